Context: an optimization exercise on an open-source flow, tuned for small area. The choices shown serve that exercise and are no tape-out recipe. At most, simulation tests tie the RTL to the original design; equivalence was not proved. Order is by start time. A run may have started before the one above it ended, and the first run may already hold edits. The series may have gaps, and a smaller design here may also do less where the tests do not look. No functional check of the RTL was part of runs 6, 8, 10 to 15, 19 and 23. Power figures rest on the tool's default switching activity, not on a simulated workload. The clock port is modelled as an ideal driver; clocking choices that lean on that would not hold on a real chip.

==> flow/run.sh <==
#!/bin/bash
# synth_recipe.tcl (not shown) runs the flow's synth.tcl, then flattens the netlist and writes it again
# the make line also repeats each setting of config.mk as NAME=value (left out here)
make -C /OpenROAD-flow-scripts/flow DESIGN_CONFIG=/design/flow/config.mk WORK_HOME=/design/flow/orfs CLKGATE_MAP_FILE= SYNTH_SCRIPT=/design/flow/synth_recipe.tcl finish
==> flow/config.mk <==
export PLATFORM = sky130hd
export DESIGN_NAME = double_ended_queue_unit
export DESIGN_NICKNAME = double_ended_queue_unit
export VERILOG_FILES = /design/flow/design.v
export SDC_FILE = /design/flow/constraint.sdc
export NUM_CORES = 4
export LEC_CHECK = 0
export CAP_MARGIN = 20
export CORE_MARGIN = 2
export CORE_UTILIZATION = 40
export SLEW_MARGIN = 20
==> flow/constraint.sdc <==
create_clock -name core_clock -period 5.0 [get_ports {clk}]
set_input_delay 1.0000 -clock core_clock [delete_from_list [all_inputs] [get_ports {clk}]]
set_output_delay 1.0000 -clock core_clock [all_outputs]
set_load 0.01 [all_outputs]
==> flow/design.v <==
package deq_pkg;
  localparam int WORD_W  = 32;
  localparam int COUNT_W = 5;
  localparam logic [WORD_W-1:0] WORD_NONE = '1;
  typedef enum logic [2:0] {
    KIND_PUSH_FRONT = 3'd0,
    KIND_PUSH_BACK  = 3'd1,
    KIND_POP_FRONT  = 3'd2,
    KIND_POP_BACK   = 3'd3,
    KIND_CLEAR      = 3'd4,
    KIND_REVERSE    = 3'd5
  } deq_kind_t;
  typedef enum logic {
    ST_IDLE,
    ST_FILL
  } deq_state_t;
  typedef struct packed {
    logic                push_dropped;
    logic                is_empty;
    logic [COUNT_W-1:0]  entry_count;
    logic [WORD_W-1:0]   back_value;
    logic [WORD_W-1:0]   front_value;
    logic                popped_ok;
    logic [WORD_W-1:0]   popped_value;
  } deq_res_t;
endpackage
module deq_store #(
  parameter int DEPTH = 16
) (
  input  logic                       clk,
  input  logic                       wr_now,
  input  logic [deq_pkg::WORD_W-1:0] wr_data,
  output logic [deq_pkg::WORD_W-1:0] tap
);
  localparam int W = deq_pkg::WORD_W;
  logic [DEPTH*W-1:0] ring;
  assign tap = wr_now ? wr_data : ring[DEPTH*W-1 -: W];
  always_ff @(posedge clk) begin
    ring <= {ring[(DEPTH-1)*W-1:0], tap};
  end
endmodule
module deq_ctrl #(
  parameter int AW = 4,
  parameter int CW = 5
) (
  input  logic          clk,
  input  logic          rst_n,
  input  logic [2:0]    kind,
  input  logic          accept,
  output logic [CW-1:0] count,
  output logic          do_push,
  output logic          do_pop,
  output logic          dropped,
  output logic          none_after,    
  output logic [AW-1:0] w_slot,        
  output logic [AW-1:0] p_slot,        
  output logic [AW-1:0] f_slot,        
  output logic [AW-1:0] b_slot         
);
  localparam logic [CW-1:0] ZERO = '0;
  logic [AW-1:0] lo_r, hi_r;           
  logic [CW-1:0] cnt_r;
  logic          rev_r;
  logic [AW-1:0] lo_dec, hi_inc, lo_nxt, hi_nxt;
  logic [CW-1:0] cnt_nxt;
  logic          rev_nxt;
  logic          is_push, is_pop, is_clr, is_rev, low_side, full, empty;
  assign is_push  = (kind[2:1] == 2'b00);
  assign is_pop   = (kind[2:1] == 2'b01);
  assign is_clr   = (kind == 3'd4);
  assign is_rev   = (kind == 3'd5);
  assign low_side = ~(kind[0] ^ rev_r);
  assign full     = cnt_r[CW-1];
  assign empty    = (cnt_r == ZERO);
  assign do_push  = is_push & ~full;
  assign do_pop   = is_pop & ~empty;
  assign dropped  = is_push & full;
  assign lo_dec = lo_r - 1'b1;
  assign hi_inc = hi_r + 1'b1;
  always_comb begin
    lo_nxt  = lo_r;
    hi_nxt  = hi_r;
    cnt_nxt = cnt_r;
    if (do_push) begin
      cnt_nxt = cnt_r + 1'b1;
      if (low_side) lo_nxt = lo_dec;
      else          hi_nxt = hi_inc;
    end else if (do_pop) begin
      cnt_nxt = cnt_r - 1'b1;
      if (low_side) lo_nxt = lo_r + 1'b1;
      else          hi_nxt = hi_r - 1'b1;
    end else if (is_clr) begin
      cnt_nxt = '0;
      hi_nxt  = lo_dec;
    end
  end
  assign rev_nxt    = rev_r ^ is_rev;
  assign none_after = (cnt_nxt == ZERO);
  assign w_slot     = low_side ? lo_dec : hi_inc;
  assign p_slot     = low_side ? lo_r : hi_r;
  assign f_slot     = rev_nxt ? hi_nxt : lo_nxt;
  assign b_slot     = rev_nxt ? lo_nxt : hi_nxt;
  assign count      = cnt_r;
  always_ff @(posedge clk) begin
    if (!rst_n) begin
      lo_r  <= '0;
      hi_r  <= '1;
      cnt_r <= '0;
      rev_r <= 1'b0;
    end else if (accept) begin
      lo_r  <= lo_nxt;
      hi_r  <= hi_nxt;
      cnt_r <= cnt_nxt;
      rev_r <= rev_nxt;
    end
  end
endmodule
module double_ended_queue_unit #(
  parameter int DEPTH = 16
) (
  input  logic         clk,
  input  logic         rst_n,
  input  logic         in_tvalid,
  output logic         in_tready,
  input  logic [39:0]  in_tdata,
  input  logic [2:0]   in_tuser,
  output logic         out_tvalid,
  input  logic         out_tready,
  output logic [103:0] out_tdata
);
  localparam int W  = deq_pkg::WORD_W;
  localparam int AW = $clog2(DEPTH);
  localparam int CW = $clog2(DEPTH + 1);
  logic [AW-1:0] ph;
  logic          busy;
  logic          out_valid_r;
  logic          pok_r, drop_r;
  logic [W-1:0]  pop_r, front_r, back_r;
  logic          last, start, accept, wr_now, force_ones;
  logic [W-1:0]  tap, tap_or;
  logic [CW-1:0] count;
  logic          do_push, do_pop, dropped, none_after;
  logic [AW-1:0] w_slot, p_slot, f_slot, b_slot;
  assign last      = (ph == AW'(DEPTH - 1));
  assign start     = ~busy & last & in_tvalid & (~out_valid_r | out_tready);
  assign in_tready = busy & last;
  assign accept    = in_tvalid & in_tready;
  deq_ctrl #(
    .AW(AW),
    .CW(CW)
  ) u_ctrl (
    .clk       (clk),
    .rst_n     (rst_n),
    .kind      (in_tuser),
    .accept    (accept),
    .count     (count),
    .do_push   (do_push),
    .do_pop    (do_pop),
    .dropped   (dropped),
    .none_after(none_after),
    .w_slot    (w_slot),
    .p_slot    (p_slot),
    .f_slot    (f_slot),
    .b_slot    (b_slot)
  );
  assign wr_now = busy & do_push & (ph == w_slot);
  deq_store #(
    .DEPTH(DEPTH)
  ) u_store (
    .clk    (clk),
    .wr_now (wr_now),
    .wr_data(in_tdata[W-1:0]),
    .tap    (tap)
  );
  assign force_ones = start;
  assign tap_or     = tap | {W{force_ones}};
  always_ff @(posedge clk) begin
    if (!rst_n) begin
      ph          <= '0;
      busy        <= 1'b0;
      out_valid_r <= 1'b0;
    end else begin
      ph          <= ph + 1'b1;
      busy        <= busy ? ~last : start;
      out_valid_r <= accept | (out_valid_r & ~out_tready);
    end
  end
  always_ff @(posedge clk) begin
    if (accept) begin
      pok_r  <= do_pop;
      drop_r <= dropped;
    end
    if (force_ones ? ~do_pop : (busy & do_pop & (ph == p_slot))) begin
      pop_r <= tap_or;
    end
    if (force_ones ? none_after : (busy & ~none_after & (ph == f_slot))) begin
      front_r <= tap_or;
    end
    if (force_ones ? none_after : (busy & ~none_after & (ph == b_slot))) begin
      back_r <= tap_or;
    end
  end
  assign out_tvalid = out_valid_r;
  assign out_tdata  = {drop_r, (count == '0), count, back_r, front_r, pok_r, pop_r};
endmodule
==> results.py, run 1 <==
metrics = {
    "final_layout": {
        "final_nets": 1184,
        "area_delta_synth_final_pct": 25.10,
        "drive_above_1_share_pct": 12.67,
        "layout_common_cells": "dfxtp_1 (532), clkdlybuf4s50_1 (144), edfxtp_1 (98), clkbuf_16 (59), nand2b_1 (37)",
        "diodes": 0,
        "final_core_util_pct": 51.00,
        "n_fill_cell": 3255,
        "final_common_cell": "dfxtp_1",
    },
    "logic_synthesis": {
        "ys_seq_elements": 630,
        "yosysSeqAreaShare_pct": 85.68,
        "synth_largest_area_cell": "dfxtp_1",
        "syn_nets": 999,
        "synth_cell_types": 68,
        "synthCells": 945,
        "yosysWarnings": 3,
        "syn-cell-area_um2": 15870,
        "synth.top_cell.area_share_pct": 67.13,
        "syn_avg_cell_area_um2": 16.79,
        "synth.area.top_cells": "dfxtp_1 (67%), edfxtp_1 (19%), mux2_2 (2.2%)",
        "async_reset_ff_share_pct": 0,
        "synth_edf_count": 98,
        "synth-main-ff-cell": "dfxtp_1",
    },
    "placed_design": {
        "place_hpwl_um": 14260,
        "gp_congestion": 0.8010,
        "numPortBuffers": 144,
    },
    "outcome": {
        "status": "complete, no violations",
    },
    "routing": {
        "viasPerCell": 4.240,
        "drtIter0Drc": 275,
        "wl_met1_um": 11420,
        "drcViolationCount": 0,
        "routed_wl_um": 24040,
        "met2_wirelength_um": 10670,
        "vias": 7182,
        "wire_per_inst_um": 14.19,
        "antenna_left": 0,
        "wl_met3_um": 1352,
        "firstDrtPassIters": 4,
        "highest_layer": "met4",
    },
    "clock_tree": {
        "numCtsBuffers": 57,
        "ctsResizeCount": 0,
        "clock-sinks": 630,
        "cts_tree": "done",
        "cts_max_level": 2,
        "clock_latency_ps": 600,
        "cts.clk_slew.worst_paths_ps": 60,
        "cts_max_path_buffers": 3,
        "cts_setup_buffers": 0,
        "hold_buffers": 0,
        "root_buffer": "clkbuf_16",
    },
    "critical_path": {
        "cp_data_required_time_ps": 5270,
        "cp_top_family": "simple AND/OR/NAND/NOR gates",
        "crit_path_start_kind": "input port",
        "path_buf_inv": 2,
        "cp_slowest_cell": "or3_1",
        "cp.arrival_ps": 4220,
        "cp-end-kind": "register",
        "path_cells": "clkdlybuf4s50_1 -> or3_1 -> or4_1 -> and4_1 -> and2_1 -> o21ai_0 -> nand3b_1 -> o41ai_4 -> buf_12",
        "crit_type": "input port to register",
        "crit_fanout": 32,
        "crit_path_max_incr_delay_ps": 650,
    },
    "pwr": {
        "sw_frac_of_total_pct": 19.48,
        "power_density_nw_per_um2": 475.1,
        "switchingPower_w": 0.001836,
        "clkPwrFrac_pct": 44.5,
        "pwr-share-seq_pct": 54.5,
        "vdd_ir_drop_max_uv": 265.3,
        "leakage_nw": 7.964,
        "p_comb_share_pct": 1.0,
        "p_int_w": 0.007592,
    },
    "floorplanning": {
        "die_w_um": 203.2,
        "rows": 72,
        "die_area_um2": 41270,
        "core_um2": 38920,
        "ios": 153,
        "initial_utilization_pct": 40.77,
        "fp.dieH_um": 203.2,
    },
    "timing": {
        "tns_ps": 0,
        "setup_viol": 0,
        "fmax_mhz": 253.0,
        "relSlewSlack_pct": 32.90,
        "maxSlewViolCount": 0,
        "worst_pin_slew_ps": 999.3,
        "skew_ps": 18.32,
        "final_hold_viol_count": 0,
        "period_share_pct": 79.05,
        "whs_ps": 316.9,
        "min_period_ps": 3953,
        "rsz0062_at_grt": "false",
    },
    "global_route": {
        "grt_max_degree": 34,
        "grtUsageTotal_pct": 11.99,
        "grt_pass1_wl_um": 38470,
        "globalRouteOverflowTotal": 0,
        "antenna_found_initial": 0,
        "grt_pass1_vias": 7207,
    },
    "worst_hold_path": {
        "hold_class": "register to register",
    },
    "flow_run": {
        "cap_violations": 0,
    },
}
==> Yosys cell counts (4+ instances only) <==
library cell / instances
clkbuf_1: 12
or4_1: 4
buf_4: 5
xnor2_1: 18
inv_1: 9
nor2b_1: 8
nor2_1: 18
nand2_1: 20
nand3_1: 7
o21ai_0: 9
and2_1: 6
nor3_1: 9
mux2i_1: 9
a21boi_0: 4
mux2_2: 31
nand2b_1: 37
buf_2: 8
edfxtp_1: 98
ha_1: 7
dfxtp_1: 532
xor2_1: 7
a21oi_1: 14
==> power by group through the flow <==
stage	Sequential (W)	Clock, W	Combinational [W]
after floorplan	0.00524	0	0.0000584
after global placement	0.00525	0	0.0000977
after detailed placement	0.00525	0	0.0000984
after CTS	0.00514	0.00433	0.0000989
after global routing	0.00513	0.00454	0.000107
final	0.00514	0.00419	0.0000983
==> worst paths after layout <==
path | cells past startpoint | slack [ps] | to | start
worst min register to register | 0 | 320 | u_store.ring[121]$_DFF_P_ | u_store.ring[89]$_DFF_P_
worst min-delay path | 0 | 320 | u_store.ring[121]$_DFF_P_ | u_store.ring[89]$_DFF_P_
worst max register to register | 11 | 1460 | back_r[17]$_DFFE_PP_ | u_ctrl.cnt_r[1]$_SDFFE_PN0P_
worst max-delay path | 9 | 1050 | front_r[4]$_DFFE_PP_ | in_tuser[1]
==> per-layer routing <==
metal  GRT usage, %  vias to the layer above
li1               -                     3567
met3          3.643                       44
met2          18.16                      169
met4          5.083                        0
met5              0                        -
met1          16.02                     3402
==> metrics by stage <==
| step | instances | total power, W | worst slack, ps | area (µm²) |
|---|---|---|---|---|
| 6_report | 1694 | 0.009429 | 1047 | 19850 |
| 5_1_grt | 1694 | 0.009778 | 803.2 | 19850 |
| 4_1_cts | 1694 | 0.009562 | 1071 | 19850 |
| 3_5_place_dp | 1589 | 0.005347 | 433.0 | 17980 |
| 3_3_place_gp | 1588 | 0.005347 | 477.8 | 17950 |
| 2_1_floorplan | 945 | 0.005302 | 25.30 | 15880 |
==> cells by family (layout without fill, tap and decap cells) <==
logic type / count (synthesis) / in the layout / share of synthesized area, %
buffers and inverters: 39 / 270 / 1.214
xor gates and xnor gates: 26 / 26 / 1.483
DFF: 630 / 630 / 85.68
AOI/OAI and AO/OA: 66 / 66 / 3.241
and+or+nand+nor: 136 / 136 / 4.992
adders and majority gates: 7 / 7 / 0.5520
muxes: 41 / 41 / 2.839
==> registers in the layout (all words and copies together), names as in the netlist, 4 cells and up <==
name / flops
back_r: 32
front_r: 32
ph: 4
pop_r: 32
u_ctrl.cnt_r: 5
u_ctrl.hi_r: 4
u_ctrl.lo_r: 4
u_store.ring: 512
==> area by class of cell <==
| type | instances | area [µm²] | share of cell area, % |
|---|---|---|---|
| sequential | 630 | 13590 | 68.49 |
| multi-input combinational | 276 | 2118 | 10.67 |
| clock buffer | 80 | 1637 | 8.246 |
| timing repair buffer | 154 | 1574 | 7.930 |
| tap | 518 | 648.1 | 3.265 |
| clock inverter | 25 | 234.0 | 1.179 |
| inverter | 11 | 43.79 | 0.2206 |
==> run 2: changes to the inputs <==
==> flow/design.v (replaced) <==
package deq_pkg;
  localparam int WORD_W  = 32;
  localparam int COUNT_W = 5;
  localparam logic [WORD_W-1:0] WORD_NONE = '1;
  typedef enum logic [2:0] {
    KIND_PUSH_FRONT = 3'd0,
    KIND_PUSH_BACK  = 3'd1,
    KIND_POP_FRONT  = 3'd2,
    KIND_POP_BACK   = 3'd3,
    KIND_CLEAR      = 3'd4,
    KIND_REVERSE    = 3'd5
  } deq_kind_t;
  typedef enum logic {
    ST_IDLE,
    ST_FILL
  } deq_state_t;
  typedef struct packed {
    logic                push_dropped;
    logic                is_empty;
    logic [COUNT_W-1:0]  entry_count;
    logic [WORD_W-1:0]   back_value;
    logic [WORD_W-1:0]   front_value;
    logic                popped_ok;
    logic [WORD_W-1:0]   popped_value;
  } deq_res_t;
endpackage
module deq_store #(
  parameter int DEPTH = 16
) (
  input  logic                       clk,
  input  logic                       wr_now,
  input  logic [deq_pkg::WORD_W-1:0] wr_data,
  output logic [deq_pkg::WORD_W-1:0] tap
);
  localparam int W = deq_pkg::WORD_W;
  logic [DEPTH*W-1:0] ring;
  assign tap = wr_now ? wr_data : ring[DEPTH*W-1 -: W];
  always_ff @(posedge clk) begin
    ring <= {ring[(DEPTH-1)*W-1:0], tap};
  end
endmodule
module deq_ctrl #(
  parameter int AW = 4,
  parameter int CW = 5
) (
  input  logic          clk,
  input  logic          rst_n,
  input  logic [2:0]    kind,
  input  logic          accept,
  output logic          last,          
  output logic [CW-1:0] count,
  output logic          do_pop,
  output logic          dropped,
  output logic          none_after,    
  output logic          w_hit,         
  output logic          p_hit,         
  output logic          f_hit,         
  output logic          b_hit          
);
  localparam logic [AW-1:0] ONE = 1;
  localparam logic [AW-1:0] MINUS_TWO = {AW{1'b1}} - 1'b1;
  logic [AW-1:0] off_r, off_nxt;
  logic [CW-1:0] cnt_r, cnt_nxt;
  logic          rev_r, rev_nxt;
  logic [AW-1:0] e;                    
  logic          is_push, is_pop, is_clr, is_rev, low_side, full, empty, do_push;
  logic          d_m1, d_0, d_p1, e_0, e_m1, e_m2, lo_hit, hi_hit;
  assign is_push  = (kind[2:1] == 2'b00);
  assign is_pop   = (kind[2:1] == 2'b01);
  assign is_clr   = (kind == 3'd4);
  assign is_rev   = (kind == 3'd5);
  assign low_side = ~(kind[0] ^ rev_r);
  assign full     = cnt_r[CW-1];
  assign empty    = (cnt_r == '0);
  assign do_push  = is_push & ~full;
  assign do_pop   = is_pop & ~empty;
  assign dropped  = is_push & full;
  assign e    = off_r - cnt_r[AW-1:0];
  assign d_m1 = (off_r == '1);
  assign d_0  = (off_r == '0);
  assign d_p1 = (off_r == ONE);
  assign e_0  = (e == '0);
  assign e_m1 = (e == '1);
  assign e_m2 = (e == MINUS_TWO);
  assign last = d_m1;
  always_comb begin
    cnt_nxt = cnt_r;
    off_nxt = off_r + 1'b1;
    lo_hit  = d_0;
    hi_hit  = e_m1;
    w_hit   = 1'b0;
    p_hit   = 1'b0;
    if (do_push) begin
      cnt_nxt = cnt_r + 1'b1;
      if (low_side) begin
        off_nxt = off_r + 2'd2;
        lo_hit  = d_m1;
        w_hit   = d_m1;
      end else begin
        hi_hit  = e_0;
        w_hit   = e_0;
      end
    end else if (do_pop) begin
      cnt_nxt = cnt_r - 1'b1;
      if (low_side) begin
        off_nxt = off_r;
        lo_hit  = d_p1;
        p_hit   = d_0;
      end else begin
        hi_hit  = e_m2;
        p_hit   = e_m1;
      end
    end else if (is_clr) begin
      cnt_nxt = '0;
    end
  end
  assign rev_nxt    = rev_r ^ is_rev;
  assign none_after = (cnt_nxt == '0);
  assign f_hit      = rev_nxt ? hi_hit : lo_hit;
  assign b_hit      = rev_nxt ? lo_hit : hi_hit;
  assign count      = cnt_r;
  always_ff @(posedge clk) begin
    if (!rst_n) begin
      off_r <= '0;
      cnt_r <= '0;
      rev_r <= 1'b0;
    end else begin
      off_r <= accept ? off_nxt : off_r + 1'b1;
      if (accept) begin
        cnt_r <= cnt_nxt;
        rev_r <= rev_nxt;
      end
    end
  end
endmodule
module double_ended_queue_unit #(
  parameter int DEPTH = 16
) (
  input  logic         clk,
  input  logic         rst_n,
  input  logic         in_tvalid,
  output logic         in_tready,
  input  logic [39:0]  in_tdata,
  input  logic [2:0]   in_tuser,
  output logic         out_tvalid,
  input  logic         out_tready,
  output logic [103:0] out_tdata
);
  localparam int W  = deq_pkg::WORD_W;
  localparam int AW = $clog2(DEPTH);
  localparam int CW = $clog2(DEPTH + 1);
  logic          busy;
  logic          out_valid_r;
  logic          pok_r, drop_r;
  logic [W-1:0]  pop_r, front_r, back_r;
  logic          last, start, accept, wr_now, force_ones;
  logic [W-1:0]  tap, tap_or;
  logic [CW-1:0] count;
  logic          do_pop, dropped, none_after, w_hit, p_hit, f_hit, b_hit;
  assign start     = ~busy & last & in_tvalid & (~out_valid_r | out_tready);
  assign in_tready = busy & last;
  assign accept    = in_tvalid & in_tready;
  deq_ctrl #(
    .AW(AW),
    .CW(CW)
  ) u_ctrl (
    .clk       (clk),
    .rst_n     (rst_n),
    .kind      (in_tuser),
    .accept    (accept),
    .last      (last),
    .count     (count),
    .do_pop    (do_pop),
    .dropped   (dropped),
    .none_after(none_after),
    .w_hit     (w_hit),
    .p_hit     (p_hit),
    .f_hit     (f_hit),
    .b_hit     (b_hit)
  );
  assign wr_now = busy & w_hit;
  deq_store #(
    .DEPTH(DEPTH)
  ) u_store (
    .clk    (clk),
    .wr_now (wr_now),
    .wr_data(in_tdata[W-1:0]),
    .tap    (tap)
  );
  assign force_ones = start;
  assign tap_or     = tap | {W{force_ones}};
  always_ff @(posedge clk) begin
    if (!rst_n) begin
      busy        <= 1'b0;
      out_valid_r <= 1'b0;
    end else begin
      busy        <= busy ? ~last : start;
      out_valid_r <= accept | (out_valid_r & ~out_tready);
    end
  end
  always_ff @(posedge clk) begin
    if (accept) begin
      pok_r  <= do_pop;
      drop_r <= dropped;
    end
    if (force_ones ? ~do_pop : (busy & p_hit)) begin
      pop_r <= tap_or;
    end
    if (force_ones ? none_after : (busy & ~none_after & f_hit)) begin
      front_r <= tap_or;
    end
    if (force_ones ? none_after : (busy & ~none_after & b_hit)) begin
      back_r <= tap_or;
    end
  end
  assign out_tvalid = out_valid_r;
  assign out_tdata  = {drop_r, (count == '0), count, back_r, front_r, pok_r, pop_r};
endmodule
--- a/flow/config.mk
+++ b/flow/config.mk
@@ -8,4 +8,7 @@
 export CAP_MARGIN = 20
 export CORE_MARGIN = 2
 export CORE_UTILIZATION = 40
+export CTS_BUF_LIST = sky130_fd_sc_hd__clkbuf_16
+export CTS_CLUSTER_DIAMETER = 60
+export CTS_CLUSTER_SIZE = 36
 export SLEW_MARGIN = 20
==> run 2 against run 1 <==
- fmax up 4.3%
- register-to-register slack got worse by 110 ps
- clock power fell by 17%
- utilization decreased by 1.2 points
- via count decreased by 2.8%
- sequential share of layout area grew 3.3 points
- highest routed layer unchanged
- critical endpoint is now front_r[20]$_DFFE_PP_
- synthesized cell count decreased by 3.7%
- global-route usage up 0.39 points
- cell area fell by 5.7%
- cell count decreased by 4.8%
==> results.py, run 2 <==
metrics = {
    "timing": {
        "period_share_pct": 75.78,
        "maxSlewViolCount": 0,
        "min_period_ps": 3789,
        "relSlewSlack_pct": 49.47,
        "fmax_mhz": 263.9,
        "skew_ps": 26.10,
        "final_hold_viol_count": 0,
        "setup_viol": 0,
        "rsz0062_at_grt": "false",
        "postLayoutSetupSlackWorst_ps": 1211,
        "worst_pin_slew_ps": 757.9,
        "tns_ps": 0,
    },
    "logic_synthesis": {
        "synth.top_cell.area_share_pct": 68.87,
        "syn_nets": 967,
        "synth.most_common_cell": "dfxtp_1",
        "synth-main-ff-cell": "dfxtp_1",
        "synth_largest_area_cell": "dfxtp_1",
        "yosysSeqAreaShare_pct": 88.20,
        "synth_cell_types": 56,
        "syn_avg_cell_area_um2": 16.74,
        "synth_edf_count": 98,
        "yosysWarnings": 3,
        "synthCells": 910,
        "syn-cell-area_um2": 15230,
        "synth_commonest_cells": "dfxtp_1 (524), edfxtp_1 (98), o211ai_1 (66), inv_1 (40), o21ai_0 (31)",
        "async_reset_ff_share_pct": 0,
        "synth.area.top_cells": "dfxtp_1 (69%), edfxtp_1 (19%), o211ai_1 (3.3%)",
        "ys_seq_elements": 622,
    },
    "clock_tree": {
        "root_buffer": "clkbuf_16",
        "cts.clk_slew.worst_paths_ps": 100,
        "numCtsBuffers": 37,
        "cts_setup_buffers": 0,
        "clock_latency_ps": 540,
        "ctsResizeCount": 0,
        "cts_max_path_buffers": 3,
        "clock-sinks": 622,
        "cts_max_level": 2,
        "hold_buffers": 0,
        "cts_tree": "done",
    },
    "global_route": {
        "grtUsageTotal_pct": 12.39,
        "grt_pass1_vias": 6857,
        "grt_pass1_wl_um": 37720,
        "globalRouteOverflowTotal": 0,
        "grt_max_degree": 35,
        "antenna_found_initial": 0,
    },
    "final_layout": {
        "final_core_util_pct": 49.82,
        "final_nets": 1133,
        "layout_common_cells": "dfxtp_1 (524), clkdlybuf4s50_1 (144), edfxtp_1 (98), o211ai_1 (66), inv_1 (42)",
        "largest_reg_flops": 512,
        "drive_above_1_share_pct": 7.623,
        "diodes": 0,
        "final_common_cell": "dfxtp_1",
        "design_area_um2": 18720,
        "top_register": "u_store.ring",
        "area_delta_synth_final_pct": 22.91,
    },
    "floorplanning": {
        "die_w_um": 199.1,
        "fp.dieH_um": 199.1,
        "initial_utilization_pct": 40.53,
        "ios": 153,
        "core_um2": 37580,
        "die_area_um2": 39650,
        "rows": 71,
    },
    "outcome": {
        "status": "complete, no violations",
    },
    "worst_hold_path": {
        "hold-path-cell-count": 0,
        "hold_class": "register to register",
        "hold_start": "u_store.ring[94]$_DFF_P_",
        "hold_path_end": "u_store.ring[126]$_DFF_P_",
    },
    "critical_path": {
        "timing.rr.start": "u_ctrl.cnt_r[1]$_SDFFE_PN0P_",
        "cp.arrival_ps": 4010,
        "path_cells": "clkdlybuf4s50_1 -> or3_1 -> o21ai_2 -> mux2i_1 -> or4_1 -> o21ai_0 -> o31ai_4 -> buf_4",
        "crit_path_start_kind": "input port",
        "cp_top_family": "compound AO/OA/AOI/OAI gates",
        "crit_path_max_incr_delay_ps": 760,
        "cp_data_required_time_ps": 5220,
        "path_buf_inv": 2,
        "crit_fanout": 13,
        "rr_worst_depth": 10,
        "cp-end-kind": "register",
        "crit_type": "input port to register",
        "r2r-end": "front_r[20]$_DFFE_PP_",
        "cp_slowest_cell": "o31ai_4",
        "r2r_slack_ps": 1350,
    },
    "pwr": {
        "vdd_ir_drop_max_uv": 257.7,
        "clkPwrFrac_pct": 40.0,
        "pwr-share-seq_pct": 58.6,
        "leakage_nw": 7.271,
        "switchingPower_w": 0.001872,
        "sw_frac_of_total_pct": 21.57,
        "p_int_w": 0.006807,
        "p_comb_share_pct": 1.4,
        "power_density_nw_per_um2": 463.6,
        "finalPower_w": 0.008679,
    },
    "routing": {
        "drtIter0Drc": 381,
        "wire_per_inst_um": 14.93,
        "routed_wl_um": 24080,
        "viasPerCell": 4.326,
        "antenna_left": 0,
        "vias": 6978,
        "firstDrtPassIters": 4,
        "drcViolationCount": 0,
    },
    "placed_design": {
        "numPortBuffers": 144,
        "dpl-instance-area_um2": 17320,
        "place_hpwl_um": 14820,
        "pre_cts_slack_ps": 587.9,
        "gp_congestion": 0.8076,
    },
    "flow_run": {
        "cap_violations": 0,
    },
}
==> run 2: changes by cell type after synthesis, moves of 4 or more <==
cell | before | now
buf_4 | 5 | 9
nor3_1 | 9 | 3
mux2i_1 | 9 | 1
xnor2_1 | 18 | 5
xor2_1 | 7 | 3
inv_1 | 9 | 40
o21ai_0 | 9 | 31
dfxtp_1 | 532 | 524
nand2b_1 | 37 | 2
a21oi_1 | 14 | 3
mux2_2 | 31 | 0
o211ai_1 | 2 | 66
nor2b_1 | 8 | 2
nor2_1 | 18 | 8
==> run 2: worst max path at each step <==
stage | from | endpoint | slack (ps) | cells after the start
floorplan | u_ctrl.cnt_r[0]$_SDFFE_PN0P_ | front_r[0]$_DFFE_PP_ | 940 | 8
global placement | in_tuser[1] | back_r[18]$_DFFE_PP_ | 710 | 8
detailed placement | in_tuser[1] | front_r[18]$_DFFE_PP_ | 590 | 8
CTS | in_tuser[1] | front_r[20]$_DFFE_PP_ | 1160 | 8
global route | in_tuser[1] | front_r[20]$_DFFE_PP_ | 1010 | 8
finish | in_tuser[1] | front_r[20]$_DFFE_PP_ | 1210 | 8
==> run 2: cells by family (layout without fill, tap and decap cells) <==
family | count (synthesis) | in the layout | synth area share (%)
simple gates | 60 | 60 | 2.152
buf+inv | 72 | 264 | 2.062
xor+xnor | 8 | 8 | 0.4601
compound gates | 137 | 137 | 6.194
flops | 622 | 622 | 88.20
mux | 1 | 1 | 0.06572
fa+ha+maj | 10 | 10 | 0.8708
==> run 2: per-stage QoR <==
stage,instances,hold WS (ps)
after floorplan,910,309.6
after global placement,1548,310.0
after detailed placement,1548,312.1
after CTS,1613,316.6
after global routing,1613,312.2
final,1613,314.8
==> run 2: metal layers <==
metal | vias to the layer above | global-route usage (%) | wire length (µm)
met5 | - | 0 | 0
met4 | 0 | 3.593 | 476
met3 | 39 | 2.380 | 1066
met2 | 145 | 19.62 | 11040
met1 | 3392 | 17.35 | 11500
li1 | 3402 | - | -
==> run 2: area by class of cell <==
cell class	instances	area, µm²
Clock buffer	39	975.9
Clock inverter	26	424.2
Fill cell	3127	18860
Inverter	42	157.7
Multi-Input combinational cell	216	1539
Sequential cell	622	13430
Tap cell	511	639.4
Timing Repair Buffer	157	1551
==> run 2: power groups by stage <==
| stage | Combinational [W] | Sequential [W] | Clock (W) |
|---|---|---|---|
| after floorplan | 0.0000649 | 0.00520 | 0 |
| after global placement | 0.000123 | 0.00520 | 0 |
| after detailed placement | 0.000126 | 0.00520 | 0 |
| after global routing | 0.000140 | 0.00509 | 0.00378 |
| after CTS | 0.000126 | 0.00509 | 0.00358 |
| final | 0.000125 | 0.00508 | 0.00347 |
==> run 3: changes to the inputs <==
--- a/flow/config.mk
+++ b/flow/config.mk
@@ -8,7 +8,7 @@
 export CAP_MARGIN = 20
 export CORE_MARGIN = 2
 export CORE_UTILIZATION = 40
-export CTS_BUF_LIST = sky130_fd_sc_hd__clkbuf_16
+export CTS_BUF_LIST = sky130_fd_sc_hd__clkbuf_8
 export CTS_CLUSTER_DIAMETER = 60
-export CTS_CLUSTER_SIZE = 36
+export CTS_CLUSTER_SIZE = 20
 export SLEW_MARGIN = 20
==> run 3 against run 2 <==
- highest routed layer unchanged
- synthesized area unchanged
- cell count down 0.12%
- synthesized cell count unchanged
- worst setup slack better by 27 ps
- wire length up 1.1%
- global-route usage up 0.15 points
- register-to-register slack worse by 30 ps
- sequential cell count unchanged
- clock skew up 5.6 ps
- count of clock-buffer cells in the layout up 3
- cell area down 3.2%
==> results.py, run 3 <==
metrics = {
    "outcome": {
        "status": "complete, no violations",
    },
    "floorplanning": {
        "die_area_um2": 39650,
        "rows": 71,
        "ios": 153,
        "die_w_um": 199.1,
        "core_um2": 37580,
        "initial_utilization_pct": 40.53,
        "fp.dieH_um": 199.1,
    },
    "timing": {
        "rsz0062_at_grt": "false",
        "period_share_pct": 75.24,
        "final_hold_viol_count": 0,
        "tns_ps": 0,
        "worst_pin_slew_ps": 772.7,
        "setup_viol": 0,
        "fmax_mhz": 265.8,
        "min_period_ps": 3762,
        "maxSlewViolCount": 0,
        "skew_ps": 31.71,
        "relSlewSlack_pct": 48.49,
    },
    "placed_design": {
        "numPortBuffers": 144,
        "place_hpwl_um": 14820,
        "dp_cells": 1548,
        "gp_congestion": 0.8076,
    },
    "final_layout": {
        "top_register": "u_store.ring",
        "multi_input_area_um2": 1539,
        "final_nets": 1137,
        "layout_common_cells": "dfxtp_1 (524), clkdlybuf4s50_1 (144), edfxtp_1 (98), o211ai_1 (66), inv_1 (49)",
        "drive_above_1_share_pct": 6.909,
        "largest_reg_flops": 512,
        "diodes": 0,
        "n_fill_cell": 3188,
        "area_delta_synth_final_pct": 18.98,
        "seqCellArea_um2": 13430,
        "final_common_cell": "dfxtp_1",
        "fin_cells": 1611,
    },
    "logic_synthesis": {
        "yosysSeqAreaShare_pct": 88.20,
        "syn_nets": 967,
        "synth_commonest_cells": "dfxtp_1 (524), edfxtp_1 (98), o211ai_1 (66), inv_1 (40), o21ai_0 (31)",
        "syn-cell-area_um2": 15230,
        "async_reset_ff_share_pct": 0,
        "synth.most_common_cell": "dfxtp_1",
        "synth_largest_area_cell": "dfxtp_1",
        "synth.area.top_cells": "dfxtp_1 (69%), edfxtp_1 (19%), o211ai_1 (3.3%)",
        "synth_edf_count": 98,
        "synth_cell_types": 56,
        "synth-main-ff-cell": "dfxtp_1",
        "synth.top_cell.area_share_pct": 68.87,
        "yosysWarnings": 3,
        "ys_seq_elements": 622,
        "syn_avg_cell_area_um2": 16.74,
        "synthCells": 910,
    },
    "critical_path": {
        "crit_path_start_kind": "input port",
        "cp_slowest_cell": "o31ai_4",
        "cp_data_required_time_ps": 5280,
        "crit_path_max_incr_delay_ps": 770,
        "path_cells": "clkdlybuf4s50_1 -> or3_1 -> o21ai_2 -> mux2i_1 -> or4_1 -> o21ai_0 -> o31ai_4 -> buf_4",
        "cp.arrival_ps": 4040,
        "crit_start": "in_tuser[1]",
        "r2r-end": "back_r[10]$_DFFE_PP_",
        "cp-end-kind": "register",
        "timing.rr.start": "u_ctrl.cnt_r[1]$_SDFFE_PN0P_",
        "setup.worst_path.end": "back_r[10]$_DFFE_PP_",
        "rr_worst_depth": 10,
        "crit_fanout": 13,
        "r2r_slack_ps": 1320,
        "crit_type": "input port to register",
    },
    "clock_tree": {
        "cts_setup_buffers": 0,
        "clock_latency_ps": 580,
        "numCtsBuffers": 41,
        "ctsResizeCount": 0,
        "hold_buffers": 0,
        "root_buffer": "clkbuf_8",
        "cts_max_path_buffers": 3,
        "cts_max_level": 2,
        "cts.clk_slew.worst_paths_ps": 110,
        "clock-sinks": 622,
        "cts_tree": "done",
    },
    "worst_hold_path": {
        "hold-path-cell-count": 0,
        "hold_class": "register to register",
    },
    "global_route": {
        "antenna_found_initial": 0,
        "grtUsageTotal_pct": 12.53,
        "globalRouteOverflowTotal": 0,
        "grt_max_degree": 35,
        "grt_pass1_wl_um": 37870,
        "grt_pass1_vias": 6885,
    },
    "routing": {
        "drtIter0Drc": 317,
        "wire_per_inst_um": 15.12,
        "firstDrtPassIters": 4,
        "antenna_left": 0,
        "routed_wl_um": 24350,
        "viasPerCell": 4.302,
        "drcViolationCount": 0,
        "vias": 6931,
    },
    "pwr": {
        "vdd_ir_drop_max_uv": 207.7,
        "power_density_nw_per_um2": 424.5,
        "leakage_nw": 7.032,
        "finalPower_w": 0.007693,
    },
    "flow_run": {
        "cap_violations": 0,
    },
}
run 3: layout make-up:
class | count | share of cell area, %
multi-input cells | 216 | 8.492
well taps | 511 | 3.528
repair buffers | 157 | 8.561
flip-flops and latches | 622 | 74.12
clock inverters | 21 | 1.236
inverters | 42 | 0.8699
clock buffers | 42 | 3.190
run 3: worst min path at each step:
stage	to	slack, ps	startpoint
global route	u_store.ring[355]$_DFF_P_	320	u_store.ring[323]$_DFF_P_
global placement	u_store.ring[61]$_DFF_P_	310	u_store.ring[29]$_DFF_P_
finish	u_store.ring[341]$_DFF_P_	310	u_store.ring[309]$_DFF_P_
CTS	u_store.ring[489]$_DFF_P_	310	u_store.ring[457]$_DFF_P_
detailed placement	u_store.ring[44]$_DFF_P_	310	u_store.ring[12]$_DFF_P_
floorplan	u_store.ring[100]$_DFF_P_	310	u_store.ring[68]$_DFF_P_
run 3: critical path: cells and delay by family:
family                 cells  cell delay (ps)
AOI/OAI and AO/OA          3             1160
muxes                      1              270
buffers and inverters      2              900
and+or+nand+nor            2              720
run 3: power breakdown:
part	leakage (nW)	total, W	switching, W	internal, W
clock network	0.440	0.00248	0.00150	0.000981
registers	5.27	0.00509	0.00000989	0.00508
logic	1.32	0.000126	0.0000676	0.0000580
total	7.03	0.00769	0.00158	0.00612
run 3: kinds of logic (layout without fill, tap and decap cells):
group / after synthesis / count (layout) / synth area share [%]
mux: 1 / 1 / 0.06572
compound gates: 137 / 137 / 6.194
fa+ha+maj: 10 / 10 / 0.8708
buf+inv: 72 / 262 / 2.062
xor+xnor: 8 / 8 / 0.4601
simple gates: 60 / 60 / 2.152
flops: 622 / 622 / 88.20
run 3: stage by stage:
step	setup WS, ps	cell area [µm²]	hold WS, ps	utilization [%]
after floorplan	937.6	15240	309.6	-
after global placement	711.7	17320	310.0	46.09
after detailed placement	587.9	17320	312.1	46.09
after CTS	1240	18120	312.5	48.23
after global routing	1105	18120	316.4	48.23
final	1238	18120	314.4	48.23
run 3: per-layer routing:
metal / vias up / wire length [µm] / global-route usage (%) / part of all wire, %
li1: 3408 / - / - / -
met1: 3338 / 11760 / 17.45 / 48
met2: 138 / 11130 / 19.50 / 46
met3: 47 / 920 / 2.700 / 3.8
met4: 0 / 534 / 4.174 / 2.2
met5: - / 0 / 0 / 0
==> run 4: changes to the inputs <==
==> flow/flow/run.sh (new file) <==
#!/bin/bash
# Standard layout, with the port buffers made of the smallest buffer cell.
set -euo pipefail
export BUFFER_PORTS_ARGS="-buffer_cell sky130_fd_sc_hd__buf_1"
bash standard.sh > flow.log 2>&1
==> flow/standard.sh (new file) <==
#!/bin/bash
# synth_recipe.tcl (not shown) runs the flow's synth.tcl, then flattens the netlist and writes it again
# the make line also repeats each setting of config.mk as NAME=value (left out here)
make -C /OpenROAD-flow-scripts/flow DESIGN_CONFIG=/design/flow/config.mk WORK_HOME=/design/flow/orfs CLKGATE_MAP_FILE= SYNTH_SCRIPT=/design/flow/synth_recipe.tcl "${@:-finish}"
removed: flow/run.sh
==> run 4 against run 3 <==
- clock power barely moved
- synthesized area did not move
- worst setup slack improved by 63 ps
- critical path depth rose by 2
- combinational power fell by 17%
- sequential power barely moved
- largest cell class unchanged
- fmax rose by 1.7%
- largest power group unchanged
==> results.py, run 4 <==
metrics = {
    "global_route": {
        "antenna_found_initial": 1,
        "grt_pass1_wl_um": 36510,
        "grt_max_degree": 33,
        "grtUsageTotal_pct": 12.06,
        "globalRouteOverflowTotal": 0,
        "grt_pass1_vias": 6723,
    },
    "timing": {
        "worst_pin_slew_ps": 858.5,
        "period_share_pct": 73.99,
        "whs_ps": 312.0,
        "maxSlewViolCount": 0,
        "skew_ps": 25.95,
        "fmax_mhz": 270.3,
        "relSlewSlack_pct": 42.32,
        "rsz0062_at_grt": "false",
        "setup_viol": 0,
        "final_hold_viol_count": 0,
        "postLayoutSetupSlackWorst_ps": 1301,
        "tns_ps": 0,
        "min_period_ps": 3699,
    },
    "clock_tree": {
        "ctsResizeCount": 0,
        "cts_max_path_buffers": 3,
        "cts.clk_slew.worst_paths_ps": 110,
        "hold_buffers": 0,
        "cts_setup_buffers": 0,
        "cts_tree": "done",
        "cts_max_level": 2,
        "clock_latency_ps": 590,
        "clock-sinks": 622,
        "root_buffer": "clkbuf_8",
        "numCtsBuffers": 42,
    },
    "flow_run": {
        "cap_violations": 0,
    },
    "routing": {
        "viasPerCell": 4.277,
        "routed_wl_um": 23930,
        "antenna_left": 0,
        "wire_per_inst_um": 14.80,
        "drcViolationCount": 0,
        "firstDrtPassIters": 4,
        "vias": 6916,
        "drtIter0Drc": 360,
    },
    "logic_synthesis": {
        "async_reset_ff_share_pct": 0,
        "synth.most_common_cell": "dfxtp_1",
        "synth.area.top_cells": "dfxtp_1 (69%), edfxtp_1 (19%), o211ai_1 (3.3%)",
        "synth_cell_types": 56,
        "synth_commonest_cells": "dfxtp_1 (524), edfxtp_1 (98), o211ai_1 (66), inv_1 (40), o21ai_0 (31)",
        "syn-cell-area_um2": 15230,
        "syn_avg_cell_area_um2": 16.74,
        "synthCells": 910,
        "yosysWarnings": 3,
        "synth-main-ff-cell": "dfxtp_1",
        "yosysSeqAreaShare_pct": 88.20,
        "synth_largest_area_cell": "dfxtp_1",
        "ys_seq_elements": 622,
        "syn_nets": 967,
        "synth.top_cell.area_share_pct": 68.87,
        "synth_edf_count": 98,
    },
    "placed_design": {
        "gp_congestion": 0.8185,
        "place_hpwl_um": 14680,
        "pre_cts_slack_ps": 825.8,
        "numPortBuffers": 144,
    },
    "pwr": {
        "leakage_nw": 6.696,
        "clkPwrFrac_pct": 32.5,
        "p_int_w": 0.006087,
        "power_density_nw_per_um2": 446.0,
        "vdd_ir_drop_max_uv": 209.2,
        "pwr-share-seq_pct": 66.1,
        "switchingPower_w": 0.001611,
        "sw_frac_of_total_pct": 20.93,
        "p_comb_share_pct": 1.4,
    },
    "final_layout": {
        "drive_above_1_share_pct": 7.149,
        "layout_common_cells": "dfxtp_1 (524), buf_1 (144), edfxtp_1 (98), o211ai_1 (66), inv_1 (51)",
        "final_nets": 1136,
        "final_common_cell": "dfxtp_1",
        "largest_reg_flops": 512,
        "area_delta_synth_final_pct": 13.32,
        "top_register": "u_store.ring",
        "n_fill_cell": 3320,
        "final_core_util_pct": 45.93,
    },
    "floorplanning": {
        "core_um2": 37580,
        "rows": 71,
        "initial_utilization_pct": 40.53,
        "die_w_um": 199.1,
        "fp.dieH_um": 199.1,
        "ios": 153,
        "die_area_um2": 39650,
    },
    "outcome": {
        "status": "complete, no violations",
    },
    "critical_path": {
        "timing.rr.start": "u_ctrl.cnt_r[1]$_SDFFE_PN0P_",
        "cp.arrival_ps": 4030,
        "r2r-end": "back_r[17]$_DFFE_PP_",
        "crit_fanout": 13,
        "crit_path_start_kind": "register",
        "rr_worst_depth": 10,
        "r2r_slack_ps": 1300,
        "cp-end-kind": "register",
        "cp_data_required_time_ps": 5340,
        "crit_type": "register to register",
    },
    "worst_hold_path": {
        "hold_start": "u_store.ring[169]$_DFF_P_",
        "hold_class": "register to register",
        "hold-path-cell-count": 0,
        "hold_path_end": "u_store.ring[201]$_DFF_P_",
    },
}
==> run 4: cell counts after synthesis <==
No cell type changed its count.
==> run 4: metrics by stage <==
step	std cells	instance area, µm²	power, W
2_1_floorplan	910	15240	0.005263
3_3_place_gp	1546	16400	0.005302
3_5_place_dp	1546	16400	0.005307
4_1_cts	1616	17260	0.007813
5_1_grt	1617	17260	0.008015
6_report	1617	17260	0.007697
==> run 4: power groups by stage <==
stage                     logic [W]  registers [W]  clock network, W
final                      0.000105        0.00509           0.00251
after global placement     0.000102        0.00520                 0
after global routing       0.000117        0.00509           0.00281
after detailed placement   0.000106        0.00520                 0
after CTS                  0.000106        0.00509           0.00262
after floorplan           0.0000649        0.00520                 0
==> run 4: critical path, stage by stage, from the launching register on <==
cell	delay, ps
dfxtp_1	410
inv_1	200
ha_1	230
or4b_4	490
inv_2	120
o21ai_2	110
mux2i_1	160
or4_1	540
o21ai_0	570
o31ai_4	310
buf_4	300
==> run 4: worst max-delay path by stage <==
| stage | from | endpoint | slack [ps] | depth (start not counted) |
|---|---|---|---|---|
| after global routing | in_tuser[1] | front_r[17]$_DFFE_PP_ | 1060 | 7 |
| after global placement | in_tuser[1] | front_r[20]$_DFFE_PP_ | 910 | 7 |
| after floorplan | u_ctrl.cnt_r[0]$_SDFFE_PN0P_ | front_r[0]$_DFFE_PP_ | 940 | 8 |
| after CTS | u_ctrl.cnt_r[1]$_SDFFE_PN0P_ | back_r[17]$_DFFE_PP_ | 1320 | 10 |
| final | u_ctrl.cnt_r[1]$_SDFFE_PN0P_ | back_r[17]$_DFFE_PP_ | 1300 | 10 |
| after detailed placement | in_tuser[1] | back_r[20]$_DFFE_PP_ | 830 | 7 |
==> run 4: logic make-up after synthesis <==
family	Yosys count	synth area share (%)
AOI/OAI and AO/OA	137	6.194
xor gates and xnor gates	8	0.4601
adders and majority gates	10	0.8708
buffers and inverters	72	2.062
DFF	622	88.20
muxes	1	0.06572
and+or+nand+nor	60	2.152
==> run 4: cell type report <==
cell class | count | area [µm²] | area share, %
Clock buffer | 47 | 646.9 | 3.748
Tap cell | 511 | 639.4 | 3.704
Multi-Input combinational cell | 216 | 1539 | 8.917
Inverter | 42 | 157.7 | 0.9134
Sequential cell | 622 | 13430 | 77.83
Timing Repair Buffer | 155 | 635.6 | 3.683
Clock inverter | 23 | 205.2 | 1.189
Antenna cell | 1 | 2.502 | 0.01450
==> run 4: per-layer routing <==
| layer | track usage [%] | vias up | part of all wire (%) |
|---|---|---|---|
| met4 | 4.837 | 0 | 2.8 |
| li1 | - | 3407 | - |
| met2 | 18.38 | 156 | 45 |
| met5 | 0 | - | 0 |
| met3 | 2.734 | 41 | 4.9 |
| met1 | 16.69 | 3312 | 47 |
==> run 5: changes to the inputs <==
--- a/flow/config.mk
+++ b/flow/config.mk
@@ -8,7 +8,7 @@
 export CAP_MARGIN = 20
 export CORE_MARGIN = 2
 export CORE_UTILIZATION = 40
-export CTS_BUF_LIST = sky130_fd_sc_hd__clkbuf_8
-export CTS_CLUSTER_DIAMETER = 60
-export CTS_CLUSTER_SIZE = 20
+export CTS_BUF_LIST = sky130_fd_sc_hd__clkbuf_16
+export CTS_CLUSTER_DIAMETER = 80
+export CTS_CLUSTER_SIZE = 30
 export SLEW_MARGIN = 20
==> run 5 against run 4 <==
- hold slack better by 9.7 ps
- register-to-register slack barely moved
- die area unchanged
- sequential share of layout area up 0.15 points
- critical path type unchanged
- combinational power barely moved
- cell count decreased by 1.5%
- critical endpoint is now back_r[18]$_DFFE_PP_
- utilization shrank 0.087 points
- wire length down 0.91%
- still clean on timing, DRC and antenna
- count of clock-buffer cells in the layout fell by 20
- cell area shrank 0.19%
==> results.py, run 5 <==
metrics = {
    "floorplanning": {
        "die_area_um2": 39650,
        "rows": 71,
        "ios": 153,
        "fp.dieH_um": 199.1,
        "initial_utilization_pct": 40.53,
        "core_um2": 37580,
        "die_w_um": 199.1,
    },
    "global_route": {
        "grt_max_degree": 33,
        "antenna_found_initial": 1,
        "globalRouteOverflowTotal": 0,
        "grt_pass1_wl_um": 36200,
        "grtUsageTotal_pct": 11.86,
        "grt_pass1_vias": 6621,
    },
    "final_layout": {
        "n_fill_cell": 3313,
        "top_register": "u_store.ring",
        "drive_above_1_share_pct": 5.005,
        "seqCellArea_um2": 13430,
        "multi_input_area_um2": 1539,
        "area_delta_synth_final_pct": 13.10,
        "final_nets": 1120,
        "layout_common_cells": "dfxtp_1 (524), buf_1 (144), edfxtp_1 (98), o211ai_1 (66), inv_1 (50)",
        "final_common_cell": "dfxtp_1",
        "largest_reg_flops": 512,
        "fin_cells": 1592,
    },
    "routing": {
        "viasPerCell": 4.308,
        "met2_wirelength_um": 10840,
        "wl_met3_um": 1051,
        "wire_per_inst_um": 14.89,
        "firstDrtPassIters": 4,
        "drcViolationCount": 0,
        "highest_layer": "met4",
        "routed_wl_um": 23710,
        "antenna_left": 0,
        "wl_met1_um": 11320,
        "vias": 6859,
        "drtIter0Drc": 391,
    },
    "placed_design": {
        "gp_congestion": 0.8185,
        "pre_cts_slack_ps": 825.8,
        "dp_cells": 1546,
        "place_hpwl_um": 14680,
        "numPortBuffers": 144,
    },
    "logic_synthesis": {
        "synth_commonest_cells": "dfxtp_1 (524), edfxtp_1 (98), o211ai_1 (66), inv_1 (40), o21ai_0 (31)",
        "synth_edf_count": 98,
        "syn_nets": 967,
        "synth.most_common_cell": "dfxtp_1",
        "yosysSeqAreaShare_pct": 88.20,
        "syn_avg_cell_area_um2": 16.74,
        "synth_largest_area_cell": "dfxtp_1",
        "yosysWarnings": 3,
        "synth-main-ff-cell": "dfxtp_1",
        "ys_seq_elements": 622,
        "async_reset_ff_share_pct": 0,
        "synthCells": 910,
        "syn-cell-area_um2": 15230,
        "synth.area.top_cells": "dfxtp_1 (69%), edfxtp_1 (19%), o211ai_1 (3.3%)",
        "synth_cell_types": 56,
        "synth.top_cell.area_share_pct": 68.87,
    },
    "critical_path": {
        "crit_fanout": 13,
        "cp_data_required_time_ps": 5310,
        "rr_worst_depth": 10,
        "crit_type": "register to register",
        "crit_path_start_kind": "register",
        "cp.arrival_ps": 4010,
        "path_cells": "inv_1 -> ha_1 -> or4b_4 -> inv_2 -> o21ai_2 -> mux2i_1 -> or4_1 -> o21ai_0 -> o31ai_4 -> buf_4",
        "cp_slowest_cell": "o21ai_0",
        "crit_path_max_incr_delay_ps": 580,
        "r2r-end": "back_r[18]$_DFFE_PP_",
        "r2r_slack_ps": 1300,
        "cp-end-kind": "register",
        "timing.rr.start": "u_ctrl.cnt_r[1]$_SDFFE_PN0P_",
    },
    "worst_hold_path": {
        "hold_class": "register to register",
        "hold_start": "u_store.ring[386]$_DFF_P_",
        "hold_path_end": "u_store.ring[418]$_DFF_P_",
        "hold-path-cell-count": 0,
    },
    "timing": {
        "postLayoutSetupSlackWorst_ps": 1303,
        "setup_viol": 0,
        "worst_pin_slew_ps": 872.3,
        "skew_ps": 20.94,
        "relSlewSlack_pct": 41.40,
        "period_share_pct": 73.93,
        "tns_ps": 0,
        "maxSlewViolCount": 0,
        "fmax_mhz": 270.5,
        "final_hold_viol_count": 0,
        "rsz0062_at_grt": "false",
        "min_period_ps": 3697,
    },
    "clock_tree": {
        "ctsResizeCount": 0,
        "cts_max_level": 1,
        "clock-sinks": 622,
        "cts.clk_slew.worst_paths_ps": 110,
        "cts_setup_buffers": 0,
        "clock_latency_ps": 570,
        "numCtsBuffers": 26,
        "root_buffer": "clkbuf_16",
        "hold_buffers": 0,
        "cts_max_path_buffers": 3,
        "cts_tree": "done",
    },
    "pwr": {
        "power_density_nw_per_um2": 448.5,
        "vdd_ir_drop_max_uv": 185.5,
        "leakage_nw": 6.658,
    },
    "flow_run": {
        "cap_violations": 0,
    },
    "outcome": {
        "status": "complete, no violations",
    },
}
-- run 5: cell count changes in the layout (fill, tap and decap cells not counted), sizes merged --
| cell | previous run | this run |
|---|---|---|
| clkbuf | 47 | 27 |
| clkinv | 7 | 3 |
| inv | 57 | 55 |
| diode | 1 | 2 |
-- run 5: routing by layer --
| metal | global-route usage (%) | vias to the layer above |
|---|---|---|
| met5 | 0 | - |
| met4 | 4.146 | 0 |
| met3 | 2.110 | 30 |
| met2 | 18.42 | 140 |
| met1 | 16.74 | 3316 |
| li1 | - | 3373 |
-- run 5: worst max path at each step --
stage                                 start  depth (start not counted)  slack [ps]                    end
2_1_floorplan  u_ctrl.cnt_r[0]$_SDFFE_PN0P_                          8         940   front_r[0]$_DFFE_PP_
3_3_place_gp                    in_tuser[1]                          7         910  front_r[20]$_DFFE_PP_
3_5_place_dp                    in_tuser[1]                          7         830   back_r[20]$_DFFE_PP_
4_1_cts        u_ctrl.cnt_r[1]$_SDFFE_PN0P_                         10        1330   back_r[17]$_DFFE_PP_
5_1_grt                         in_tuser[1]                          7        1020  front_r[17]$_DFFE_PP_
6_report       u_ctrl.cnt_r[1]$_SDFFE_PN0P_                         10        1300   back_r[18]$_DFFE_PP_
-- run 5: stage by stage --
| stage | total power [W] | hold slack, ps | cell area, µm² | utilization, % |
|---|---|---|---|---|
| finish | 0.007727 | 321.7 | 17230 | 45.84 |
| global route | 0.008026 | 323.2 | 17220 | 45.84 |
| CTS | 0.007837 | 322.7 | 17220 | 45.83 |
| detailed placement | 0.005307 | 312.1 | 16400 | 43.66 |
| global placement | 0.005302 | 309.7 | 16400 | 43.66 |
| floorplan | 0.005263 | 309.6 | 15240 | - |
-- run 5: cell type report --
class                           instances  share of cell area [%]
Antenna cell                            2                 0.02905
Clock buffer                           27                   3.922
Clock inverter                         17                  0.8207
Inverter                               42                  0.9152
Multi-Input combinational cell        216                   8.934
Sequential cell                       622                   77.98
Tap cell                              511                   3.712
Timing Repair Buffer                  155                   3.690
-- run 5: worst max-delay path, delay by kind of cell, from the launching register on --
kind / cells / cell delay [ps]
mux: 1 / 160
flops: 1 / 410
compound gates: 3 / 990
buf+inv: 3 / 610
simple gates: 2 / 1030
fa+ha+maj: 1 / 230
-- run 5: cells by family (layout without fill, tap and decap cells) --
kind of cell / Yosys count / count (layout) / synth area share, %
AOI/OAI and AO/OA: 137 / 137 / 6.194
xor gates and xnor gates: 8 / 8 / 0.4601
adders and majority gates: 10 / 10 / 0.8708
buffers and inverters: 72 / 241 / 2.062
DFF: 622 / 622 / 88.20
muxes: 1 / 1 / 0.06572
other: 0 / 2 / 0
and+or+nand+nor: 60 / 60 / 2.152
-- run 5: power breakdown --
group	total, W	switching (W)	internal (W)
clock network	0.00254	0.00146	0.00107
registers	0.00509	0.00000994	0.00508
logic	0.000105	0.0000671	0.0000382
==> run 6: changes to the inputs <==
--- a/flow/design.v
+++ b/flow/design.v
@@ -48,6 +48,7 @@
   input  logic [2:0]    kind,
   input  logic          accept,
   output logic          last,          
+  output logic          ahead,         
   output logic [CW-1:0] count,
   output logic          do_pop,
   output logic          dropped,
@@ -57,9 +58,10 @@
   output logic          f_hit,         
   output logic          b_hit          
 );
-  localparam logic [AW-1:0] ONE = 1;
+  localparam logic [AW-1:0] ONE       = 1;
+  localparam logic [AW-1:0] MINUS_ONE = {AW{1'b1}};
   localparam logic [AW-1:0] MINUS_TWO = {AW{1'b1}} - 1'b1;
-  logic [AW-1:0] off_r, off_nxt;
+  logic [AW-1:0] off_r, off_nxt, nxt;
   logic [CW-1:0] cnt_r, cnt_nxt;
   logic          rev_r, rev_nxt;
   logic [AW-1:0] e;                    
@@ -75,17 +77,19 @@
   assign do_push  = is_push & ~full;
   assign do_pop   = is_pop & ~empty;
   assign dropped  = is_push & full;
-  assign e    = off_r - cnt_r[AW-1:0];
-  assign d_m1 = (off_r == '1);
-  assign d_0  = (off_r == '0);
-  assign d_p1 = (off_r == ONE);
-  assign e_0  = (e == '0);
-  assign e_m1 = (e == '1);
-  assign e_m2 = (e == MINUS_TWO);
-  assign last = d_m1;
+  assign nxt   = off_r + 1'b1;
+  assign e     = nxt - cnt_r[AW-1:0];
+  assign d_m1  = (nxt == MINUS_ONE);
+  assign d_0   = (nxt == '0);
+  assign d_p1  = (nxt == ONE);
+  assign e_0   = (e == '0);
+  assign e_m1  = (e == MINUS_ONE);
+  assign e_m2  = (e == MINUS_TWO);
+  assign last  = (off_r == MINUS_ONE);
+  assign ahead = d_m1;
   always_comb begin
     cnt_nxt = cnt_r;
-    off_nxt = off_r + 1'b1;
+    off_nxt = nxt;
     lo_hit  = d_0;
     hi_hit  = e_m1;
     w_hit   = 1'b0;
@@ -125,7 +129,7 @@
       cnt_r <= '0;
       rev_r <= 1'b0;
     end else begin
-      off_r <= accept ? off_nxt : off_r + 1'b1;
+      off_r <= accept ? off_nxt : nxt;
       if (accept) begin
         cnt_r <= cnt_nxt;
         rev_r <= rev_nxt;
@@ -149,17 +153,18 @@
   localparam int W  = deq_pkg::WORD_W;
   localparam int AW = $clog2(DEPTH);
   localparam int CW = $clog2(DEPTH + 1);
-  logic          busy;
+  logic          busy, force_r, wr_r, ldp_r, ldf_r, ldb_r;
   logic          out_valid_r;
   logic          pok_r, drop_r;
   logic [W-1:0]  pop_r, front_r, back_r;
-  logic          last, start, accept, wr_now, force_ones;
+  logic          last, ahead, begin_now, sweep_next, accept;
   logic [W-1:0]  tap, tap_or;
   logic [CW-1:0] count;
   logic          do_pop, dropped, none_after, w_hit, p_hit, f_hit, b_hit;
-  assign start     = ~busy & last & in_tvalid & (~out_valid_r | out_tready);
-  assign in_tready = busy & last;
-  assign accept    = in_tvalid & in_tready;
+  assign begin_now  = ~busy & ~force_r & ahead & in_tvalid & (~out_valid_r | out_tready);
+  assign sweep_next = force_r | (busy & ~last);
+  assign in_tready  = busy & last;
+  assign accept     = in_tvalid & in_tready;
   deq_ctrl #(
     .AW(AW),
     .CW(CW)
@@ -169,6 +174,7 @@
     .kind      (in_tuser),
     .accept    (accept),
     .last      (last),
+    .ahead     (ahead),
     .count     (count),
     .do_pop    (do_pop),
     .dropped   (dropped),
@@ -178,23 +184,31 @@
     .f_hit     (f_hit),
     .b_hit     (b_hit)
   );
-  assign wr_now = busy & w_hit;
   deq_store #(
     .DEPTH(DEPTH)
   ) u_store (
     .clk    (clk),
-    .wr_now (wr_now),
+    .wr_now (wr_r),
     .wr_data(in_tdata[W-1:0]),
     .tap    (tap)
   );
-  assign force_ones = start;
-  assign tap_or     = tap | {W{force_ones}};
+  assign tap_or = tap | {W{force_r}};
   always_ff @(posedge clk) begin
     if (!rst_n) begin
       busy        <= 1'b0;
+      force_r     <= 1'b0;
+      wr_r        <= 1'b0;
+      ldp_r       <= 1'b0;
+      ldf_r       <= 1'b0;
+      ldb_r       <= 1'b0;
       out_valid_r <= 1'b0;
     end else begin
-      busy        <= busy ? ~last : start;
+      busy        <= sweep_next;
+      force_r     <= begin_now;
+      wr_r        <= sweep_next & w_hit;
+      ldp_r       <= begin_now ? ~do_pop : (sweep_next & p_hit);
+      ldf_r       <= begin_now ? none_after : (sweep_next & ~none_after & f_hit);
+      ldb_r       <= begin_now ? none_after : (sweep_next & ~none_after & b_hit);
       out_valid_r <= accept | (out_valid_r & ~out_tready);
     end
   end
@@ -203,13 +217,13 @@
       pok_r  <= do_pop;
       drop_r <= dropped;
     end
-    if (force_ones ? ~do_pop : (busy & p_hit)) begin
+    if (ldp_r) begin
       pop_r <= tap_or;
     end
-    if (force_ones ? none_after : (busy & ~none_after & f_hit)) begin
+    if (ldf_r) begin
       front_r <= tap_or;
     end
-    if (force_ones ? none_after : (busy & ~none_after & b_hit)) begin
+    if (ldb_r) begin
       back_r <= tap_or;
     end
   end
==> run 6 against run 5 <==
- register-to-register slack improved by 790 ps
- first-iteration DRC count shrank 27%
- worst setup slack better by 550 ps
- cell count is 2.5% lower
==> results.py, run 6 <==
metrics = {
    "outcome": {
        "status": "complete, no violations",
    },
    "worst_hold_path": {
        "hold_start": "u_store.ring[253]$_DFF_P_",
        "hold_class": "register to register",
        "hold_path_end": "u_store.ring[285]$_DFF_P_",
        "hold-path-cell-count": 0,
    },
    "logic_synthesis": {
        "synth.area.top_cells": "dfxtp_1 (69%), edfxtp_1 (19%), mux2_2 (2.4%)",
        "syn-cell-area_um2": 15270,
        "synth_edf_count": 98,
        "synth.most_common_cell": "dfxtp_1",
        "synthCells": 864,
        "ys_seq_elements": 627,
        "synth_cell_types": 62,
        "syn_avg_cell_area_um2": 17.67,
        "yosysSeqAreaShare_pct": 88.63,
        "async_reset_ff_share_pct": 0,
        "synth_largest_area_cell": "dfxtp_1",
        "synth.top_cell.area_share_pct": 69.35,
        "synth-main-ff-cell": "dfxtp_1",
        "yosysWarnings": 3,
        "synth_commonest_cells": "dfxtp_1 (529), edfxtp_1 (98), mux2_2 (32), or2_2 (32), nand2_1 (18)",
        "syn_nets": 923,
    },
    "critical_path": {
        "cp_slowest_cell": "or4b_4",
        "crit_type": "register to primary output",
        "r2r_slack_ps": 2090,
        "path_cells": "inv_1 -> ha_1 -> or4b_4 -> clkinv_2 -> buf_1",
        "cp-end-kind": "primary output",
        "timing.rr.start": "u_ctrl.off_r[1]$_SDFFE_PN0P_",
        "crit_fanout": 8,
        "crit_path_start_kind": "register",
        "r2r-end": "ldb_r$_SDFF_PN0_",
        "crit_path_max_incr_delay_ps": 510,
        "cp_data_required_time_ps": 4000,
        "cp.arrival_ps": 2150,
        "rr_worst_depth": 10,
    },
    "pwr": {
        "vdd_ir_drop_max_uv": 294.8,
        "finalPower_w": 0.007848,
        "power_density_nw_per_um2": 453.9,
        "leakage_nw": 6.682,
    },
    "final_layout": {
        "largest_reg_flops": 512,
        "fin_cells": 1552,
        "layout_common_cells": "dfxtp_1 (525), buf_1 (144), edfxtp_1 (98), mux2_2 (32), or2_2 (32)",
        "final_nets": 1081,
        "area_delta_synth_final_pct": 13.23,
        "final_common_cell": "dfxtp_1",
        "drive_above_1_share_pct": 11.35,
        "design_area_um2": 17290,
        "top_register": "u_store.ring",
    },
    "clock_tree": {
        "hold_buffers": 0,
        "cts_tree": "done",
        "cts_setup_buffers": 0,
        "clock_latency_ps": 580,
        "clock-sinks": 627,
        "cts_max_path_buffers": 3,
        "root_buffer": "clkbuf_16",
        "ctsResizeCount": 0,
        "numCtsBuffers": 27,
        "cts.clk_slew.worst_paths_ps": 110,
        "cts_max_level": 1,
    },
    "global_route": {
        "grtUsageTotal_pct": 10.63,
        "grt_pass1_wl_um": 32780,
        "grt_max_degree": 33,
        "globalRouteOverflowTotal": 0,
        "antenna_found_initial": 2,
        "grt_pass1_vias": 6017,
    },
    "routing": {
        "drtIter0Drc": 286,
        "firstDrtPassIters": 7,
        "antenna_left": 0,
        "drcViolationCount": 0,
        "viasPerCell": 4.131,
        "routed_wl_um": 21040,
        "wire_per_inst_um": 13.56,
        "vias": 6412,
    },
    "timing": {
        "maxSlewViolCount": 0,
        "setup_viol": 0,
        "tns_ps": 0,
        "worst_pin_slew_ps": 1071,
        "min_period_ps": 3145,
        "skew_ps": 19.94,
        "rsz0062_at_grt": "false",
        "period_share_pct": 62.91,
        "fmax_mhz": 317.9,
        "relSlewSlack_pct": 28.59,
        "final_hold_viol_count": 0,
    },
    "flow_run": {
        "cap_violations": 0,
    },
    "floorplanning": {
        "ios": 153,
        "die_w_um": 199.4,
        "die_area_um2": 39750,
        "rows": 71,
        "initial_utilization_pct": 40.54,
        "fp.dieH_um": 199.4,
        "core_um2": 37670,
    },
    "placed_design": {
        "dp_cells": 1504,
        "numPortBuffers": 144,
        "dpl-instance-area_um2": 16370,
        "place_hpwl_um": 12290,
        "gp_congestion": 0.8035,
    },
}
-- run 6: cell type report --
type / instances / area (µm²)
diodes: 1 / 2.502
clock buffers: 30 / 750.7
clock inverters: 17 / 165.2
fillers: 3281 / 20380
inverters: 13 / 50.05
multi-input cells: 207 / 1589
flip-flops and latches: 627 / 13540
well taps: 511 / 639.4
repair buffers: 146 / 555.5
-- run 6: where the power goes --
part	switching, W	internal (W)	total, W	leakage (nW)
combinational	0.0000346	0.0000258	0.0000604	0.959
clock	0.00149	0.00118	0.00268	0.483
sequential	0.00000423	0.00511	0.00511	5.24
total	0.00153	0.00632	0.00785	6.68
-- run 6: per-stage QoR --
step	hold WS, ps	util (%)	worst slack (ps)
2_1_floorplan	309.6	-	2442
3_3_place_gp	309.8	43.47	1910
3_5_place_dp	312.1	43.47	1856
4_1_cts	316.6	45.90	1808
5_1_grt	318.3	45.90	1718
6_report	313.5	45.90	1855
-- run 6: layer usage --
layer  vias up  GRT usage, %  routed length, µm
met3        28         2.835               1184
li1       3190             -                  -
met2       127         15.71               8779
met5         -             0                  0
met4         0         2.689                473
met1      3067         15.52              10610
-- run 6: worst max-delay path by stage --
stage,start,endpoint,slack (ps),cells past startpoint
after global placement,in_tuser[1],ldb_r$_SDFF_PN0_,1910,7
after detailed placement,in_tuser[1],ldb_r$_SDFF_PN0_,1860,7
after global routing,u_ctrl.cnt_r[0]$_SDFFE_PN0P_,out_tdata[102],1720,5
after floorplan,in_tuser[1],ldf_r$_SDFF_PN0_,2440,7
final,u_ctrl.cnt_r[1]$_SDFFE_PN0P_,out_tdata[102],1850,5
after CTS,u_ctrl.cnt_r[1]$_SDFFE_PN0P_,out_tdata[102],1810,5
-- run 6: cells by family after synthesis --
family / count (synthesis) / share of synthesized area, %
flops: 627 / 88.63
simple gates: 107 / 4.048
compound gates: 45 / 2.286
mux: 32 / 2.360
buf+inv: 30 / 0.9668
fa+ha+maj: 12 / 1.032
xor+xnor: 11 / 0.6801
-- run 6: worst max-delay path, delay by kind of cell (launching register included) --
family	cells	cell delay [ps]
adder cells (fa/ha/maj)	1	200
buffers and inverters	3	440
AND/OR/NAND/NOR	1	510
flip-flops	1	420
==> run 7: changes to the inputs <==
==> flow/design.v: back to that of run 2 <==
--- a/flow/config.mk
+++ b/flow/config.mk
@@ -9,6 +9,6 @@
 export CORE_MARGIN = 2
 export CORE_UTILIZATION = 40
 export CTS_BUF_LIST = sky130_fd_sc_hd__clkbuf_16
-export CTS_CLUSTER_DIAMETER = 80
-export CTS_CLUSTER_SIZE = 30
+export CTS_CLUSTER_DIAMETER = 90
+export CTS_CLUSTER_SIZE = 36
 export SLEW_MARGIN = 20
==> run 7 against run 6 <==
- hold slack worse by 7.9 ps
- via count grew 6.5%
- utilization decreased by 0.40 points
- clock power down 14%
- synthesized area down 0.25%
- critical endpoint is now back_r[14]$_DFFE_PP_
- clock skew rose by 7.4 ps
- die area decreased by 0.25%
- still clean
- cell area down 1.1%
- synthesized cell count is 5.3% higher
- wire length is 11% higher
==> results.py, run 7 <==
metrics = {
    "clock_tree": {
        "hold_buffers": 0,
        "root_buffer": "clkbuf_16",
        "cts_setup_buffers": 0,
        "cts_max_level": 1,
        "clock-sinks": 622,
        "cts.clk_slew.worst_paths_ps": 120,
        "numCtsBuffers": 22,
        "clock_latency_ps": 550,
        "cts_max_path_buffers": 3,
        "ctsResizeCount": 0,
        "cts_tree": "done",
    },
    "routing": {
        "viasPerCell": 4.315,
        "firstDrtPassIters": 4,
        "drtIter0Drc": 377,
        "drcViolationCount": 0,
        "routed_wl_um": 23430,
        "antenna_left": 0,
        "vias": 6826,
        "wire_per_inst_um": 14.81,
    },
    "logic_synthesis": {
        "synth_commonest_cells": "dfxtp_1 (524), edfxtp_1 (98), o211ai_1 (66), inv_1 (40), o21ai_0 (31)",
        "synth_mux_area_share_pct": 0.06572,
        "synth_comb_area_leader": "compound AO/OA/AOI/OAI gates",
        "synthAdderAreaFrac_pct": 0.8708,
        "synth_largest_area_cell": "dfxtp_1",
        "async_reset_ff_share_pct": 0,
        "synth.top_cell.area_share_pct": 68.87,
        "synth_compound_gate_area_share_pct": 6.194,
        "syn-cell-area_um2": 15230,
        "yosysSeqAreaShare_pct": 88.20,
        "synth.most_common_cell": "dfxtp_1",
        "synth_edf_count": 98,
        "synthCells": 910,
        "synth_xor_area_share_pct": 0.4600,
        "synth-simple-area-share_pct": 2.152,
        "yosysWarnings": 3,
        "ys_seq_elements": 622,
        "synth-main-ff-cell": "dfxtp_1",
        "syn_avg_cell_area_um2": 16.74,
        "syn_nets": 967,
        "synth.area.top_cells": "dfxtp_1 (69%), edfxtp_1 (19%), o211ai_1 (3.3%)",
        "synth_cell_types": 56,
    },
    "final_layout": {
        "drive_above_1_share_pct": 4.397,
        "final_core_util_pct": 45.50,
        "final_nets": 1116,
        "largest_reg_flops": 512,
        "final_common_cell": "dfxtp_1",
        "area_delta_synth_final_pct": 12.26,
        "top_register": "u_store.ring",
        "layout_common_cells": "dfxtp_1 (524), buf_1 (144), edfxtp_1 (98), o211ai_1 (66), inv_1 (47)",
        "fin_cells": 1582,
    },
    "critical_path": {
        "r2r_slack_ps": 1310,
        "crit_type": "register to register",
        "cp.arrival_ps": 3990,
        "cp_data_required_time_ps": 5300,
        "crit_fanout": 13,
        "timing.rr.start": "u_ctrl.cnt_r[1]$_SDFFE_PN0P_",
        "rr_worst_depth": 10,
        "r2r-end": "back_r[14]$_DFFE_PP_",
        "cp-end-kind": "register",
        "crit_path_start_kind": "register",
    },
    "placed_design": {
        "gp_congestion": 0.8185,
        "numPortBuffers": 144,
        "place_hpwl_um": 14680,
        "dp_cells": 1546,
    },
    "outcome": {
        "status": "complete, no violations",
    },
    "worst_hold_path": {
        "hold_class": "register to register",
        "hold_path_end": "u_store.ring[294]$_DFF_P_",
        "hold-path-cell-count": 0,
        "hold_start": "u_store.ring[262]$_DFF_P_",
    },
    "global_route": {
        "grt_pass1_vias": 6539,
        "grt_pass1_wl_um": 35760,
        "grtUsageTotal_pct": 11.67,
        "grt_max_degree": 38,
        "globalRouteOverflowTotal": 0,
        "antenna_found_initial": 1,
    },
    "pwr": {
        "vdd_ir_drop_max_uv": 253.0,
        "p_int_w": 0.006023,
        "clkPwrFrac_pct": 30.7,
        "p_comb_share_pct": 1.4,
        "switchingPower_w": 0.001472,
        "power_density_nw_per_um2": 438.3,
        "pwr-share-seq_pct": 67.9,
        "sw_frac_of_total_pct": 19.64,
        "leakage_nw": 6.579,
    },
    "timing": {
        "fmax_mhz": 271.0,
        "maxSlewViolCount": 0,
        "period_share_pct": 73.81,
        "relSlewSlack_pct": 41.66,
        "final_hold_viol_count": 0,
        "skew_ps": 27.38,
        "worst_pin_slew_ps": 868.4,
        "rsz0062_at_grt": "false",
        "min_period_ps": 3690,
        "whs_ps": 305.6,
        "tns_ps": 0,
        "setup_viol": 0,
    },
    "floorplanning": {
        "core_um2": 37580,
        "die_w_um": 199.1,
        "rows": 71,
        "die_area_um2": 39650,
        "fp.dieH_um": 199.1,
        "initial_utilization_pct": 40.53,
        "ios": 153,
    },
    "flow_run": {
        "cap_violations": 0,
    },
}
==> run 7: changes by cell type in the layout (fill, tap and decap cells not counted), moves of 3 or more <==
cell       change
nor3_1         -7
nor4_1         -3
o31ai_1        -5
dfxtp_2        -4
a21boi_0       +3
clkbuf_16      -6
a21oi_1        -5
or2_2         -32
buf_4          +8
o21ai_1        +4
inv_1         +26
o21ai_0       +26
mux2_2        -32
o211ai_1      +65
==> run 7: cell type report <==
class / instances / area (µm²)
multi-input cells: 216 / 1539
repair buffers: 155 / 635.6
clock inverters: 10 / 88.84
diodes: 2 / 5.005
flip-flops and latches: 622 / 13430
inverters: 42 / 157.7
fillers: 3341 / 20480
well taps: 511 / 639.4
clock buffers: 24 / 600.6
==> run 7: through the flow <==
step	power (W)	area [µm²]	worst slack, ps
2_1_floorplan	0.005263	15240	937.6
3_3_place_gp	0.005302	16400	909.0
3_5_place_dp	0.005307	16400	825.8
4_1_cts	0.007606	17090	1300
5_1_grt	0.007788	17100	1011
6_report	0.007494	17100	1310
==> run 7: critical path: stages (launching register included) <==
cell and delay [ps]:
dfxtp_1 410, inv_1 200, ha_1 230, or4b_4 490, inv_2 120, o21ai_2 110
mux2i_1 160, or4_1 540, o21ai_0 580, o31ai_4 310, buf_4 290
==> run 7: routing by layer <==
layer / global-route usage, % / routed length, µm / vias up
met5: 0 / 0 / -
met4: 3.261 / 435 / 0
met3: 2.110 / 983 / 29
met2: 18.44 / 10830 / 134
met1: 16.52 / 11180 / 3303
li1: - / - / 3360
==> run 7: cell families (layout without fill, tap and decap cells) <==
family,after synthesis,in the layout
adder cells (fa/ha/maj),10,10
multiplexers,1,1
other,0,2
flip-flops,622,622
XOR/XNOR,8,8
buffers and inverters,72,231
AND/OR/NAND/NOR,60,60
AO/OA/AOI/OAI,137,137
==> run 7: worst max-delay path by stage <==
stage | startpoint | endpoint | slack, ps | cells after the start
5_1_grt | in_tuser[1] | front_r[30]$_DFFE_PP_ | 1010 | 7
3_5_place_dp | in_tuser[1] | back_r[20]$_DFFE_PP_ | 830 | 7
4_1_cts | u_ctrl.cnt_r[1]$_SDFFE_PN0P_ | back_r[16]$_DFFE_PP_ | 1300 | 10
3_3_place_gp | in_tuser[1] | front_r[20]$_DFFE_PP_ | 910 | 7
2_1_floorplan | u_ctrl.cnt_r[0]$_SDFFE_PN0P_ | front_r[0]$_DFFE_PP_ | 940 | 8
6_report | u_ctrl.cnt_r[1]$_SDFFE_PN0P_ | back_r[14]$_DFFE_PP_ | 1310 | 10
==> run 7: power groups by stage <==
stage / logic, W / clock network (W) / registers [W]
final: 0.000105 / 0.00230 / 0.00509
after global routing: 0.000118 / 0.00258 / 0.00509
after CTS: 0.000107 / 0.00241 / 0.00509
after detailed placement: 0.000106 / 0 / 0.00520
after global placement: 0.000102 / 0 / 0.00520
after floorplan: 0.0000649 / 0 / 0.00520
==> run 8: changes to the inputs <==
==> flow/design.v: back to that of run 6 <==
==> run 8 against run 7 <==
- worst setup slack better by 560 ps
- register-to-register slack better by 740 ps
- still clean on timing, DRC and antenna
- utilization down 0.27 points
- critical path type is now register to primary output
- global-route usage down 1.2 points
- sequential cell count up 5
- largest power group unchanged
==> results.py, run 8 <==
metrics = {
    "floorplanning": {
        "rows": 71,
        "die_area_um2": 39750,
        "initial_utilization_pct": 40.54,
        "fp.dieH_um": 199.4,
        "die_w_um": 199.4,
        "core_um2": 37670,
        "ios": 153,
    },
    "global_route": {
        "grt_pass1_vias": 5921,
        "grt_pass1_wl_um": 32360,
        "grt_max_degree": 38,
        "grtUsageTotal_pct": 10.44,
        "globalRouteOverflowTotal": 0,
        "antenna_found_initial": 2,
    },
    "critical_path": {
        "r2r_slack_ps": 2050,
        "crit_path_start_kind": "register",
        "crit_fanout": 8,
        "crit_type": "register to primary output",
        "cp.arrival_ps": 2130,
        "cp-end-kind": "primary output",
        "cp_data_required_time_ps": 4000,
    },
    "logic_synthesis": {
        "synth.area.top_cells": "dfxtp_1 (69%), edfxtp_1 (19%), mux2_2 (2.4%)",
        "synth_cell_types": 62,
        "async_reset_ff_share_pct": 0,
        "synth-main-ff-cell": "dfxtp_1",
        "yosysSeqAreaShare_pct": 88.63,
        "synth_commonest_cells": "dfxtp_1 (529), edfxtp_1 (98), mux2_2 (32), or2_2 (32), nand2_1 (18)",
        "synthCells": 864,
        "syn-cell-area_um2": 15270,
        "synth_largest_area_cell": "dfxtp_1",
        "ys_seq_elements": 627,
        "synth.top_cell.area_share_pct": 69.35,
        "synth.most_common_cell": "dfxtp_1",
        "synth_edf_count": 98,
        "syn_nets": 923,
        "yosysWarnings": 3,
        "syn_avg_cell_area_um2": 17.67,
    },
    "worst_hold_path": {
        "hold_class": "register to register",
    },
    "clock_tree": {
        "cts_max_path_buffers": 3,
        "cts.clk_slew.worst_paths_ps": 120,
        "clock_latency_ps": 560,
        "cts_tree": "done",
        "ctsResizeCount": 0,
        "numCtsBuffers": 22,
        "root_buffer": "clkbuf_16",
        "clock-sinks": 627,
        "hold_buffers": 0,
        "cts_setup_buffers": 0,
        "cts_max_level": 1,
    },
    "routing": {
        "drcViolationCount": 0,
        "antenna_left": 0,
        "viasPerCell": 4.112,
        "vias": 6345,
        "drtIter0Drc": 270,
        "routed_wl_um": 20870,
        "firstDrtPassIters": 5,
        "wire_per_inst_um": 13.52,
    },
    "placed_design": {
        "numPortBuffers": 144,
        "gp_congestion": 0.8035,
        "place_hpwl_um": 12290,
    },
    "flow_run": {
        "cap_violations": 0,
    },
    "timing": {
        "worst_pin_slew_ps": 1098,
        "setup_viol": 0,
        "tns_ps": 0,
        "period_share_pct": 62.64,
        "skew_ps": 46.71,
        "final_hold_viol_count": 0,
        "fmax_mhz": 319.3,
        "rsz0062_at_grt": "false",
        "min_period_ps": 3132,
        "maxSlewViolCount": 0,
        "relSlewSlack_pct": 26.78,
    },
    "outcome": {
        "status": "complete, no violations",
    },
    "final_layout": {
        "top_register": "u_store.ring",
        "area_delta_synth_final_pct": 11.59,
        "multi_input_area_um2": 1589,
        "n_fill_cell": 3292,
        "layout_common_cells": "dfxtp_1 (525), buf_1 (144), edfxtp_1 (98), mux2_2 (32), or2_2 (32)",
        "final_common_cell": "dfxtp_1",
        "final_nets": 1076,
        "largest_reg_flops": 512,
        "final_core_util_pct": 45.24,
        "drive_above_1_share_pct": 10.48,
        "seqCellArea_um2": 13540,
    },
    "pwr": {
        "leakage_nw": 6.559,
        "vdd_ir_drop_max_uv": 313.0,
        "power_density_nw_per_um2": 435.3,
    },
}
[run 8: cell count changes in the layout (fill, tap and decap cells not counted), moves of 3 or more]
cell,change
o21ai_0,-26
a21oi_1,+5
o211ai_1,-65
mux2_2,+32
or2_2,+32
inv_1,-26
o31ai_1,+5
o21ai_1,-4
dfxtp_2,+4
a21boi_0,-3
nor3_1,+7
nor4_1,+3
buf_4,-8
[run 8: layer usage]
layer  global-route usage, %  routed length (µm)
met2                   15.50                8704
met4                   2.579                 454
met1                   15.56               10700
met3                   2.228                1009
met5                       0                   0
[run 8: cells by family after synthesis]
family / share of synthesized area, %
compound gates: 2.286
xor+xnor: 0.6801
fa+ha+maj: 1.032
buf+inv: 0.9668
flops: 88.63
mux: 2.360
simple gates: 4.048
[run 8: per-stage QoR]
| step | std cells | setup WS, ps | cell area, µm² | total power (W) | hold WS [ps] |
|---|---|---|---|---|---|
| finish | 1543 | 1868 | 17040 | 0.007417 | 328.1 |
| global route | 1542 | 1737 | 17040 | 0.007703 | 329.0 |
| CTS | 1542 | 1828 | 17040 | 0.007527 | 326.4 |
| detailed placement | 1504 | 1856 | 16370 | 0.005286 | 312.1 |
| global placement | 1504 | 1910 | 16370 | 0.005285 | 309.8 |
| floorplan | 864 | 2442 | 15270 | 0.005263 | 309.6 |
[run 8: worst paths after layout]
check	cells after the start	start	end
setup / recovery	5	u_ctrl.cnt_r[1]$_SDFFE_PN0P_	out_tdata[102]
setup reg to reg	10	u_ctrl.off_r[1]$_SDFFE_PN0P_	ldb_r$_SDFF_PN0_
hold / removal	0	u_store.ring[250]$_DFF_P_	u_store.ring[282]$_DFF_P_
hold reg to reg	0	u_store.ring[250]$_DFF_P_	u_store.ring[282]$_DFF_P_
[run 8: cell type report]
type / count / share of cell area [%]
clock buffer: 22 / 3.231
inverter: 13 / 0.2937
multi-input combinational: 207 / 9.326
sequential: 627 / 79.45
timing repair buffer: 146 / 3.260
tap: 511 / 3.752
clock inverter: 16 / 0.6682
antenna: 1 / 0.01469
[run 8: worst max-delay path, cell delays in order, from the launching register on]
cell      delay [ps]
dfxtp_1          420
inv_1            200
ha_1             200
or4b_4           510
clkinv_2          90
buf_1            150
[run 8: report_power, final]
part	leakage [nW]	total (W)	internal, W	switching [W]
Combinational	0.959	0.0000601	0.0000258	0.0000343
Clock	0.359	0.00224	0.000845	0.00140
Sequential	5.24	0.00511	0.00511	0.00000423
==> run 9: changes to the inputs <==
==> flow/design.v: back to that of run 2 <==
--- a/flow/config.mk
+++ b/flow/config.mk
@@ -7,8 +7,9 @@
 export LEC_CHECK = 0
 export CAP_MARGIN = 20
 export CORE_MARGIN = 2
-export CORE_UTILIZATION = 40
+export CORE_UTILIZATION = 55
 export CTS_BUF_LIST = sky130_fd_sc_hd__clkbuf_16
 export CTS_CLUSTER_DIAMETER = 90
 export CTS_CLUSTER_SIZE = 36
+export PLACE_DENSITY = 0.7
 export SLEW_MARGIN = 20
==> run 9 against run 8 <==
- register-to-register slack got worse by 1000 ps
- critical path type is now register to register
- largest cell class unchanged
- wire length increased by 4.7%
- cell area decreased by 1.3%
- hold slack got worse by 1.2 ps
- highest routed layer unchanged
- sequential cell count decreased by 5
- clock power decreased by 5%
- critical endpoint is now back_r[1]$_DFFE_PP_
==> results.py, run 9 <==
metrics = {
    "outcome": {
        "status": "complete, no violations",
    },
    "worst_hold_path": {
        "hold_class": "register to register",
        "hold-path-cell-count": 0,
        "hold_start": "u_store.ring[259]$_DFF_P_",
        "hold_path_end": "u_store.ring[291]$_DFF_P_",
    },
    "critical_path": {
        "path_cells": "ha_1 -> inv_1 -> fa_1 -> xor2_1 -> or4b_1 -> a21oi_4 -> a221oi_1 -> o31ai_4 -> buf_4",
        "cp-end-kind": "register",
        "timing.rr.start": "u_ctrl.cnt_r[0]$_SDFFE_PN0P_",
        "cp_slowest_cell": "o31ai_4",
        "cp_top_family": "compound AO/OA/AOI/OAI gates",
        "crit_fanout": 16,
        "crit_type": "register to register",
        "path_buf_inv": 2,
        "rr_worst_depth": 9,
        "cp_data_required_time_ps": 5250,
        "crit_path_max_incr_delay_ps": 750,
        "r2r_slack_ps": 1020,
        "r2r-end": "back_r[1]$_DFFE_PP_",
        "crit_path_start_kind": "register",
        "path_depth": 9,
        "cp.arrival_ps": 4230,
    },
    "routing": {
        "routed_wl_um": 21850,
        "drcViolationCount": 0,
        "wire_per_inst_um": 15.17,
        "firstDrtPassIters": 4,
        "viasPerCell": 4.699,
        "antenna_left": 0,
        "vias": 6771,
        "drtIter0Drc": 360,
    },
    "clock_tree": {
        "clock_latency_ps": 540,
        "cts.clk_slew.worst_paths_ps": 120,
        "cts_max_path_buffers": 3,
        "ctsResizeCount": 0,
        "clock-sinks": 622,
        "root_buffer": "clkbuf_16",
        "numCtsBuffers": 21,
        "cts_max_level": 1,
        "hold_buffers": 0,
        "cts_setup_buffers": 0,
        "cts_tree": "done",
    },
    "floorplanning": {
        "die_area_um2": 29040,
        "core_um2": 27100,
        "ios": 153,
        "die_w_um": 170.4,
        "rows": 60,
        "initial_utilization_pct": 56.20,
        "fp.dieH_um": 170.4,
    },
    "pwr": {
        "vdd_ir_drop_max_uv": 340.2,
        "leakage_nw": 6.548,
        "power_density_nw_per_um2": 435.7,
    },
    "timing": {
        "tns_ps": 0,
        "worst_pin_slew_ps": 973.5,
        "relSlewSlack_pct": 35.10,
        "final_hold_viol_count": 0,
        "fmax_mhz": 251.4,
        "setup_viol": 0,
        "skew_ps": 20.70,
        "maxSlewViolCount": 0,
        "whs_ps": 326.9,
        "min_period_ps": 3978,
        "rsz0062_at_grt": "false",
        "period_share_pct": 79.56,
    },
    "logic_synthesis": {
        "synth.top_cell.area_share_pct": 68.87,
        "ys_seq_elements": 622,
        "syn_avg_cell_area_um2": 16.74,
        "synthCells": 910,
        "yosysWarnings": 3,
        "synth-main-ff-cell": "dfxtp_1",
        "yosysSeqAreaShare_pct": 88.20,
        "syn-cell-area_um2": 15230,
        "syn_nets": 967,
        "synth_cell_types": 56,
        "synth_commonest_cells": "dfxtp_1 (524), edfxtp_1 (98), o211ai_1 (66), inv_1 (40), o21ai_0 (31)",
        "synth_edf_count": 98,
        "synth.most_common_cell": "dfxtp_1",
        "synth_largest_area_cell": "dfxtp_1",
        "async_reset_ff_share_pct": 0,
        "synth.area.top_cells": "dfxtp_1 (69%), edfxtp_1 (19%), o211ai_1 (3.3%)",
    },
    "final_layout": {
        "largest_reg_flops": 512,
        "final_common_cell": "dfxtp_1",
        "n_fill_cell": 1996,
        "top_register": "u_store.ring",
        "final_nets": 1115,
        "drive_above_1_share_pct": 4.022,
        "layout_common_cells": "dfxtp_1 (524), buf_1 (144), edfxtp_1 (98), o211ai_1 (66), inv_1 (51)",
        "area_delta_synth_final_pct": 10.39,
        "diodes": 0,
    },
    "placed_design": {
        "numPortBuffers": 144,
        "place_hpwl_um": 13860,
        "gp_congestion": 0.8218,
    },
    "global_route": {
        "globalRouteOverflowTotal": 0,
        "grt_pass1_wl_um": 33210,
        "grt_max_degree": 38,
        "grtUsageTotal_pct": 14.86,
        "grt_pass1_vias": 6361,
        "antenna_found_initial": 0,
    },
    "flow_run": {
        "cap_violations": 0,
    },
}
[run 9: cell families after synthesis]
kind of cell             after synthesis  synth area share [%]
XOR/XNOR                               8                0.4601
multiplexers                           1               0.06572
flip-flops                           622                 88.20
AO/OA/AOI/OAI                        137                 6.194
AND/OR/NAND/NOR                       60                 2.152
buffers and inverters                 72                 2.062
adder cells (fa/ha/maj)               10                0.8708
[run 9: power breakdown]
group	switching, W	internal, W	total [W]	leakage [nW]
clock network	0.00134	0.000795	0.00213	0.332
registers	0.0000104	0.00508	0.00509	5.27
logic	0.0000650	0.0000387	0.000104	0.944
total	0.00141	0.00591	0.00733	6.55
[run 9: layout make-up]
type	count	area (µm²)	share of cell area, %
sequential	622	13430	79.89
multi-input combinational	216	1539	9.153
timing repair buffer	155	623.1	3.706
clock buffer	21	525.5	3.125
tap	372	465.4	2.768
inverter	42	157.7	0.9376
clock inverter	13	70.07	0.4167
[run 9: how the worst max path moves through the flow]
stage,to,startpoint
after floorplan,front_r[0]$_DFFE_PP_,u_ctrl.cnt_r[0]$_SDFFE_PN0P_
after global placement,back_r[8]$_DFFE_PP_,in_tuser[0]
after detailed placement,back_r[8]$_DFFE_PP_,in_tuser[0]
after CTS,back_r[0]$_DFFE_PP_,u_ctrl.cnt_r[0]$_SDFFE_PN0P_
after global routing,back_r[9]$_DFFE_PP_,u_ctrl.cnt_r[0]$_SDFFE_PN0P_
final,back_r[1]$_DFFE_PP_,u_ctrl.cnt_r[0]$_SDFFE_PN0P_
[run 9: routing by layer]
layer	wire length, µm	share of wire, %	track usage [%]	vias to the layer above
li1	-	-	-	3349
met1	10800	49	21.65	3269
met2	9888	45	23.56	120
met3	711	3.3	2.000	33
met4	451	2.1	4.199	0
met5	0	0	0	-
[run 9: per-stage QoR]
step	setup WS (ps)	instance area, µm²	utilization (%)	std cells	total power, W
after floorplan	937.6	15240	-	910	0.005263
after global placement	942.2	16220	59.84	1407	0.005301
after detailed placement	864.1	16220	59.84	1407	0.005305
after CTS	1012	16810	62.04	1441	0.007404
after global routing	797.4	16810	62.04	1441	0.007571
final	1022	16810	62.04	1441	0.007326
==> run 10: changes to the inputs <==
==> flow/design.v: back to that of run 6 <==
==> run 10 against run 9 <==
- still clean on timing, DRC and antenna
- largest cell class unchanged
- sequential power about the same
- cell count is 2.9% lower
- global-route usage shrank 0.71 points
- fmax grew 27%
- clock power about the same
- highest routed layer unchanged
- critical endpoint is now out_tdata[102]
==> results.py, run 10 <==
metrics = {
    "timing": {
        "relSlewSlack_pct": 30.28,
        "maxSlewViolCount": 0,
        "rsz0062_at_grt": "false",
        "fmax_mhz": 319.6,
        "tns_ps": 0,
        "period_share_pct": 62.58,
        "postLayoutSetupSlackWorst_ps": 1871,
        "worst_pin_slew_ps": 1046,
        "min_period_ps": 3129,
        "whs_ps": 324.0,
        "final_hold_viol_count": 0,
        "skew_ps": 15.21,
        "setup_viol": 0,
    },
    "clock_tree": {
        "ctsResizeCount": 0,
        "cts_tree": "done",
        "cts_max_path_buffers": 3,
        "cts.clk_slew.worst_paths_ps": 120,
        "clock_latency_ps": 540,
        "cts_setup_buffers": 0,
        "root_buffer": "clkbuf_16",
        "cts_max_level": 1,
        "numCtsBuffers": 21,
        "hold_buffers": 0,
        "clock-sinks": 627,
    },
    "logic_synthesis": {
        "ys_seq_elements": 627,
        "yosysSeqAreaShare_pct": 88.63,
        "synth.top_cell.area_share_pct": 69.35,
        "synth_largest_area_cell": "dfxtp_1",
        "synth.area.top_cells": "dfxtp_1 (69%), edfxtp_1 (19%), mux2_2 (2.4%)",
        "synth_edf_count": 98,
        "synth.most_common_cell": "dfxtp_1",
        "syn-cell-area_um2": 15270,
        "yosysWarnings": 3,
        "synth_commonest_cells": "dfxtp_1 (529), edfxtp_1 (98), mux2_2 (32), or2_2 (32), nand2_1 (18)",
        "synthCells": 864,
        "async_reset_ff_share_pct": 0,
        "synth-main-ff-cell": "dfxtp_1",
        "syn_avg_cell_area_um2": 17.67,
        "syn_nets": 923,
        "synth_cell_types": 62,
    },
    "final_layout": {
        "layout_common_cells": "dfxtp_1 (525), buf_1 (144), edfxtp_1 (98), mux2_2 (32), or2_2 (32)",
        "top_register": "u_store.ring",
        "largest_reg_flops": 512,
        "final_nets": 1074,
        "final_common_cell": "dfxtp_1",
        "n_fill_cell": 2004,
        "area_delta_synth_final_pct": 9.956,
        "final_core_util_pct": 61.95,
        "fin_cells": 1399,
        "drive_above_1_share_pct": 10.13,
        "diodes": 0,
    },
    "routing": {
        "routed_wl_um": 20590,
        "vias": 6382,
        "drcViolationCount": 0,
        "antenna_left": 0,
        "firstDrtPassIters": 4,
        "drtIter0Drc": 333,
        "wire_per_inst_um": 14.72,
        "viasPerCell": 4.562,
    },
    "floorplanning": {
        "die_w_um": 170.6,
        "initial_utilization_pct": 56.34,
        "ios": 153,
        "rows": 60,
        "fp.dieH_um": 170.6,
        "core_um2": 27100,
        "die_area_um2": 29110,
    },
    "global_route": {
        "grtUsageTotal_pct": 14.15,
        "grt_pass1_vias": 6275,
        "grt_max_degree": 38,
        "antenna_found_initial": 1,
        "grt_pass1_wl_um": 32260,
        "globalRouteOverflowTotal": 0,
    },
    "critical_path": {
        "crit_type": "register to primary output",
        "cp.arrival_ps": 2130,
        "crit_fanout": 10,
        "crit_path_start_kind": "register",
        "cp_data_required_time_ps": 4000,
        "cp-end-kind": "primary output",
    },
    "pwr": {
        "vdd_ir_drop_max_uv": 355.0,
        "power_density_nw_per_um2": 435.2,
        "leakage_nw": 6.524,
    },
    "placed_design": {
        "numPortBuffers": 144,
        "pre_cts_slack_ps": 1869,
        "dp_cells": 1364,
        "place_hpwl_um": 12480,
        "gp_congestion": 0.8305,
    },
    "flow_run": {
        "cap_violations": 0,
    },
    "outcome": {
        "status": "complete, no violations",
    },
    "worst_hold_path": {
        "hold_class": "register to register",
    },
}
-- run 10: changes by cell type in the layout (fill, tap and decap cells not counted), moves of 3 or more --
cell      change
o211ai_1     -65
a21boi_0      -3
or2_2        +32
inv_1        -29
nor4_1        +3
dfxtp_2       +4
nor3_1        +7
o21ai_1       -4
a21oi_1       +5
mux2_2       +32
o21ai_0      -26
buf_4        -10
o31ai_1       +5
-- run 10: layout make-up --
class | instances | area (µm²) | share of cell area [%]
multi-input combinational | 207 | 1589 | 9.464
tap | 372 | 465.4 | 2.772
timing repair buffer | 145 | 548.0 | 3.264
clock buffer | 21 | 525.5 | 3.130
clock inverter | 14 | 73.82 | 0.4397
sequential | 627 | 13540 | 80.63
inverter | 13 | 50.05 | 0.2981
-- run 10: layer usage --
| metal | global-route usage [%] | wire length (µm) |
|---|---|---|
| met5 | 0 | 0 |
| met4 | 3.382 | 395 |
| met3 | 2.637 | 851 |
| met2 | 22.55 | 9324 |
| met1 | 20.29 | 10020 |
-- run 10: cell families (layout without fill, tap and decap cells) --
group	Yosys count	in the layout	synth area share [%]
AND/OR/NAND/NOR	107	107	4.048
XOR/XNOR	11	11	0.6801
AO/OA/AOI/OAI	45	45	2.286
flip-flops	627	627	88.63
multiplexers	32	32	2.360
adder cells (fa/ha/maj)	12	12	1.032
buffers and inverters	30	193	0.9668
-- run 10: final timing paths --
check | startpoint | cells past startpoint | endpoint | slack (ps)
worst max-delay path | u_ctrl.cnt_r[0]$_SDFFE_PN0P_ | 5 | out_tdata[102] | 1870
worst min-delay path | u_store.ring[0]$_DFF_P_ | 0 | u_store.ring[32]$_DFF_P_ | 320
worst max register to register | u_ctrl.off_r[1]$_SDFFE_PN0P_ | 10 | ldf_r$_SDFF_PN0_ | 2210
worst min register to register | u_store.ring[0]$_DFF_P_ | 0 | u_store.ring[32]$_DFF_P_ | 320
-- run 10: report_power, final --
group | internal [W] | leakage, nW | total (W) | switching, W
Combinational | 0.0000257 | 0.954 | 0.0000594 | 0.0000337
Clock | 0.000795 | 0.329 | 0.00214 | 0.00134
Sequential | 0.00511 | 5.24 | 0.00511 | 0.00000404
Total | 0.00593 | 6.52 | 0.00731 | 0.00138
-- run 10: critical path, cell delays in order, from the launching register on --
cell      delay (ps)
dfxtp_1          440
inv_1            190
ha_1             200
or4b_4           520
clkinv_2          90
buf_1            150
-- run 10: per-stage QoR --
stage	instance area, µm²	total power (W)
final	16790	0.007307
after global routing	16790	0.007553
after CTS	16790	0.007365
after detailed placement	16190	0.005285
after global placement	16190	0.005284
after floorplan	15270	0.005263
==> run 11: changes to the inputs <==
--- a/flow/config.mk
+++ b/flow/config.mk
@@ -5,11 +5,11 @@
 export SDC_FILE = /design/flow/constraint.sdc
 export NUM_CORES = 4
 export LEC_CHECK = 0
-export CAP_MARGIN = 20
+export CAP_MARGIN = 0
 export CORE_MARGIN = 2
 export CORE_UTILIZATION = 55
 export CTS_BUF_LIST = sky130_fd_sc_hd__clkbuf_16
 export CTS_CLUSTER_DIAMETER = 90
 export CTS_CLUSTER_SIZE = 36
 export PLACE_DENSITY = 0.7
-export SLEW_MARGIN = 20
+export SLEW_MARGIN = 0
==> run 11 against run 10 <==
- cell count is the same
- via count stayed put
- synthesized cell count unchanged
==> results.py, run 11 <==
metrics = {
    "clock_tree": {
        "clock_latency_ps": 540,
        "cts_setup_buffers": 0,
        "cts_max_path_buffers": 3,
        "clock-sinks": 627,
        "cts.clk_slew.worst_paths_ps": 120,
        "root_buffer": "clkbuf_16",
        "cts_max_level": 1,
        "numCtsBuffers": 21,
        "ctsResizeCount": 0,
        "cts_tree": "done",
        "hold_buffers": 0,
    },
    "floorplanning": {
        "core_um2": 27100,
        "rows": 60,
        "initial_utilization_pct": 56.34,
        "die_w_um": 170.6,
        "die_area_um2": 29110,
        "fp.dieH_um": 170.6,
        "ios": 153,
    },
    "global_route": {
        "grt_pass1_wl_um": 32260,
        "grtUsageMet2_pct": 22.55,
        "grt_pass1_vias": 6275,
        "busiest_layer": "met2",
        "globalRouteOverflowTotal": 0,
        "use_met3_pct": 2.637,
        "antenna_found_initial": 1,
        "grt_use_met1_pct": 20.29,
        "grtUsageTotal_pct": 14.15,
        "grt_max_degree": 38,
    },
    "routing": {
        "vias": 6382,
        "antenna_left": 0,
        "drcViolationCount": 0,
        "drtIter0Drc": 333,
        "routed_wl_um": 20590,
        "firstDrtPassIters": 4,
        "wire_per_inst_um": 14.72,
        "viasPerCell": 4.562,
    },
    "critical_path": {
        "crit_path_max_incr_delay_ps": 520,
        "crit_path_start_kind": "register",
        "cp-end-kind": "primary output",
        "timing.rr.start": "u_ctrl.off_r[1]$_SDFFE_PN0P_",
        "crit_start": "u_ctrl.cnt_r[0]$_SDFFE_PN0P_",
        "rr_worst_depth": 10,
        "cp_data_required_time_ps": 4000,
        "path_cells": "inv_1 -> ha_1 -> or4b_4 -> clkinv_2 -> buf_1",
        "crit_fanout": 10,
        "r2r-end": "ldf_r$_SDFF_PN0_",
        "cp.arrival_ps": 2130,
        "crit_type": "register to primary output",
        "cp_slowest_cell": "or4b_4",
        "r2r_slack_ps": 2210,
    },
    "timing": {
        "worst_pin_slew_ps": 1046,
        "final_hold_viol_count": 0,
        "min_period_ps": 3129,
        "tns_ps": 0,
        "whs_ps": 324.0,
        "skew_ps": 15.21,
        "fmax_mhz": 319.6,
        "maxSlewViolCount": 0,
        "relSlewSlack_pct": 30.28,
        "rsz0062_at_grt": "false",
        "setup_viol": 0,
        "period_share_pct": 62.58,
    },
    "final_layout": {
        "drive_above_1_share_pct": 10.13,
        "fin_cells": 1399,
        "area_delta_synth_final_pct": 9.956,
        "layout_common_cells": "dfxtp_1 (525), buf_1 (144), edfxtp_1 (98), mux2_2 (32), or2_2 (32)",
        "final_common_cell": "dfxtp_1",
        "top_register": "u_store.ring",
        "largest_reg_flops": 512,
        "n_fill_cell": 2004,
        "diodes": 0,
        "final_nets": 1074,
    },
    "flow_run": {
        "cap_violations": 0,
    },
    "logic_synthesis": {
        "async_reset_ff_share_pct": 0,
        "synth_cell_types": 62,
        "yosysSeqAreaShare_pct": 88.63,
        "synth.top_cell.area_share_pct": 69.35,
        "synth-main-ff-cell": "dfxtp_1",
        "synth_largest_area_cell": "dfxtp_1",
        "syn_nets": 923,
        "yosysWarnings": 3,
        "synth.area.top_cells": "dfxtp_1 (69%), edfxtp_1 (19%), mux2_2 (2.4%)",
        "syn-cell-area_um2": 15270,
        "synth.most_common_cell": "dfxtp_1",
        "synth_edf_count": 98,
        "ys_seq_elements": 627,
        "synthCells": 864,
        "synth_commonest_cells": "dfxtp_1 (529), edfxtp_1 (98), mux2_2 (32), or2_2 (32), nand2_1 (18)",
        "syn_avg_cell_area_um2": 17.67,
    },
    "worst_hold_path": {
        "hold_path_end": "u_store.ring[32]$_DFF_P_",
        "hold_class": "register to register",
        "hold-path-cell-count": 0,
        "hold_start": "u_store.ring[0]$_DFF_P_",
    },
    "placed_design": {
        "place_hpwl_um": 12480,
        "numPortBuffers": 144,
        "gp_congestion": 0.8305,
        "dp_cells": 1364,
    },
    "pwr": {
        "vdd_ir_drop_max_uv": 355.0,
        "leakage_nw": 6.524,
        "power_density_nw_per_um2": 435.2,
    },
    "outcome": {
        "status": "complete, no violations",
    },
}
-- run 11: cell counts in the layout (fill, tap and decap cells not counted) --
Identical to the previous run, type by type.
-- run 11: logic make-up after synthesis --
kind of cell	Yosys count	share of synthesized area (%)
AOI/OAI and AO/OA	45	2.286
xor gates and xnor gates	11	0.6801
adders and majority gates	12	1.032
buffers and inverters	30	0.9668
DFF	627	88.63
muxes	32	2.360
and+or+nand+nor	107	4.048
-- run 11: routing by layer --
layer / vias up / part of all wire, % / routed length (µm)
met4: 0 / 1.9 / 395
met2: 130 / 45 / 9324
met3: 29 / 4.1 / 851
met5: - / 0 / 0
li1: 3160 / - / -
met1: 3063 / 49 / 10020
-- run 11: per-stage QoR --
step                      worst slack, ps  total power, W  area [µm²]  util, %
after floorplan                      2442        0.005263       15270        -
after global placement               1900        0.005284       16190    59.74
after detailed placement             1869        0.005285       16190    59.74
after CTS                            1849        0.007365       16790    61.95
after global routing                 1744        0.007553       16790    61.95
final                                1871        0.007307       16790    61.95
-- run 11: worst max-delay path by stage --
stage | depth (start not counted) | end | slack (ps)
after floorplan | 7 | ldf_r$_SDFF_PN0_ | 2440
after global placement | 7 | ldb_r$_SDFF_PN0_ | 1900
after detailed placement | 7 | ldf_r$_SDFF_PN0_ | 1870
after CTS | 5 | out_tdata[102] | 1850
after global routing | 5 | out_tdata[102] | 1740
final | 5 | out_tdata[102] | 1870
-- run 11: cell type report --
class,instances,area (µm²),area share (%)
Inverter,13,50.05,0.2981
Tap cell,372,465.4,2.772
Multi-Input combinational cell,207,1589,9.464
Clock buffer,21,525.5,3.130
Timing Repair Buffer,145,548.0,3.264
Clock inverter,14,73.82,0.4397
Sequential cell,627,13540,80.63
-- run 11: report_power, final --
| group | total [W] | leakage [nW] | internal [W] | switching (W) |
|---|---|---|---|---|
| Clock | 0.00214 | 0.329 | 0.000795 | 0.00134 |
| Sequential | 0.00511 | 5.24 | 0.00511 | 0.00000404 |
| Combinational | 0.0000594 | 0.954 | 0.0000257 | 0.0000337 |
-- run 11: critical path: cells and delay by family, from the launching register on --
family | cells | cell delay (ps)
buffers and inverters | 3 | 430
and+or+nand+nor | 1 | 520
adders and majority gates | 1 | 200
DFF | 1 | 440
==> run 12: changes to the inputs <==
--- a/flow/design.v
+++ b/flow/design.v
@@ -58,15 +58,16 @@
   output logic          f_hit,         
   output logic          b_hit          
 );
-  localparam logic [AW-1:0] ONE       = 1;
-  localparam logic [AW-1:0] MINUS_ONE = {AW{1'b1}};
-  localparam logic [AW-1:0] MINUS_TWO = {AW{1'b1}} - 1'b1;
-  logic [AW-1:0] off_r, off_nxt, nxt;
-  logic [CW-1:0] cnt_r, cnt_nxt;
+  localparam logic [AW-1:0] M1 = {AW{1'b1}};
+  localparam logic [AW-1:0] M2 = {AW{1'b1}} - 1'b1;
+  localparam logic [AW-1:0] M3 = {AW{1'b1}} - 2'd2;
+  logic [AW-1:0] off_r, off_step;
+  logic [CW-1:0] cnt_r, cnt_step;
   logic          rev_r, rev_nxt;
-  logic [AW-1:0] e;                    
+  logic [AW-1:0] f;                    
   logic          is_push, is_pop, is_clr, is_rev, low_side, full, empty, do_push;
-  logic          d_m1, d_0, d_p1, e_0, e_m1, e_m2, lo_hit, hi_hit;
+  logic          push_lo, push_hi, pop_lo, pop_hi;
+  logic          o_m2, o_m1, o_0, f_m1, f_m2, f_m3, lo_hit, hi_hit;
   assign is_push  = (kind[2:1] == 2'b00);
   assign is_pop   = (kind[2:1] == 2'b01);
   assign is_clr   = (kind == 3'd4);
@@ -77,49 +78,27 @@
   assign do_push  = is_push & ~full;
   assign do_pop   = is_pop & ~empty;
   assign dropped  = is_push & full;
-  assign nxt   = off_r + 1'b1;
-  assign e     = nxt - cnt_r[AW-1:0];
-  assign d_m1  = (nxt == MINUS_ONE);
-  assign d_0   = (nxt == '0);
-  assign d_p1  = (nxt == ONE);
-  assign e_0   = (e == '0);
-  assign e_m1  = (e == MINUS_ONE);
-  assign e_m2  = (e == MINUS_TWO);
-  assign last  = (off_r == MINUS_ONE);
-  assign ahead = d_m1;
-  always_comb begin
-    cnt_nxt = cnt_r;
-    off_nxt = nxt;
-    lo_hit  = d_0;
-    hi_hit  = e_m1;
-    w_hit   = 1'b0;
-    p_hit   = 1'b0;
-    if (do_push) begin
-      cnt_nxt = cnt_r + 1'b1;
-      if (low_side) begin
-        off_nxt = off_r + 2'd2;
-        lo_hit  = d_m1;
-        w_hit   = d_m1;
-      end else begin
-        hi_hit  = e_0;
-        w_hit   = e_0;
-      end
-    end else if (do_pop) begin
-      cnt_nxt = cnt_r - 1'b1;
-      if (low_side) begin
-        off_nxt = off_r;
-        lo_hit  = d_p1;
-        p_hit   = d_0;
-      end else begin
-        hi_hit  = e_m2;
-        p_hit   = e_m1;
-      end
-    end else if (is_clr) begin
-      cnt_nxt = '0;
-    end
-  end
+  assign push_lo  = do_push & low_side;
+  assign push_hi  = do_push & ~low_side;
+  assign pop_lo   = do_pop & low_side;
+  assign pop_hi   = do_pop & ~low_side;
+  assign f     = off_r - cnt_r[AW-1:0];
+  assign o_m2  = (off_r == M2);
+  assign o_m1  = (off_r == M1);
+  assign o_0   = (off_r == '0);
+  assign f_m1  = (f == M1);
+  assign f_m2  = (f == M2);
+  assign f_m3  = (f == M3);
+  assign last  = o_m1;
+  assign ahead = o_m2;
+  assign w_hit  = push_lo ? o_m2 : (push_hi & f_m1);
+  assign p_hit  = pop_lo ? o_m1 : (pop_hi & f_m2);
+  assign lo_hit = push_lo ? o_m2 : (pop_lo ? o_0 : o_m1);
+  assign hi_hit = push_hi ? f_m1 : (pop_hi ? f_m3 : f_m2);
+  assign off_step = (accept & push_lo) ? 2'd2 : (accept & pop_lo) ? 2'd0 : 2'd1;
+  assign cnt_step = do_push ? 1 : (do_pop ? '1 : '0);
   assign rev_nxt    = rev_r ^ is_rev;
-  assign none_after = (cnt_nxt == '0);
+  assign none_after = is_clr | (empty & ~do_push) | (pop_lo | pop_hi) & (cnt_r == 1);
   assign f_hit      = rev_nxt ? hi_hit : lo_hit;
   assign b_hit      = rev_nxt ? lo_hit : hi_hit;
   assign count      = cnt_r;
@@ -129,9 +108,9 @@
       cnt_r <= '0;
       rev_r <= 1'b0;
     end else begin
-      off_r <= accept ? off_nxt : nxt;
+      off_r <= off_r + off_step;
       if (accept) begin
-        cnt_r <= cnt_nxt;
+        cnt_r <= is_clr ? '0 : cnt_r + cnt_step;
         rev_r <= rev_nxt;
       end
     end
--- a/flow/config.mk
+++ b/flow/config.mk
@@ -5,11 +5,11 @@
 export SDC_FILE = /design/flow/constraint.sdc
 export NUM_CORES = 4
 export LEC_CHECK = 0
-export CAP_MARGIN = 0
+export CAP_MARGIN = 20
 export CORE_MARGIN = 2
 export CORE_UTILIZATION = 55
 export CTS_BUF_LIST = sky130_fd_sc_hd__clkbuf_16
 export CTS_CLUSTER_DIAMETER = 90
 export CTS_CLUSTER_SIZE = 36
 export PLACE_DENSITY = 0.7
-export SLEW_MARGIN = 0
+export SLEW_MARGIN = 20
==> run 12 against run 11 <==
- largest power group unchanged
- cell count is 4.2% lower
- utilization decreased by 0.34 points
- clock power is essentially flat
- wire length is 0.90% higher
- hold slack better by 4.8 ps
- clock skew up 4.6 ps
- total power about the same
- count of clock-buffer cells in the layout did not move
- first-iteration DRC count decreased by 8.4%
- cell area shrank 1.1%
- worst setup slack improved by 180 ps
==> results.py, run 12 <==
metrics = {
    "clock_tree": {
        "root_buffer": "clkbuf_16",
        "clock-sinks": 627,
        "cts_max_level": 1,
        "numCtsBuffers": 21,
        "cts_max_path_buffers": 3,
        "hold_buffers": 0,
        "clock_latency_ps": 540,
        "cts_tree": "done",
        "cts_setup_buffers": 0,
        "cts.clk_slew.worst_paths_ps": 120,
        "ctsResizeCount": 0,
    },
    "pwr": {
        "finalPower_w": 0.007310,
        "power_density_nw_per_um2": 440.2,
        "leakage_nw": 6.472,
        "vdd_ir_drop_max_uv": 281.5,
    },
    "timing": {
        "whs_ps": 328.8,
        "min_period_ps": 2946,
        "maxSlewViolCount": 0,
        "relSlewSlack_pct": 28.11,
        "worst_pin_slew_ps": 1078,
        "rsz0062_at_grt": "false",
        "final_hold_viol_count": 0,
        "period_share_pct": 58.92,
        "postLayoutSetupSlackWorst_ps": 2054,
        "fmax_mhz": 339.5,
        "skew_ps": 19.80,
        "tns_ps": 0,
        "setup_viol": 0,
    },
    "logic_synthesis": {
        "synthCells": 835,
        "synth_cell_types": 61,
        "syn-cell-area_um2": 15110,
        "syn_avg_cell_area_um2": 18.10,
        "synth.top_cell.area_share_pct": 70.08,
        "synth.area.top_cells": "dfxtp_1 (70%), edfxtp_1 (19%), mux2_2 (2.0%)",
        "yosysSeqAreaShare_pct": 89.55,
        "ys_seq_elements": 627,
        "synth_commonest_cells": "dfxtp_1 (529), edfxtp_1 (98), or2_2 (31), mux2_2 (27), inv_1 (12)",
        "syn_nets": 894,
        "synth_largest_area_cell": "dfxtp_1",
        "synth.most_common_cell": "dfxtp_1",
        "synth-main-ff-cell": "dfxtp_1",
        "yosysWarnings": 3,
        "async_reset_ff_share_pct": 0,
        "synth_edf_count": 98,
    },
    "final_layout": {
        "final_nets": 1046,
        "top_register": "u_store.ring",
        "n_fill_cell": 1993,
        "layout_common_cells": "dfxtp_1 (525), buf_1 (144), edfxtp_1 (98), or2_2 (31), mux2_2 (27)",
        "largest_reg_flops": 512,
        "area_delta_synth_final_pct": 9.878,
        "fin_cells": 1340,
        "final_common_cell": "dfxtp_1",
        "drive_above_1_share_pct": 9.529,
    },
    "routing": {
        "routed_wl_um": 20770,
        "antenna_left": 0,
        "drcViolationCount": 0,
        "drtIter0Drc": 305,
        "vias": 6064,
        "viasPerCell": 4.525,
        "wire_per_inst_um": 15.50,
        "firstDrtPassIters": 4,
    },
    "critical_path": {
        "cp_data_required_time_ps": 4000,
        "crit_type": "register to primary output",
        "crit_path_start_kind": "register",
        "crit_fanout": 5,
        "timing.rr.start": "u_ctrl.cnt_r[0]$_SDFFE_PN0P_",
        "path_buf_inv": 2,
        "cp-end-kind": "primary output",
        "crit_path_max_incr_delay_ps": 560,
        "path_cells": "or4_4 -> or2_4 -> inv_2 -> buf_1",
        "cp_slowest_cell": "or4_4",
        "cp.arrival_ps": 1950,
        "cp_top_family": "simple AND/OR/NAND/NOR gates",
        "crit_start": "u_ctrl.cnt_r[0]$_SDFFE_PN0P_",
    },
    "global_route": {
        "grt_max_degree": 38,
        "antenna_found_initial": 2,
        "grtUsageTotal_pct": 14.35,
        "globalRouteOverflowTotal": 0,
        "grt_pass1_vias": 5910,
        "grt_pass1_wl_um": 32120,
    },
    "floorplanning": {
        "rows": 60,
        "die_area_um2": 28820,
        "fp.dieH_um": 169.8,
        "die_w_um": 169.8,
        "ios": 153,
        "initial_utilization_pct": 56.07,
        "core_um2": 26950,
    },
    "placed_design": {
        "numPortBuffers": 144,
        "gp_congestion": 0.7957,
        "pre_cts_slack_ps": 1545,
        "dp_cells": 1305,
        "place_hpwl_um": 12200,
    },
    "outcome": {
        "status": "complete, no violations",
    },
    "worst_hold_path": {
        "hold_class": "register to register",
        "hold_start": "u_store.ring[89]$_DFF_P_",
    },
    "flow_run": {
        "cap_violations": 0,
    },
}
run 12: layout make-up:
type                       count  area, µm²  area share, %
antenna                        2      5.005        0.03014
tap                          341      426.7          2.570
inverter                      15      56.30         0.3391
clock buffer                  21      525.5          3.165
multi-input combinational    177       1434          8.635
clock inverter                12      71.32         0.4295
timing repair buffer         145      548.0          3.300
sequential                   627      13540          81.53
run 12: kinds of logic (layout without fill, tap and decap cells):
group,Yosys count,count (layout),share of synthesized area [%]
AOI/OAI and AO/OA,36,36,1.689
and+or+nand+nor,88,88,3.627
muxes,32,32,2.384
buffers and inverters,31,193,0.9604
DFF,627,627,89.55
other,0,2,0
xor gates and xnor gates,9,9,0.6458
adders and majority gates,12,12,1.143
run 12: worst reg2reg max path: stages (launching register included):
cell and delay (ps):
dfxtp_1 380, or4_4 560, or2_4 260, and3_4 230, ha_1 330, a21o_1 190, a21oi_1 350, xnor2_4 160
o211ai_1 90, and3b_1 180
run 12: per-stage QoR:
step           util (%)  instance area, µm²
3_5_place_dp      59.38               16000
3_3_place_gp      59.38               16000
5_1_grt           61.59               16600
6_report          61.61               16600
2_1_floorplan         -               15110
4_1_cts           61.59               16600
run 12: final timing paths:
path	endpoint	slack (ps)	cells after the start
worst max register to register	u_ctrl.cnt_r[4]$_SDFFE_PN0P_	2180	9
worst max-delay path	out_tdata[102]	2050	4
worst min-delay path	u_store.ring[121]$_DFF_P_	330	0
worst min register to register	u_store.ring[121]$_DFF_P_	330	0
run 12: power by group:
| part | leakage (nW) | switching, W | total (W) | internal [W] |
|---|---|---|---|---|
| clock network | 0.329 | 0.00136 | 0.00215 | 0.000792 |
| registers | 5.19 | 0.00000543 | 0.00511 | 0.00511 |
| logic | 0.953 | 0.0000224 | 0.0000417 | 0.0000193 |
| total | 6.47 | 0.00139 | 0.00731 | 0.00592 |
run 12: layer usage:
layer  vias to the layer above  track usage (%)  wire, µm
li1                       3036                -         -
met1                      2904            20.86     10280
met2                       105            22.61      9316
met3                        19            2.799       882
met4                         0            3.233       300
met5                         -                0         0
==> run 13: changes to the inputs <==
--- a/flow/config.mk
+++ b/flow/config.mk
@@ -7,9 +7,9 @@
 export LEC_CHECK = 0
 export CAP_MARGIN = 20
 export CORE_MARGIN = 2
-export CORE_UTILIZATION = 55
+export CORE_UTILIZATION = 65
 export CTS_BUF_LIST = sky130_fd_sc_hd__clkbuf_16
 export CTS_CLUSTER_DIAMETER = 90
 export CTS_CLUSTER_SIZE = 36
-export PLACE_DENSITY = 0.7
+export PLACE_DENSITY = 0.8
 export SLEW_MARGIN = 20
==> run 13 against run 12 <==
- total power barely moved
- sequential power hardly changed
- hold slack lost 6.6 ps
- cell area shrank 0.33%
- via count about the same
- critical endpoint unchanged
- sequential cell count is the same
- critical path type unchanged
- non-clock buffer count did not move
- still clean on timing, DRC and antenna
- clock skew grew 5.3 ps
==> results.py, run 13 <==
metrics = {
    "pwr": {
        "pwr-share-seq_pct": 70.0,
        "clkPwrFrac_pct": 29.5,
        "switchingPower_w": 0.001384,
        "sw_frac_of_total_pct": 18.93,
        "p_int_w": 0.005926,
        "power_density_nw_per_um2": 441.7,
        "vdd_ir_drop_max_uv": 363.6,
        "finalPower_w": 0.007310,
        "leakage_nw": 6.492,
        "p_comb_share_pct": 0.6,
    },
    "logic_synthesis": {
        "synthCells": 835,
        "ys_seq_elements": 627,
        "synth_largest_area_cell": "dfxtp_1",
        "synth_edf_count": 98,
        "synth.top_cell.area_share_pct": 70.08,
        "synth.most_common_cell": "dfxtp_1",
        "syn_avg_cell_area_um2": 18.10,
        "yosysWarnings": 3,
        "async_reset_ff_share_pct": 0,
        "synth_cell_types": 61,
        "synth.area.top_cells": "dfxtp_1 (70%), edfxtp_1 (19%), mux2_2 (2.0%)",
        "synth_commonest_cells": "dfxtp_1 (529), edfxtp_1 (98), or2_2 (31), mux2_2 (27), inv_1 (12)",
        "syn_nets": 894,
        "syn-cell-area_um2": 15110,
        "yosysSeqAreaShare_pct": 89.55,
        "synth-main-ff-cell": "dfxtp_1",
    },
    "critical_path": {
        "cp_slowest_cell": "or4_4",
        "r2r-end": "u_ctrl.cnt_r[4]$_SDFFE_PN0P_",
        "rr_worst_depth": 9,
        "path_buf_inv": 2,
        "crit_start": "u_ctrl.cnt_r[0]$_SDFFE_PN0P_",
        "cp_top_family": "simple AND/OR/NAND/NOR gates",
        "setup.worst_path.end": "out_tdata[102]",
        "cp_data_required_time_ps": 4000,
        "crit_path_start_kind": "register",
        "crit_path_max_incr_delay_ps": 560,
        "cp-end-kind": "primary output",
        "timing.rr.start": "u_ctrl.cnt_r[0]$_SDFFE_PN0P_",
        "path_cells": "or4_4 -> or2_4 -> inv_2 -> buf_1",
        "crit_fanout": 5,
        "cp.arrival_ps": 1950,
        "crit_type": "register to primary output",
        "r2r_slack_ps": 2190,
        "path_depth": 4,
    },
    "placed_design": {
        "gp_congestion": 0.8278,
        "place_hpwl_um": 12430,
        "dpl-instance-area_um2": 15930,
        "numPortBuffers": 144,
        "pre_cts_slack_ps": 1537,
    },
    "routing": {
        "antenna_left": 0,
        "vias": 6062,
        "firstDrtPassIters": 4,
        "viasPerCell": 4.714,
        "routed_wl_um": 20740,
        "wire_per_inst_um": 16.12,
        "drtIter0Drc": 272,
        "drcViolationCount": 0,
    },
    "final_layout": {
        "diodes": 0,
        "seqCellArea_um2": 13540,
        "top_register": "u_store.ring",
        "area_delta_synth_final_pct": 9.513,
        "final_common_cell": "dfxtp_1",
        "drive_above_1_share_pct": 9.590,
        "n_fill_cell": 1406,
        "design_area_um2": 16550,
        "final_nets": 1046,
        "layout_common_cells": "dfxtp_1 (525), buf_1 (144), edfxtp_1 (98), or2_2 (31), mux2_2 (27)",
        "multi_input_area_um2": 1434,
        "final_core_util_pct": 72.88,
        "largest_reg_flops": 512,
    },
    "global_route": {
        "grt_max_degree": 38,
        "globalRouteOverflowTotal": 0,
        "grt_use_met1_pct": 23.98,
        "busiest_layer": "met2",
        "use_met3_pct": 2.769,
        "antenna_found_initial": 0,
        "grtUsageTotal_pct": 16.62,
        "grt_pass1_vias": 5899,
        "grtUsageMet2_pct": 26.83,
        "grt_pass1_wl_um": 31170,
    },
    "floorplanning": {
        "die_w_um": 156.5,
        "initial_utilization_pct": 66.55,
        "rows": 55,
        "core_um2": 22710,
        "fp.dieH_um": 156.5,
        "ios": 153,
        "die_area_um2": 24480,
    },
    "clock_tree": {
        "ctsResizeCount": 0,
        "cts_max_level": 1,
        "cts_tree": "done",
        "cts_setup_buffers": 0,
        "hold_buffers": 0,
        "cts_max_path_buffers": 3,
        "clock-sinks": 627,
        "numCtsBuffers": 21,
        "cts.clk_slew.worst_paths_ps": 120,
        "root_buffer": "clkbuf_16",
        "clock_latency_ps": 550,
    },
    "timing": {
        "postLayoutSetupSlackWorst_ps": 2046,
        "final_hold_viol_count": 0,
        "setup_viol": 0,
        "min_period_ps": 2954,
        "rsz0062_at_grt": "false",
        "skew_ps": 25.05,
        "worst_pin_slew_ps": 1030,
        "tns_ps": 0,
        "fmax_mhz": 338.5,
        "period_share_pct": 59.09,
        "maxSlewViolCount": 0,
        "relSlewSlack_pct": 31.32,
    },
    "flow_run": {
        "cap_violations": 0,
    },
    "outcome": {
        "status": "complete, no violations",
    },
    "worst_hold_path": {
        "hold_class": "register to register",
        "hold_start": "u_store.ring[214]$_DFF_P_",
    },
}
==> run 13: cell counts after synthesis <==
No cell type changed its count.
==> run 13: worst register-to-register path, stage by stage (launching register included) <==
cell and delay (ps):
dfxtp_1 370, or4_4 570, or2_4 260, and3_4 230, ha_1 330, a21o_1 200, a21oi_1 330, xnor2_4 160
o211ai_1 90, and3b_1 180
==> run 13: how the worst min path moves through the flow <==
stage	to	slack [ps]	depth (start not counted)
finish	u_store.ring[246]$_DFF_P_	320	0
floorplan	u_store.ring[100]$_DFF_P_	310	0
global route	u_store.ring[246]$_DFF_P_	330	0
global placement	u_store.ring[37]$_DFF_P_	310	0
CTS	u_store.ring[246]$_DFF_P_	330	0
detailed placement	u_store.ring[429]$_DFF_P_	310	0
==> run 13: layout make-up <==
class	count	area share (%)
clock buffer	21	3.175
clock inverter	16	0.5519
inverter	15	0.3402
multi-input combinational	177	8.664
sequential	627	81.80
tap	285	2.155
timing repair buffer	145	3.311
==> run 13: logic make-up after synthesis <==
logic type | count (synthesis) | share of synthesized area (%)
buf+inv | 31 | 0.9604
xor+xnor | 9 | 0.6458
mux | 32 | 2.384
compound gates | 36 | 1.689
fa+ha+maj | 12 | 1.143
simple gates | 88 | 3.627
flops | 627 | 89.55
==> run 13: metrics by stage <==
| stage | hold slack [ps] | cells |
|---|---|---|
| after detailed placement | 312.1 | 1249 |
| after floorplan | 309.6 | 835 |
| after global routing | 327.2 | 1286 |
| after global placement | 309.8 | 1249 |
| after CTS | 328.0 | 1286 |
| final | 322.2 | 1286 |
==> run 13: per-layer routing <==
layer,part of all wire (%),vias to the layer above
met5,0,-
met4,1.4,0
met3,3.6,22
met2,46,107
met1,49,2902
li1,-,3031
==> run 13: power groups by stage <==
stage / registers (W) / logic (W) / clock network [W]
finish: 0.00511 / 0.0000417 / 0.00215
detailed placement: 0.00523 / 0.0000416 / 0
global placement: 0.00523 / 0.0000400 / 0
global route: 0.00512 / 0.0000469 / 0.00236
CTS: 0.00511 / 0.0000419 / 0.00221
floorplan: 0.00523 / 0.0000253 / 0
==> run 14: changes to the inputs <==
--- a/flow/design.v
+++ b/flow/design.v
@@ -29,12 +29,14 @@
 ) (
   input  logic                       clk,
   input  logic                       wr_now,
+  input  logic                       keep_now,    
+  input  logic                       ones_now,
   input  logic [deq_pkg::WORD_W-1:0] wr_data,
   output logic [deq_pkg::WORD_W-1:0] tap
 );
   localparam int W = deq_pkg::WORD_W;
   logic [DEPTH*W-1:0] ring;
-  assign tap = wr_now ? wr_data : ring[DEPTH*W-1 -: W];
+  assign tap = (wr_data & {W{wr_now}}) | (ring[DEPTH*W-1 -: W] & {W{keep_now}}) | {W{ones_now}};
   always_ff @(posedge clk) begin
     ring <= {ring[(DEPTH-1)*W-1:0], tap};
   end
@@ -132,15 +134,16 @@
   localparam int W  = deq_pkg::WORD_W;
   localparam int AW = $clog2(DEPTH);
   localparam int CW = $clog2(DEPTH + 1);
-  logic          busy, force_r, wr_r, ldp_r, ldf_r, ldb_r;
+  logic          busy, force_r, ones_r, wr_r, keep_r, ldp_r, ldf_r, ldb_r;
   logic          out_valid_r;
   logic          pok_r, drop_r;
   logic [W-1:0]  pop_r, front_r, back_r;
-  logic          last, ahead, begin_now, sweep_next, accept;
-  logic [W-1:0]  tap, tap_or;
+  logic          last, ahead, begin_now, ones_ok, sweep_next, accept;
+  logic [W-1:0]  tap;
   logic [CW-1:0] count;
   logic          do_pop, dropped, none_after, w_hit, p_hit, f_hit, b_hit;
   assign begin_now  = ~busy & ~force_r & ahead & in_tvalid & (~out_valid_r | out_tready);
+  assign ones_ok    = begin_now & (~count[CW-1] | none_after);
   assign sweep_next = force_r | (busy & ~last);
   assign in_tready  = busy & last;
   assign accept     = in_tvalid & in_tready;
@@ -166,17 +169,20 @@
   deq_store #(
     .DEPTH(DEPTH)
   ) u_store (
-    .clk    (clk),
-    .wr_now (wr_r),
-    .wr_data(in_tdata[W-1:0]),
-    .tap    (tap)
+    .clk     (clk),
+    .wr_now  (wr_r),
+    .keep_now(keep_r),
+    .ones_now(ones_r),
+    .wr_data (in_tdata[W-1:0]),
+    .tap     (tap)
   );
-  assign tap_or = tap | {W{force_r}};
   always_ff @(posedge clk) begin
     if (!rst_n) begin
       busy        <= 1'b0;
       force_r     <= 1'b0;
+      ones_r      <= 1'b0;
       wr_r        <= 1'b0;
+      keep_r      <= 1'b1;
       ldp_r       <= 1'b0;
       ldf_r       <= 1'b0;
       ldb_r       <= 1'b0;
@@ -184,8 +190,10 @@
     end else begin
       busy        <= sweep_next;
       force_r     <= begin_now;
+      ones_r      <= ones_ok;
       wr_r        <= sweep_next & w_hit;
-      ldp_r       <= begin_now ? ~do_pop : (sweep_next & p_hit);
+      keep_r      <= ~(sweep_next & w_hit);
+      ldp_r       <= begin_now ? (ones_ok & ~do_pop) : (sweep_next & p_hit);
       ldf_r       <= begin_now ? none_after : (sweep_next & ~none_after & f_hit);
       ldb_r       <= begin_now ? none_after : (sweep_next & ~none_after & b_hit);
       out_valid_r <= accept | (out_valid_r & ~out_tready);
@@ -197,13 +205,13 @@
       drop_r <= dropped;
     end
     if (ldp_r) begin
-      pop_r <= tap_or;
+      pop_r <= tap;
     end
     if (ldf_r) begin
-      front_r <= tap_or;
+      front_r <= tap;
     end
     if (ldb_r) begin
-      back_r <= tap_or;
+      back_r <= tap;
     end
   end
   assign out_tvalid = out_valid_r;
--- a/flow/config.mk
+++ b/flow/config.mk
@@ -7,9 +7,9 @@
 export LEC_CHECK = 0
 export CAP_MARGIN = 20
 export CORE_MARGIN = 2
-export CORE_UTILIZATION = 65
+export CORE_UTILIZATION = 55
 export CTS_BUF_LIST = sky130_fd_sc_hd__clkbuf_16
-export CTS_CLUSTER_DIAMETER = 90
-export CTS_CLUSTER_SIZE = 36
-export PLACE_DENSITY = 0.8
+export CTS_CLUSTER_DIAMETER = 80
+export CTS_CLUSTER_SIZE = 32
+export PLACE_DENSITY = 0.7
 export SLEW_MARGIN = 20
==> run 14 against run 13 <==
- still clean
- wire length fell by 1.6%
- cell area fell by 0.63%
- utilization fell by 12 points
- via count rose by 1.5%
- synthesized cell count fell by 3.1%
- sequential power barely moved
- cell count rose by 2.6%
- total power rose by 1.2%
- critical path type is now input port to register
- critical endpoint is now u_ctrl.cnt_r[4]$_SDFFE_PN0P_
==> results.py, run 14 <==
metrics = {
    "outcome": {
        "status": "complete, no violations",
    },
    "logic_synthesis": {
        "syn-cell-area_um2": 14890,
        "synth_edf_count": 98,
        "syn_avg_cell_area_um2": 18.40,
        "synth.area.top_cells": "dfxtp_1 (71%), edfxtp_1 (20%), a221o_1 (2.2%)",
        "synth.top_cell.area_share_pct": 71.41,
        "async_reset_ff_share_pct": 0,
        "synth_largest_area_cell": "dfxtp_1",
        "synth_cell_types": 49,
        "synthCells": 809,
        "yosysSeqAreaShare_pct": 91.17,
        "synth-main-ff-cell": "dfxtp_1",
        "syn_nets": 868,
        "synth_commonest_cells": "dfxtp_1 (531), edfxtp_1 (98), a221o_1 (32), inv_1 (12)",
        "ys_seq_elements": 629,
        "yosysWarnings": 3,
        "synth.most_common_cell": "dfxtp_1",
    },
    "timing": {
        "tns_ps": 0,
        "maxSlewViolCount": 0,
        "min_period_ps": 2853,
        "worst_pin_slew_ps": 1044,
        "relSlewSlack_pct": 30.42,
        "setup_viol": 0,
        "fmax_mhz": 350.5,
        "rsz0062_at_grt": "false",
        "period_share_pct": 57.07,
        "skew_ps": 17.25,
        "final_hold_viol_count": 0,
    },
    "placed_design": {
        "dp_cells": 1280,
        "place_hpwl_um": 12440,
        "dpl-instance-area_um2": 15790,
        "numPortBuffers": 144,
        "gp_congestion": 0.8487,
    },
    "critical_path": {
        "cp_data_required_time_ps": 5440,
        "crit_path_max_incr_delay_ps": 470,
        "cp.arrival_ps": 3300,
        "crit_path_start_kind": "input port",
        "cp_slowest_cell": "a311oi_2",
        "crit_fanout": 9,
        "rr_worst_depth": 11,
        "crit_type": "input port to register",
        "r2r_slack_ps": 2280,
        "r2r-end": "u_ctrl.cnt_r[4]$_SDFFE_PN0P_",
        "path_cells": "buf_1 -> nor2b_1 -> a311oi_2 -> ha_1 -> inv_1 -> fa_1 -> inv_1 -> a21o_1 -> a21oi_1 -> xnor2_2 -> a21oi_1 -> and3b_1",
        "cp-end-kind": "register",
        "crit_start": "in_tuser[1]",
        "timing.rr.start": "u_ctrl.cnt_r[4]$_SDFFE_PN0P_",
        "setup.worst_path.end": "u_ctrl.cnt_r[4]$_SDFFE_PN0P_",
    },
    "routing": {
        "routed_wl_um": 20410,
        "wire_per_inst_um": 15.48,
        "firstDrtPassIters": 4,
        "drtIter0Drc": 356,
        "antenna_left": 0,
        "vias": 6151,
        "drcViolationCount": 0,
        "viasPerCell": 4.663,
    },
    "floorplanning": {
        "die_w_um": 168.5,
        "fp.dieH_um": 168.5,
        "initial_utilization_pct": 55.55,
        "ios": 153,
        "core_um2": 26800,
        "die_area_um2": 28400,
        "rows": 60,
    },
    "pwr": {
        "power_density_nw_per_um2": 449.6,
        "switchingPower_w": 0.001384,
        "vdd_ir_drop_max_uv": 297.9,
        "pwr-share-seq_pct": 69.5,
        "sw_frac_of_total_pct": 18.71,
        "p_int_w": 0.006011,
        "clkPwrFrac_pct": 29.9,
        "p_comb_share_pct": 0.6,
        "finalPower_w": 0.007394,
        "leakage_nw": 6.206,
    },
    "global_route": {
        "grt_pass1_wl_um": 31430,
        "antenna_found_initial": 0,
        "grtUsageTotal_pct": 14.19,
        "grt_max_degree": 34,
        "globalRouteOverflowTotal": 0,
        "grt_pass1_vias": 5933,
    },
    "clock_tree": {
        "hold_buffers": 0,
        "ctsResizeCount": 0,
        "clock_latency_ps": 550,
        "root_buffer": "clkbuf_16",
        "cts_tree": "done",
        "cts_max_path_buffers": 3,
        "clock-sinks": 629,
        "numCtsBuffers": 23,
        "cts_max_level": 1,
        "cts_setup_buffers": 0,
        "cts.clk_slew.worst_paths_ps": 110,
    },
    "final_layout": {
        "multi_input_area_um2": 1177,
        "design_area_um2": 16450,
        "area_delta_synth_final_pct": 10.47,
        "largest_reg_flops": 512,
        "top_register": "u_store.ring",
        "layout_common_cells": "dfxtp_1 (528), buf_1 (144), edfxtp_1 (98), a221o_1 (32), inv_1 (26)",
        "diodes": 0,
        "seqCellArea_um2": 13580,
        "final_core_util_pct": 61.36,
        "n_fill_cell": 1988,
        "final_common_cell": "dfxtp_1",
        "fin_cells": 1319,
        "drive_above_1_share_pct": 4.090,
        "final_nets": 1023,
    },
    "worst_hold_path": {
        "hold_class": "register to register",
    },
    "flow_run": {
        "cap_violations": 0,
    },
}
run 14: cell count changes in the layout (fill, tap and decap cells not counted), sizes merged, moves of 3 or more:
cell   delta
or2      -32
nand3     +3
a221o    +32
mux2     -32
o31ai     -3
run 14: power by group through the flow:
stage | registers [W] | clock network [W] | logic, W
2_1_floorplan | 0.00525 | 0 | 0.0000241
3_3_place_gp | 0.00526 | 0 | 0.0000397
3_5_place_dp | 0.00526 | 0 | 0.0000412
4_1_cts | 0.00514 | 0.00229 | 0.0000416
5_1_grt | 0.00515 | 0.00246 | 0.0000481
6_report | 0.00514 | 0.00221 | 0.0000420
run 14: cells by family (layout without fill, tap and decap cells):
family / after synthesis / in the layout / share of synthesized area (%)
AOI/OAI and AO/OA: 71 / 71 / 3.942
xor gates and xnor gates: 9 / 9 / 0.5800
adders and majority gates: 12 / 12 / 1.160
buffers and inverters: 30 / 199 / 0.9160
DFF: 629 / 629 / 91.18
and+or+nand+nor: 58 / 58 / 2.227
run 14: worst min-delay path by stage:
stage                              start                        end  slack, ps  cells after the start
2_1_floorplan   u_store.ring[68]$_DFF_P_  u_store.ring[100]$_DFF_P_        310                      0
3_3_place_gp   u_store.ring[205]$_DFF_P_  u_store.ring[237]$_DFF_P_        310                      0
3_5_place_dp   u_store.ring[226]$_DFF_P_  u_store.ring[258]$_DFF_P_        310                      0
4_1_cts        u_store.ring[385]$_DFF_P_  u_store.ring[417]$_DFF_P_        320                      0
5_1_grt        u_store.ring[295]$_DFF_P_  u_store.ring[327]$_DFF_P_        330                      0
6_report       u_store.ring[385]$_DFF_P_  u_store.ring[417]$_DFF_P_        330                      0
run 14: layer usage:
layer	GRT usage [%]	up-vias	wire length, µm
li1	-	3036	-
met2	21.76	127	8928
met5	0	-	0
met3	2.712	27	904
met4	3.523	0	299
met1	21.12	2961	10280
run 14: critical path, delay by kind of cell:
family / cells / cell delay, ps
fa+ha+maj: 2 / 660
compound gates: 4 / 810
xor+xnor: 1 / 140
buf+inv: 3 / 310
simple gates: 2 / 370
run 14: final cells by class:
type	instances	share of cell area, %
Clock inverter	16	0.4717
Clock buffer	23	3.500
Sequential cell	629	82.55
Timing Repair Buffer	147	3.424
Inverter	13	0.2967
Multi-Input combinational cell	150	7.159
Tap cell	341	2.594
run 14: stage by stage:
step                      hold WS [ps]  worst slack (ps)
after global placement           309.8              1646
after CTS                        324.6              2111
after global routing             333.7              1954
after detailed placement         312.1              1597
after floorplan                  309.6              1966
final                            327.0              2147
==> run 15: changes to the inputs <==
--- a/flow/config.mk
+++ b/flow/config.mk
@@ -9,7 +9,7 @@
 export CORE_MARGIN = 2
 export CORE_UTILIZATION = 55
 export CTS_BUF_LIST = sky130_fd_sc_hd__clkbuf_16
-export CTS_CLUSTER_DIAMETER = 80
-export CTS_CLUSTER_SIZE = 32
+export CTS_CLUSTER_DIAMETER = 90
+export CTS_CLUSTER_SIZE = 36
 export PLACE_DENSITY = 0.7
 export SLEW_MARGIN = 20
==> run 15 against run 14 <==
- total power fell by 0.65%
- via count fell by 0.49%
- sequential share of layout area rose by 0.21 points
- still clean on timing, DRC and antenna
- critical path type is now register to primary output
- worst setup slack got worse by 12 ps
- clock power fell by 2%
- synthesized area did not move
- highest routed layer unchanged
==> results.py, run 15 <==
metrics = {
    "placed_design": {
        "place_hpwl_um": 12440,
        "gp_congestion": 0.8487,
        "numPortBuffers": 144,
    },
    "timing": {
        "min_period_ps": 2866,
        "maxSlewViolCount": 0,
        "whs_ps": 332.6,
        "relSlewSlack_pct": 30.67,
        "worst_pin_slew_ps": 1040,
        "tns_ps": 0,
        "final_hold_viol_count": 0,
        "setup_viol": 0,
        "fmax_mhz": 348.9,
        "rsz0062_at_grt": "false",
        "period_share_pct": 57.32,
        "skew_ps": 15.45,
    },
    "logic_synthesis": {
        "yosysSeqAreaShare_pct": 91.17,
        "syn-cell-area_um2": 14890,
        "synth_commonest_cells": "dfxtp_1 (531), edfxtp_1 (98), a221o_1 (32), inv_1 (12)",
        "yosysWarnings": 3,
        "synth.top_cell.area_share_pct": 71.41,
        "synthCells": 809,
        "synth_largest_area_cell": "dfxtp_1",
        "synth_cell_types": 49,
        "synth.area.top_cells": "dfxtp_1 (71%), edfxtp_1 (20%), a221o_1 (2.2%)",
        "synth-main-ff-cell": "dfxtp_1",
        "syn_nets": 868,
        "async_reset_ff_share_pct": 0,
        "syn_avg_cell_area_um2": 18.40,
        "synth.most_common_cell": "dfxtp_1",
        "ys_seq_elements": 629,
        "synth_edf_count": 98,
    },
    "clock_tree": {
        "cts_setup_buffers": 0,
        "cts_tree": "done",
        "root_buffer": "clkbuf_16",
        "cts_max_level": 1,
        "hold_buffers": 0,
        "clock_latency_ps": 540,
        "cts.clk_slew.worst_paths_ps": 120,
        "cts_max_path_buffers": 3,
        "numCtsBuffers": 21,
        "ctsResizeCount": 0,
        "clock-sinks": 629,
    },
    "critical_path": {
        "path_cells": "or4_4 -> nor2_1 -> buf_1",
        "cp-end-kind": "primary output",
        "crit_path_start_kind": "register",
        "crit_fanout": 6,
        "crit_path_max_incr_delay_ps": 590,
        "cp_slowest_cell": "or4_4",
        "crit_start": "u_ctrl.cnt_r[0]$_SDFFE_PN0P_",
        "cp.arrival_ps": 1870,
        "crit_type": "register to primary output",
        "cp_data_required_time_ps": 4000,
        "timing.rr.start": "u_ctrl.cnt_r[4]$_SDFFE_PN0P_",
    },
    "final_layout": {
        "area_delta_synth_final_pct": 10.20,
        "final_nets": 1021,
        "layout_common_cells": "dfxtp_1 (528), buf_1 (144), edfxtp_1 (98), a221o_1 (32), inv_1 (24)",
        "drive_above_1_share_pct": 3.901,
        "diodes": 0,
        "largest_reg_flops": 512,
        "top_register": "u_store.ring",
        "final_common_cell": "dfxtp_1",
        "n_fill_cell": 1991,
    },
    "routing": {
        "vias": 6121,
        "antenna_left": 0,
        "routed_wl_um": 20390,
        "firstDrtPassIters": 4,
        "viasPerCell": 4.655,
        "drcViolationCount": 0,
        "wire_per_inst_um": 15.50,
        "drtIter0Drc": 356,
    },
    "pwr": {
        "switchingPower_w": 0.001371,
        "p_comb_share_pct": 0.6,
        "leakage_nw": 6.179,
        "vdd_ir_drop_max_uv": 307.2,
        "clkPwrFrac_pct": 29.4,
        "p_int_w": 0.005975,
        "sw_frac_of_total_pct": 18.67,
        "power_density_nw_per_um2": 447.8,
        "pwr-share-seq_pct": 70.0,
        "finalPower_w": 0.007346,
    },
    "floorplanning": {
        "rows": 60,
        "fp.dieH_um": 168.5,
        "core_um2": 26800,
        "die_area_um2": 28400,
        "initial_utilization_pct": 55.55,
        "die_w_um": 168.5,
        "ios": 153,
    },
    "global_route": {
        "grt_pass1_wl_um": 31390,
        "grtUsageTotal_pct": 14.17,
        "grt_pass1_vias": 5921,
        "globalRouteOverflowTotal": 0,
        "antenna_found_initial": 0,
        "grt_max_degree": 38,
    },
    "worst_hold_path": {
        "hold_class": "register to register",
        "hold_start": "u_store.ring[474]$_DFF_P_",
    },
    "outcome": {
        "status": "complete, no violations",
    },
    "flow_run": {
        "cap_violations": 0,
    },
}
==> run 15: changes by cell type in the layout (fill, tap and decap cells not counted) <==
cell,previous run,this run
inv_1,26,24
inv_6,1,0
clkinv_8,1,0
clkbuf_16,23,22
inv_12,0,1
==> run 15: critical path, delay by kind of cell, from the launching register on <==
| kind | cells | cell delay, ps |
|---|---|---|
| and+or+nand+nor | 2 | 760 |
| DFF | 1 | 400 |
| buffers and inverters | 1 | 170 |
==> run 15: logic make-up after synthesis <==
kind of cell / after synthesis / share of synthesized area [%]
fa+ha+maj: 12 / 1.160
flops: 629 / 91.18
compound gates: 71 / 3.942
xor+xnor: 9 / 0.5800
simple gates: 58 / 2.227
buf+inv: 30 / 0.9160
==> run 15: metrics by stage <==
stage / cells / cell area (µm²) / utilization [%] / setup slack [ps]
after detailed placement: 1280 / 15790 / 58.93 / 1597
after global placement: 1280 / 15790 / 58.93 / 1646
after floorplan: 809 / 14890 / - / 1966
final: 1315 / 16400 / 61.21 / 2134
after global routing: 1315 / 16400 / 61.21 / 1955
after CTS: 1315 / 16400 / 61.21 / 2101
==> run 15: final timing paths <==
check                                 endpoint  slack, ps  cells after the start
setup / recovery                out_tdata[102]       2130                      3
hold / removal       u_store.ring[506]$_DFF_P_        330                      0
setup reg to reg  u_ctrl.cnt_r[4]$_SDFFE_PN0P_       2270                     11
hold reg to reg      u_store.ring[506]$_DFF_P_        330                      0
==> run 15: area by class of cell <==
cell class	instances	area (µm²)	share of cell area (%)
clock buffer	22	550.5	3.356
clock inverter	13	61.31	0.3737
inverter	13	48.80	0.2975
multi-input combinational	150	1177	7.177
sequential	629	13580	82.76
tap	341	426.7	2.601
timing repair buffer	147	563.0	3.432
==> run 15: power groups by stage <==
stage               sequential (W)  clock (W)  combinational, W
floorplan                  0.00525          0         0.0000241
global placement           0.00526          0         0.0000397
detailed placement         0.00526          0         0.0000412
CTS                        0.00514    0.00224         0.0000415
global route               0.00515    0.00240         0.0000480
finish                     0.00514    0.00216         0.0000419
==> run 15: layer usage <==
layer / routed length [µm] / global-route usage [%] / share of wire (%) / up-vias
met4: 453 / 3.636 / 2.2 / 0
met1: 10260 / 21.10 / 50 / 2951
met5: 0 / 0 / 0 / -
li1: - / - / - / 3023
met2: 8915 / 21.76 / 44 / 118
met3: 758 / 2.595 / 3.7 / 29
==> run 16: changes to the inputs <==
--- a/flow/design.v
+++ b/flow/design.v
@@ -180,24 +180,20 @@
     if (!rst_n) begin
       busy        <= 1'b0;
       force_r     <= 1'b0;
-      ones_r      <= 1'b0;
-      wr_r        <= 1'b0;
-      keep_r      <= 1'b1;
-      ldp_r       <= 1'b0;
-      ldf_r       <= 1'b0;
-      ldb_r       <= 1'b0;
       out_valid_r <= 1'b0;
     end else begin
       busy        <= sweep_next;
       force_r     <= begin_now;
-      ones_r      <= ones_ok;
-      wr_r        <= sweep_next & w_hit;
-      keep_r      <= ~(sweep_next & w_hit);
-      ldp_r       <= begin_now ? (ones_ok & ~do_pop) : (sweep_next & p_hit);
-      ldf_r       <= begin_now ? none_after : (sweep_next & ~none_after & f_hit);
-      ldb_r       <= begin_now ? none_after : (sweep_next & ~none_after & b_hit);
       out_valid_r <= accept | (out_valid_r & ~out_tready);
     end
+  end
+  always_ff @(posedge clk) begin
+    ones_r <= ones_ok;
+    wr_r   <= sweep_next & w_hit;
+    keep_r <= ~(sweep_next & w_hit);
+    ldp_r  <= begin_now ? (ones_ok & ~do_pop) : (sweep_next & p_hit);
+    ldf_r  <= begin_now ? none_after : (sweep_next & ~none_after & f_hit);
+    ldb_r  <= begin_now ? none_after : (sweep_next & ~none_after & b_hit);
   end
   always_ff @(posedge clk) begin
     if (accept) begin
==> run 16 against run 15 <==
- critical path type unchanged
- utilization up 0.060 points
- cell area decreased by 0.18%
- worst setup slack improved by 59 ps
- critical endpoint unchanged
- cell count shrank 0.15%
- still clean
- global-route usage down 0.29 points
- largest power group unchanged
- largest cell class unchanged
==> results.py, run 16 <==
metrics = {
    "clock_tree": {
        "hold_buffers": 0,
        "clock-sinks": 629,
        "cts.clk_slew.worst_paths_ps": 120,
        "cts_max_level": 1,
        "cts_max_path_buffers": 3,
        "cts_setup_buffers": 0,
        "numCtsBuffers": 21,
        "cts_tree": "done",
        "clock_latency_ps": 550,
        "ctsResizeCount": 0,
        "root_buffer": "clkbuf_16",
    },
    "critical_path": {
        "cp_slowest_cell": "or4_4",
        "r2r_slack_ps": 2320,
        "cp_data_required_time_ps": 4000,
        "cp.arrival_ps": 1810,
        "path_depth": 3,
        "timing.rr.start": "u_ctrl.cnt_r[0]$_SDFFE_PN0P_",
        "r2r-end": "u_ctrl.cnt_r[4]$_SDFFE_PN0P_",
        "cp_top_family": "simple AND/OR/NAND/NOR gates",
        "path_cells": "or4_4 -> nor2_1 -> buf_1",
        "crit_path_max_incr_delay_ps": 620,
        "cp-end-kind": "primary output",
        "crit_path_start_kind": "register",
        "crit_fanout": 6,
        "crit_type": "register to primary output",
        "path_buf_inv": 1,
        "rr_worst_depth": 10,
    },
    "logic_synthesis": {
        "synth_largest_area_cell": "dfxtp_1",
        "synth.most_common_cell": "dfxtp_1",
        "syn-cell-area_um2": 14880,
        "synth.top_cell.area_share_pct": 71.45,
        "synth_commonest_cells": "dfxtp_1 (531), edfxtp_1 (98), a221o_1 (32), nor2_1 (15)",
        "yosysSeqAreaShare_pct": 91.23,
        "syn_avg_cell_area_um2": 18.39,
        "synthCells": 809,
        "async_reset_ff_share_pct": 0,
        "yosysWarnings": 3,
        "syn_nets": 868,
        "ys_seq_elements": 629,
        "synth.area.top_cells": "dfxtp_1 (71%), edfxtp_1 (20%), a221o_1 (2.2%)",
        "synth_edf_count": 98,
        "synth_cell_types": 48,
        "synth-main-ff-cell": "dfxtp_1",
    },
    "timing": {
        "worst_pin_slew_ps": 1027,
        "fmax_mhz": 356.3,
        "setup_viol": 0,
        "min_period_ps": 2806,
        "period_share_pct": 56.13,
        "skew_ps": 19.21,
        "rsz0062_at_grt": "false",
        "tns_ps": 0,
        "maxSlewViolCount": 0,
        "relSlewSlack_pct": 31.50,
        "final_hold_viol_count": 0,
    },
    "final_layout": {
        "final_nets": 1020,
        "largest_reg_flops": 512,
        "drive_above_1_share_pct": 3.704,
        "area_delta_synth_final_pct": 10.06,
        "final_core_util_pct": 61.27,
        "diodes": 0,
        "top_register": "u_store.ring",
        "n_fill_cell": 2020,
        "final_common_cell": "dfxtp_1",
        "layout_common_cells": "dfxtp_1 (528), buf_1 (144), edfxtp_1 (98), a221o_1 (32)",
    },
    "global_route": {
        "globalRouteOverflowTotal": 0,
        "grt_max_degree": 38,
        "grtUsageTotal_pct": 13.88,
        "grt_pass1_wl_um": 30700,
        "grt_pass1_vias": 5845,
        "antenna_found_initial": 1,
    },
    "routing": {
        "firstDrtPassIters": 4,
        "wire_per_inst_um": 15.31,
        "routed_wl_um": 20110,
        "drcViolationCount": 0,
        "antenna_left": 0,
        "vias": 6113,
        "viasPerCell": 4.656,
        "drtIter0Drc": 334,
    },
    "floorplanning": {
        "die_w_um": 168.5,
        "fp.dieH_um": 168.5,
        "rows": 60,
        "initial_utilization_pct": 55.67,
        "die_area_um2": 28380,
        "core_um2": 26730,
        "ios": 153,
    },
    "worst_hold_path": {
        "hold_path_end": "u_store.ring[411]$_DFF_P_",
        "hold_class": "register to register",
        "hold_start": "u_store.ring[379]$_DFF_P_",
        "hold-path-cell-count": 0,
    },
    "pwr": {
        "vdd_ir_drop_max_uv": 290.6,
        "power_density_nw_per_um2": 445.2,
        "leakage_nw": 6.093,
    },
    "flow_run": {
        "cap_violations": 0,
    },
    "placed_design": {
        "numPortBuffers": 144,
        "place_hpwl_um": 12290,
        "gp_congestion": 0.8081,
    },
    "outcome": {
        "status": "complete, no violations",
    },
}
run 16: layout make-up:
cell class	instances	area [µm²]	share of cell area [%]
multi-input combinational	151	1172	7.160
tap	341	426.7	2.606
clock buffer	21	525.5	3.209
timing repair buffer	147	563.0	3.439
sequential	629	13580	82.91
clock inverter	13	68.82	0.4203
inverter	11	41.29	0.2522
run 16: how the worst max path moves through the flow:
stage | end | slack, ps | startpoint
floorplan | u_ctrl.cnt_r[4]$_SDFFE_PN0P_ | 2050 | in_tuser[1]
global placement | u_ctrl.cnt_r[4]$_SDFFE_PN0P_ | 1810 | in_tuser[1]
detailed placement | u_ctrl.cnt_r[4]$_SDFFE_PN0P_ | 1700 | in_tuser[1]
CTS | out_tdata[102] | 2160 | u_ctrl.cnt_r[0]$_SDFFE_PN0P_
global route | out_tdata[102] | 2080 | u_ctrl.cnt_r[0]$_SDFFE_PN0P_
finish | out_tdata[102] | 2190 | u_ctrl.cnt_r[0]$_SDFFE_PN0P_
run 16: routing by layer:
metal | routed length, µm | vias up | share of wire, % | global-route usage (%)
met4 | 409 | 2 | 2.0 | 3.673
met3 | 827 | 34 | 4.1 | 2.619
li1 | - | 3017 | - | -
met1 | 10000 | 2941 | 50 | 20.27
met2 | 8853 | 119 | 44 | 21.65
met5 | 13 | - | 0.065 | 0
run 16: through the flow:
| step | setup slack [ps] | power, W | instances | area, µm² | hold WS (ps) |
|---|---|---|---|---|---|
| CTS | 2155 | 0.007370 | 1313 | 16370 | 331.1 |
| floorplan | 2051 | 0.005260 | 809 | 14880 | 309.6 |
| global placement | 1807 | 0.005278 | 1279 | 15780 | 310.8 |
| global route | 2080 | 0.007535 | 1313 | 16370 | 332.0 |
| detailed placement | 1699 | 0.005278 | 1279 | 15780 | 312.1 |
| finish | 2194 | 0.007289 | 1313 | 16370 | 330.7 |
run 16: kinds of logic after synthesis:
group,count (synthesis),synth area share [%]
xor+xnor,8,0.4710
fa+ha+maj,12,1.161
buf+inv,29,0.8914
compound gates,67,3.860
simple gates,62,2.254
flops,629,91.23
mux,2,0.1346
run 16: worst reg2reg max path: stages, from the launching register on:
cell and delay [ps]:
dfxtp_1 380, or4_4 620, o21ai_4 220, inv_1 140, ha_1 320, nor2b_1 160
o21a_1 170, nor2_1 110, xnor2_1 160, mux2i_1 220, a21oi_1 80
run 16: report_power, final:
group | leakage [nW] | internal, W | switching, W | total (W)
registers | 5.11 | 0.00512 | 0.00000434 | 0.00512
clock network | 0.328 | 0.000794 | 0.00133 | 0.00212
logic | 0.652 | 0.0000182 | 0.0000225 | 0.0000406
total | 6.09 | 0.00593 | 0.00136 | 0.00729
==> run 17: changes to the inputs <==
--- a/flow/design.v
+++ b/flow/design.v
@@ -63,7 +63,8 @@
   localparam logic [AW-1:0] M1 = {AW{1'b1}};
   localparam logic [AW-1:0] M2 = {AW{1'b1}} - 1'b1;
   localparam logic [AW-1:0] M3 = {AW{1'b1}} - 2'd2;
-  logic [AW-1:0] off_r, off_step;
+  localparam logic [AW-1:0] ONE = 1;
+  logic [AW-1:0] off_r, off_load;
   logic [CW-1:0] cnt_r, cnt_step;
   logic          rev_r, rev_nxt;
   logic [AW-1:0] f;                    
@@ -97,7 +98,7 @@
   assign p_hit  = pop_lo ? o_m1 : (pop_hi & f_m2);
   assign lo_hit = push_lo ? o_m2 : (pop_lo ? o_0 : o_m1);
   assign hi_hit = push_hi ? f_m1 : (pop_hi ? f_m3 : f_m2);
-  assign off_step = (accept & push_lo) ? 2'd2 : (accept & pop_lo) ? 2'd0 : 2'd1;
+  assign off_load = push_lo ? ONE : (pop_lo ? M1 : '0);
   assign cnt_step = do_push ? 1 : (do_pop ? '1 : '0);
   assign rev_nxt    = rev_r ^ is_rev;
   assign none_after = is_clr | (empty & ~do_push) | (pop_lo | pop_hi) & (cnt_r == 1);
@@ -110,7 +111,7 @@
       cnt_r <= '0;
       rev_r <= 1'b0;
     end else begin
-      off_r <= off_r + off_step;
+      off_r <= accept ? off_load : off_r + 1'b1;
       if (accept) begin
         cnt_r <= is_clr ? '0 : cnt_r + cnt_step;
         rev_r <= rev_nxt;
--- a/flow/config.mk
+++ b/flow/config.mk
@@ -8,8 +8,8 @@
 export CAP_MARGIN = 20
 export CORE_MARGIN = 2
 export CORE_UTILIZATION = 55
-export CTS_BUF_LIST = sky130_fd_sc_hd__clkbuf_16
-export CTS_CLUSTER_DIAMETER = 90
-export CTS_CLUSTER_SIZE = 36
+export CTS_BUF_LIST = sky130_fd_sc_hd__clkbuf_8
+export CTS_CLUSTER_DIAMETER = 50
+export CTS_CLUSTER_SIZE = 18
 export PLACE_DENSITY = 0.7
 export SLEW_MARGIN = 20
==> run 17 against run 16 <==
- cell area rose by 1.8%
- sequential share of layout area fell by 1.4 points
- global-route usage rose by 1.1 points
==> results.py, run 17 <==
metrics = {
    "floorplanning": {
        "ios": 153,
        "initial_utilization_pct": 55.60,
        "fp.dieH_um": 168.4,
        "core_um2": 26730,
        "die_area_um2": 28350,
        "rows": 60,
        "die_w_um": 168.4,
    },
    "timing": {
        "relSlewSlack_pct": 29.98,
        "whs_ps": 320.3,
        "fmax_mhz": 329.6,
        "setup_viol": 0,
        "skew_ps": 18.85,
        "rsz0062_at_grt": "false",
        "maxSlewViolCount": 0,
        "final_hold_viol_count": 0,
        "worst_pin_slew_ps": 1050,
        "period_share_pct": 60.67,
        "tns_ps": 0,
        "min_period_ps": 3034,
    },
    "routing": {
        "routed_wl_um": 21070,
        "wire_per_inst_um": 15.52,
        "vias": 6289,
        "drtIter0Drc": 345,
        "firstDrtPassIters": 4,
        "antenna_left": 0,
        "drcViolationCount": 0,
        "viasPerCell": 4.631,
    },
    "pwr": {
        "power_density_nw_per_um2": 466.4,
        "finalPower_w": 0.007772,
        "leakage_nw": 6.343,
        "vdd_ir_drop_max_uv": 318.1,
    },
    "global_route": {
        "antenna_found_initial": 0,
        "grtUsageTotal_pct": 14.93,
        "grt_pass1_vias": 6314,
        "grt_pass1_wl_um": 32730,
        "grt_max_degree": 33,
        "globalRouteOverflowTotal": 0,
    },
    "logic_synthesis": {
        "synth-main-ff-cell": "dfxtp_1",
        "yosysSeqAreaShare_pct": 91.34,
        "synthCells": 814,
        "syn_avg_cell_area_um2": 18.25,
        "ys_seq_elements": 629,
        "synthAdderAreaFrac_pct": 0.8084,
        "syn-cell-area_um2": 14860,
        "synth_mux_area_share_pct": 0.06736,
        "synth_compound_gate_area_share_pct": 4.025,
        "async_reset_ff_share_pct": 0,
        "synth.top_cell.area_share_pct": 71.54,
        "synth_largest_area_cell": "dfxtp_1",
        "yosysWarnings": 3,
        "syn_nets": 870,
        "synth-simple-area-share_pct": 2.442,
        "synth_commonest_cells": "dfxtp_1 (531), edfxtp_1 (98), a221o_1 (32), a21oi_1 (16), nor2_1 (13)",
        "synth.most_common_cell": "dfxtp_1",
        "synth_xor_area_share_pct": 0.4126,
        "synth_cell_types": 46,
        "synth_edf_count": 98,
        "synth_comb_area_leader": "compound AO/OA/AOI/OAI gates",
        "synth.area.top_cells": "dfxtp_1 (72%), edfxtp_1 (20%), a221o_1 (2.2%)",
    },
    "final_layout": {
        "area_delta_synth_final_pct": 12.15,
        "drive_above_1_share_pct": 7.375,
        "diodes": 0,
        "final_common_cell": "dfxtp_1",
        "top_register": "u_store.ring",
        "layout_common_cells": "dfxtp_1 (528), buf_1 (144), edfxtp_1 (98), clkbuf_8 (51), a221o_1 (32)",
        "design_area_um2": 16660,
        "final_nets": 1045,
        "largest_reg_flops": 512,
    },
    "critical_path": {
        "crit_start": "u_ctrl.cnt_r[4]$_SDFFE_PN0P_",
        "r2r_slack_ps": 2360,
        "timing.rr.start": "u_ctrl.cnt_r[3]$_SDFFE_PN0P_",
        "crit_type": "register to primary output",
        "rr_worst_depth": 8,
        "crit_path_start_kind": "register",
        "cp.arrival_ps": 2030,
        "cp_data_required_time_ps": 4000,
        "r2r-end": "u_ctrl.cnt_r[2]$_SDFFE_PN0P_",
        "setup.worst_path.end": "out_tdata[102]",
        "crit_fanout": 10,
        "cp-end-kind": "primary output",
    },
    "outcome": {
        "status": "complete, no violations",
    },
    "clock_tree": {
        "cts_max_path_buffers": 3,
        "root_buffer": "clkbuf_8",
        "cts.clk_slew.worst_paths_ps": 100,
        "cts_setup_buffers": 0,
        "ctsResizeCount": 0,
        "clock_latency_ps": 560,
        "hold_buffers": 0,
        "clock-sinks": 629,
        "numCtsBuffers": 45,
        "cts_tree": "done",
        "cts_max_level": 2,
    },
    "placed_design": {
        "numPortBuffers": 144,
        "gp_congestion": 0.8117,
        "dpl-instance-area_um2": 15760,
        "place_hpwl_um": 12240,
    },
    "flow_run": {
        "cap_violations": 0,
    },
    "worst_hold_path": {
        "hold_class": "register to register",
        "hold_start": "u_store.ring[251]$_DFF_P_",
    },
}
run 17: metrics by stage:
stage,utilization (%),instances,setup WS [ps]
finish,62.35,1358,1966
global placement,58.96,1283,1847
detailed placement,58.96,1283,1796
floorplan,-,814,2404
CTS,62.35,1358,1951
global route,62.35,1358,1868
run 17: logic make-up (layout without fill, tap and decap cells):
| kind of cell | after synthesis | in the layout |
|---|---|---|
| XOR/XNOR | 7 | 7 |
| multiplexers | 1 | 1 |
| buffers and inverters | 29 | 232 |
| adder cells (fa/ha/maj) | 9 | 9 |
| AND/OR/NAND/NOR | 65 | 65 |
| flip-flops | 629 | 629 |
| AO/OA/AOI/OAI | 74 | 74 |
run 17: final cells by class:
cell class              count  area (µm²)
repair buffers            147       563.0
clock buffers              51       701.9
fillers                  2010       10060
clock inverters            24       206.4
multi-input cells         156        1152
well taps                 341       426.7
inverters                  10       37.54
flip-flops and latches    629       13580
run 17: critical path, cell delays in order, from the launching register on:
cell	delay [ps]
dfxtp_1	420
or4_4	600
nor2_1	270
buf_1	190
run 17: power breakdown:
group | switching (W) | internal [W]
logic | 0.0000308 | 0.0000215
clock network | 0.00149 | 0.00107
registers | 0.0000152 | 0.00514
total | 0.00153 | 0.00624
run 17: worst min path at each step:
stage / cells past startpoint / end / slack [ps]
2_1_floorplan: 0 / u_store.ring[100]$_DFF_P_ / 310
3_3_place_gp: 0 / u_store.ring[184]$_DFF_P_ / 310
3_5_place_dp: 0 / u_store.ring[120]$_DFF_P_ / 310
4_1_cts: 0 / u_store.ring[283]$_DFF_P_ / 330
5_1_grt: 0 / u_store.ring[508]$_DFF_P_ / 330
6_report: 0 / u_store.ring[283]$_DFF_P_ / 320
run 17: routing by layer:
| layer | part of all wire [%] | track usage, % | wire, µm | vias up |
|---|---|---|---|---|
| met5 | 0 | 0 | 0 | - |
| met4 | 1.6 | 4.985 | 334 | 0 |
| met1 | 49 | 21.76 | 10380 | 2974 |
| met3 | 5.1 | 3.362 | 1081 | 33 |
| li1 | - | - | - | 3119 |
| met2 | 44 | 22.40 | 9278 | 163 |
==> run 18: changes to the inputs <==
==> flow/flow/run.sh (replaced) <==
#!/bin/bash
# Standard layout, with the port buffers made of the smallest buffer cell
# and clock tree synthesis without dummy loads.
set -euo pipefail
export BUFFER_PORTS_ARGS="-buffer_cell sky130_fd_sc_hd__buf_1"
export CTS_ARGS="-sink_clustering_enable -repair_clock_nets -sink_clustering_size 36 -sink_clustering_max_diameter 90 -buf_list sky130_fd_sc_hd__clkbuf_16 -dont_use_dummy_load"
bash standard.sh > flow.log 2>&1
--- a/flow/config.mk
+++ b/flow/config.mk
@@ -8,8 +8,8 @@
 export CAP_MARGIN = 20
 export CORE_MARGIN = 2
 export CORE_UTILIZATION = 55
-export CTS_BUF_LIST = sky130_fd_sc_hd__clkbuf_8
-export CTS_CLUSTER_DIAMETER = 50
-export CTS_CLUSTER_SIZE = 18
+export CTS_BUF_LIST = sky130_fd_sc_hd__clkbuf_16
+export CTS_CLUSTER_DIAMETER = 90
+export CTS_CLUSTER_SIZE = 36
 export PLACE_DENSITY = 0.7
 export SLEW_MARGIN = 20
==> run 18 against run 17 <==
- global-route usage fell by 0.61 points
- fmax rose by 1.2%
- worst setup slack improved by 36 ps
- hold slack got worse by 17 ps
- clock skew rose by 8.3 ps
- via count fell by 2.7%
- synthesized cell count did not move
- die area did not move
- first-iteration DRC count rose by 0.29%
- critical endpoint unchanged
==> results.py, run 18 <==
metrics = {
    "logic_synthesis": {
        "synth_edf_count": 98,
        "synthCells": 814,
        "synth.top_cell.area_share_pct": 71.54,
        "synth.area.top_cells": "dfxtp_1 (72%), edfxtp_1 (20%), a221o_1 (2.2%)",
        "async_reset_ff_share_pct": 0,
        "synth_cell_types": 46,
        "yosysSeqAreaShare_pct": 91.34,
        "synth.most_common_cell": "dfxtp_1",
        "syn_avg_cell_area_um2": 18.25,
        "synth-main-ff-cell": "dfxtp_1",
        "syn_nets": 870,
        "syn-cell-area_um2": 14860,
        "synth_commonest_cells": "dfxtp_1 (531), edfxtp_1 (98), a221o_1 (32), a21oi_1 (16), nor2_1 (13)",
        "yosysWarnings": 3,
        "synth_largest_area_cell": "dfxtp_1",
        "ys_seq_elements": 629,
    },
    "critical_path": {
        "path_buf_inv": 1,
        "cp_data_required_time_ps": 4000,
        "crit_type": "register to primary output",
        "crit_path_start_kind": "register",
        "rr_worst_depth": 8,
        "cp_top_family": "simple AND/OR/NAND/NOR gates",
        "cp_slowest_cell": "or4_4",
        "path_depth": 3,
        "crit_path_max_incr_delay_ps": 600,
        "cp.arrival_ps": 2000,
        "path_cells": "or4_4 -> nor2_1 -> buf_1",
        "crit_fanout": 10,
        "cp-end-kind": "primary output",
    },
    "global_route": {
        "grt_pass1_wl_um": 31640,
        "grt_use_met1_pct": 21.49,
        "grtUsageTotal_pct": 14.32,
        "globalRouteOverflowTotal": 0,
        "use_met3_pct": 3.009,
        "grt_pass1_vias": 5985,
        "grtUsageMet2_pct": 21.65,
        "busiest_layer": "met2",
        "antenna_found_initial": 1,
        "grt_max_degree": 37,
    },
    "flow_run": {
        "cap_violations": 0,
    },
    "timing": {
        "skew_ps": 27.17,
        "fmax_mhz": 333.6,
        "maxSlewViolCount": 0,
        "period_share_pct": 59.95,
        "setup_viol": 0,
        "final_hold_viol_count": 0,
        "tns_ps": 0,
        "relSlewSlack_pct": 30.01,
        "rsz0062_at_grt": "false",
        "worst_pin_slew_ps": 1050,
        "min_period_ps": 2997,
    },
    "floorplanning": {
        "ios": 153,
        "core_um2": 26730,
        "fp.dieH_um": 168.4,
        "initial_utilization_pct": 55.60,
        "die_w_um": 168.4,
        "die_area_um2": 28350,
        "rows": 60,
    },
    "placed_design": {
        "place_hpwl_um": 12240,
        "numPortBuffers": 144,
        "gp_congestion": 0.8117,
        "dp_cells": 1283,
        "dpl-instance-area_um2": 15760,
    },
    "pwr": {
        "leakage_nw": 6.097,
        "finalPower_w": 0.007275,
        "power_density_nw_per_um2": 446.8,
        "vdd_ir_drop_max_uv": 333.8,
    },
    "outcome": {
        "status": "complete, no violations",
    },
    "clock_tree": {
        "hold_buffers": 0,
        "cts_max_path_buffers": 3,
        "clock-sinks": 629,
        "cts_tree": "done",
        "ctsResizeCount": 0,
        "cts_setup_buffers": 0,
        "cts.clk_slew.worst_paths_ps": 120,
        "clock_latency_ps": 540,
        "cts_max_level": 1,
        "root_buffer": "clkbuf_16",
        "numCtsBuffers": 21,
    },
    "final_layout": {
        "largest_reg_flops": 512,
        "diodes": 0,
        "final_nets": 1021,
        "fin_cells": 1304,
        "area_delta_synth_final_pct": 9.574,
        "layout_common_cells": "dfxtp_1 (528), buf_1 (144), edfxtp_1 (98), a221o_1 (32), clkbuf_16 (21)",
        "final_core_util_pct": 60.92,
        "drive_above_1_share_pct": 3.427,
        "top_register": "u_store.ring",
        "final_common_cell": "dfxtp_1",
        "design_area_um2": 16280,
    },
    "routing": {
        "drtIter0Drc": 346,
        "firstDrtPassIters": 4,
        "antenna_left": 0,
        "wire_per_inst_um": 15.57,
        "drcViolationCount": 0,
        "routed_wl_um": 20310,
        "vias": 6121,
        "viasPerCell": 4.694,
    },
    "worst_hold_path": {
        "hold-path-cell-count": 0,
        "hold_class": "register to register",
    },
}
[run 18: logic make-up (layout without fill, tap and decap cells)]
logic type,count (synthesis),after routing,share of synthesized area [%]
adder cells (fa/ha/maj),9,9,0.8084
AND/OR/NAND/NOR,65,65,2.442
flip-flops,629,629,91.34
buffers and inverters,29,178,0.9010
multiplexers,1,1,0.06737
XOR/XNOR,7,7,0.4126
AO/OA/AOI/OAI,74,74,4.025
[run 18: worst paths after layout]
check	start	endpoint	slack (ps)
hold reg to reg	u_store.ring[96]$_DFF_P_	u_store.ring[128]$_DFF_P_	300
setup / recovery	u_ctrl.cnt_r[4]$_SDFFE_PN0P_	out_tdata[102]	2000
setup reg to reg	u_ctrl.cnt_r[3]$_SDFFE_PN0P_	u_ctrl.cnt_r[2]$_SDFFE_PN0P_	2370
hold / removal	u_store.ring[96]$_DFF_P_	u_store.ring[128]$_DFF_P_	300
[run 18: worst register-to-register path, delay by kind of cell, from the launching register on]
| kind | cells | cell delay, ps |
|---|---|---|
| AOI/OAI and AO/OA | 2 | 920 |
| DFF | 1 | 580 |
| adders and majority gates | 2 | 560 |
| and+or+nand+nor | 3 | 280 |
| muxes | 1 | 200 |
[run 18: per-stage QoR]
step / setup slack [ps] / hold WS [ps]
final: 2003 / 302.8
after global routing: 1913 / 310.6
after global placement: 1847 / 309.6
after CTS: 1982 / 307.9
after floorplan: 2404 / 309.6
after detailed placement: 1796 / 312.1
[run 18: metal layers]
metal	wire [µm]	share of wire (%)	up-vias
met5	13	0.064	-
met4	303	1.5	2
met3	1123	5.5	33
met2	8696	43	127
met1	10170	50	2921
li1	-	-	3038
[run 18: cell type report]
class | instances | area, µm²
repair buffers | 147 | 563.0
fillers | 2014 | 10440
flip-flops and latches | 629 | 13580
inverters | 10 | 37.54
well taps | 341 | 426.7
clock buffers | 21 | 525.5
multi-input cells | 156 | 1152
[run 18: power by group]
group          switching, W  leakage [nW]  total (W)  internal [W]
clock network       0.00130         0.259    0.00206      0.000766
logic             0.0000301         0.632  0.0000516     0.0000215
registers         0.0000150          5.21    0.00516       0.00515
==> run 19: changes to the inputs <==
--- a/flow/design.v
+++ b/flow/design.v
@@ -62,7 +62,6 @@
 );
   localparam logic [AW-1:0] M1 = {AW{1'b1}};
   localparam logic [AW-1:0] M2 = {AW{1'b1}} - 1'b1;
-  localparam logic [AW-1:0] M3 = {AW{1'b1}} - 2'd2;
   localparam logic [AW-1:0] ONE = 1;
   logic [AW-1:0] off_r, off_load;
   logic [CW-1:0] cnt_r, cnt_step;
@@ -70,7 +69,7 @@
   logic [AW-1:0] f;                    
   logic          is_push, is_pop, is_clr, is_rev, low_side, full, empty, do_push;
   logic          push_lo, push_hi, pop_lo, pop_hi;
-  logic          o_m2, o_m1, o_0, f_m1, f_m2, f_m3, lo_hit, hi_hit;
+  logic          o_m2, o_m1, o_0, o_p1, f_0, f_m1, f_m2, lo_hit, hi_hit;
   assign is_push  = (kind[2:1] == 2'b00);
   assign is_pop   = (kind[2:1] == 2'b01);
   assign is_clr   = (kind == 3'd4);
@@ -89,15 +88,16 @@
   assign o_m2  = (off_r == M2);
   assign o_m1  = (off_r == M1);
   assign o_0   = (off_r == '0);
+  assign o_p1  = (off_r == ONE);
   assign f_m1  = (f == M1);
   assign f_m2  = (f == M2);
-  assign f_m3  = (f == M3);
+  assign f_0   = (f == '0);
   assign last  = o_m1;
   assign ahead = o_m2;
   assign w_hit  = push_lo ? o_m2 : (push_hi & f_m1);
-  assign p_hit  = pop_lo ? o_m1 : (pop_hi & f_m2);
-  assign lo_hit = push_lo ? o_m2 : (pop_lo ? o_0 : o_m1);
-  assign hi_hit = push_hi ? f_m1 : (pop_hi ? f_m3 : f_m2);
+  assign p_hit  = pop_lo ? o_0 : (pop_hi & f_m1);
+  assign lo_hit = push_lo ? o_m1 : (pop_lo ? o_p1 : o_0);
+  assign hi_hit = push_hi ? f_0 : (pop_hi ? f_m2 : f_m1);
   assign off_load = push_lo ? ONE : (pop_lo ? M1 : '0);
   assign cnt_step = do_push ? 1 : (do_pop ? '1 : '0);
   assign rev_nxt    = rev_r ^ is_rev;
@@ -135,7 +135,7 @@
   localparam int W  = deq_pkg::WORD_W;
   localparam int AW = $clog2(DEPTH);
   localparam int CW = $clog2(DEPTH + 1);
-  logic          busy, force_r, ones_r, wr_r, keep_r, ldp_r, ldf_r, ldb_r;
+  logic          busy, force_r, ones_r, wr_r, keep_r, ldp, ldf, ldb;
   logic          out_valid_r;
   logic          pok_r, drop_r;
   logic [W-1:0]  pop_r, front_r, back_r;
@@ -192,22 +192,22 @@
     ones_r <= ones_ok;
     wr_r   <= sweep_next & w_hit;
     keep_r <= ~(sweep_next & w_hit);
-    ldp_r  <= begin_now ? (ones_ok & ~do_pop) : (sweep_next & p_hit);
-    ldf_r  <= begin_now ? none_after : (sweep_next & ~none_after & f_hit);
-    ldb_r  <= begin_now ? none_after : (sweep_next & ~none_after & b_hit);
-  end
+  end
+  assign ldp = force_r ? (ones_r & ~do_pop) : (busy & p_hit);
+  assign ldf = force_r ? none_after : (busy & ~none_after & f_hit);
+  assign ldb = force_r ? none_after : (busy & ~none_after & b_hit);
   always_ff @(posedge clk) begin
     if (accept) begin
       pok_r  <= do_pop;
       drop_r <= dropped;
     end
-    if (ldp_r) begin
+    if (ldp) begin
       pop_r <= tap;
     end
-    if (ldf_r) begin
+    if (ldf) begin
       front_r <= tap;
     end
-    if (ldb_r) begin
+    if (ldb) begin
       back_r <= tap;
     end
   end
==> run 19 against run 18 <==
- non-clock buffer count up 3
- wire length up 1.8%
- count of clock-buffer cells in the layout unchanged
- clock skew up 16 ps
- highest routed layer is now met4
- clock power about the same
- die area down 0.39%
- cell count down 0.15%
- fmax down 18%
- largest power group unchanged
- largest cell class unchanged
- synthesized cell count down 0.74%
- register-to-register slack worse by 1000 ps
- via count up 0.56%
==> results.py, run 19 <==
metrics = {
    "outcome": {
        "status": "complete, no violations",
    },
    "timing": {
        "rsz0062_at_grt": "false",
        "final_hold_viol_count": 0,
        "relSlewSlack_pct": 47.75,
        "maxSlewViolCount": 0,
        "worst_pin_slew_ps": 783.7,
        "period_share_pct": 73.03,
        "tns_ps": 0,
        "setup_viol": 0,
        "postLayoutSetupSlackWorst_ps": 1348,
        "min_period_ps": 3652,
        "fmax_mhz": 273.8,
        "skew_ps": 43.50,
    },
    "routing": {
        "firstDrtPassIters": 4,
        "antenna_left": 0,
        "vias": 6155,
        "routed_wl_um": 20680,
        "wire_per_inst_um": 15.88,
        "viasPerCell": 4.727,
        "drtIter0Drc": 377,
        "drcViolationCount": 0,
    },
    "flow_run": {
        "cap_violations": 0,
    },
    "worst_hold_path": {
        "hold_class": "register to register",
    },
    "logic_synthesis": {
        "synthAdderAreaFrac_pct": 0.8962,
        "synth_compound_gate_area_share_pct": 4.041,
        "synthCells": 808,
        "syn_nets": 865,
        "async_reset_ff_share_pct": 0,
        "synth_xor_area_share_pct": 0.5326,
        "synth_mux_area_share_pct": 0,
        "syn_avg_cell_area_um2": 18.32,
        "synth_edf_count": 98,
        "yosysWarnings": 3,
        "synth-simple-area-share_pct": 2.333,
        "synth.top_cell.area_share_pct": 71.42,
        "synth_comb_area_leader": "compound AO/OA/AOI/OAI gates",
        "syn-cell-area_um2": 14800,
        "yosysSeqAreaShare_pct": 91.31,
        "synth_largest_area_cell": "dfxtp_1",
        "synth.most_common_cell": "dfxtp_1",
        "ys_seq_elements": 626,
        "synth_commonest_cells": "dfxtp_1 (528), edfxtp_1 (98), a221o_1 (32), nor2_1 (17), a21oi_1 (13)",
        "synth-main-ff-cell": "dfxtp_1",
        "synth_cell_types": 50,
        "synth.area.top_cells": "dfxtp_1 (71%), edfxtp_1 (20%), a221o_1 (2.2%)",
    },
    "global_route": {
        "antenna_found_initial": 0,
        "globalRouteOverflowTotal": 0,
        "grt_pass1_wl_um": 31700,
        "grtUsageTotal_pct": 14.31,
        "grt_pass1_vias": 5890,
        "grt_max_degree": 37,
    },
    "critical_path": {
        "crit_fanout": 20,
        "crit_path_start_kind": "register",
        "path_buf_inv": 2,
        "crit_type": "register to register",
        "path_cells": "inv_1 -> ha_1 -> a21oi_1 -> a21oi_1 -> nor4b_1 -> a32oi_1 -> o221ai_4 -> buf_4",
        "cp.arrival_ps": 3840,
        "cp-end-kind": "register",
        "cp_top_family": "compound AO/OA/AOI/OAI gates",
        "crit_path_max_incr_delay_ps": 640,
        "cp_slowest_cell": "o221ai_4",
        "crit_top_cell": "a21oi_1",
        "cp_data_required_time_ps": 5190,
    },
    "pwr": {
        "switchingPower_w": 0.001322,
        "clkPwrFrac_pct": 28.4,
        "power_density_nw_per_um2": 443.1,
        "pwr-share-seq_pct": 70.9,
        "vdd_ir_drop_max_uv": 374.8,
        "finalPower_w": 0.007220,
        "sw_frac_of_total_pct": 18.31,
        "leakage_nw": 6.080,
        "p_int_w": 0.005897,
        "p_comb_share_pct": 0.7,
    },
    "clock_tree": {
        "cts_max_path_buffers": 3,
        "cts.clk_slew.worst_paths_ps": 110,
        "clock-sinks": 626,
        "hold_buffers": 0,
        "cts_max_level": 1,
        "cts_setup_buffers": 0,
        "clock_latency_ps": 550,
        "root_buffer": "clkbuf_16",
        "cts_tree": "done",
        "ctsResizeCount": 0,
        "numCtsBuffers": 21,
    },
    "final_layout": {
        "largest_reg_flops": 512,
        "fin_cells": 1302,
        "final_common_cell": "dfxtp_1",
        "area_delta_synth_final_pct": 10.10,
        "n_fill_cell": 1992,
        "top_register": "u_store.ring",
        "final_nets": 1020,
        "drive_above_1_share_pct": 3.746,
        "layout_common_cells": "dfxtp_1 (528), buf_1 (144), edfxtp_1 (98), a221o_1 (32), clkbuf_16 (21)",
        "diodes": 0,
    },
    "placed_design": {
        "dp_cells": 1281,
        "place_hpwl_um": 12750,
        "numPortBuffers": 144,
        "pre_cts_slack_ps": 1355,
        "gp_congestion": 0.7913,
    },
    "floorplanning": {
        "initial_utilization_pct": 55.53,
        "fp.dieH_um": 168.0,
        "die_w_um": 168.0,
        "die_area_um2": 28240,
        "core_um2": 26650,
        "rows": 60,
        "ios": 153,
    },
}
run 19: cell count changes in the layout (fill, tap and decap cells not counted), moves of 3 or more:
cell,before,now
a21oi_1,16,13
inv_1,10,7
dfxtp_2,3,0
nand4_1,4,1
o211ai_1,4,0
nor2_1,13,17
run 19: power by group through the flow:
| stage | registers (W) | logic, W | clock network, W |
|---|---|---|---|
| 4_1_cts | 0.00512 | 0.0000483 | 0.00212 |
| 3_3_place_gp | 0.00523 | 0.0000476 | 0 |
| 2_1_floorplan | 0.00523 | 0.0000255 | 0 |
| 6_report | 0.00512 | 0.0000487 | 0.00205 |
| 3_5_place_dp | 0.00523 | 0.0000478 | 0 |
| 5_1_grt | 0.00512 | 0.0000548 | 0.00228 |
run 19: stage by stage:
stage | util [%] | hold slack [ps] | instance area, µm²
2_1_floorplan | - | 309.6 | 14800
3_5_place_dp | 59.13 | 312.1 | 15760
4_1_cts | 61.10 | 298.9 | 16280
6_report | 61.14 | 297.4 | 16290
5_1_grt | 61.14 | 303.7 | 16290
3_3_place_gp | 59.13 | 309.6 | 15760
run 19: cells by family after synthesis:
family / count (synthesis)
DFF: 626
AOI/OAI and AO/OA: 72
and+or+nand+nor: 65
buffers and inverters: 26
adders and majority gates: 10
xor gates and xnor gates: 9
run 19: cell type report:
type	count	area, µm²	area share [%]
clock buffers	21	525.5	3.225
inverters	8	30.03	0.1843
multi-input cells	156	1201	7.372
flip-flops and latches	626	13510	82.93
well taps	341	426.7	2.618
repair buffers	150	598.1	3.670
run 19: worst register-to-register path: stages (launching register included):
cell and delay (ps):
dfxtp_1 490, inv_1 160, ha_1 370, a21oi_1 200, a21oi_1 100, nor4b_1 540
a32oi_1 370, o221ai_4 640, buf_4 460
run 19: per-layer routing:
layer | part of all wire, % | global-route usage, % | vias to the layer above | wire (µm)
met5 | 0 | 0 | - | 0
met4 | 2.0 | 3.667 | 0 | 416
met3 | 5.1 | 2.609 | 29 | 1061
met2 | 44 | 21.79 | 124 | 9063
met1 | 49 | 21.45 | 2973 | 10130
li1 | - | - | 3029 | -
run 19: final timing paths:
kind	start	end	slack (ps)	cells past startpoint
worst max register to register	u_ctrl.cnt_r[2]$_SDFFE_PN0P_	back_r[0]$_DFFE_PP_	1350	8
worst min-delay path	u_store.ring[278]$_DFF_P_	u_store.ring[310]$_DFF_P_	300	0
worst max-delay path	u_ctrl.cnt_r[2]$_SDFFE_PN0P_	back_r[0]$_DFFE_PP_	1350	8
worst min register to register	u_store.ring[278]$_DFF_P_	u_store.ring[310]$_DFF_P_	300	0
==> run 20: changes to the inputs <==
==> flow/design.v: back to that of run 17 <==
==> flow/flow/run.sh (replaced) <==
#!/bin/bash
# The standard layout, with three changes to how it is made:
#  - synthesis maps the logic with an area-oriented ABC script (strash; dch;
#    amap) in place of ORFS's delay-oriented one; every other synthesis step,
#    and so every register, is the standard synthesis's;
#  - the port buffers are the smallest buffer cell;
#  - clock tree synthesis inserts no dummy loads.
set -euo pipefail
export BUFFER_PORTS_ARGS="-buffer_cell sky130_fd_sc_hd__buf_1"
export CTS_ARGS="-sink_clustering_enable -repair_clock_nets -sink_clustering_size 36 -sink_clustering_max_diameter 90 -buf_list sky130_fd_sc_hd__clkbuf_16 -dont_use_dummy_load"

# ORFS's scripts, with the ABC script that synthesis uses replaced.
mkdir -p synth_scripts
cp -r "$FLOW_HOME/scripts/." synth_scripts/
cp flow/abc_area_map.script synth_scripts/abc_speed.script

SCRIPTS_DIR="$PWD/synth_scripts" bash standard.sh synth > synth.log 2>&1
bash standard.sh > flow.log 2>&1
==> flow/flow/abc_area_map.script (new file) <==
strash
dch
amap
--- a/flow/config.mk
+++ b/flow/config.mk
@@ -7,9 +7,6 @@
 export LEC_CHECK = 0
 export CAP_MARGIN = 20
 export CORE_MARGIN = 2
-export CORE_UTILIZATION = 55
-export CTS_BUF_LIST = sky130_fd_sc_hd__clkbuf_16
-export CTS_CLUSTER_DIAMETER = 90
-export CTS_CLUSTER_SIZE = 36
+export CORE_UTILIZATION = 50
 export PLACE_DENSITY = 0.7
 export SLEW_MARGIN = 20
==> run 20 against run 19 <==
- wire length is 4.0% lower
- first-iteration DRC count is 17% lower
- hold slack worse by 18 ps
- register-to-register slack gained 630 ps
- cell count grew 3.5%
- utilization is 4.8 points lower
- critical path type is now register to primary output
==> results.py, run 20 <==
metrics = {
    "logic_synthesis": {
        "async_reset_ff_share_pct": 0,
        "synth.area.top_cells": "dfxtp_1 (72%), edfxtp_1 (20%), a221o_1 (2.2%)",
        "syn-cell-area_um2": 14680,
        "synthAdderAreaFrac_pct": 0.8185,
        "syn_nets": 855,
        "yosysSeqAreaShare_pct": 92.49,
        "synth_xor_area_share_pct": 0.05968,
        "synth_largest_area_cell": "dfxtp_1",
        "yosysWarnings": 3,
        "synth_mux_area_share_pct": 0,
        "ys_seq_elements": 629,
        "synth-main-ff-cell": "dfxtp_1",
        "synth_edf_count": 98,
        "synth_commonest_cells": "dfxtp_1 (531), edfxtp_1 (98), nor2_1 (33), a221o_1 (32), clkinv_1 (22)",
        "synth_cell_types": 30,
        "synth-simple-area-share_pct": 1.978,
        "syn_avg_cell_area_um2": 18.37,
        "synth.top_cell.area_share_pct": 72.44,
        "synth.most_common_cell": "dfxtp_1",
        "synth_comb_area_leader": "compound AO/OA/AOI/OAI gates",
        "synth_compound_gate_area_share_pct": 3.888,
        "synthCells": 799,
    },
    "critical_path": {
        "crit_path_max_incr_delay_ps": 460,
        "crit_top_cell": "clkinv_1",
        "rr_worst_depth": 14,
        "path_buf_inv": 3,
        "cp_top_family": "simple AND/OR/NAND/NOR gates",
        "r2r_slack_ps": 1980,
        "cp_slowest_cell": "dfxtp_1",
        "cp_data_required_time_ps": 4000,
        "timing.rr.start": "u_ctrl.cnt_r[3]$_SDFFE_PN0P_",
        "crit_path_start_kind": "register",
        "r2r-end": "u_ctrl.cnt_r[4]$_SDFFE_PN0P_",
        "crit_type": "register to primary output",
        "cp.arrival_ps": 2160,
        "path_cells": "ha_1 -> clkinv_1 -> nor3_1 -> clkinv_1 -> nor2b_1 -> buf_1",
        "crit_fanout": 5,
        "cp-end-kind": "primary output",
    },
    "placed_design": {
        "pre_cts_slack_ps": 1563,
        "numPortBuffers": 144,
        "place_hpwl_um": 11820,
        "dp_cells": 1326,
        "gp_congestion": 0.7933,
    },
    "pwr": {
        "finalPower_w": 0.007259,
        "vdd_ir_drop_max_uv": 236.6,
        "power_density_nw_per_um2": 447.5,
        "leakage_nw": 6.092,
    },
    "clock_tree": {
        "root_buffer": "clkbuf_16",
        "ctsResizeCount": 0,
        "numCtsBuffers": 21,
        "cts_max_level": 1,
        "clock_latency_ps": 540,
        "cts_max_path_buffers": 3,
        "cts_setup_buffers": 0,
        "clock-sinks": 629,
        "cts.clk_slew.worst_paths_ps": 120,
        "hold_buffers": 0,
        "cts_tree": "done",
    },
    "worst_hold_path": {
        "hold_path_end": "u_store.ring[375]$_DFF_P_",
        "hold_start": "u_store.ring[343]$_DFF_P_",
        "hold_class": "register to register",
        "hold-path-cell-count": 0,
    },
    "final_layout": {
        "drive_above_1_share_pct": 2.804,
        "top_register": "u_store.ring",
        "fin_cells": 1348,
        "final_nets": 1021,
        "largest_reg_flops": 512,
        "final_common_cell": "dfxtp_1",
        "layout_common_cells": "dfxtp_1 (528), buf_1 (144), edfxtp_1 (98), nor2_1 (33), a221o_1 (32)",
        "final_core_util_pct": 56.36,
        "area_delta_synth_final_pct": 10.53,
    },
    "timing": {
        "tns_ps": 0,
        "rsz0062_at_grt": "false",
        "fmax_mhz": 316.9,
        "postLayoutSetupSlackWorst_ps": 1844,
        "maxSlewViolCount": 0,
        "final_hold_viol_count": 0,
        "setup_viol": 0,
        "worst_pin_slew_ps": 1033,
        "period_share_pct": 63.12,
        "skew_ps": 56.04,
        "relSlewSlack_pct": 31.16,
        "min_period_ps": 3156,
    },
    "routing": {
        "firstDrtPassIters": 4,
        "viasPerCell": 4.483,
        "drtIter0Drc": 312,
        "highest_layer": "met4",
        "vias": 6043,
        "antenna_left": 0,
        "routed_wl_um": 19840,
        "wl_met3_um": 1124,
        "wl_met1_um": 9689,
        "met2_wirelength_um": 8673,
        "wire_per_inst_um": 14.72,
        "drcViolationCount": 0,
    },
    "global_route": {
        "grt_pass1_vias": 5838,
        "antenna_found_initial": 1,
        "grt_max_degree": 37,
        "grt_pass1_wl_um": 31020,
        "grtUsageTotal_pct": 12.87,
        "globalRouteOverflowTotal": 0,
    },
    "floorplanning": {
        "die_area_um2": 30740,
        "core_um2": 28780,
        "initial_utilization_pct": 50.99,
        "die_w_um": 175.3,
        "fp.dieH_um": 175.3,
        "ios": 153,
        "rows": 62,
    },
    "flow_run": {
        "cap_violations": 0,
    },
    "outcome": {
        "status": "complete, no violations",
    },
}
[run 20: metrics by stage]
step | hold slack (ps) | area, µm²
CTS | 280.9 | 16220
global placement | 309.5 | 15690
global route | 286.4 | 16220
floorplan | 309.6 | 14680
detailed placement | 312.1 | 15690
finish | 279.0 | 16220
[run 20: kinds of logic (layout without fill, tap and decap cells)]
logic type / after synthesis / after routing
AOI/OAI and AO/OA: 70 / 70
xor gates and xnor gates: 1 / 1
and+or+nand+nor: 64 / 64
other: 0 / 1
buffers and inverters: 26 / 190
DFF: 629 / 629
adders and majority gates: 9 / 9
[run 20: power by group]
part | internal [W] | total (W) | switching, W
registers | 0.00515 | 0.00516 | 0.00000969
logic | 0.0000205 | 0.0000479 | 0.0000274
clock network | 0.000766 | 0.00205 | 0.00129
[run 20: worst max-delay path by stage]
stage,startpoint,end,depth (start not counted)
CTS,u_ctrl.off_r[1]$_SDFF_PN0_,in_tready,6
detailed placement,in_tuser[1],u_ctrl.cnt_r[4]$_SDFFE_PN0P_,13
floorplan,in_tuser[2],u_ctrl.cnt_r[4]$_SDFFE_PN0P_,13
global placement,in_tuser[1],u_ctrl.cnt_r[4]$_SDFFE_PN0P_,13
finish,u_ctrl.off_r[1]$_SDFF_PN0_,in_tready,6
global route,u_ctrl.cnt_r[3]$_SDFFE_PN0P_,u_ctrl.cnt_r[4]$_SDFFE_PN0P_,14
[run 20: final cells by class]
type | instances | area [µm²]
flip-flops and latches | 629 | 13580
inverters | 22 | 82.58
clock buffers | 21 | 525.5
well taps | 384 | 480.5
repair buffers | 147 | 563.0
diodes | 1 | 2.502
multi-input cells | 144 | 989.7
fillers | 2197 | 12560
[run 20: per-layer routing]
metal / vias up / GRT usage [%]
met2: 136 / 20.08
met1: 2874 / 18.71
met5: - / 0
met3: 24 / 2.576
li1: 3009 / -
met4: 0 / 3.090
[run 20: worst reg2reg max path, delay by kind of cell, from the launching register on]
kind / cells / cell delay (ps)
and+or+nand+nor: 7 / 1160
buffers and inverters: 2 / 490
AOI/OAI and AO/OA: 3 / 450
DFF: 1 / 430
adders and majority gates: 1 / 190
xor gates and xnor gates: 1 / 170
==> run 21: changes to the inputs <==
--- a/flow/config.mk
+++ b/flow/config.mk
@@ -7,6 +7,6 @@
 export LEC_CHECK = 0
 export CAP_MARGIN = 20
 export CORE_MARGIN = 2
-export CORE_UTILIZATION = 50
+export CORE_UTILIZATION = 58
 export PLACE_DENSITY = 0.7
 export SLEW_MARGIN = 20
==> run 21 against run 20 <==
- still clean
- cell count shrank 4.1%
- via count shrank 0.56%
- sequential share of layout area rose by 0.36 points
- clock power is essentially flat
- critical path depth stayed put
- critical path type unchanged
- largest power group unchanged
==> results.py, run 21 <==
metrics = {
    "placed_design": {
        "place_hpwl_um": 11850,
        "pre_cts_slack_ps": 1579,
        "gp_congestion": 0.7703,
        "dp_cells": 1272,
        "numPortBuffers": 144,
    },
    "timing": {
        "skew_ps": 51.80,
        "whs_ps": 296.5,
        "setup_viol": 0,
        "min_period_ps": 3204,
        "final_hold_viol_count": 0,
        "period_share_pct": 64.09,
        "maxSlewViolCount": 0,
        "rsz0062_at_grt": "false",
        "relSlewSlack_pct": 34.16,
        "worst_pin_slew_ps": 987.6,
        "postLayoutSetupSlackWorst_ps": 1796,
        "tns_ps": 0,
        "fmax_mhz": 312.1,
    },
    "critical_path": {
        "cp.arrival_ps": 2200,
        "crit_path_start_kind": "register",
        "r2r-end": "u_ctrl.cnt_r[4]$_SDFFE_PN0P_",
        "crit_start": "u_ctrl.off_r[1]$_SDFF_PN0_",
        "cp-end-kind": "primary output",
        "crit_fanout": 5,
        "crit_type": "register to primary output",
        "timing.rr.start": "u_ctrl.cnt_r[3]$_SDFFE_PN0P_",
        "setup.worst_path.end": "in_tready",
        "cp_data_required_time_ps": 4000,
        "r2r_slack_ps": 1920,
        "rr_worst_depth": 14,
    },
    "routing": {
        "drtIter0Drc": 392,
        "routed_wl_um": 19370,
        "wire_per_inst_um": 14.98,
        "vias": 6009,
        "viasPerCell": 4.647,
        "drcViolationCount": 0,
        "antenna_left": 0,
        "firstDrtPassIters": 4,
    },
    "final_layout": {
        "top_register": "u_store.ring",
        "fin_cells": 1293,
        "largest_reg_flops": 512,
        "drive_above_1_share_pct": 2.804,
        "area_delta_synth_final_pct": 10.05,
        "diodes": 0,
        "final_nets": 1021,
        "final_common_cell": "dfxtp_1",
        "layout_common_cells": "dfxtp_1 (528), buf_1 (144), edfxtp_1 (98), nor2_1 (33), a221o_1 (32)",
    },
    "logic_synthesis": {
        "synth_commonest_cells": "dfxtp_1 (531), edfxtp_1 (98), nor2_1 (33), a221o_1 (32), clkinv_1 (22)",
        "synth_edf_count": 98,
        "ys_seq_elements": 629,
        "synth_largest_area_cell": "dfxtp_1",
        "syn_avg_cell_area_um2": 18.37,
        "synth.top_cell.area_share_pct": 72.44,
        "yosysWarnings": 3,
        "yosysSeqAreaShare_pct": 92.49,
        "syn-cell-area_um2": 14680,
        "synthCells": 799,
        "synth_cell_types": 30,
        "synth.most_common_cell": "dfxtp_1",
        "synth.area.top_cells": "dfxtp_1 (72%), edfxtp_1 (20%), a221o_1 (2.2%)",
        "synth-main-ff-cell": "dfxtp_1",
        "async_reset_ff_share_pct": 0,
        "syn_nets": 855,
    },
    "global_route": {
        "globalRouteOverflowTotal": 0,
        "antenna_found_initial": 0,
        "grtUsageTotal_pct": 14.64,
        "grt_max_degree": 37,
        "grt_pass1_wl_um": 30140,
        "grt_pass1_vias": 5925,
    },
    "clock_tree": {
        "ctsResizeCount": 0,
        "clock_latency_ps": 540,
        "cts_max_level": 1,
        "cts.clk_slew.worst_paths_ps": 120,
        "cts_max_path_buffers": 3,
        "clock-sinks": 629,
        "cts_tree": "done",
        "cts_setup_buffers": 0,
        "hold_buffers": 0,
        "numCtsBuffers": 21,
        "root_buffer": "clkbuf_16",
    },
    "floorplanning": {
        "fp.dieH_um": 163.1,
        "die_area_um2": 26590,
        "ios": 153,
        "die_w_um": 163.1,
        "rows": 58,
        "core_um2": 25040,
        "initial_utilization_pct": 58.62,
    },
    "outcome": {
        "status": "complete, no violations",
    },
    "pwr": {
        "leakage_nw": 6.092,
        "finalPower_w": 0.007257,
        "power_density_nw_per_um2": 449.3,
        "vdd_ir_drop_max_uv": 315.8,
    },
    "worst_hold_path": {
        "hold_class": "register to register",
    },
    "flow_run": {
        "cap_violations": 0,
    },
}
[run 21: report_power, final]
| part | switching, W | internal [W] |
|---|---|---|
| clock | 0.00129 | 0.000767 |
| combinational | 0.0000274 | 0.0000204 |
| sequential | 0.00000954 | 0.00515 |
| total | 0.00132 | 0.00593 |
[run 21: critical path, cell delays in order (launching register included)]
cell and delay [ps]:
dfxtp_1 470, ha_1 230, clkinv_1 90, nor3_1 350, clkinv_1 160, nor2b_1 210, buf_1 170
[run 21: final cells by class]
| class | count | area [µm²] |
|---|---|---|
| fill | 1795 | 8886 |
| sequential | 629 | 13580 |
| tap | 330 | 412.9 |
| inverter | 22 | 82.58 |
| timing repair buffer | 147 | 563.0 |
| multi-input combinational | 144 | 989.7 |
| clock buffer | 21 | 525.5 |
[run 21: per-layer routing]
metal  part of all wire, %  wire [µm]  global-route usage [%]
met1                    50       9728                   21.60
met2                    43       8269                   22.79
met3                   5.3       1020                   2.641
met4                   1.8        353                   3.701
met5                     0          0                       0
[run 21: how the worst min path moves through the flow]
stage                                            to                 startpoint  depth (start not counted)  slack [ps]
after floorplan           u_store.ring[100]$_DFF_P_   u_store.ring[68]$_DFF_P_                          0         310
after global placement    u_store.ring[388]$_DFF_P_  u_store.ring[356]$_DFF_P_                          0         310
after detailed placement  u_store.ring[393]$_DFF_P_  u_store.ring[361]$_DFF_P_                          0         310
after CTS                 u_store.ring[127]$_DFF_P_   u_store.ring[95]$_DFF_P_                          0         300
after global routing      u_store.ring[127]$_DFF_P_   u_store.ring[95]$_DFF_P_                          0         310
final                     u_store.ring[127]$_DFF_P_   u_store.ring[95]$_DFF_P_                          0         300
[run 21: stage by stage]
stage	util [%]	cell area, µm²
after global placement	62.41	15630
after floorplan	-	14680
final	64.51	16150
after detailed placement	62.41	15630
after global routing	64.51	16150
after CTS	64.51	16150
[run 21: cell families (layout without fill, tap and decap cells)]
logic type / Yosys count / in the layout / synth area share, %
buf+inv: 26 / 190 / 0.7673
fa+ha+maj: 9 / 9 / 0.8185
flops: 629 / 629 / 92.49
simple gates: 64 / 64 / 1.978
compound gates: 70 / 70 / 3.888
xor+xnor: 1 / 1 / 0.05969
==> run 22: changes to the inputs <==
--- a/flow/config.mk
+++ b/flow/config.mk
@@ -8,5 +8,5 @@
 export CAP_MARGIN = 20
 export CORE_MARGIN = 2
 export CORE_UTILIZATION = 58
-export PLACE_DENSITY = 0.7
+export PLACE_DENSITY = 0.8
 export SLEW_MARGIN = 20
==> run 22 against run 21 <==
- synthesized cell count stayed put
- utilization about the same
- cell area is essentially flat
- count of clock-buffer cells in the layout did not move
- largest cell class unchanged
==> results.py, run 22 <==
metrics = {
    "critical_path": {
        "crit_path_start_kind": "register",
        "r2r_slack_ps": 1910,
        "crit_type": "register to primary output",
        "cp.arrival_ps": 2150,
        "r2r-end": "u_ctrl.cnt_r[4]$_SDFFE_PN0P_",
        "timing.rr.start": "u_ctrl.cnt_r[3]$_SDFFE_PN0P_",
        "crit_start": "u_ctrl.off_r[1]$_SDFF_PN0_",
        "rr_worst_depth": 14,
        "setup.worst_path.end": "in_tready",
        "crit_fanout": 5,
        "cp_data_required_time_ps": 4000,
        "cp-end-kind": "primary output",
    },
    "global_route": {
        "grt_pass1_vias": 5967,
        "grt_max_degree": 37,
        "antenna_found_initial": 1,
        "grtUsageTotal_pct": 15.58,
        "grt_pass1_wl_um": 32010,
        "globalRouteOverflowTotal": 0,
    },
    "routing": {
        "wire_per_inst_um": 15.99,
        "vias": 6019,
        "viasPerCell": 4.662,
        "routed_wl_um": 20640,
        "firstDrtPassIters": 5,
        "drcViolationCount": 0,
        "antenna_left": 0,
        "drtIter0Drc": 417,
    },
    "pwr": {
        "leakage_nw": 6.083,
        "power_density_nw_per_um2": 450.7,
        "vdd_ir_drop_max_uv": 335.9,
    },
    "timing": {
        "tns_ps": 0,
        "fmax_mhz": 317.8,
        "skew_ps": 56.29,
        "postLayoutSetupSlackWorst_ps": 1853,
        "rsz0062_at_grt": "false",
        "min_period_ps": 3147,
        "worst_pin_slew_ps": 1005,
        "relSlewSlack_pct": 33.02,
        "maxSlewViolCount": 0,
        "period_share_pct": 62.94,
        "final_hold_viol_count": 0,
        "setup_viol": 0,
    },
    "placed_design": {
        "dpl-instance-area_um2": 15610,
        "pre_cts_slack_ps": 1566,
        "place_hpwl_um": 12090,
        "numPortBuffers": 144,
        "gp_congestion": 0.8318,
        "dp_cells": 1270,
    },
    "final_layout": {
        "top_register": "u_store.ring",
        "final_core_util_pct": 64.46,
        "area_delta_synth_final_pct": 9.967,
        "drive_above_1_share_pct": 2.810,
        "fin_cells": 1291,
        "n_fill_cell": 1782,
        "largest_reg_flops": 512,
        "diodes": 0,
        "layout_common_cells": "dfxtp_1 (526), buf_1 (144), edfxtp_1 (98), nor2_1 (33), a221o_1 (32)",
        "final_nets": 1019,
        "design_area_um2": 16140,
        "final_common_cell": "dfxtp_1",
    },
    "floorplanning": {
        "die_w_um": 163.1,
        "core_um2": 25040,
        "ios": 153,
        "die_area_um2": 26590,
        "rows": 58,
        "initial_utilization_pct": 58.62,
        "fp.dieH_um": 163.1,
    },
    "logic_synthesis": {
        "yosysSeqAreaShare_pct": 92.49,
        "synth_cell_types": 30,
        "synth.most_common_cell": "dfxtp_1",
        "ys_seq_elements": 629,
        "synth.top_cell.area_share_pct": 72.44,
        "syn_nets": 855,
        "synth_largest_area_cell": "dfxtp_1",
        "synthCells": 799,
        "synth_edf_count": 98,
        "syn-cell-area_um2": 14680,
        "syn_avg_cell_area_um2": 18.37,
        "async_reset_ff_share_pct": 0,
        "synth.area.top_cells": "dfxtp_1 (72%), edfxtp_1 (20%), a221o_1 (2.2%)",
        "synth-main-ff-cell": "dfxtp_1",
        "yosysWarnings": 3,
        "synth_commonest_cells": "dfxtp_1 (531), edfxtp_1 (98), nor2_1 (33), a221o_1 (32), clkinv_1 (22)",
    },
    "clock_tree": {
        "cts_max_path_buffers": 3,
        "hold_buffers": 0,
        "clock-sinks": 629,
        "cts_setup_buffers": 0,
        "root_buffer": "clkbuf_16",
        "clock_latency_ps": 540,
        "cts.clk_slew.worst_paths_ps": 120,
        "cts_tree": "done",
        "cts_max_level": 1,
        "ctsResizeCount": 0,
        "numCtsBuffers": 21,
    },
    "flow_run": {
        "cap_violations": 0,
    },
    "outcome": {
        "status": "complete, no violations",
    },
    "worst_hold_path": {
        "hold_class": "register to register",
    },
}
run 22: cells by family after synthesis:
group,share of synthesized area [%]
xor+xnor,0.05969
fa+ha+maj,0.8185
simple gates,1.978
flops,92.49
compound gates,3.888
buf+inv,0.7673
run 22: stage by stage:
stage,hold slack [ps],power [W]
finish,270.9,0.007273
CTS,269.0,0.007330
floorplan,309.6,0.005293
global placement,310.6,0.005316
global route,274.7,0.007516
detailed placement,312.1,0.005319
run 22: critical path: stages, from the launching register on:
cell	delay, ps
dfxtp_1	480
ha_1	230
clkinv_1	80
nor3_1	350
clkinv_1	160
nor2b_1	190
buf_1	170
run 22: worst min-delay path by stage:
stage	startpoint	end	slack, ps	depth (start not counted)
detailed placement	u_store.ring[72]$_DFF_P_	u_store.ring[104]$_DFF_P_	310	0
finish	u_store.ring[414]$_DFF_P_	u_store.ring[446]$_DFF_P_	270	0
floorplan	u_store.ring[68]$_DFF_P_	u_store.ring[100]$_DFF_P_	310	0
global placement	u_store.ring[385]$_DFF_P_	u_store.ring[417]$_DFF_P_	310	0
CTS	u_store.ring[414]$_DFF_P_	u_store.ring[446]$_DFF_P_	270	0
global route	u_store.ring[414]$_DFF_P_	u_store.ring[446]$_DFF_P_	270	0
run 22: power breakdown:
group          switching, W  internal [W]  leakage [nW]
Clock               0.00130      0.000767         0.259
Sequential       0.00000985       0.00515          5.25
Combinational     0.0000282     0.0000206         0.571
Total               0.00134       0.00594          6.08
run 22: area by class of cell:
cell class | count | area, µm² | area share, %
Sequential cell | 629 | 13580 | 84.14
Multi-Input combinational cell | 144 | 989.7 | 6.133
Timing Repair Buffer | 145 | 548.0 | 3.396
Clock buffer | 21 | 525.5 | 3.256
Tap cell | 330 | 412.9 | 2.559
Inverter | 22 | 82.58 | 0.5117
run 22: per-layer routing:
metal  global-route usage, %  part of all wire (%)  vias to the layer above
met5                       0                 0.063                        -
met4                   3.218                   1.2                        2
met3                   3.225                   5.3                       24
met2                   24.38                    45                      134
met1                   22.88                    49                     2857
li1                        -                     -                     3002
==> run 23: changes to the inputs <==
==> flow/design.v: back to that of run 19 <==
--- a/flow/config.mk
+++ b/flow/config.mk
@@ -8,5 +8,5 @@
 export CAP_MARGIN = 20
 export CORE_MARGIN = 2
 export CORE_UTILIZATION = 58
-export PLACE_DENSITY = 0.8
+export PLACE_DENSITY = 0.7
 export SLEW_MARGIN = 20
==> run 23 against run 22 <==
- register-to-register slack worse by 280 ps
- cell count is 0.23% higher
- non-clock buffer count increased by 6
- synthesized cell count fell by 0.38%
- cell area is 0.15% higher
- utilization increased by 0.29 points
- global-route usage is 0.91 points lower
- sequential cell count fell by 3
- via count is 0.56% lower
- critical path type is now register to register
==> results.py, run 23 <==
metrics = {
    "outcome": {
        "status": "complete, no violations",
    },
    "timing": {
        "skew_ps": 42.53,
        "min_period_ps": 3374,
        "worst_pin_slew_ps": 637.1,
        "postLayoutSetupSlackWorst_ps": 1626,
        "period_share_pct": 67.49,
        "rsz0062_at_grt": "false",
        "fmax_mhz": 296.3,
        "setup_viol": 0,
        "whs_ps": 288.4,
        "maxSlewViolCount": 0,
        "relSlewSlack_pct": 56.43,
        "tns_ps": 0,
        "final_hold_viol_count": 0,
    },
    "clock_tree": {
        "cts.clk_slew.worst_paths_ps": 120,
        "ctsResizeCount": 0,
        "hold_buffers": 0,
        "clock_latency_ps": 540,
        "numCtsBuffers": 21,
        "root_buffer": "clkbuf_16",
        "cts_tree": "done",
        "clock-sinks": 626,
        "cts_max_path_buffers": 3,
        "cts_setup_buffers": 0,
        "cts_max_level": 1,
    },
    "global_route": {
        "grt_max_degree": 37,
        "globalRouteOverflowTotal": 0,
        "grt_pass1_wl_um": 30140,
        "grtUsageMet2_pct": 22.27,
        "antenna_found_initial": 0,
        "use_met3_pct": 2.546,
        "grt_use_met1_pct": 22.26,
        "busiest_layer": "met2",
        "grt_pass1_vias": 5646,
        "grtUsageTotal_pct": 14.67,
    },
    "critical_path": {
        "crit_type": "register to register",
        "crit_start": "u_ctrl.cnt_r[3]$_SDFFE_PN0P_",
        "path_cells": "clkinv_1 -> nand2_1 -> nor3_1 -> nor2_1 -> clkinv_1 -> nor2_1 -> a21oi_1 -> o32ai_1 -> or2_0 -> a31o_2 -> buf_12",
        "crit_path_start_kind": "register",
        "cp_data_required_time_ps": 5220,
        "cp_slowest_cell": "a31o_2",
        "path_buf_inv": 3,
        "cp_top_family": "simple AND/OR/NAND/NOR gates",
        "crit_path_max_incr_delay_ps": 550,
        "cp-end-kind": "register",
        "cp.arrival_ps": 3600,
        "crit_fanout": 18,
        "timing.rr.start": "u_ctrl.cnt_r[3]$_SDFFE_PN0P_",
    },
    "placed_design": {
        "dp_cells": 1273,
        "place_hpwl_um": 11980,
        "dpl-instance-area_um2": 15640,
        "gp_congestion": 0.7526,
        "pre_cts_slack_ps": 1036,
        "numPortBuffers": 144,
    },
    "final_layout": {
        "area_delta_synth_final_pct": 10.57,
        "fin_cells": 1294,
        "final_nets": 1023,
        "n_fill_cell": 1792,
        "design_area_um2": 16160,
        "largest_reg_flops": 512,
        "layout_common_cells": "dfxtp_1 (528), buf_1 (144), edfxtp_1 (98), nor2_1 (34), a221o_1 (32)",
        "final_common_cell": "dfxtp_1",
        "diodes": 0,
        "drive_above_1_share_pct": 3.216,
        "top_register": "u_store.ring",
    },
    "logic_synthesis": {
        "synth_largest_area_cell": "dfxtp_1",
        "synth.area.top_cells": "dfxtp_1 (72%), edfxtp_1 (20%), a221o_1 (2.2%)",
        "yosysWarnings": 3,
        "syn_avg_cell_area_um2": 18.36,
        "synth-main-ff-cell": "dfxtp_1",
        "synth.most_common_cell": "dfxtp_1",
        "synth_cell_types": 32,
        "syn-cell-area_um2": 14620,
        "yosysSeqAreaShare_pct": 92.44,
        "ys_seq_elements": 626,
        "synth_commonest_cells": "dfxtp_1 (528), edfxtp_1 (98), nor2_1 (34), a221o_1 (32), clkinv_1 (21)",
        "syn_nets": 853,
        "synth.top_cell.area_share_pct": 72.31,
        "synth_edf_count": 98,
        "synthCells": 796,
        "async_reset_ff_share_pct": 0,
    },
    "floorplanning": {
        "fp.dieH_um": 162.8,
        "die_w_um": 162.8,
        "initial_utilization_pct": 58.56,
        "die_area_um2": 26490,
        "ios": 153,
        "core_um2": 24960,
        "rows": 58,
    },
    "routing": {
        "vias": 5985,
        "drcViolationCount": 0,
        "wire_per_inst_um": 15.15,
        "firstDrtPassIters": 4,
        "antenna_left": 0,
        "routed_wl_um": 19600,
        "drtIter0Drc": 371,
        "viasPerCell": 4.625,
    },
    "pwr": {
        "vdd_ir_drop_max_uv": 366.8,
        "power_density_nw_per_um2": 446.5,
        "leakage_nw": 6.124,
    },
    "worst_hold_path": {
        "hold_start": "u_store.ring[212]$_DFF_P_",
        "hold_class": "register to register",
    },
    "flow_run": {
        "cap_violations": 0,
    },
}
==> run 23: cell families (layout without fill, tap and decap cells) <==
logic type               count (synthesis)  count (layout)  synth area share [%]
flip-flops                             626             626                 92.44
AO/OA/AOI/OAI                           74              74                 4.040
AND/OR/NAND/NOR                         61              61                 1.866
buffers and inverters                   25             193                0.7447
adder cells (fa/ha/maj)                 10              10                0.9073
==> run 23: worst paths after layout <==
| path | end | slack, ps | cells after the start |
|---|---|---|---|
| hold reg to reg | u_store.ring[244]$_DFF_P_ | 290 | 0 |
| setup reg to reg | front_r[24]$_DFFE_PP_ | 1630 | 11 |
| setup / recovery | front_r[24]$_DFFE_PP_ | 1630 | 11 |
| hold / removal | u_store.ring[244]$_DFF_P_ | 290 | 0 |
==> run 23: final cells by class <==
cell class              instances  area [µm²]  area share [%]
well taps                     330       412.9           2.555
repair buffers                151       618.1           3.824
inverters                      21       78.83          0.4877
multi-input cells             145        1015           6.278
clock buffers                  21       525.5           3.251
flip-flops and latches        626       13510           83.60
==> run 23: through the flow <==
stage,util (%),total power [W]
3_3_place_gp,62.64,0.005281
4_1_cts,64.75,0.007288
5_1_grt,64.75,0.007455
2_1_floorplan,-,0.005258
6_report,64.75,0.007217
3_5_place_dp,62.64,0.005282
==> run 23: worst register-to-register path: stages (launching register included) <==
cell and delay, ps:
dfxtp_1 430, clkinv_1 130, nand2_1 130, nor3_1 80, nor2_1 380, clkinv_1 350, nor2_1 210, a21oi_1 80
o32ai_1 310, or2_0 160, a31o_2 550, buf_12 270
==> run 23: power by group <==
group          internal (W)  switching [W]
clock network      0.000767        0.00128
registers           0.00511     0.00000702
logic             0.0000209      0.0000286
==> run 23: layer usage <==
layer	vias to the layer above	part of all wire, %
li1	3016	-
met1	2825	50
met2	118	44
met3	26	4.5
met4	0	1.8
met5	-	0
==> run 24: changes to the inputs <==
==> flow/design.v: back to that of run 17 <==
--- a/flow/flow/run.sh
+++ b/flow/flow/run.sh
@@ -7,7 +7,7 @@
 #  - clock tree synthesis inserts no dummy loads.
 set -euo pipefail
 export BUFFER_PORTS_ARGS="-buffer_cell sky130_fd_sc_hd__buf_1"
-export CTS_ARGS="-sink_clustering_enable -repair_clock_nets -sink_clustering_size 36 -sink_clustering_max_diameter 90 -buf_list sky130_fd_sc_hd__clkbuf_16 -dont_use_dummy_load"
+export CTS_ARGS="-sink_clustering_enable -repair_clock_nets -sink_clustering_size 36 -sink_clustering_max_diameter 90 -buf_list sky130_fd_sc_hd__clkbuf_16 -root_buf sky130_fd_sc_hd__clkbuf_2 -tree_buf sky130_fd_sc_hd__clkbuf_4 -dont_use_dummy_load"
 
 # ORFS's scripts, with the ABC script that synthesis uses replaced.
 mkdir -p synth_scripts
==> run 24 against run 23 <==
- still clean
- wire length decreased by 1.1%
- first-iteration DRC count grew 4.3%
- global-route usage fell by 0.055 points
- total power down 1.2%
- cell area decreased by 0.43%
- critical path depth decreased by 5
- synthesized area is 0.39% higher
- critical path type is now register to primary output
- largest cell class unchanged
==> results.py, run 24 <==
metrics = {
    "critical_path": {
        "cp-end-kind": "primary output",
        "setup.worst_path.end": "in_tready",
        "timing.rr.start": "u_ctrl.cnt_r[3]$_SDFFE_PN0P_",
        "crit_fanout": 5,
        "crit_top_cell": "clkinv_1",
        "cp_data_required_time_ps": 4000,
        "cp_top_family": "simple AND/OR/NAND/NOR gates",
        "cp.arrival_ps": 2620,
        "r2r_slack_ps": 1910,
        "r2r-end": "u_ctrl.cnt_r[4]$_SDFFE_PN0P_",
        "crit_start": "u_ctrl.off_r[1]$_SDFF_PN0_",
        "crit_type": "register to primary output",
        "path_cells": "ha_1 -> clkinv_1 -> nor3_1 -> clkinv_1 -> nor2b_1 -> buf_1",
        "crit_path_start_kind": "register",
        "path_buf_inv": 3,
        "cp_slowest_cell": "dfxtp_1",
        "crit_path_max_incr_delay_ps": 470,
        "rr_worst_depth": 14,
        "path_depth": 6,
    },
    "worst_hold_path": {
        "hold_class": "register to register",
    },
    "timing": {
        "skew_ps": 121.2,
        "tns_ps": 0,
        "period_share_pct": 72.35,
        "whs_ps": 247.7,
        "min_period_ps": 3617,
        "final_hold_viol_count": 0,
        "fmax_mhz": 276.4,
        "relSlewSlack_pct": 34.12,
        "rsz0062_at_grt": "false",
        "worst_pin_slew_ps": 988.2,
        "setup_viol": 0,
        "maxSlewViolCount": 0,
    },
    "clock_tree": {
        "clock_latency_ps": 990,
        "cts_setup_buffers": 0,
        "clock-sinks": 629,
        "cts.clk_slew.worst_paths_ps": 120,
        "numCtsBuffers": 21,
        "ctsResizeCount": 0,
        "cts_tree": "done",
        "hold_buffers": 0,
        "cts_max_level": 1,
        "cts_max_path_buffers": 3,
        "root_buffer": "clkbuf_2",
    },
    "global_route": {
        "grtUsageTotal_pct": 14.61,
        "grt_max_degree": 37,
        "grt_pass1_vias": 5926,
        "use_met3_pct": 2.666,
        "globalRouteOverflowTotal": 0,
        "antenna_found_initial": 1,
        "grt_pass1_wl_um": 30100,
        "grtUsageMet2_pct": 22.75,
        "busiest_layer": "met2",
        "grt_use_met1_pct": 21.60,
    },
    "routing": {
        "drcViolationCount": 0,
        "vias": 6042,
        "firstDrtPassIters": 4,
        "routed_wl_um": 19380,
        "viasPerCell": 4.669,
        "wire_per_inst_um": 14.98,
        "drtIter0Drc": 387,
        "antenna_left": 0,
    },
    "logic_synthesis": {
        "synth.top_cell.area_share_pct": 72.44,
        "yosysSeqAreaShare_pct": 92.49,
        "synth.area.top_cells": "dfxtp_1 (72%), edfxtp_1 (20%), a221o_1 (2.2%)",
        "synth-main-ff-cell": "dfxtp_1",
        "synth_edf_count": 98,
        "synth_cell_types": 30,
        "async_reset_ff_share_pct": 0,
        "synth.most_common_cell": "dfxtp_1",
        "syn_nets": 855,
        "synth_largest_area_cell": "dfxtp_1",
        "ys_seq_elements": 629,
        "synth_commonest_cells": "dfxtp_1 (531), edfxtp_1 (98), nor2_1 (33), a221o_1 (32), clkinv_1 (22)",
        "syn-cell-area_um2": 14680,
        "yosysWarnings": 3,
        "synthCells": 799,
        "syn_avg_cell_area_um2": 18.37,
    },
    "floorplanning": {
        "core_um2": 25040,
        "ios": 153,
        "fp.dieH_um": 163.1,
        "initial_utilization_pct": 58.62,
        "die_area_um2": 26590,
        "die_w_um": 163.1,
        "rows": 58,
    },
    "placed_design": {
        "gp_congestion": 0.7703,
        "numPortBuffers": 144,
        "place_hpwl_um": 11850,
    },
    "final_layout": {
        "drive_above_1_share_pct": 2.804,
        "final_nets": 1021,
        "area_delta_synth_final_pct": 9.660,
        "n_fill_cell": 1802,
        "top_register": "u_store.ring",
        "largest_reg_flops": 512,
        "layout_common_cells": "dfxtp_1 (528), buf_1 (144), edfxtp_1 (98), nor2_1 (33), a221o_1 (32)",
        "final_common_cell": "dfxtp_1",
        "final_core_util_pct": 64.28,
    },
    "pwr": {
        "power_density_nw_per_um2": 443.3,
        "leakage_nw": 6.068,
        "vdd_ir_drop_max_uv": 313.8,
    },
    "flow_run": {
        "cap_violations": 0,
    },
    "outcome": {
        "status": "complete, no violations",
    },
}
==> run 24: changes by cell type after synthesis, moves of 2 or more <==
cell      change
a221oi_1      +2
o32ai_1       -2
nor3_1        +3
nand2_1       +2
a21oi_1       -3
or3_1         -2
or2_0         +2
nor2b_1       +2
nand3_1       -3
dfxtp_1       +3
==> run 24: report_power, final <==
group / switching [W] / leakage (nW) / internal, W
clock: 0.00128 / 0.234 / 0.000650
combinational: 0.0000274 / 0.581 / 0.0000204
sequential: 0.00000950 / 5.25 / 0.00515
total: 0.00132 / 6.07 / 0.00582
==> run 24: kinds of logic (layout without fill, tap and decap cells) <==
kind of cell / count (synthesis) / in the layout / share of synthesized area, %
AO/OA/AOI/OAI: 70 / 70 / 3.888
other: 0 / 1 / 0
XOR/XNOR: 1 / 1 / 0.05969
flip-flops: 629 / 629 / 92.49
buffers and inverters: 26 / 190 / 0.7673
AND/OR/NAND/NOR: 64 / 64 / 1.978
adder cells (fa/ha/maj): 9 / 9 / 0.8185
==> run 24: final cells by class <==
class / instances / area (µm²) / share of cell area [%]
sequential: 629 / 13580 / 84.37
multi-input combinational: 144 / 989.7 / 6.150
timing repair buffer: 147 / 563.0 / 3.499
clock buffer: 21 / 465.4 / 2.892
tap: 330 / 412.9 / 2.566
inverter: 22 / 82.58 / 0.5131
antenna: 1 / 2.502 / 0.01555
==> run 24: how the worst min path moves through the flow <==
stage	from	endpoint	slack [ps]	cells after the start
after detailed placement	u_store.ring[361]$_DFF_P_	u_store.ring[393]$_DFF_P_	310	0
final	u_store.ring[475]$_DFF_P_	u_store.ring[507]$_DFF_P_	250	0
after global routing	in_tdata[18]	u_store.ring[18]$_DFF_P_	220	2
after floorplan	u_store.ring[68]$_DFF_P_	u_store.ring[100]$_DFF_P_	310	0
after CTS	in_tdata[13]	u_store.ring[13]$_DFF_P_	190	2
after global placement	u_store.ring[356]$_DFF_P_	u_store.ring[388]$_DFF_P_	310	0
==> run 24: per-stage QoR <==
step | instances | total power (W) | instance area, µm² | worst slack, ps
after floorplan | 799 | 0.005293 | 14680 | 2033
after global placement | 1272 | 0.005316 | 15630 | 1558
after detailed placement | 1272 | 0.005318 | 15630 | 1579
after CTS | 1293 | 0.007204 | 16090 | 1323
after global routing | 1294 | 0.007358 | 16090 | 1211
final | 1294 | 0.007134 | 16090 | 1383
==> run 24: layer usage <==
layer / vias to the layer above / wire, µm
met3: 30 / 964
met5: - / 0
li1: 3004 / -
met1: 2855 / 9766
met4: 0 / 403
met2: 153 / 8250
==> run 25: changes to the inputs <==
--- a/flow/flow/run.sh
+++ b/flow/flow/run.sh
@@ -7,7 +7,7 @@
 #  - clock tree synthesis inserts no dummy loads.
 set -euo pipefail
 export BUFFER_PORTS_ARGS="-buffer_cell sky130_fd_sc_hd__buf_1"
-export CTS_ARGS="-sink_clustering_enable -repair_clock_nets -sink_clustering_size 36 -sink_clustering_max_diameter 90 -buf_list sky130_fd_sc_hd__clkbuf_16 -root_buf sky130_fd_sc_hd__clkbuf_2 -tree_buf sky130_fd_sc_hd__clkbuf_4 -dont_use_dummy_load"
+export CTS_ARGS="-sink_clustering_enable -repair_clock_nets -sink_clustering_size 36 -sink_clustering_max_diameter 90 -buf_list sky130_fd_sc_hd__clkbuf_16 -root_buf sky130_fd_sc_hd__clkbuf_4 -tree_buf sky130_fd_sc_hd__clkbuf_8 -dont_use_dummy_load"
 
 # ORFS's scripts, with the ABC script that synthesis uses replaced.
 mkdir -p synth_scripts
==> run 25 against run 24 <==
- synthesized area unchanged
- synthesized cell count unchanged
- total power up 0.27%
- wire length barely moved
- fmax grew 5.6%
- sequential share of layout area shrank 0.065 points
- largest cell class unchanged
- clock skew is 39 ps lower
- utilization barely moved
- register-to-register slack about the same
- sequential power is essentially flat
- highest routed layer unchanged
- critical endpoint unchanged
- largest power group unchanged
==> results.py, run 25 <==
metrics = {
    "logic_synthesis": {
        "syn_avg_cell_area_um2": 18.37,
        "synthAdderAreaFrac_pct": 0.8185,
        "synth-main-ff-cell": "dfxtp_1",
        "syn-cell-area_um2": 14680,
        "synth.top_cell.area_share_pct": 72.44,
        "synth-simple-area-share_pct": 1.978,
        "synth_commonest_cells": "dfxtp_1 (531), edfxtp_1 (98), nor2_1 (33), a221o_1 (32), clkinv_1 (22)",
        "synth.most_common_cell": "dfxtp_1",
        "synthCells": 799,
        "synth_largest_area_cell": "dfxtp_1",
        "ys_seq_elements": 629,
        "synth_edf_count": 98,
        "yosysSeqAreaShare_pct": 92.49,
        "synth_cell_types": 30,
        "yosysWarnings": 3,
        "synth_xor_area_share_pct": 0.05968,
        "syn_nets": 855,
        "synth_comb_area_leader": "compound AO/OA/AOI/OAI gates",
        "async_reset_ff_share_pct": 0,
        "synth_mux_area_share_pct": 0,
        "synth.area.top_cells": "dfxtp_1 (72%), edfxtp_1 (20%), a221o_1 (2.2%)",
        "synth_compound_gate_area_share_pct": 3.888,
    },
    "critical_path": {
        "r2r-end": "u_ctrl.cnt_r[4]$_SDFFE_PN0P_",
        "r2r_slack_ps": 1910,
        "crit_fanout": 5,
        "crit_path_start_kind": "register",
        "crit_type": "register to primary output",
        "cp.arrival_ps": 2430,
        "cp-end-kind": "primary output",
        "crit_start": "u_ctrl.off_r[1]$_SDFF_PN0_",
        "rr_worst_depth": 14,
        "timing.rr.start": "u_ctrl.cnt_r[3]$_SDFFE_PN0P_",
        "cp_data_required_time_ps": 4000,
    },
    "final_layout": {
        "final_nets": 1021,
        "top_register": "u_store.ring",
        "largest_reg_flops": 512,
        "final_common_cell": "dfxtp_1",
        "drive_above_1_share_pct": 2.804,
        "area_delta_synth_final_pct": 9.745,
        "layout_common_cells": "dfxtp_1 (528), buf_1 (144), edfxtp_1 (98), nor2_1 (33), a221o_1 (32)",
        "final_core_util_pct": 64.33,
        "design_area_um2": 16110,
    },
    "routing": {
        "routed_wl_um": 19390,
        "viasPerCell": 4.654,
        "drcViolationCount": 0,
        "antenna_left": 0,
        "wire_per_inst_um": 14.96,
        "firstDrtPassIters": 4,
        "drtIter0Drc": 376,
        "vias": 6032,
    },
    "timing": {
        "skew_ps": 82.00,
        "tns_ps": 0,
        "relSlewSlack_pct": 33.75,
        "setup_viol": 0,
        "min_period_ps": 3426,
        "maxSlewViolCount": 0,
        "worst_pin_slew_ps": 993.8,
        "fmax_mhz": 291.9,
        "rsz0062_at_grt": "false",
        "period_share_pct": 68.53,
        "final_hold_viol_count": 0,
    },
    "placed_design": {
        "dpl-instance-area_um2": 15630,
        "gp_congestion": 0.7703,
        "numPortBuffers": 144,
        "place_hpwl_um": 11850,
    },
    "global_route": {
        "grtUsageMet2_pct": 22.75,
        "grt_pass1_wl_um": 30080,
        "grt_max_degree": 37,
        "grt_pass1_vias": 5924,
        "use_met3_pct": 2.666,
        "antenna_found_initial": 1,
        "grtUsageTotal_pct": 14.59,
        "globalRouteOverflowTotal": 0,
        "grt_use_met1_pct": 21.60,
        "busiest_layer": "met2",
    },
    "clock_tree": {
        "numCtsBuffers": 21,
        "root_buffer": "clkbuf_4",
        "cts_max_path_buffers": 3,
        "cts.clk_slew.worst_paths_ps": 120,
        "clock-sinks": 629,
        "cts_setup_buffers": 0,
        "hold_buffers": 0,
        "cts_tree": "done",
        "clock_latency_ps": 770,
        "ctsResizeCount": 0,
        "cts_max_level": 1,
    },
    "pwr": {
        "pwr-share-seq_pct": 72.1,
        "p_comb_share_pct": 0.7,
        "switchingPower_w": 0.001316,
        "vdd_ir_drop_max_uv": 314.4,
        "clkPwrFrac_pct": 27.2,
        "power_density_nw_per_um2": 444.1,
        "p_int_w": 0.005838,
        "leakage_nw": 6.069,
        "sw_frac_of_total_pct": 18.39,
    },
    "worst_hold_path": {
        "hold_class": "register to register",
        "hold_path_end": "u_store.ring[507]$_DFF_P_",
        "hold-path-cell-count": 0,
        "hold_start": "u_store.ring[475]$_DFF_P_",
    },
    "floorplanning": {
        "rows": 58,
        "core_um2": 25040,
        "ios": 153,
        "fp.dieH_um": 163.1,
        "initial_utilization_pct": 58.62,
        "die_w_um": 163.1,
        "die_area_um2": 26590,
    },
    "outcome": {
        "status": "complete, no violations",
    },
    "flow_run": {
        "cap_violations": 0,
    },
}
## run 25: cell types whose count changed in the layout (fill, tap and decap cells not counted)
cell,delta
diode_2,+2
clkbuf_2,-3
clkbuf_4,+3
## run 25: layer usage
layer  share of wire (%)  vias to the layer above
met5                   0                        -
met4                 2.1                        0
met1                  51                     2842
li1                    -                     3007
met3                 4.8                       32
met2                  42                      151
## run 25: worst max path at each step
| stage | to | slack, ps | cells after the start |
|---|---|---|---|
| floorplan | u_ctrl.cnt_r[4]$_SDFFE_PN0P_ | 2030 | 13 |
| global placement | u_ctrl.cnt_r[4]$_SDFFE_PN0P_ | 1560 | 13 |
| detailed placement | u_ctrl.cnt_r[4]$_SDFFE_PN0P_ | 1580 | 13 |
| CTS | in_tready | 1540 | 6 |
| global route | in_tready | 1420 | 6 |
| finish | in_tready | 1570 | 6 |
## run 25: worst max-delay path, stage by stage (launching register included)
cell and delay (ps):
dfxtp_1 470, ha_1 230, clkinv_1 90, nor3_1 370
clkinv_1 160, nor2b_1 210, buf_1 170
## run 25: cell type report
| cell class | count | area (µm²) |
|---|---|---|
| Sequential cell | 629 | 13580 |
| Clock buffer | 21 | 473.0 |
| Fill cell | 1802 | 8931 |
| Multi-Input combinational cell | 144 | 989.7 |
| Inverter | 22 | 82.58 |
| Antenna cell | 3 | 7.507 |
| Timing Repair Buffer | 147 | 563.0 |
| Tap cell | 330 | 412.9 |
## run 25: power by group through the flow
stage / sequential, W / clock, W / combinational [W]
3_3_place_gp: 0.00527 / 0 / 0.0000453
4_1_cts: 0.00516 / 0.00202 / 0.0000476
3_5_place_dp: 0.00527 / 0 / 0.0000471
5_1_grt: 0.00516 / 0.00216 / 0.0000535
6_report: 0.00516 / 0.00195 / 0.0000478
2_1_floorplan: 0.00527 / 0 / 0.0000265
## run 25: cells by family (layout without fill, tap and decap cells)
logic type,Yosys count,in the layout
flip-flops,629,629
AO/OA/AOI/OAI,70,70
AND/OR/NAND/NOR,64,64
buffers and inverters,26,190
adder cells (fa/ha/maj),9,9
XOR/XNOR,1,1
other,0,3
## run 25: per-stage QoR
step | setup WS [ps] | std cells | hold WS, ps | power (W)
floorplan | 2033 | 799 | 309.6 | 0.005293
global placement | 1558 | 1272 | 309.7 | 0.005316
detailed placement | 1579 | 1272 | 312.1 | 0.005318
CTS | 1538 | 1293 | 293.3 | 0.007224
global route | 1420 | 1296 | 283.8 | 0.007377
finish | 1574 | 1296 | 287.4 | 0.007153
==> run 26: changes to the inputs <==
--- a/flow/flow/run.sh
+++ b/flow/flow/run.sh
@@ -1,10 +1,14 @@
 #!/bin/bash
-# The standard layout, with three changes to how it is made:
+# The standard layout (standard.sh), with these changes to how it is
+# made:
 #  - synthesis maps the logic with an area-oriented ABC script (strash; dch;
 #    amap) in place of ORFS's delay-oriented one; every other synthesis step,
 #    and so every register, is the standard synthesis's;
 #  - the port buffers are the smallest buffer cell;
-#  - clock tree synthesis inserts no dummy loads.
+#  - clock tree synthesis inserts no dummy loads, clusters up to 36 sinks per
+#    clkbuf_16 leaf buffer, and uses smaller buffers above the leaves.
+# Each step's full output goes to synth.log and flow.log here, and ORFS's own
+# logs stay under orfs/logs.
 set -euo pipefail
 export BUFFER_PORTS_ARGS="-buffer_cell sky130_fd_sc_hd__buf_1"
 export CTS_ARGS="-sink_clustering_enable -repair_clock_nets -sink_clustering_size 36 -sink_clustering_max_diameter 90 -buf_list sky130_fd_sc_hd__clkbuf_16 -root_buf sky130_fd_sc_hd__clkbuf_4 -tree_buf sky130_fd_sc_hd__clkbuf_8 -dont_use_dummy_load"
==> run 26 against run 25 <==
- cell count unchanged
- critical path depth unchanged
- synthesized area unchanged
- fmax unchanged
- clock skew unchanged
- utilization unchanged
- via count unchanged
- wire length unchanged
- critical path type unchanged
- critical endpoint unchanged
- largest power group unchanged
==> results.py, run 26 <==
metrics = {
    "final_layout": {
        "drive_above_1_share_pct": 2.804,
        "final_nets": 1021,
        "area_delta_synth_final_pct": 9.745,
        "layout_common_cells": "dfxtp_1 (528), buf_1 (144), edfxtp_1 (98), nor2_1 (33), a221o_1 (32)",
        "fin_cells": 1296,
        "design_area_um2": 16110,
        "final_common_cell": "dfxtp_1",
        "largest_reg_flops": 512,
        "top_register": "u_store.ring",
    },
    "placed_design": {
        "dp_cells": 1272,
        "pre_cts_slack_ps": 1579,
        "dpl-instance-area_um2": 15630,
        "gp_congestion": 0.7703,
        "place_hpwl_um": 11850,
        "numPortBuffers": 144,
    },
    "clock_tree": {
        "root_buffer": "clkbuf_4",
        "numCtsBuffers": 21,
        "cts_max_level": 1,
        "cts_tree": "done",
        "ctsResizeCount": 0,
        "clock_latency_ps": 770,
        "cts.clk_slew.worst_paths_ps": 120,
        "hold_buffers": 0,
        "clock-sinks": 629,
        "cts_setup_buffers": 0,
        "cts_max_path_buffers": 3,
    },
    "routing": {
        "drcViolationCount": 0,
        "firstDrtPassIters": 4,
        "drtIter0Drc": 376,
        "viasPerCell": 4.654,
        "vias": 6032,
        "routed_wl_um": 19390,
        "antenna_left": 0,
        "wire_per_inst_um": 14.96,
    },
    "timing": {
        "fmax_mhz": 291.9,
        "min_period_ps": 3426,
        "postLayoutSetupSlackWorst_ps": 1574,
        "final_hold_viol_count": 0,
        "relSlewSlack_pct": 33.75,
        "period_share_pct": 68.53,
        "maxSlewViolCount": 0,
        "setup_viol": 0,
        "worst_pin_slew_ps": 993.8,
        "skew_ps": 82.00,
        "rsz0062_at_grt": "false",
        "tns_ps": 0,
    },
    "logic_synthesis": {
        "synth.area.top_cells": "dfxtp_1 (72%), edfxtp_1 (20%), a221o_1 (2.2%)",
        "synth_commonest_cells": "dfxtp_1 (531), edfxtp_1 (98), nor2_1 (33), a221o_1 (32), clkinv_1 (22)",
        "synth.most_common_cell": "dfxtp_1",
        "synth-main-ff-cell": "dfxtp_1",
        "syn_nets": 855,
        "synth.top_cell.area_share_pct": 72.44,
        "yosysSeqAreaShare_pct": 92.49,
        "synth_cell_types": 30,
        "syn_avg_cell_area_um2": 18.37,
        "async_reset_ff_share_pct": 0,
        "yosysWarnings": 3,
        "ys_seq_elements": 629,
        "syn-cell-area_um2": 14680,
        "synthCells": 799,
        "synth_edf_count": 98,
        "synth_largest_area_cell": "dfxtp_1",
    },
    "critical_path": {
        "cp.arrival_ps": 2430,
        "cp_slowest_cell": "dfxtp_1",
        "r2r_slack_ps": 1910,
        "timing.rr.start": "u_ctrl.cnt_r[3]$_SDFFE_PN0P_",
        "crit_path_max_incr_delay_ps": 470,
        "crit_path_start_kind": "register",
        "crit_type": "register to primary output",
        "r2r-end": "u_ctrl.cnt_r[4]$_SDFFE_PN0P_",
        "crit_top_cell": "clkinv_1",
        "cp_data_required_time_ps": 4000,
        "rr_worst_depth": 14,
        "crit_fanout": 5,
        "path_cells": "ha_1 -> clkinv_1 -> nor3_1 -> clkinv_1 -> nor2b_1 -> buf_1",
        "cp-end-kind": "primary output",
    },
    "floorplanning": {
        "die_area_um2": 26590,
        "die_w_um": 163.1,
        "rows": 58,
        "initial_utilization_pct": 58.62,
        "fp.dieH_um": 163.1,
        "ios": 153,
        "core_um2": 25040,
    },
    "pwr": {
        "power_density_nw_per_um2": 444.1,
        "finalPower_w": 0.007153,
        "leakage_nw": 6.069,
        "vdd_ir_drop_max_uv": 314.4,
    },
    "global_route": {
        "grt_pass1_wl_um": 30080,
        "grtUsageTotal_pct": 14.59,
        "antenna_found_initial": 1,
        "grt_max_degree": 37,
        "grt_pass1_vias": 5924,
        "globalRouteOverflowTotal": 0,
    },
    "worst_hold_path": {
        "hold_class": "register to register",
        "hold_start": "u_store.ring[475]$_DFF_P_",
        "hold-path-cell-count": 0,
        "hold_path_end": "u_store.ring[507]$_DFF_P_",
    },
    "outcome": {
        "status": "complete, no violations",
    },
    "flow_run": {
        "cap_violations": 0,
    },
}
==> run 26: worst max path at each step <==
stage | from | endpoint | slack (ps) | depth (start not counted)
4_1_cts | u_ctrl.off_r[1]$_SDFF_PN0_ | in_tready | 1540 | 6
3_5_place_dp | in_tuser[1] | u_ctrl.cnt_r[4]$_SDFFE_PN0P_ | 1580 | 13
5_1_grt | u_ctrl.off_r[1]$_SDFF_PN0_ | in_tready | 1420 | 6
6_report | u_ctrl.off_r[1]$_SDFF_PN0_ | in_tready | 1570 | 6
3_3_place_gp | in_tuser[1] | u_ctrl.cnt_r[4]$_SDFFE_PN0P_ | 1560 | 13
2_1_floorplan | in_tuser[2] | u_ctrl.cnt_r[4]$_SDFFE_PN0P_ | 2030 | 13
==> run 26: cells by family (layout without fill, tap and decap cells) <==
group,Yosys count,after routing,synth area share [%]
buffers and inverters,26,190,0.7673
AOI/OAI and AO/OA,70,70,3.888
and+or+nand+nor,64,64,1.978
xor gates and xnor gates,1,1,0.05969
DFF,629,629,92.49
adders and majority gates,9,9,0.8185
other,0,3,0
==> run 26: power breakdown <==
part / total, W / internal (W) / leakage (nW) / switching [W]
Sequential: 0.00516 / 0.00515 / 5.25 / 0.00000949
Clock: 0.00195 / 0.000670 / 0.236 / 0.00128
Combinational: 0.0000478 / 0.0000204 / 0.581 / 0.0000274
==> run 26: routing by layer <==
layer	GRT usage, %	up-vias	part of all wire, %
li1	-	3007	-
met1	21.60	2842	51
met2	22.75	151	42
met3	2.666	32	4.8
met4	3.379	0	2.1
met5	0	-	0
==> run 26: critical path, delay by kind of cell, from the launching register on <==
family | cells | cell delay [ps]
simple gates | 2 | 580
fa+ha+maj | 1 | 230
buf+inv | 3 | 420
flops | 1 | 470
==> run 26: final cells by class <==
| class | instances | area (µm²) |
|---|---|---|
| well taps | 330 | 412.9 |
| diodes | 3 | 7.507 |
| fillers | 1802 | 8931 |
| multi-input cells | 144 | 989.7 |
| inverters | 22 | 82.58 |
| flip-flops and latches | 629 | 13580 |
| clock buffers | 21 | 473.0 |
| repair buffers | 147 | 563.0 |
==> run 26: per-stage QoR <==
step,utilization (%),hold WS [ps]
2_1_floorplan,-,309.6
3_3_place_gp,62.41,309.7
3_5_place_dp,62.41,312.1
4_1_cts,64.30,293.3
5_1_grt,64.33,283.8
6_report,64.33,287.4

## re-timing with driven ports
No port has a modelled driver above. Below, the same layouts with a new extraction and two added sets of constraints. Step 1 assumes that a clkbuf_16 drives the clock port and a buf_2 every other input. Step 2 also shifts input and output timing later by t, the mid clock arrival at the registers, as if the neighbouring blocks saw the same clock. Slacks: no drivers / after step 1 / after step 2; pairs: no drivers / after step 1.
run	t (ns)	setup slack, ns	latest minus earliest clock arrival (ns)
run 1	0.638	1.047 / 1.077 / 0.439	0.019 / 0.018
run 2	0.574	1.211 / 1.238 / 0.665	0.033 / 0.033
run 3	0.611	1.238 / 1.259 / 0.647	0.035 / 0.035
run 4	0.620	1.301 / 1.301 / 0.858	0.026 / 0.026
run 5	0.610	1.303 / 1.303 / 0.849	0.025 / 0.024
run 6	0.622	1.855 / 1.802 / 1.740	0.026 / 0.026
run 7	0.585	1.310 / 1.310 / 0.871	0.031 / 0.031
run 8	0.591	1.868 / 1.818 / 1.693	0.051 / 0.052
run 9	0.583	1.022 / 1.022 / 0.843	0.021 / 0.021
run 10	0.585	1.871 / 1.821 / 1.849	0.019 / 0.019
run 11	0.585	1.871 / 1.821 / 1.849	0.019 / 0.019
run 12	0.582	2.054 / 2.007 / 1.489	0.021 / 0.022
run 13	0.587	2.046 / 1.999 / 1.501	0.027 / 0.027
run 14	0.588	2.147 / 2.103 / 1.567	0.019 / 0.018
run 15	0.579	2.134 / 2.087 / 1.578	0.021 / 0.020
run 16	0.581	2.194 / 2.148 / 1.695	0.021 / 0.021
run 17	0.596	1.966 / 1.924 / 1.760	0.020 / 0.020
run 18	0.571	2.003 / 1.956 / 1.781	0.029 / 0.029
run 19	0.573	1.348 / 1.348 / 1.348	0.048 / 0.048
run 20	0.562	1.844 / 1.798 / 1.576	0.056 / 0.057
run 21	0.560	1.796 / 1.751 / 1.496	0.056 / 0.055
run 22	0.561	1.853 / 1.808 / 1.497	0.059 / 0.059
run 23	0.566	1.626 / 1.626 / 1.083	0.045 / 0.044
run 24	0.969	1.383 / 1.344 / 1.460	0.124 / 0.124
run 25	0.771	1.574 / 1.532 / 1.479	0.086 / 0.086
run 26	0.771	1.574 / 1.532 / 1.479	0.086 / 0.086
After both steps setup and hold are still met in every run listed. The setup slack of run 1, which loses most, moves by +0.030 ns with the drivers and by -0.608 ns with both steps.
